This is an optimization exercise on Yosys and OpenROAD, whose aim is small area, a short achievable clock period and few clock cycles per item, not a production implementation.
At most, simulation tests tie the RTL to the original design; equivalence was not proved.
The runs stand in the order in which they began. Some may have run side by side, so a run need not build on the results above it, and the first need not be the original design.
Not every run is shown, and edits may drop behaviour that the tests do not exercise.
No functional check of the RTL was part of runs 3, 4, 10, 20, 28 and 29.
Power is estimated from default activity; no workload was simulated.

<file path="flow/run.sh">
#!/bin/bash
# synth_recipe.tcl (not shown) runs the flow's synth.tcl, then flattens the netlist and writes it again
# the make line also repeats each setting of config.mk as NAME=value (left out here)
make -C /OpenROAD-flow-scripts/flow DESIGN_CONFIG=/design/flow/config.mk WORK_HOME=/design/flow/orfs CLKGATE_MAP_FILE= SYNTH_SCRIPT=/design/flow/synth_recipe.tcl finish
</file>
<file path="flow/config.mk">
export PLATFORM = sky130hd
export DESIGN_NAME = message_fifo_with_search_unit
export DESIGN_NICKNAME = message_fifo_with_search_unit
export VERILOG_FILES = /design/flow/design.v
export SDC_FILE = /design/flow/constraint.sdc
export NUM_CORES = 4
export LEC_CHECK = 0
export CAP_MARGIN = 20
export CORE_MARGIN = 2
export CORE_UTILIZATION = 40
export SLEW_MARGIN = 20
</file>
<file path="flow/constraint.sdc">
create_clock -name core_clock -period 5.0 [get_ports {i_clk}]
set_input_delay 1.0000 -clock core_clock [delete_from_list [all_inputs] [get_ports {i_clk}]]
set_output_delay 1.0000 -clock core_clock [all_outputs]
set_load 0.01 [all_outputs]
</file>
<file path="flow/design.v">
package mfs_pkg;
    localparam int QUEUE_DEPTH = 16;
    localparam int IDX_W       = (QUEUE_DEPTH > 1) ? $clog2(QUEUE_DEPTH) : 1;
    localparam int CNT_W       = $clog2(QUEUE_DEPTH + 1);
    localparam int REQ_W       = 2;
    localparam int SRC_W       = 16;
    localparam int MSG_W       = 32;
    localparam int PRI_W       = 8;
    localparam int OCC_W       = 5;
    typedef logic [IDX_W-1:0] t_idx;
    typedef logic [CNT_W-1:0] t_cnt;
    typedef enum logic [REQ_W-1:0] {
        REQ_ENQUEUE = 2'd0,
        REQ_DEQUEUE = 2'd1,
        REQ_SEARCH  = 2'd2,
        REQ_CLEAR   = 2'd3
    } t_req;
    typedef struct packed {
        logic        [SRC_W-1:0] source;
        logic signed [MSG_W-1:0] message;
        logic        [PRI_W-1:0] prio;
    } t_entry;
    typedef struct packed {
        logic               ok;
        t_entry             entry;
        logic [OCC_W-1:0]   occupancy;
    } t_res;
    typedef struct packed {
        logic done;
        t_res res;
    } t_res_bus;
    function automatic t_idx next_slot(t_idx idx);
        if (idx == IDX_W'(QUEUE_DEPTH - 1))
            next_slot = '0;
        else
            next_slot = t_idx'(idx + 1'b1);
    endfunction
endpackage
module mfs_store (
    input  logic              i_clk,
    input  logic              i_wr_en,
    input  mfs_pkg::t_idx     i_wr_addr,
    input  mfs_pkg::t_entry   i_wr_entry,
    input  mfs_pkg::t_idx     i_rd_addr,
    output mfs_pkg::t_entry   o_rd_entry
);
    logic [mfs_pkg::SRC_W+mfs_pkg::MSG_W+mfs_pkg::PRI_W-1:0] r_mem [0:mfs_pkg::QUEUE_DEPTH-1];
    mfs_pkg::t_entry r_rd_entry;
    always_ff @(posedge i_clk) begin
        if (i_wr_en) begin
            r_mem[i_wr_addr] <= i_wr_entry;
        end
        r_rd_entry <= r_mem[i_rd_addr];
    end
    assign o_rd_entry = r_rd_entry;
endmodule
module mfs_ctrl (
    input  logic                 i_clk,
    input  logic                 i_rst_n,
    input  logic                 i_req_valid,
    output logic                 o_req_ready,
    input  logic [mfs_pkg::REQ_W-1:0] i_req_type,
    input  logic [mfs_pkg::SRC_W-1:0] i_req_source,
    input  logic signed [mfs_pkg::MSG_W-1:0] i_req_message,
    input  logic [mfs_pkg::PRI_W-1:0] i_req_priority,
    output logic                 o_wr_en,
    output mfs_pkg::t_idx        o_wr_addr,
    output mfs_pkg::t_entry      o_wr_entry,
    output mfs_pkg::t_idx        o_rd_addr,
    input  mfs_pkg::t_entry      i_rd_entry,
    output mfs_pkg::t_res_bus    o_res,
    input  logic                 i_res_ready
);
    typedef enum logic [3:0] {
        S_IDLE = 4'b0001,
        S_DEQ  = 4'b0010,
        S_SCAN = 4'b0100,
        S_DONE = 4'b1000
    } t_state;
    t_state                         r_state, n_state;
    mfs_pkg::t_idx                  r_front, n_front;
    mfs_pkg::t_idx                  r_tail, n_tail;
    mfs_pkg::t_cnt                  r_count, n_count;
    mfs_pkg::t_idx                  r_pos, n_pos;
    mfs_pkg::t_cnt                  r_left, n_left;
    logic signed [mfs_pkg::MSG_W-1:0] r_key, n_key;
    logic                           r_ok, n_ok;
    mfs_pkg::t_entry                r_entry, n_entry;
    logic          accept;
    logic          full;
    logic          empty;
    mfs_pkg::t_req req;
    assign o_req_ready = (r_state == S_IDLE);
    assign accept      = i_req_valid && o_req_ready;
    assign req         = mfs_pkg::t_req'(i_req_type);
    assign full        = (r_count == mfs_pkg::CNT_W'(mfs_pkg::QUEUE_DEPTH));
    assign empty       = (r_count == '0);
    assign o_wr_en    = accept && (req == mfs_pkg::REQ_ENQUEUE) && !full;
    assign o_wr_addr  = r_tail;
    assign o_wr_entry = {i_req_source, i_req_message, i_req_priority};
    assign o_rd_addr  = (r_state == S_SCAN) ? mfs_pkg::next_slot(r_pos) : r_front;
    assign o_res.done          = (r_state == S_DONE);
    assign o_res.res.ok        = r_ok;
    assign o_res.res.entry     = r_entry;
    assign o_res.res.occupancy = mfs_pkg::OCC_W'(r_count);
    always_comb begin
        n_state = r_state;
        n_front = r_front;
        n_tail  = r_tail;
        n_count = r_count;
        n_pos   = r_pos;
        n_left  = r_left;
        n_key   = r_key;
        n_ok    = r_ok;
        n_entry = r_entry;
        case (r_state)
            S_IDLE: begin
                if (accept) begin
                    n_ok    = 1'b0;
                    n_entry = '0;
                    n_state = S_DONE;
                    case (req)
                        mfs_pkg::REQ_ENQUEUE: begin
                            if (!full) begin
                                n_tail  = mfs_pkg::next_slot(r_tail);
                                n_count = mfs_pkg::t_cnt'(r_count + 1'b1);
                                n_ok    = 1'b1;
                            end
                        end
                        mfs_pkg::REQ_DEQUEUE: begin
                            if (!empty) begin
                                n_state = S_DEQ;
                            end
                        end
                        mfs_pkg::REQ_SEARCH: begin
                            if (!empty) begin
                                n_pos   = r_front;
                                n_left  = r_count;
                                n_key   = i_req_message;
                                n_state = S_SCAN;
                            end
                        end
                        default: begin
                            n_front = '0;
                            n_tail  = '0;
                            n_count = '0;
                            n_ok    = 1'b1;
                        end
                    endcase
                end
            end
            S_DEQ: begin
                n_entry = i_rd_entry;
                n_ok    = 1'b1;
                n_front = mfs_pkg::next_slot(r_front);
                n_count = mfs_pkg::t_cnt'(r_count - 1'b1);
                n_state = S_DONE;
            end
            S_SCAN: begin
                if (i_rd_entry.message == r_key) begin
                    n_entry = i_rd_entry;
                    n_ok    = 1'b1;
                    n_state = S_DONE;
                end else if (r_left == mfs_pkg::CNT_W'(1)) begin
                    n_state = S_DONE;
                end else begin
                    n_left = mfs_pkg::t_cnt'(r_left - 1'b1);
                    n_pos  = mfs_pkg::next_slot(r_pos);
                end
            end
            S_DONE: begin
                if (i_res_ready) begin
                    n_state = S_IDLE;
                end
            end
            default: begin
                n_state = S_IDLE;
            end
        endcase
    end
    always_ff @(posedge i_clk) begin
        if (!i_rst_n) begin
            r_state <= S_IDLE;
            r_front <= '0;
            r_tail  <= '0;
            r_count <= '0;
        end else begin
            r_state <= n_state;
            r_front <= n_front;
            r_tail  <= n_tail;
            r_count <= n_count;
        end
    end
    always_ff @(posedge i_clk) begin
        r_pos   <= n_pos;
        r_left  <= n_left;
        r_key   <= n_key;
        r_ok    <= n_ok;
        r_entry <= n_entry;
    end
endmodule
module message_fifo_with_search_unit (
    input  logic       i_clk,
    input  logic       i_rst_n,
    input  logic                             i_req_valid,
    output logic                             o_req_ready,
    input  logic        [mfs_pkg::REQ_W-1:0] i_req_type,
    input  logic        [mfs_pkg::SRC_W-1:0] i_req_source,
    input  logic signed [mfs_pkg::MSG_W-1:0] i_req_message,
    input  logic        [mfs_pkg::PRI_W-1:0] i_req_priority,
    output logic                             o_rsp_valid,
    input  logic                             i_rsp_ready,
    output logic                             o_rsp_ok,
    output logic        [mfs_pkg::SRC_W-1:0] o_rsp_source,
    output logic signed [mfs_pkg::MSG_W-1:0] o_rsp_message,
    output logic        [mfs_pkg::PRI_W-1:0] o_rsp_priority,
    output logic        [mfs_pkg::OCC_W-1:0] o_rsp_occupancy
);
    logic               wr_en;
    mfs_pkg::t_idx      wr_addr;
    mfs_pkg::t_entry    wr_entry;
    mfs_pkg::t_idx      rd_addr;
    mfs_pkg::t_entry    rd_entry;
    mfs_pkg::t_res_bus  res;
    logic               res_ready;
    logic               r_out_valid;
    mfs_pkg::t_res      r_out;
    mfs_store u_store (
        .i_clk      (i_clk),
        .i_wr_en    (wr_en),
        .i_wr_addr  (wr_addr),
        .i_wr_entry (wr_entry),
        .i_rd_addr  (rd_addr),
        .o_rd_entry (rd_entry)
    );
    mfs_ctrl u_ctrl (
        .i_clk       (i_clk),
        .i_rst_n     (i_rst_n),
        .i_req_valid    (i_req_valid),
        .o_req_ready    (o_req_ready),
        .i_req_type     (i_req_type),
        .i_req_source   (i_req_source),
        .i_req_message  (i_req_message),
        .i_req_priority (i_req_priority),
        .o_wr_en     (wr_en),
        .o_wr_addr   (wr_addr),
        .o_wr_entry  (wr_entry),
        .o_rd_addr   (rd_addr),
        .i_rd_entry  (rd_entry),
        .o_res       (res),
        .i_res_ready (res_ready)
    );
    assign res_ready = !r_out_valid || i_rsp_ready;
    always_ff @(posedge i_clk) begin
        if (!i_rst_n) begin
            r_out_valid <= 1'b0;
        end else if (res.done && res_ready) begin
            r_out_valid <= 1'b1;
        end else if (i_rsp_ready) begin
            r_out_valid <= 1'b0;
        end
    end
    always_ff @(posedge i_clk) begin
        if (res.done && res_ready) begin
            r_out <= res.res;
        end
    end
    assign o_rsp_valid     = r_out_valid;
    assign o_rsp_ok        = r_out.ok;
    assign o_rsp_source    = r_out.entry.source;
    assign o_rsp_message   = r_out.entry.message;
    assign o_rsp_priority  = r_out.entry.prio;
    assign o_rsp_occupancy = r_out.occupancy;
endmodule
</file>
==> results of run 1 <==
==> worst max path at each step <==
stage	slack [ns]	start	end	depth (start not counted)
2_1_floorplan	0.20	i_req_type[0]	u_store.r_mem[12][0]	7
3_3_place_gp	0.68	i_req_type[0]	u_store.r_mem[5][27]	8
3_5_place_dp	0.70	i_req_type[0]	u_store.r_mem[5][29]	8
4_1_cts	1.19	u_ctrl.r_state[0]	u_store.r_mem[3][28]	8
5_1_grt	0.91	u_ctrl.r_state[0]	u_store.r_mem[3][22]	8
6_report	1.24	u_ctrl.r_state[0]	u_store.r_mem[3][22]	8
==> state kept, by name, indices dropped and copies added, names as in the netlist <==
register	cells
u_store.r_mem	896
r_out	62
u_ctrl.r_entry	56
u_store.r_rd_entry	56
u_ctrl.r_key	32
u_ctrl.r_count	5
u_ctrl.r_left	5
u_ctrl.r_front	4
u_ctrl.r_pos	4
u_ctrl.r_state	4
u_ctrl.r_tail	4
r_out_valid	1
u_ctrl.r_ok	1
==> power by group through the flow <==
| stage | logic, mW | clock network [mW] | registers [mW] |
|---|---|---|---|
| CTS | 0.585 | 8.37 | 10.7 |
| finish | 0.567 | 8.20 | 10.7 |
| floorplan | 0.208 | 0 | 10.9 |
| global route | 0.627 | 8.75 | 10.7 |
| global placement | 0.565 | 0 | 10.9 |
| detailed placement | 0.583 | 0 | 10.9 |
==> logic make-up (layout without fill, tap and decap cells) <==
family | count (synthesis) | count (layout)
AO/OA/AOI/OAI | 125 | 125
XOR/XNOR | 38 | 38
buffers and inverters | 155 | 407
AND/OR/NAND/NOR | 995 | 995
multiplexers | 117 | 117
flip-flops | 1130 | 1130
adder cells (fa/ha/maj) | 15 | 15
==> routing by layer <==
metal,GRT usage [%],share of wire (%),vias to the layer above
met5,0,0.010,-
met4,5.33,2.2,2
met3,2.98,5.8,155
met2,30.3,49,720
met1,25.0,43,11700
li1,-,-,10100
==> metrics by stage <==
stage / instances / worst slack (ns) / util [%]
after global placement: 4007 / 0.681 / 43.4
after floorplan: 2575 / 0.204 / -
after global routing: 4218 / 0.913 / 46.8
after detailed placement: 4007 / 0.700 / 43.4
after CTS: 4218 / 1.19 / 46.8
final: 4218 / 1.24 / 46.8
==> placed cells by master (no fill, tap or decap), types with 9 or more instances in the layout <==
cell type,netlist,layout
edfxtp_1,1056,1056
nand2_1,474,474
nand3_1,386,386
clkdlybuf4s50_1,0,125
mux4_2,112,112
clkbuf_16,0,112
dfxtp_1,74,74
nor2b_1,63,62
a22oi_1,56,56
clkbuf_1,81,41
xnor2_1,36,36
buf_4,4,35
o21ai_0,22,20
clkinv_2,0,20
buf_12,0,20
nor2_1,28,15
ha_1,15,15
inv_1,15,14
nand4_1,13,13
nor2_4,0,13
clkinv_1,0,13
a21oi_1,11,11
bufinv_16,0,9
==> layout make-up <==
cell class / instances / area (sq um) / share of cell area [%]
Multi-Input combinational cell: 1290 / 8760 / 17.8
Clock buffer: 158 / 3030 / 6.14
Timing Repair Buffer: 180 / 1910 / 3.88
Tap cell: 1391 / 1740 / 3.53
Sequential cell: 1130 / 33200 / 67.4
Clock inverter: 53 / 577 / 1.17
Inverter: 16 / 70.1 / 0.142
==> critical path, stage by stage, from the launching register on <==
cell	delay, ns
dfxtp_1	0.46
or4b_1	0.64
inv_1	0.19
and2_1	0.20
nand2_1	0.08
a31oi_1	0.50
nand2_1	0.40
nor3_4	0.23
buf_4	0.65
==> run notes, run 1 <==
status=finished clean; Yosys cell types=56; Min-Delay Path Depth=0; ANT cells=0; average size of a mapped cell=between 15 and 20 sq um; Layout Skew=between 0.05 and 0.06 ns; post_cts resized=0; number of global-route vias before repair=23500; fin crit period=3.76 ns; Critical Path RT=5.28 ns; achievable clock frequency=around 270 MHz; Ys Warns=3; final setup vio count=0; antenna violations before repair=3; Post-synth EDFFs=between 1000 and 1500; MaxCap Viol Count=0; WP data arrival=roughly 4.0 ns; Worst-Skew Late Latency=~0.70 ns; Placer Congestion=0.761; Post-CTS Setup Bufs=0; post-route cell area=49300 sq um; Max FO, Critical Path=42; Leak=15.9 nW; register area share after synthesis=78.3%; Hold Fails Final Rpt=0; crit path capture type=flop; share of cells above drive strength 1=12.7%; RSZ-0062 raised after global routing=false; routed via count=22700; IO Pins=126; Cell Rows=119; Root Buffer=clkbuf_16; core footprint=105000 sq um; worst hold path class=flop to flop; port bufs=125; Yosys top cell area share=74.8%; Worst-Margin Slew=approximately 1.1 ns; die extent in y=330 um; compound-gate portion of the synthesized area=slightly above 2%; die area=109000 sq um; drt total wl=98.7 mm; adder-cell share of the synthesized area=0.443%; Worst-path clk slew=0.06 ns; Gate Count Post-Synth=2575; Max Slew Vio Count=0; H-tree depth=3; # DRC=0; Initial Util=40.3%; most frequent cell after synthesis=edfxtp_1; post-synth top area cell=edfxtp_1; # hold bufs at CTS=0; CTS buffer count=112; placed cell area=around 46000 sq um; Int Power=15.5 mW; # clock sinks=1130; switch share=20.3%; VDD IR max=0.294 mV; synthesized area=42400 sq um; Hold Path End=r_out[30]; Pwr Total=approximately 19 mW; post-synthesis xor/xnor area fraction=0.785%; syn nets=2652; Setup Crit Path Kind=flop to flop; HPWL Detailed=56.4 mm; setup TNS=0 ns; post-synthesis register bit count=1130; Max-slew headroom=24.4%; Power Dens Cells=394 nW/um^2; DRT iter0 DRCs=2161; Routed WL per cell=23.4 um; largest family of logic cells by synthesized area=simple AND/OR/NAND/NOR gates; Period Utilization, post-route=75.3%; crit path launch type=flop; grt total ovfl=0; GRT Total Usage=18.3%; share of total power in sequential cells=around 55%; TritonRoute pass-1 iters=5; synthesis-to-layout area growth=16.3%; remaining antenna violation count after routing=0; largest cells by area after synthesis=edfxtp_1 75%, mux4_2 6.0%, nand3_1 4.6%; # fillers=8800; post-synthesis mux area share=6.07%; Worst Hold Launch=u_ctrl.r_entry[25]; Synth top cells by count=1056 x edfxtp_1, 474 x nand2_1, 386 x nand3_1; sw power=between 3 and 4 mW; worst reg-to-reg path cell count=8; async set or reset register ratio after synthesis=0%; simple-gate share of the synthesized area=10.7%; WHS=0.383 ns; CTS Buffer Depth=3; Logic pwr share=2.9%; largest net degree at the start of global routing=159; Synth Flop Type=edfxtp_1; CTS tree=done; vias per cell=around 5.4; reg-to-reg slack, setup=1.24 ns; nets@finish=2807; Die Wd=approximately 330 um; worst reg2reg endpoint=u_store.r_mem[3][22]; clock share of power=around 42%; RR Startpoint=u_ctrl.r_state[0]; first-pass GRT wire length=149 mm
Testbench counts, summed over its fixed seeds: cycles 97,621, items 24,000.
==> run 2: changes to the inputs <==
==> flow/design.v (replaced) <==
package mfs_pkg;
    localparam int QUEUE_DEPTH = 16;
    localparam int CNT_W       = $clog2(QUEUE_DEPTH + 1);
    localparam int REQ_W       = 2;
    localparam int SRC_W       = 16;
    localparam int MSG_W       = 32;
    localparam int PRI_W       = 8;
    localparam int OCC_W       = 5;
    localparam int ENT_W       = SRC_W + MSG_W + PRI_W;
    localparam logic [REQ_W-1:0] REQ_ENQUEUE = 2'd0;
    localparam logic [REQ_W-1:0] REQ_DEQUEUE = 2'd1;
    localparam logic [REQ_W-1:0] REQ_SEARCH  = 2'd2;
    localparam logic [REQ_W-1:0] REQ_CLEAR   = 2'd3;
endpackage
module mfs_store (
    input  logic                                  i_clk,
    input  logic                                  i_shift,
    input  logic [mfs_pkg::ENT_W-1:0]             i_wr_entry,
    input  logic [mfs_pkg::MSG_W-1:0]             i_key,
    output logic [mfs_pkg::QUEUE_DEPTH-1:0]       o_hit,
    output logic [mfs_pkg::QUEUE_DEPTH*mfs_pkg::ENT_W-1:0] o_slots
);
    logic [mfs_pkg::ENT_W-1:0] r_mem [0:mfs_pkg::QUEUE_DEPTH-1];
    always_ff @(posedge i_clk) begin
        if (i_shift) begin
            r_mem[0] <= i_wr_entry;
            for (int i = 1; i < mfs_pkg::QUEUE_DEPTH; i++)
                r_mem[i] <= r_mem[i-1];
        end
    end
    always_comb begin
        for (int i = 0; i < mfs_pkg::QUEUE_DEPTH; i++) begin
            o_slots[i*mfs_pkg::ENT_W +: mfs_pkg::ENT_W] = r_mem[i];
            o_hit[i]  = (r_mem[i][mfs_pkg::PRI_W +: mfs_pkg::MSG_W] == i_key);
        end
    end
endmodule
module mfs_ctrl (
    input  logic [mfs_pkg::QUEUE_DEPTH-1:0]       i_pick,
    input  logic [mfs_pkg::QUEUE_DEPTH*mfs_pkg::ENT_W-1:0] i_slots,
    output logic                                  o_found,
    output logic [mfs_pkg::ENT_W-1:0]             o_entry
);
    logic [mfs_pkg::QUEUE_DEPTH-1:0] above;
    logic [mfs_pkg::QUEUE_DEPTH-1:0] sel;
    always_comb begin
        above[mfs_pkg::QUEUE_DEPTH-1] = 1'b0;
        for (int i = mfs_pkg::QUEUE_DEPTH - 2; i >= 0; i--)
            above[i] = above[i+1] | i_pick[i+1];
        sel     = i_pick & ~above;
        o_found = |i_pick;
        o_entry = '0;
        for (int i = 0; i < mfs_pkg::QUEUE_DEPTH; i++)
            o_entry = o_entry | ({mfs_pkg::ENT_W{sel[i]}} & i_slots[i*mfs_pkg::ENT_W +: mfs_pkg::ENT_W]);
    end
endmodule
module message_fifo_with_search_unit (
    input  logic       i_clk,
    input  logic       i_rst_n,
    input  logic                             i_req_valid,
    output logic                             o_req_ready,
    input  logic        [mfs_pkg::REQ_W-1:0] i_req_type,
    input  logic        [mfs_pkg::SRC_W-1:0] i_req_source,
    input  logic signed [mfs_pkg::MSG_W-1:0] i_req_message,
    input  logic        [mfs_pkg::PRI_W-1:0] i_req_priority,
    output logic                             o_rsp_valid,
    input  logic                             i_rsp_ready,
    output logic                             o_rsp_ok,
    output logic        [mfs_pkg::SRC_W-1:0] o_rsp_source,
    output logic signed [mfs_pkg::MSG_W-1:0] o_rsp_message,
    output logic        [mfs_pkg::PRI_W-1:0] o_rsp_priority,
    output logic        [mfs_pkg::OCC_W-1:0] o_rsp_occupancy
);
    localparam int D = mfs_pkg::QUEUE_DEPTH;
    logic [D-1:0]               r_valid;     
    logic [mfs_pkg::CNT_W-1:0]  r_count;
    logic                       r_b_valid;
    logic                       r_b_ok;      
    logic [D-1:0]               r_b_pick;
    logic                       r_out_valid;
    logic                       r_out_ok;
    logic [mfs_pkg::ENT_W-1:0]  r_out_entry;
    logic [mfs_pkg::OCC_W-1:0]  r_out_occ;
    logic                       accept;
    logic                       full;
    logic                       empty;
    logic                       is_enq, is_deq, is_srch, is_clr;
    logic                       shift;
    logic [D-1:0]               hit;
    logic [D-1:0]               front;
    logic [D*mfs_pkg::ENT_W-1:0] slots;
    logic                       found;
    logic [mfs_pkg::ENT_W-1:0]  entry;
    logic                       b_move;
    assign full    = r_valid[D-1];
    assign empty   = !r_valid[0];
    assign is_enq  = (i_req_type == mfs_pkg::REQ_ENQUEUE);
    assign is_deq  = (i_req_type == mfs_pkg::REQ_DEQUEUE);
    assign is_srch = (i_req_type == mfs_pkg::REQ_SEARCH);
    assign is_clr  = (i_req_type == mfs_pkg::REQ_CLEAR);
    assign b_move      = !r_out_valid || i_rsp_ready;
    assign o_req_ready = !r_b_valid || b_move;
    assign accept      = i_req_valid && o_req_ready;
    assign shift       = accept && is_enq && !full;
    assign front = r_valid & ~{1'b0, r_valid[D-1:1]};
    mfs_store u_store (
        .i_clk      (i_clk),
        .i_shift    (shift),
        .i_wr_entry ({i_req_source, i_req_message, i_req_priority}),
        .i_key      (i_req_message),
        .o_hit      (hit),
        .o_slots    (slots)
    );
    mfs_ctrl u_pick (
        .i_pick  (r_b_pick),
        .i_slots (slots),
        .o_found (found),
        .o_entry (entry)
    );
    always_ff @(posedge i_clk) begin
        if (!i_rst_n) begin
            r_valid   <= '0;
            r_count   <= '0;
            r_b_valid <= 1'b0;
        end else begin
            if (accept) begin
                r_b_valid <= 1'b1;
                if (is_enq && !full) begin
                    r_valid <= {r_valid[D-2:0], 1'b1};
                    r_count <= r_count + 1'b1;
                end else if (is_deq && !empty) begin
                    r_valid <= {1'b0, r_valid[D-1:1]};
                    r_count <= r_count - 1'b1;
                end else if (is_clr) begin
                    r_valid <= '0;
                    r_count <= '0;
                end
            end else if (b_move) begin
                r_b_valid <= 1'b0;
            end
        end
    end
    always_ff @(posedge i_clk) begin
        if (accept) begin
            r_b_ok   <= (is_enq && !full) || is_clr;
            r_b_pick <= is_deq ? front : (is_srch ? (hit & r_valid) : '0);
        end
    end
    always_ff @(posedge i_clk) begin
        if (!i_rst_n) begin
            r_out_valid <= 1'b0;
        end else if (r_b_valid && b_move) begin
            r_out_valid <= 1'b1;
        end else if (i_rsp_ready) begin
            r_out_valid <= 1'b0;
        end
    end
    always_ff @(posedge i_clk) begin
        if (r_b_valid && b_move) begin
            r_out_ok    <= r_b_ok || found;
            r_out_entry <= entry;
            r_out_occ   <= r_count;
        end
    end
    assign o_rsp_valid     = r_out_valid;
    assign o_rsp_ok        = r_out_ok;
    assign o_rsp_source    = r_out_entry[mfs_pkg::PRI_W + mfs_pkg::MSG_W +: mfs_pkg::SRC_W];
    assign o_rsp_message   = r_out_entry[mfs_pkg::PRI_W +: mfs_pkg::MSG_W];
    assign o_rsp_priority  = r_out_entry[0 +: mfs_pkg::PRI_W];
    assign o_rsp_occupancy = r_out_occ;
endmodule
==> run 2 against run 1 <==
  * Sequential power shrank about 10%
  * Worst hold slack gained 0.055 ns
  * Power shrank 5.4%
  * Clock skew shrank 0.024 ns
  * Clock power shrank about 10%
  * Via count grew 21%
  * Synthesized area grew 1.7%
  * First-iteration DRC count grew 100%
  * Largest power group unchanged
==> run notes, run 2 <==
status=finished clean; IO Pins=126 (unchanged); Hold Fails Final Rpt=0 (unchanged); Worst-Margin Slew=1.15 ns (+0.0241 ns); Most flops, register=u_store.r_mem; Cell Rows=120 (+0.84%); first-pass GRT wire length=193 mm (+30%); remaining antenna violation count after routing=0 (unchanged); Critical Path Max Stage Delay=0.80 ns (+0.15 ns); die extent in y=332 um (+0.82%); Max FO, Critical Path=35 (-17%); worst reg-to-reg path cell count=6 (-2); WP data arrival=3.88 ns (-0.16 ns); nets@finish=3091 (+10%); MaxCap Viol Count=0 (unchanged); port bufs=125 (unchanged); Leak=15.4 nW (-3.5%); critical path's top delay family=compound AO/OA/AOI/OAI gates; post-place setup slack=1.03 ns (+0.326 ns); Initial Util=40.3% (+0.046 points); largest cells by area after synthesis=edfxtp_1 68%, xor2_1 6.5%, a22oi_1 4.4%; synthesized area=43100 sq um (+1.7%); Critical Path RT=5.39 ns (+0.11 ns); WP depth=6 (-2); async set or reset register ratio after synthesis=0% (unchanged); average size of a mapped cell=14.9 sq um (-9.6%); H-tree depth=3 (unchanged); DRT iter0 DRCs=4326 (+100%); Post-Layout Cell Count=4510 (+6.9%); routed via count=27400 (+21%); drt total wl=135 mm (+37%); Regs by FF count=u_store.r_mem: 896 flops, r_out_entry: 56 flops; Power Dens Cells=374 nW/um^2 (-5.1%); Routed WL per cell=30.0 um (+28%); setup ws final=1.51 ns (+0.276 ns); Yosys top cell area share=67.9% (-6.9 points); Die Wd=332 um (+0.82%); core footprint=107000 sq um (+1.6%); most common cell after layout, fill and taps aside=edfxtp_1; CTS Buffer Depth=3 (unchanged); Min-Delay Path Depth=0 (unchanged); Gate Count Post-Synth=2896 (+12%); worst path bufs/invs=2 (unchanged); CP most frequent cell=buf_4; VDD IR max=0.260 mV (-12%); Pwr Total=18.4 mW (-5.4%); post-synthesis register bit count=998 (-12%); register area share after synthesis=69.0% (-9.3 points); Post-CTS Setup Bufs=0 (unchanged); setup TNS=0 ns (unchanged); WHS=0.438 ns (+0.0547 ns); most frequent cells in the layout=975 x edfxtp_1, 320 x xor2_1, 251 x a22oi_1; worst hold path class=flop to flop; # clock sinks=998 (-12%); share of cells above drive strength 1=9.66% (-3.0 points); Layout Skew=0.0333 ns (-0.0238 ns); achievable clock frequency=287 MHz (+7.9%); die area=110000 sq um (+1.7%); Max Slew Vio Count=0 (unchanged); synthesis-to-layout area growth=14.0%; antenna violations before repair=0 (-3); max reg flops=896 (unchanged); crit path launch type=flop; GRT Total Usage=23.9% (+5.6 points); Period Utilization, post-route=69.8% (-5.5 points); placed insts=4324 (+7.9%); Post-synth EDFFs=975 (-7.7%); CTS buffer count=104 (-7.1%); post_cts resized=0 (unchanged); Synth Flop Type=edfxtp_1; ANT cells=0 (unchanged); vias per cell=6.09 (+13%); Setup Crit Path Kind=flop to flop; Synth top cells by count=975 x edfxtp_1, 320 x xor2_1, 251 x a22oi_1; Ys Warns=4 (+1); fin crit period=3.49 ns (-0.276 ns); crit path capture type=flop; HPWL Detailed=94.9 mm (+68%); RSZ-0062 raised after global routing=false; Yosys cell types=65 (+16%); CTS tree=done; number of global-route vias before repair=26700 (+14%); Worst-path clk slew=0.06 ns (about the same); crit-path cells=buf_4 -> or3_4 -> buf_4 -> o221ai_1 -> a211oi_1 -> nand2_1; grt total ovfl=0 (unchanged); syn nets=2960 (+12%); most frequent cell after synthesis=edfxtp_1; Root Buffer=clkbuf_16; Max-slew headroom=22.8% (-1.6 points); Worst-Skew Late Latency=0.69 ns (about the same); # DRC=0 (unchanged); TritonRoute pass-1 iters=9 (+4); post-synth top area cell=edfxtp_1; largest net degree at the start of global routing=118 (-26%); CP max stage cell=a211oi_1; # hold bufs at CTS=0 (unchanged); Placer Congestion=0.961 (+26%); final setup vio count=0 (unchanged)
-- run 2: changes by cell type after synthesis, moves of 66 or more --
cell,before,now
xnor2_1,36,189
a22oi_1,56,251
nand3_1,386,31
edfxtp_1,1056,975
nand4_1,13,79
mux4_2,112,0
a222oi_1,0,69
nor4_1,2,70
xor2_1,2,320
nand2_1,474,217
-- run 2: where the power goes --
| part | internal [mW] | switching, mW | total, mW |
|---|---|---|---|
| clock | 4.09 | 3.28 | 7.37 |
| sequential | 9.42 | 0.202 | 9.63 |
| combinational | 0.457 | 0.934 | 1.39 |
| total | 14.0 | 4.42 | 18.4 |
-- run 2: worst paths after layout --
path	endpoint	slack, ns	startpoint
max	r_out_entry[37]	1.51	r_b_pick[15]
min	u_store.r_mem[6][50]	0.44	u_store.r_mem[5][50]
max reg2reg	r_out_entry[37]	1.51	r_b_pick[15]
min reg2reg	u_store.r_mem[6][50]	0.44	u_store.r_mem[5][50]
-- run 2: metal layers --
| layer | vias up | GRT usage [%] | routed length, um |
|---|---|---|---|
| met4 | 0 | 11.4 | 6660 |
| met2 | 1599 | 36.6 | 61200 |
| li1 | 11600 | - | - |
| met3 | 252 | 3.25 | 11200 |
| met5 | - | 0 | 0 |
| met1 | 13900 | 33.7 | 56300 |
-- run 2: through the flow --
| step | cell area, sq um | util (%) |
|---|---|---|
| 6_report | 49100 | 45.9 |
| 3_5_place_dp | 45900 | 43.0 |
| 3_3_place_gp | 45900 | 43.0 |
| 2_1_floorplan | 43100 | - |
| 4_1_cts | 49100 | 45.9 |
| 5_1_grt | 49100 | 45.9 |
-- run 2: kinds of logic (layout without fill, tap and decap cells) --
family	count (synthesis)	count (layout)	synth area share [%]
AO/OA/AOI/OAI	612	612	10.7
XOR/XNOR	512	512	10.5
adder cells (fa/ha/maj)	2	2	0.0581
buffers and inverters	222	433	3.04
flip-flops	998	998	69.0
AND/OR/NAND/NOR	550	550	6.79
-- run 2: final cells by class --
type	instances	area (sq um)
clock buffers	136	2800
well taps	1403	1760
multi-input cells	1676	12200
inverters	5	18.8
clock inverters	50	373
flip-flops and latches	998	29700
fillers	9343	57800
repair buffers	242	2280
-- run 2: worst reg2reg max path: stages, from the launching register on --
cell and delay [ns]:
edfxtp_1 0.40, buf_4 0.39, or3_4 0.56, buf_4 0.55, o221ai_1 0.36, a211oi_1 0.81
nand2_1 0.15
Testbench counts for the RTL of run 2, summed over its fixed seeds: cycles 24,016, items 24,000.
==> run 3: changes to the inputs <==
--- a/flow/design.v
+++ b/flow/design.v
@@ -42,15 +42,9 @@
     output logic [mfs_pkg::ENT_W-1:0]             o_entry
 );
-    logic [mfs_pkg::QUEUE_DEPTH-1:0] above;
-    logic [mfs_pkg::QUEUE_DEPTH-1:0] sel;
     always_comb begin
-        above[mfs_pkg::QUEUE_DEPTH-1] = 1'b0;
-        for (int i = mfs_pkg::QUEUE_DEPTH - 2; i >= 0; i--)
-            above[i] = above[i+1] | i_pick[i+1];
-        sel     = i_pick & ~above;
         o_found = |i_pick;
         o_entry = '0;
         for (int i = 0; i < mfs_pkg::QUEUE_DEPTH; i++)
-            o_entry = o_entry | ({mfs_pkg::ENT_W{sel[i]}} & i_slots[i*mfs_pkg::ENT_W +: mfs_pkg::ENT_W]);
+            o_entry = o_entry | ({mfs_pkg::ENT_W{i_pick[i]}} & i_slots[i*mfs_pkg::ENT_W +: mfs_pkg::ENT_W]);
     end
 endmodule
@@ -89,4 +83,7 @@
     logic [D-1:0]               hit;
     logic [D-1:0]               front;
+    logic [D-1:0]               cand;
+    logic [D-1:0]               above;
+    logic [D-1:0]               first;
     logic [D*mfs_pkg::ENT_W-1:0] slots;
     logic                       found;
@@ -104,4 +101,11 @@
     assign shift       = accept && is_enq && !full;
     assign front = r_valid & ~{1'b0, r_valid[D-1:1]};
+    always_comb begin
+        cand = hit & r_valid;
+        above[D-1] = 1'b0;
+        for (int i = D - 2; i >= 0; i--)
+            above[i] = above[i+1] | cand[i+1];
+        first = cand & ~above;
+    end
     mfs_store u_store (
         .i_clk      (i_clk),
@@ -144,5 +148,5 @@
         if (accept) begin
             r_b_ok   <= (is_enq && !full) || is_clr;
-            r_b_pick <= is_deq ? front : (is_srch ? (hit & r_valid) : '0);
+            r_b_pick <= is_deq ? front : (is_srch ? first : '0);
         end
     end
==> run 3 against run 2 <==
  * Still clean
  * Final cell count down 7.4%
  * Synthesized cell count down 12%
  * Sequential share of layout area up 1.5 points
  * Critical path type is now input port to flop
  * Largest cell class unchanged
==> run notes, run 3 <==
Worst-path clk slew=0.06 ns (about the same); crit path capture type=flop; RSZ-0062 raised after global routing=false; core footprint=103000 sq um (-3.3%); Critical Path Max Stage Delay=0.92 ns (+0.12 ns); IO Pins=126 (unchanged); first-pass GRT wire length=207 mm (+7.0%); Max FO, Critical Path=10 (-71%); H-tree depth=3 (unchanged); register area share after synthesis=71.5% (+2.5 points); Initial Util=40.3% (-0.052 points); max reg flops=896 (unchanged); post-synthesis register bit count=998 (unchanged); syn nets=2603 (-12%); Leak=15.3 nW (-0.63%); crit-path cells=clkdlybuf4s50_1 -> buf_4 -> xor2_1 -> nor4_1 -> nand4_1 -> nor4_2 -> nor3_2 -> and3_1 -> a31o_1; Worst-Margin Slew=1.26 ns (+0.105 ns); # clock sinks=998 (unchanged); setup ws final=0.805 ns (-0.706 ns); port bufs=125 (unchanged); most common cell after layout, fill and taps aside=edfxtp_1; Cell Rows=118 (-1.7%); # hold bufs at CTS=0 (unchanged); Max Slew Vio Count=0 (unchanged); largest cells by area after synthesis=edfxtp_1 70%, xor2_1 7.4%, a221oi_1 5.0%; post-synth top area cell=edfxtp_1; Post-CTS Setup Bufs=0 (unchanged); number of global-route vias before repair=25100 (-5.9%); die extent in y=327 um (-1.7%); most frequent cells in the layout=975 x edfxtp_1, 352 x xor2_1, 237 x a221oi_1; CTS Buffer Depth=3 (unchanged); Routed met2 length=65.4 mm (+6.8%); Period Utilization, post-route=83.9% (+14 points); average size of a mapped cell=16.4 sq um (+10%); Ys Warns=4 (unchanged); Hold Path End=u_store.r_mem[15][43]; worst path bufs/invs=2 (unchanged); most frequent cell after synthesis=edfxtp_1; die area=107000 sq um (-3.4%); TritonRoute pass-1 iters=6 (-3); Hold Fails Final Rpt=0 (unchanged); MaxCap Viol Count=0 (unchanged); achievable clock frequency=238 MHz (-17%); grt total ovfl=0 (unchanged); switch share=24.2% (+0.15 points); final setup vio count=0 (unchanged); post_cts resized=0 (unchanged); max layer used=met5; WP data arrival=4.62 ns (+0.74 ns); post-place setup slack=0.142 ns (-0.884 ns); Die Wd=327 um (-1.7%); largest net degree at the start of global routing=178 (+51%); Most flops, register=u_store.r_mem; worst hold path class=flop to flop; routed via count=26500 (-3.4%); fin crit period=4.20 ns (+0.706 ns); RR Startpoint=u_store.r_mem[13][11]; Metal-1 WL=62.1 mm (+10%); CTS tree=done; Min-Delay Path Depth=0 (unchanged); status=finished clean; Critical Path RT=5.43 ns (+0.04 ns); Layout Skew=0.0417 ns (+0.00843 ns); Worst Hold Launch=u_store.r_mem[14][43]; synthesized area=41600 sq um (-3.4%); Max-slew headroom=16.1% (-6.8 points); # fillers=9021 (-3.4%); clock share of power=41.4% (+1.3 points); Root Buffer=clkbuf_16; synthesis-to-layout area growth=15.3%; worst reg-to-reg path cell count=7 (+1); Int Power=14.2 mW (+2.0%); antenna violations before repair=8 (+8); met3 wire len=14.8 mm (+32%); drt total wl=150 mm (+11%); CP max stage cell=nor4_1; critical path's top delay family=simple AND/OR/NAND/NOR gates; # DRC=0 (unchanged); Yosys top cell area share=70.4% (+2.4 points); Routed WL per cell=35.9 um (+20%); Post-synth EDFFs=975 (unchanged); worst reg2reg endpoint=r_b_pick[8]; Worst-Skew Late Latency=0.71 ns (+0.02 ns); DRT iter0 DRCs=4375 (+1.1%); crit path launch type=input port; Setup Crit Path Kind=input port to flop; share of total power in sequential cells=51.2% (-1.2 points); remaining antenna violation count after routing=0 (unchanged); reg-to-reg slack, setup=1.75 ns (+0.24 ns); GRT Total Usage=27.5% (+3.7 points); async set or reset register ratio after synthesis=0% (unchanged); Regs by FF count=u_store.r_mem: 896 flops, r_out_entry: 56 flops; nets@finish=2773 (-10%); setup TNS=0 ns (unchanged); Placer Congestion=1.13 (+18%); Power Dens Cells=392 nW/um^2 (+4.7%); Logic pwr share=7.5% (about the same); Synth Flop Type=edfxtp_1; Gate Count Post-Synth=2539 (-12%); Yosys cell types=48 (-26%); CTS buffer count=105 (+0.96%); vias per cell=6.35 (+4.3%); sw power=4.54 mW (+2.8%); VDD IR max=0.249 mV (-4.1%); HPWL Detailed=101 mm (+6.6%); Synth top cells by count=975 x edfxtp_1, 352 x xor2_1, 237 x a221oi_1; share of cells above drive strength 1=9.77% (+0.11 points)
==> run 3: cell families (layout without fill, tap and decap cells) <==
| family | Yosys count | in the layout | share of synthesized area [%] |
|---|---|---|---|
| compound gates | 502 | 502 | 10.4 |
| flops | 998 | 998 | 71.5 |
| xor+xnor | 509 | 509 | 10.8 |
| simple gates | 346 | 346 | 4.88 |
| fa+ha+maj | 2 | 2 | 0.0601 |
| buf+inv | 182 | 438 | 2.44 |
| other cells | 0 | 2 | 0 |
==> run 3: power by group through the flow <==
stage	clock network (mW)	registers [mW]	logic, mW
final	7.77	9.61	1.41
after global routing	8.20	9.62	1.43
after CTS	7.89	9.60	1.38
after detailed placement	0	9.77	1.37
after global placement	0	9.76	1.37
after floorplan	0	9.79	0.740
==> run 3: worst max path at each step <==
stage          cells after the start              from  slack [ns]           to
2_1_floorplan                      5     i_req_type[0]      -10.66  r_valid[15]
3_3_place_gp                       9  i_req_message[3]        0.15  r_b_pick[8]
3_5_place_dp                       9  i_req_message[3]        0.14  r_b_pick[8]
4_1_cts                            9  i_req_message[3]        0.85  r_b_pick[8]
5_1_grt                            9  i_req_message[3]        0.80  r_b_pick[5]
6_report                           9  i_req_message[3]        0.80  r_b_pick[8]
==> run 3: layout make-up <==
class / instances / area (sq um) / share of cell area, %
sequential: 998 / 29700 / 62.0
multi-input combinational: 1359 / 10900 / 22.7
clock buffer: 126 / 2780 / 5.80
timing repair buffer: 234 / 2190 / 4.58
tap: 1380 / 1730 / 3.60
clock inverter: 67 / 596 / 1.24
inverter: 11 / 41.3 / 0.0861
antenna: 2 / 5.00 / 0.0104
==> run 3: per-stage QoR <==
step,util (%),total power [mW],hold WS [ns],cell area (sq um),cells
floorplan,-,10.5,0.426,41600,2539
global placement,43.1,11.1,0.430,44600,3982
detailed placement,43.1,11.1,0.436,44600,3982
CTS,46.4,18.9,0.449,48000,4175
global route,46.4,19.3,0.457,48000,4176
finish,46.4,18.8,0.447,48000,4177
==> run 3: per-layer routing <==
metal / track usage [%] / vias to the layer above
met1: 39.6 / 13800
met3: 5.67 / 318
met5: 0 / -
met4: 12.5 / 10
li1: - / 10600
met2: 40.2 / 1761
==> run 4: changes to the inputs <==
--- a/flow/config.mk
+++ b/flow/config.mk
@@ -9,3 +9,4 @@
 export CORE_MARGIN = 2
 export CORE_UTILIZATION = 40
+export SETUP_SLACK_MARGIN = 2.5
 export SLEW_MARGIN = 20
==> run 4 against run 3 <==
  * Combinational power increased by 12%
  * Sequential power barely moved
  * Power grew 1.1%
  * Sequential share of layout area down 2.9 points
  * Register-to-register slack improved by 0.60 ns
  * Global-route usage rose by 0.57 points
  * Utilization rose by 2.3 points
  * Design area grew 4.9%
  * Flip-flop and latch count did not move
  * Final cell count is 1.8% higher
  * Critical path type unchanged
  * Critical endpoint is now r_b_pick[0]
==> run notes, run 4 <==
number of global-route vias before repair=25700 (+2.5%); Post-Layout Cell Count=4252 (+1.8%); GRT Total Usage=28.1% (+0.57 points); Max Slew Vio Count=0 (unchanged); Period Utilization, post-route=53.9% (-30 points); largest net degree at the start of global routing=178 (unchanged); simple-gate share of the synthesized area=4.88% (unchanged); post-synth top area cell=edfxtp_1; # hold bufs at CTS=0 (unchanged); nets@finish=2847 (+2.7%); Worst-path clk slew=0.06 ns (about the same); post-route cell area=50300 sq um (+4.9%); post-synthesis xor/xnor area fraction=10.8% (unchanged); Critical Path RT=5.54 ns (+0.11 ns); Most flops, register=u_store.r_mem; largest cells by area after synthesis=edfxtp_1 70%, xor2_1 7.4%, a221oi_1 5.0%; Worst-Skew Late Latency=0.71 ns (about the same); # fillers=8812 (-2.3%); Yosys cell types=48 (unchanged); IO Pins=126 (unchanged); Initial Util=40.3% (unchanged); Routed WL per cell=36.1 um (+0.60%); WP data arrival=3.23 ns (-1.39 ns); port bufs=125 (unchanged); Pwr Total=19.0 mW (+1.1%); die extent in y=327 um (unchanged); Placer Congestion=1.13 (unchanged); final setup vio count=0 (unchanged); average size of a mapped cell=16.4 sq um (unchanged); worst path bufs/invs=2 (unchanged); worst hold path class=flop to flop; HPWL Detailed=101 mm (unchanged); H-tree depth=3 (unchanged); Root Buffer=clkbuf_16; die area=107000 sq um (unchanged); antenna violations before repair=5 (-3); # clock sinks=998 (unchanged); Yosys top cell area share=70.4% (unchanged); Synth Flop Type=edfxtp_1; crit-path cells=buf_4 -> buf_6 -> xnor2_1 -> nand4_1 -> nor4_1 -> nand4_1 -> nor4_2 -> nand2_1 -> o22ai_1; Worst-Margin Slew=1.29 ns (+0.0312 ns); # DRC=0 (unchanged); synthesis-to-layout area growth=20.9%; MaxCap Viol Count=0 (unchanged); max reg flops=896 (unchanged); Layout Skew=0.0400 ns (-0.00173 ns); register area share after synthesis=71.5% (unchanged); most frequent cell after synthesis=edfxtp_1; Leak=16.2 nW (+6.3%); Critical Path Max Stage Delay=0.39 ns (-0.53 ns); CTS tree=done; Ys Warns=4 (unchanged); critical path's top delay family=simple AND/OR/NAND/NOR gates; placed insts=3982 (unchanged); TritonRoute pass-1 iters=8 (+2); Gate Count Post-Synth=2539 (unchanged); fin crit period=2.69 ns (-1.50 ns); crit path capture type=flop; Setup Crit Path Kind=input port to flop; RSZ-0062 raised after global routing=true; achievable clock frequency=371 MHz (+56%); Regs by FF count=u_store.r_mem: 896 flops, r_out_entry: 56 flops; Die Wd=327 um (unchanged); syn nets=2603 (unchanged); Max FO, Critical Path=10 (unchanged); largest family of logic cells by synthesized area=XOR/XNOR gates; remaining antenna violation count after routing=0 (unchanged); Max-slew headroom=14.0% (-2.1 points); CP max stage cell=nor4_2; Post-synth EDFFs=975 (unchanged); drt total wl=153 mm (+2.4%); synthesized area=41600 sq um (unchanged); adder-cell share of the synthesized area=0.0601% (unchanged); vias per cell=6.38 (+0.47%); Hold Fails Final Rpt=0 (unchanged); CTS buffer count=105 (unchanged); most frequent cells in the layout=975 x edfxtp_1, 307 x xor2_1, 237 x a221oi_1; setup ws final=2.31 ns (+1.50 ns); first-pass GRT wire length=211 mm (+1.9%); crit path launch type=input port; async set or reset register ratio after synthesis=0% (unchanged); CTS Buffer Depth=3 (unchanged); post-synthesis register bit count=998 (unchanged); Cell Rows=118 (unchanged); Synth top cells by count=975 x edfxtp_1, 352 x xor2_1, 237 x a221oi_1; DRT iter0 DRCs=4243 (-3.0%); core footprint=103000 sq um (unchanged); grt total ovfl=0 (unchanged); most common cell after layout, fill and taps aside=edfxtp_1; Power Dens Cells=377 nW/um^2 (-3.7%); share of cells above drive strength 1=18.3% (+8.5 points); VDD IR max=0.249 mV (+0.23%); post-synthesis mux area share=0% (unchanged); status=finished clean; post-place setup slack=0.142 ns (unchanged); compound-gate portion of the synthesized area=10.4% (unchanged); placed cell area=44600 sq um (unchanged); CP most frequent cell=nand4_1; routed via count=27100 (+2.3%)
==> run 4: cell counts after synthesis <==
Identical to the previous run, type by type.
==> run 4: logic make-up after synthesis <==
logic type,count (synthesis)
and+or+nand+nor,346
xor gates and xnor gates,509
adders and majority gates,2
AOI/OAI and AO/OA,502
DFF,998
buffers and inverters,182
==> run 4: final timing paths <==
path                         start                   to  slack (ns)  depth (start not counted)
min            u_store.r_mem[3][0]  u_store.r_mem[4][0]        0.45                          0
max              i_req_message[22]          r_b_pick[0]        2.31                          9
min reg2reg    u_store.r_mem[3][0]  u_store.r_mem[4][0]        0.45                          0
max reg2reg  u_store.r_mem[10][28]          r_b_pick[5]        2.35                          8
==> run 4: power by group <==
group / switching [mW] / total, mW / internal, mW
combinational: 1.05 / 1.58 / 0.532
clock: 3.37 / 7.79 / 4.42
sequential: 0.221 / 9.62 / 9.39
total: 4.64 / 19.0 / 14.3
==> run 4: timing repair <==
action,CTS,global route
pin swaps,54,31
endpoints found under the setup margin,939,512
resized for setup,465,68
gates cloned,12,6
endpoints found under the hold margin,0,0
setup buffers,40,16
==> run 4: area by class of cell <==
cell class / count / area, sq um / share of cell area [%]
clock inverters: 67 / 596 / 1.18
well taps: 1380 / 1730 / 3.43
inverters: 11 / 45.0 / 0.0895
diodes: 3 / 7.51 / 0.0149
multi-input cells: 1359 / 12200 / 24.2
flip-flops and latches: 998 / 29700 / 59.1
clock buffers: 126 / 2780 / 5.52
repair buffers: 308 / 3260 / 6.47
==> run 4: metal layers <==
| metal | up-vias | wire [um] | track usage [%] |
|---|---|---|---|
| met3 | 353 | 17100 | 6.42 |
| met2 | 1969 | 67300 | 41.2 |
| li1 | 10800 | - | - |
| met4 | 4 | 8110 | 13.1 |
| met1 | 14000 | 60900 | 39.8 |
| met5 | - | 30 | 0 |
==> run 4: stage by stage <==
| stage | utilization [%] | setup TNS, ns | hold slack [ns] |
|---|---|---|---|
| final | 48.7 | 0 | 0.446 |
| after global placement | 43.1 | 0 | 0.430 |
| after detailed placement | 43.1 | 0 | 0.436 |
| after CTS | 48.1 | 0 | 0.449 |
| after global routing | 48.7 | 0 | 0.457 |
| after floorplan | - | -9117.30 | 0.426 |
==> run 5: changes to the inputs <==
--- a/flow/design.v
+++ b/flow/design.v
@@ -42,9 +42,15 @@
     output logic [mfs_pkg::ENT_W-1:0]             o_entry
 );
+    logic [mfs_pkg::QUEUE_DEPTH-1:0] above;
+    logic [mfs_pkg::QUEUE_DEPTH-1:0] sel;
     always_comb begin
+        above[mfs_pkg::QUEUE_DEPTH-1] = 1'b0;
+        for (int i = mfs_pkg::QUEUE_DEPTH - 2; i >= 0; i--)
+            above[i] = above[i+1] | i_pick[i+1];
+        sel     = i_pick & ~above;
         o_found = |i_pick;
         o_entry = '0;
         for (int i = 0; i < mfs_pkg::QUEUE_DEPTH; i++)
-            o_entry = o_entry | ({mfs_pkg::ENT_W{i_pick[i]}} & i_slots[i*mfs_pkg::ENT_W +: mfs_pkg::ENT_W]);
+            o_entry = o_entry | ({mfs_pkg::ENT_W{sel[i]}} & i_slots[i*mfs_pkg::ENT_W +: mfs_pkg::ENT_W]);
     end
 endmodule
@@ -83,7 +89,4 @@
     logic [D-1:0]               hit;
     logic [D-1:0]               front;
-    logic [D-1:0]               cand;
-    logic [D-1:0]               above;
-    logic [D-1:0]               first;
     logic [D*mfs_pkg::ENT_W-1:0] slots;
     logic                       found;
@@ -101,11 +104,4 @@
     assign shift       = accept && is_enq && !full;
     assign front = r_valid & ~{1'b0, r_valid[D-1:1]};
-    always_comb begin
-        cand = hit & r_valid;
-        above[D-1] = 1'b0;
-        for (int i = D - 2; i >= 0; i--)
-            above[i] = above[i+1] | cand[i+1];
-        first = cand & ~above;
-    end
     mfs_store u_store (
         .i_clk      (i_clk),
@@ -148,5 +144,5 @@
         if (accept) begin
             r_b_ok   <= (is_enq && !full) || is_clr;
-            r_b_pick <= is_deq ? front : (is_srch ? first : '0);
+            r_b_pick <= is_deq ? front : (is_srch ? (hit & r_valid) : '0);
         end
     end
--- a/flow/config.mk
+++ b/flow/config.mk
@@ -9,4 +9,4 @@
 export CORE_MARGIN = 2
 export CORE_UTILIZATION = 40
-export SETUP_SLACK_MARGIN = 2.5
+export SETUP_SLACK_MARGIN = 3.0
 export SLEW_MARGIN = 20
==> run 5 against run 4 <==
  * Final cell count rose by 11%
  * Largest power group unchanged
  * Setup slack improved by 0.092 ns
  * Utilization rose by 2.1 points
  * Worst hold slack barely moved
  * Power rose by 1.7%
  * Clock power rose by 1%
==> run notes, run 5 <==
status=finished clean; Yosys cell types=65 (+35%); routed via count=29300 (+7.9%); Worst Hold Launch=u_store.r_mem[7][52]; Layout Utilization=50.8% (+2.1 points); Max Slew Vio Count=0 (unchanged); Synth Flop Type=edfxtp_1; CTS tree=done; Cell Rows=120 (+1.7%); Routed WL per cell=31.7 um (-12%); Yosys top cell area share=67.9% (-2.4 points); remaining antenna violation count after routing=0 (unchanged); H-tree depth=3 (unchanged); Placer Congestion=0.945 (-16%); worst hold path class=flop to flop; Min-Delay Path Depth=0 (unchanged); Leak=17.7 nW (+9.1%); crit path capture type=flop; VDD IR max=0.283 mV (+13%); async set or reset register ratio after synthesis=0% (unchanged); post-synth top area cell=edfxtp_1; share of total power in sequential cells=49.8% (-0.8 points); Hold Path End=u_store.r_mem[8][52]; syn nets=2960 (+14%); grt total ovfl=0 (unchanged); RR Startpoint=r_b_pick[5]; share of cells above drive strength 1=24.4% (+6.2 points); Critical Path RT=5.36 ns (-0.18 ns); max reg flops=896 (unchanged); crit path launch type=flop; Die Wd=332 um (+1.7%); vias per cell=6.18 (-3.1%); sw power=4.74 mW (+2.1%); Worst-Skew Late Latency=0.72 ns (about the same); Hold Fails Final Rpt=0 (unchanged); Synth top cells by count=975 x edfxtp_1, 320 x xor2_1, 251 x a22oi_1; Most flops, register=u_store.r_mem; first-pass GRT wire length=205 mm (-2.5%); synthesized area=43100 sq um (+3.6%); DRT iter0 DRCs=4872 (+15%); # DRC=0 (unchanged); Worst-path clk slew=0.07 ns (about the same); average size of a mapped cell=14.9 sq um (-9.2%); most frequent cells in the layout=975 x edfxtp_1, 289 x xor2_1, 247 x a22oi_1; port bufs=125 (unchanged); GRT Total Usage=25.8% (-2.4 points); post-synthesis register bit count=998 (unchanged); Gate Count Post-Synth=2896 (+14%); Logic pwr share=9.5% (+1.2 points); largest net degree at the start of global routing=62 (-65%); Layout Skew=0.0379 ns (-0.00206 ns); antenna violations before repair=5 (unchanged); IO Pins=126 (unchanged); Max FO, Critical Path=6 (-4); die extent in y=332 um (+1.7%); register area share after synthesis=69.0% (-2.5 points); WHS=0.446 ns (-0.000259 ns); synthesis-to-layout area growth=25.9%; Ys Warns=4 (unchanged); CTS buffer count=103 (-1.9%); Setup Crit Path Kind=flop to flop; final setup vio count=0 (unchanged); largest cells by area after synthesis=edfxtp_1 68%, xor2_1 6.5%, a22oi_1 4.4%; Root Buffer=clkbuf_16; switch share=24.5% (+0.097 points); nets@finish=3318 (+17%); achievable clock frequency=385 MHz (+3.6%); fin crit period=2.60 ns (-0.0924 ns); TritonRoute pass-1 iters=8 (unchanged); worst reg2reg endpoint=r_out_entry[19]; Regs by FF count=u_store.r_mem: 896 flops, r_out_entry: 56 flops; HPWL Detailed=93.8 mm (-7.2%); worst reg-to-reg path cell count=7 (-1); Max-slew headroom=44.9% (+31 points); die area=110000 sq um (+3.5%); Initial Util=40.3% (+0.052 points); CTS Buffer Depth=3 (unchanged); RSZ-0062 raised after global routing=true; core footprint=107000 sq um (+3.4%); Pwr Total=19.3 mW (+1.7%); # clock sinks=998 (unchanged); most frequent cell after synthesis=edfxtp_1; most common cell after layout, fill and taps aside=edfxtp_1; number of global-route vias before repair=28100 (+9.1%); Int Power=14.6 mW (+1.6%); clock share of power=40.8% (-0.2 points); Period Utilization, post-route=52.0% (-1.8 points); Power Dens Cells=356 nW/um^2 (-5.7%); WP data arrival=2.96 ns (-0.27 ns); Worst-Margin Slew=0.821 ns (-0.469 ns); MaxCap Viol Count=0 (unchanged); reg-to-reg slack, setup=2.40 ns (+0.05 ns); Post-synth EDFFs=975 (unchanged); drt total wl=150 mm (-2.4%)
## run 5: cell types whose count changed after synthesis, sizes merged, moves of 28 or more
cell,previous run,this run
a22oi,2,251
a22o,226,3
a221oi,237,17
nand2,25,217
o21ai,12,90
a222oi,1,69
o221ai,0,54
a211oi,4,57
xnor2,157,189
o22ai,5,34
xor2,352,323
clkbuf,78,106
## run 5: worst max path at each step
stage	slack [ns]	cells past startpoint	from	to
6_report	2.40	7	r_b_pick[5]	r_out_entry[19]
4_1_cts	2.55	7	r_b_pick[10]	r_out_entry[19]
5_1_grt	2.46	12	r_b_pick[7]	r_out_entry[11]
3_3_place_gp	1.05	7	i_req_message[24]	r_b_pick[11]
2_1_floorplan	-3.29	4	i_rsp_ready	r_valid[15]
3_5_place_dp	1.05	7	i_req_message[24]	r_b_pick[11]
## run 5: final cells by class
type | count | area [sq um]
inverter | 5 | 18.8
multi-input combinational | 1681 | 13700
timing repair buffer | 465 | 5660
clock buffer | 124 | 2690
clock inverter | 57 | 683
antenna | 1 | 2.50
tap | 1403 | 1760
fill | 8875 | 52600
sequential | 998 | 29700
## run 5: repair_timing
item                                    4_1_cts  5_1_grt
pin swaps                                    92      119
gates cloned                                 37       11
gates resized for setup                     769      214
hold buffers                                  0        0
setup buffers                               120       54
endpoints found under the setup margin     1098      765
## run 5: stage by stage
stage	std cells	worst slack, ns	instance area [sq um]	TNS [ns]
after floorplan	2896	-3.29	43300	-2726.96
after CTS	4668	2.55	52500	0
after global routing	4734	2.46	54300	0
after global placement	4330	1.05	46000	0
after detailed placement	4330	1.05	46000	0
final	4734	2.40	54300	0
## run 5: per-layer routing
metal,global-route usage [%],wire length [um],vias up
met5,0,21,-
met4,13.2,8470,4
met3,3.95,13600,317
met2,39.7,68000,1854
met1,35.4,59700,15000
li1,-,-,12100
## run 5: worst max-delay path, stage by stage, from the launching register on
cell	delay [ns]
edfxtp_1	0.61
nor4_4	0.13
nand3_4	0.14
nor3_4	0.06
buf_6	0.12
buf_12	0.14
a222oi_1	0.72
nand2_1	0.30
## run 5: logic make-up (layout without fill, tap and decap cells)
kind of cell	after synthesis	count (layout)	share of synthesized area, %
adder cells (fa/ha/maj)	2	2	0.0581
other	0	1	0
AND/OR/NAND/NOR	550	555	6.79
flip-flops	998	998	69.0
buffers and inverters	222	651	3.04
XOR/XNOR	512	512	10.5
AO/OA/AOI/OAI	612	612	10.7
## run 5: power by group through the flow
stage / Clock (mW) / Sequential (mW) / Combinational [mW]
floorplan: 0 / 9.78 / 0.793
global placement: 0 / 9.77 / 1.38
detailed placement: 0 / 9.79 / 1.39
CTS: 7.98 / 9.60 / 1.66
global route: 8.27 / 9.63 / 1.88
finish: 7.87 / 9.62 / 1.83
Testbench counts for the RTL of run 5, summed over its fixed seeds: cycles 24,016, items 24,000.
==> run 6: changes to the inputs <==
--- a/flow/config.mk
+++ b/flow/config.mk
@@ -9,4 +9,4 @@
 export CORE_MARGIN = 2
 export CORE_UTILIZATION = 40
-export SETUP_SLACK_MARGIN = 3.0
+export SETUP_SLACK_MARGIN = 2.5
 export SLEW_MARGIN = 20
==> run 6 against run 5 <==
  * Highest routed layer unchanged
  * Still clean on timing, DRC and antenna
  * Global-route usage fell by 0.95 points
  * Utilization fell by 3.6 points
  * Critical endpoint is now r_out_entry[11]
  * Design area fell by 7.0%
  * Sequential share of layout area rose by 4.1 points
==> run notes, run 6 <==
Gate Count Post-Synth=2896 (unchanged); post-synth top area cell=edfxtp_1; setup ws final=2.49 ns (+0.0931 ns); first-pass GRT wire length=200 mm (-2.9%); antenna violations before repair=4 (-1); port bufs=125 (unchanged); remaining antenna violation count after routing=0 (unchanged); IO Pins=126 (unchanged); switch share=24.7% (+0.12 points); Yosys cell types=65 (unchanged); share of total power in sequential cells=51.2% (+1.4 points); Root Buffer=clkbuf_16; Worst-Skew Late Latency=0.72 ns (about the same); nets@finish=3168 (-4.5%); TritonRoute pass-1 iters=11 (+3); # fillers=9244 (+4.2%); status=finished clean; register area share after synthesis=69.0% (unchanged); sw power=4.63 mW (-2.3%); Worst-path clk slew=0.06 ns (about the same); synthesized area=43100 sq um (unchanged); worst hold path class=flop to flop; Synth Flop Type=edfxtp_1; most common cell after layout, fill and taps aside=edfxtp_1; HPWL Detailed=96.7 mm (+3.1%); fin crit period=2.51 ns (-0.0931 ns); CTS tree=done; Critical Path RT=5.43 ns (+0.07 ns); drt total wl=142 mm (-4.9%); CTS Buffer Depth=3 (unchanged); RSZ-0062 raised after global routing=true; Hold Fails Final Rpt=0 (unchanged); Placer Congestion=0.994 (+5.2%); post-place setup slack=0.880 ns (-0.170 ns); Layout Skew=0.0356 ns (-0.00235 ns); async set or reset register ratio after synthesis=0% (unchanged); Logic pwr share=8.1% (-1.4 points); Period Utilization, post-route=50.1% (-1.9 points); post-synthesis register bit count=998 (unchanged); Layout Utilization=47.2% (-3.6 points); Most flops, register=u_store.r_mem; crit path launch type=flop; largest cells by area after synthesis=edfxtp_1 68%, xor2_1 6.5%, a22oi_1 4.4%; achievable clock frequency=399 MHz (+3.7%); core footprint=107000 sq um (unchanged); CTS buffer count=106 (+2.9%); Leak=16.1 nW (-8.9%); Regs by FF count=u_store.r_mem: 896 flops, r_out_entry: 56 flops; Max FO, Critical Path=17 (+11); Yosys top cell area share=67.9% (unchanged); Int Power=14.2 mW (-2.9%); final setup vio count=0 (unchanged); # DRC=0 (unchanged); DRT iter0 DRCs=4841 (-0.64%); Worst-Margin Slew=0.992 ns (+0.171 ns); WHS=0.445 ns (-0.000692 ns); routed via count=28200 (-3.6%); Cell Rows=120 (unchanged); syn nets=2960 (unchanged); Power Dens Cells=372 nW/um^2 (+4.6%); most frequent cell after synthesis=edfxtp_1; crit path capture type=flop; Post-synth EDFFs=975 (unchanged); die area=110000 sq um (unchanged); Max Slew Vio Count=0 (unchanged); GRT Total Usage=24.8% (-0.95 points); H-tree depth=3 (unchanged); average size of a mapped cell=14.9 sq um (unchanged); Synth top cells by count=975 x edfxtp_1, 320 x xor2_1, 251 x a22oi_1; share of cells above drive strength 1=14.6% (-9.9 points); Die Wd=332 um (unchanged); placed insts=4331 (+0.023%); most frequent cells in the layout=975 x edfxtp_1, 320 x xor2_1, 251 x a22oi_1; vias per cell=6.14 (-0.69%); Post-Layout Cell Count=4596 (-2.9%); synthesis-to-layout area growth=17.1%; Routed WL per cell=31.0 um (-2.1%); Setup Crit Path Kind=flop to flop; max reg flops=896 (unchanged); die extent in y=332 um (unchanged); largest net degree at the start of global routing=171 (+180%); clock share of power=40.7% (about the same); Max-slew headroom=33.6% (-11 points); MaxCap Viol Count=0 (unchanged); number of global-route vias before repair=27600 (-1.7%); VDD IR max=0.318 mV (+13%); WP data arrival=2.94 ns (-0.02 ns); # clock sinks=998 (unchanged); grt total ovfl=0 (unchanged); Initial Util=40.3% (unchanged); Ys Warns=4 (unchanged)
==> run 6: cell counts after synthesis <==
No cell type changed its count.
==> run 6: worst max-delay path: stages, from the launching register on <==
cell and delay [ns]:
edfxtp_1 0.45, buf_4 0.19, nor2b_4 0.14, buf_4 0.23, a22oi_1 0.18, o221ai_1 0.36
a211oi_2 0.53, nand2_1 0.15
==> run 6: cell type report <==
cell class              count  area, sq um  area share [%]
repair buffers            312         3040            6.03
well taps                1403         1760            3.48
diodes                      1         2.50         0.00496
multi-input cells        1681        12600            25.0
clock buffers             135         2800            5.55
clock inverters            61          499           0.989
inverters                   5         18.8          0.0372
flip-flops and latches    998        29700            58.9
==> run 6: per-layer routing <==
metal | GRT usage (%) | routed length [um]
met4 | 12.0 | 7410
met1 | 34.3 | 58500
met2 | 38.2 | 64400
met3 | 3.95 | 12100
met5 | 0 | 11
==> run 6: timing repair <==
item                                   4_1_cts  5_1_grt
gates cloned                                 7        6
gates resized for setup                    236       66
endpoints found under the hold margin        0        0
pin swaps                                    9       12
setup buffers                               40       15
hold buffers                                 0        0
setup endpoints to repair                 1012      198
==> run 6: power by group through the flow <==
stage	clock (mW)	sequential (mW)	combinational (mW)
after global routing	8.07	9.63	1.58
final	7.65	9.61	1.53
after CTS	7.75	9.61	1.46
after floorplan	0	9.78	0.775
after detailed placement	0	9.79	1.39
after global placement	0	9.78	1.39
==> run 6: cells by family (layout without fill, tap and decap cells) <==
kind of cell	Yosys count	after routing	synth area share [%]
DFF	998	998	69.0
AOI/OAI and AO/OA	612	612	10.7
and+or+nand+nor	550	555	6.79
xor gates and xnor gates	512	512	10.5
buffers and inverters	222	513	3.04
adders and majority gates	2	2	0.0581
other	0	1	0
==> run 6: path summary, 6_finish.rpt <==
path                             start                    end  slack [ns]  cells past startpoint
setup reg to reg          r_b_pick[11]        r_out_entry[11]        2.49                      7
hold reg to reg   u_store.r_mem[9][47]  u_store.r_mem[10][47]        0.45                      0
setup / recovery          r_b_pick[11]        r_out_entry[11]        2.49                      7
hold / removal    u_store.r_mem[9][47]  u_store.r_mem[10][47]        0.45                      0
==> run 6: metrics by stage <==
stage                     setup TNS (ns)  total power [mW]  instance area, sq um
after floorplan                 -2726.96              10.6                 43100
after global placement                 0              11.2                 45900
after detailed placement               0              11.2                 45900
after CTS                              0              18.8                 50000
after global routing                   0              19.3                 50500
final                                  0              18.8                 50500
==> run 7: changes to the inputs <==
--- a/flow/config.mk
+++ b/flow/config.mk
@@ -9,4 +9,5 @@
 export CORE_MARGIN = 2
 export CORE_UTILIZATION = 40
+export CTS_BUF_LIST = sky130_fd_sc_hd__clkbuf_8
 export SETUP_SLACK_MARGIN = 2.5
 export SLEW_MARGIN = 20
==> run 7 against run 6 <==
  * First-iteration DRC count up 3.6%
  * Non-clock buffer count fell by 13
  * Fmax decreased by 1.8%
  * Clock skew rose by 0.015 ns
==> run notes, run 7 <==
GRT Total Usage=25.0% (+0.22 points); Max-slew headroom=34.9% (+1.3 points); Post-Layout Cell Count=4679 (+1.8%); RSZ-0062 raised after global routing=true; worst hold path class=flop to flop; Routed WL per cell=30.5 um (-1.5%); post-synth top area cell=edfxtp_1; crit path capture type=flop; Placer Congestion=0.994 (unchanged); Max FO, Critical Path=34 (+17); core footprint=107000 sq um (unchanged); syn nets=2960 (unchanged); RR Startpoint=r_b_pick[12]; Worst Setup EP=u_store.r_mem[8][8]; worst reg-to-reg path cell count=9 (+2); worst reg2reg endpoint=r_out_entry[21]; port bufs=125 (unchanged); busiest grt layer=met2; Setup Crit Path Kind=input port to flop; achievable clock frequency=392 MHz (-1.8%); grt total ovfl=0 (unchanged); max reg flops=896 (unchanged); Root Buffer=clkbuf_8; Hold Fails Final Rpt=0 (unchanged); routed via count=28600 (+1.2%); largest net degree at the start of global routing=109 (-36%); Critical Path RT=5.53 ns (+0.10 ns); Worst Hold Launch=u_store.r_mem[6][54]; crit path launch type=input port; most frequent cell after synthesis=edfxtp_1; antenna violations before repair=2 (-2); Yosys top cell area share=67.9% (unchanged); Gate Count Post-Synth=2896 (unchanged); HPWL Detailed=96.7 mm (unchanged); Regs by FF count=u_store.r_mem: 896 flops, r_out_entry: 56 flops; post-place setup slack=0.880 ns (unchanged); Initial Util=40.3% (unchanged); remaining antenna violation count after routing=0 (unchanged); # clock sinks=998 (unchanged); Layout Utilization=46.5% (-0.69 points); Ys Warns=4 (unchanged); Worst-Margin Slew=0.977 ns (-0.0147 ns); die extent in y=332 um (unchanged); nets@finish=3214 (+1.5%); largest cells by area after synthesis=edfxtp_1 68%, xor2_1 6.5%, a22oi_1 4.4%; # DRC=0 (unchanged); CTS buffer count=165 (+56%); Worst-path clk slew=0.05 ns (about the same); average size of a mapped cell=14.9 sq um (unchanged); met2 Usage GRT=38.2% (about the same); share of cells above drive strength 1=17.0% (+2.4 points); final setup vio count=0 (unchanged); post-synthesis register bit count=998 (unchanged); Worst-Skew Late Latency=0.88 ns (+0.16 ns); placed cell area=45900 sq um (unchanged); fin crit period=2.55 ns (+0.0447 ns); Max Slew Vio Count=0 (unchanged); Yosys cell types=65 (unchanged); post-route cell area=49700 sq um (-1.5%); H-tree depth=4 (+1); async set or reset register ratio after synthesis=0% (unchanged); number of global-route vias before repair=28100 (+1.6%); drt total wl=143 mm (+0.29%); first-pass GRT wire length=201 mm (+0.65%); met1 GRT Util=34.3% (about the same); synthesis-to-layout area growth=15.4%; IO Pins=126 (unchanged); WP data arrival=3.08 ns (+0.14 ns); crit path from=i_req_type[0]; Synth Flop Type=edfxtp_1; DRT iter0 DRCs=5015 (+3.6%); Synth top cells by count=975 x edfxtp_1, 320 x xor2_1, 251 x a22oi_1; Power Dens Cells=360 nW/um^2 (-3.3%); register area share after synthesis=69.0% (unchanged); setup ws final=2.45 ns (-0.0447 ns); Min-Delay Path Depth=0 (unchanged); Leak=16.0 nW (-0.61%); vias per cell=6.10 (-0.58%); most frequent cells in the layout=975 x edfxtp_1, 320 x xor2_1, 251 x a22oi_1; TritonRoute pass-1 iters=9 (-2); Post-synth EDFFs=975 (unchanged); Most flops, register=u_store.r_mem; synthesized area=43100 sq um (unchanged); # hold bufs at CTS=0 (unchanged); Cell Rows=120 (unchanged); CTS Buffer Depth=3 (unchanged); Period Utilization, post-route=51.0% (+0.89 points); status=finished clean; met3 usage=4.45% (+0.51 points); die area=110000 sq um (unchanged); Layout Skew=0.0505 ns (+0.0149 ns); placed insts=4331 (unchanged); MaxCap Viol Count=0 (unchanged); CTS tree=done; reg-to-reg slack, setup=2.46 ns (-0.03 ns); most common cell after layout, fill and taps aside=edfxtp_1; VDD IR max=0.227 mV (-29%); Die Wd=332 um (unchanged)
==> run 7: cell types whose count changed in the layout (fill, tap and decap cells not counted), sizes merged, moves of 6 or more <==
cell	delta
inv	+50
dlygate4sd2	-60
clkdlybuf4s15	+6
buf	+35
clkinv	+9
clkbuf	+38
==> run 7: cell families (layout without fill, tap and decap cells) <==
| family | Yosys count | count (layout) | synth area share [%] |
|---|---|---|---|
| buffers and inverters | 222 | 596 | 3.04 |
| xor gates and xnor gates | 512 | 512 | 10.5 |
| AOI/OAI and AO/OA | 612 | 612 | 10.7 |
| and+or+nand+nor | 550 | 555 | 6.79 |
| DFF | 998 | 998 | 69.0 |
| adders and majority gates | 2 | 2 | 0.0581 |
| other | 0 | 1 | 0 |
==> run 7: worst min path at each step <==
stage                                        to  slack (ns)
after global placement    u_store.r_mem[14][53]        0.43
final                      u_store.r_mem[7][54]        0.43
after CTS                  u_store.r_mem[11][7]        0.44
after global routing       u_store.r_mem[7][54]        0.44
after floorplan                    r_out_occ[2]        0.41
after detailed placement    u_store.r_mem[1][1]        0.43
==> run 7: layout make-up <==
type | count | area (sq um)
Multi-Input combinational cell | 1681 | 12500
Clock buffer | 168 | 2310
Clock inverter | 124 | 673
Timing Repair Buffer | 299 | 2730
Tap cell | 1403 | 1760
Antenna cell | 1 | 2.50
Sequential cell | 998 | 29700
Fill cell | 9424 | 57200
Inverter | 5 | 18.8
==> run 7: through the flow <==
stage | hold slack [ns] | TNS [ns] | total power [mW]
after global placement | 0.429 | 0 | 11.2
after detailed placement | 0.431 | 0 | 11.2
after global routing | 0.444 | 0 | 18.4
after floorplan | 0.406 | -2726.96 | 10.6
final | 0.434 | 0 | 17.9
after CTS | 0.438 | 0 | 18.0
==> run 7: critical path, stage by stage <==
cell	delay [ns]
clkdlybuf4s50_1	0.55
nor3_4	0.22
buf_6	0.23
and3_4	0.24
buf_12	0.15
buf_12	0.23
bufbuf_16	0.41
==> run 7: metal layers <==
metal  vias up  share of wire (%)
met3       300                8.8
met4         0                5.2
met5         -                  0
met2      1794                 45
li1      11900                  -
met1     14500                 41
==> run 7: timing repair <==
item	CTS	global route
resized for setup	380	49
cloned	7	4
endpoints found under the setup margin	942	453
pin swaps	7	20
setup buffers	38	6
==> run 7: where the power goes <==
part / leakage, nW / switching (mW) / internal, mW / total [mW]
Combinational: 5.18 / 1.01 / 0.488 / 1.50
Sequential: 9.17 / 0.193 / 9.42 / 9.62
Clock: 1.69 / 3.44 / 3.34 / 6.78
==> run 8: changes to the inputs <==
--- a/flow/config.mk
+++ b/flow/config.mk
@@ -8,6 +8,5 @@
 export CAP_MARGIN = 20
 export CORE_MARGIN = 2
-export CORE_UTILIZATION = 40
-export CTS_BUF_LIST = sky130_fd_sc_hd__clkbuf_8
+export CORE_UTILIZATION = 55
 export SETUP_SLACK_MARGIN = 2.5
 export SLEW_MARGIN = 20
==> run 8 against run 7 <==
  * Synthesized area unchanged
  * Worst hold slack better by 0.010 ns
  * Wire length shrank 0.15%
  * Highest routed layer unchanged
  * Global-route usage rose by 9.1 points
  * Flip-flop and latch count unchanged
  * Sequential share of layout area down 1.0 points
  * Setup slack lost 0.088 ns
  * Sequential power about the same
  * Register-to-register slack got worse by 0.10 ns
  * Power increased by 5.7%
  * Clock skew decreased by 0.026 ns
  * Non-clock buffer count is 66 higher
==> run notes, run 8 <==
VDD IR max=0.275 mV (+21%); post-place setup slack=0.959 ns (+0.0793 ns); Post-Layout Cell Count=4285 (-8.4%); status=finished clean; most frequent cell after synthesis=edfxtp_1; setup ws final=2.36 ns (-0.0885 ns); Regs by FF count=u_store.r_mem: 896 flops, r_out_entry: 56 flops; Layout Skew=0.0245 ns (-0.0259 ns); register area share after synthesis=69.0% (unchanged); crit path launch type=flop; synthesis-to-layout area growth=17.4%; Hold Fails Final Rpt=0 (unchanged); largest net degree at the start of global routing=129 (+18%); Cell Rows=102 (-15%); Worst-path clk slew=0.07 ns (+0.02 ns); H-tree depth=3 (-1); # fillers=5616 (-40%); post-synthesis register bit count=998 (unchanged); worst path bufs/invs=2 (-3); simple-gate share of the synthesized area=6.79% (unchanged); synthesized area=43100 sq um (unchanged); crit-path cells=buf_4 -> nor2b_4 -> buf_12 -> a22oi_1 -> o221ai_1 -> a211oi_2 -> nand2_1; Post-synth EDFFs=975 (unchanged); Max Slew Vio Count=0 (unchanged); max reg flops=896 (unchanged); Yosys top cell area share=67.9% (unchanged); GRT Total Usage=34.1% (+9.1 points); critical path's top delay family=compound AO/OA/AOI/OAI gates; crit path capture type=flop; worst hold path class=flop to flop; drt total wl=143 mm (-0.15%); most common cell after layout, fill and taps aside=edfxtp_1; HPWL Detailed=94.5 mm (-2.3%); area of the multi-input gates=12700 sq um (+1.4%); first-pass GRT wire length=198 mm (-1.5%); Period Utilization, post-route=52.8% (+1.8 points); number of global-route vias before repair=27300 (-2.8%); Layout Utilization=65.3% (+19 points); CP max stage cell=edfxtp_1; placed cell area=45800 sq um (-0.36%); compound-gate portion of the synthesized area=10.7% (unchanged); Max-slew headroom=33.9% (-0.97 points); die extent in y=284 um (-15%); routed via count=28700 (+0.41%); grt total ovfl=0 (unchanged); Synth Flop Type=edfxtp_1; Max FO, Critical Path=32 (-5.9%); RSZ-0062 raised after global routing=true; syn nets=2960 (unchanged); async set or reset register ratio after synthesis=0% (unchanged); TritonRoute pass-1 iters=7 (-2); reg-to-reg slack, setup=2.36 ns (-0.10 ns); MaxCap Viol Count=0 (unchanged); largest cells by area after synthesis=edfxtp_1 68%, xor2_1 6.5%, a22oi_1 4.4%; IO Pins=126 (unchanged); CTS buffer count=102 (-38%); setup TNS=0 ns (unchanged); Leak=16.5 nW (+2.9%); Placer Congestion=0.976 (-1.8%); most frequent cells in the layout=975 x edfxtp_1, 320 x xor2_1, 251 x a22oi_1; antenna violations before repair=1 (-1); # hold bufs at CTS=0 (unchanged); WP data arrival=3.03 ns (-0.05 ns); Worst-Skew Late Latency=0.68 ns (-0.20 ns); Power Dens Cells=374 nW/um^2 (+3.9%); placed insts=3996 (-7.7%); Routed WL per cell=33.3 um (+9.0%); fin crit period=2.64 ns (+0.0885 ns); Yosys cell types=65 (unchanged); nets@finish=3221 (+0.22%); share of cells above drive strength 1=16.5% (-0.52 points); CTS tree=done; Critical Path Max Stage Delay=0.52 ns (-0.03 ns); remaining antenna violation count after routing=0 (unchanged); port bufs=125 (unchanged); post-synthesis mux area share=0% (unchanged); Synth top cells by count=975 x edfxtp_1, 320 x xor2_1, 251 x a22oi_1; post-route cell area=50600 sq um (+1.7%); Gate Count Post-Synth=2896 (unchanged); die area=80600 sq um (-27%); core footprint=77500 sq um (-28%); Root Buffer=clkbuf_16; Initial Util=55.6% (+15 points); CTS Buffer Depth=3 (unchanged); average size of a mapped cell=14.9 sq um (unchanged); largest family of logic cells by synthesized area=compound AO/OA/AOI/OAI gates; Worst-Margin Slew=0.987 ns (+0.0101 ns); Ys Warns=4 (unchanged); Register Area=29700 sq um (about the same); DRT iter0 DRCs=4898 (-2.3%); vias per cell=6.69 (+9.6%); post-synth top area cell=edfxtp_1; # clock sinks=998 (unchanged); # DRC=0 (unchanged); Most flops, register=u_store.r_mem; Die Wd=284 um (-15%); Critical Path RT=5.39 ns (-0.14 ns); achievable clock frequency=379 MHz (-3.4%); final setup vio count=0 (unchanged); Setup Crit Path Kind=flop to flop; adder-cell share of the synthesized area=0.0581% (unchanged); post-synthesis xor/xnor area fraction=10.5% (unchanged)
[run 8: worst paths after layout]
| kind | depth (start not counted) | endpoint | start |
|---|---|---|---|
| hold reg to reg | 0 | u_store.r_mem[11][46] | u_store.r_mem[10][46] |
| setup reg to reg | 7 | r_out_entry[39] | r_b_pick[11] |
| hold / removal | 0 | u_store.r_mem[11][46] | u_store.r_mem[10][46] |
| setup / recovery | 7 | r_out_entry[39] | r_b_pick[11] |
[run 8: worst reg2reg max path, cell delays in order (launching register included)]
cell and delay (ns):
edfxtp_1 0.52, buf_4 0.25, nor2b_4 0.17, buf_12 0.16, a22oi_1 0.23, o221ai_1 0.37
a211oi_2 0.50, nand2_1 0.15
[run 8: kinds of logic (layout without fill, tap and decap cells)]
| group | after synthesis | count (layout) |
|---|---|---|
| flip-flops | 998 | 998 |
| AO/OA/AOI/OAI | 612 | 612 |
| AND/OR/NAND/NOR | 550 | 559 |
| XOR/XNOR | 512 | 512 |
| buffers and inverters | 222 | 561 |
| adder cells (fa/ha/maj) | 2 | 2 |
| other | 0 | 1 |
[run 8: through the flow]
step | power [mW] | hold slack (ns)
2_1_floorplan | 10.6 | 0.406
3_3_place_gp | 11.2 | 0.426
3_5_place_dp | 11.2 | 0.432
4_1_cts | 18.9 | 0.442
5_1_grt | 19.4 | 0.451
6_report | 18.9 | 0.444
[run 8: final cells by class]
cell class                      count  area share (%)
Sequential cell                   998            58.8
Multi-Input combinational cell   1685            25.1
Timing Repair Buffer              365            6.94
Clock buffer                      131            5.49
Tap cell                         1040            2.57
Clock inverter                     60            1.14
Inverter                            5          0.0371
Antenna cell                        1         0.00494
[run 8: power breakdown]
group / internal (mW) / total, mW / switching, mW / leakage (nW)
Combinational: 0.530 / 1.58 / 1.05 / 5.68
Sequential: 9.42 / 9.61 / 0.187 / 9.17
Clock: 4.41 / 7.74 / 3.33 / 1.65
Total: 14.4 / 18.9 / 4.57 / 16.5
[run 8: what timing repair did]
item                       4_1_cts  5_1_grt
pin swaps                       17       21
setup endpoints to repair      895      569
resized for setup              235       92
setup buffers                   48       30
gates cloned                     9       10
[run 8: metal layers]
layer  share of wire [%]  track usage, %
met5                   0               0
met4                 3.8            12.7
met3                  11            6.85
met2                  44            49.0
met1                  41            51.6
==> run 9: changes to the inputs <==
--- a/flow/config.mk
+++ b/flow/config.mk
@@ -6,7 +6,8 @@
 export NUM_CORES = 4
 export LEC_CHECK = 0
+export ABC_AREA = 1
 export CAP_MARGIN = 20
 export CORE_MARGIN = 2
-export CORE_UTILIZATION = 55
+export CORE_UTILIZATION = 40
 export SETUP_SLACK_MARGIN = 2.5
 export SLEW_MARGIN = 20
==> run 9 against run 8 <==
  * Via count is 13% higher
  * Critical path type is now input port to flop
  * Global-route usage is 11 points lower
  * Combinational power is 12% lower
  * Clock power is 0.6% lower
  * Flip-flop and latch count stayed put
  * Non-clock buffer count is 85 lower
  * Synthesized area is 3.9% higher
  * Critical path depth is 3 higher
  * Fmax is 3.3% higher
  * Still clean on timing, DRC and antenna
  * Sequential power hardly changed
  * Clock-buffer cell count is 11 higher
  * Design area is 4.4% higher
==> run notes, run 9 <==
# clock sinks=998 (unchanged); Ys Warns=4 (unchanged); largest cells by area after synthesis=edfxtp_1 65%, nand3_1 5.8%, nand2_1 5.3%; H-tree depth=3 (unchanged); VDD IR max=0.282 mV (+2.4%); first-pass GRT wire length=202 mm (+2.0%); syn nets=4124 (+39%); worst hold path class=flop to flop; antenna violations before repair=7 (+6); Setup Crit Path Kind=input port to flop; share of total power in sequential cells=51.4% (+0.6 points); clock share of power=41.1% (+0.2 points); grt total ovfl=0 (unchanged); Layout Skew=0.0333 ns (+0.00880 ns); Int Power=14.2 mW (-1.1%); Post-synth EDFFs=975 (unchanged); Yosys top cell area share=65.4% (-2.5 points); # DRC=0 (unchanged); # fillers=10100 (+79%); register area share after synthesis=66.4% (-2.6 points); Placer Congestion=0.975 (about the same); synthesis-to-layout area growth=18.0%; async set or reset register ratio after synthesis=0% (unchanged); placed insts=5548 (+39%); WP data arrival=3.13 ns (+0.10 ns); max reg flops=896 (unchanged); most frequent cells in the layout=975 x edfxtp_1, 623 x nand2_1, 568 x nor2_1; achievable clock frequency=391 MHz (+3.3%); average size of a mapped cell=11.0 sq um (-26%); crit path launch type=input port; Worst-Margin Slew=1.12 ns (+0.138 ns); HPWL Detailed=87.0 mm (-8.0%); crit path from=i_req_message[2]; fin crit period=2.56 ns (-0.0853 ns); IO Pins=126 (unchanged); remaining antenna violation count after routing=0 (unchanged); die extent in y=339 um (+19%); Die Wd=339 um (+19%); Critical Path Max Stage Delay=0.55 ns (+0.03 ns); Leak=19.0 nW (+15%); share of cells above drive strength 1=10.9% (-5.6 points); most frequent cell after synthesis=edfxtp_1; GRT Total Usage=23.4% (-11 points); CP max stage cell=clkdlybuf4s50_1; Power Dens Cells=354 nW/um^2 (-5.4%); nets@finish=4311 (+34%); CTS tree=done; Regs by FF count=u_store.r_mem: 896 flops, r_out_entry: 56 flops; Worst Hold Launch=u_store.r_mem[14][49]; Max FO, Critical Path=17 (-47%); die area=115000 sq um (+42%); Max-slew headroom=25.0% (-8.9 points); area of the multi-input gates=13400 sq um (+5.7%); Logic pwr share=7.5% (-0.8 points); post-synthesis register bit count=998 (unchanged); Worst-Skew Late Latency=0.70 ns (+0.02 ns); Root Buffer=clkbuf_16; number of global-route vias before repair=30500 (+12%); TritonRoute pass-1 iters=7 (unchanged); Gate Count Post-Synth=4060 (+40%); Routed WL per cell=24.6 um (-26%); DRT iter0 DRCs=4425 (-9.7%); routed via count=32400 (+13%); crit-path cells=clkdlybuf4s50_1 -> buf_6 -> xor2_1 -> nor2_2 -> nand4_1 -> nor2_1 -> nand2_1 -> nor2_1 -> nand3_1 -> nand2_1; Most flops, register=u_store.r_mem; MaxCap Viol Count=0 (unchanged); Layout Utilization=47.7% (-18 points); vias per cell=5.55 (-17%); RSZ-0062 raised after global routing=true; Max Slew Vio Count=0 (unchanged); RR Startpoint=r_b_pick[15]; synthesized area=44800 sq um (+3.9%); largest net degree at the start of global routing=144 (+12%); switch share=24.0% (-0.10 points); status=finished clean; Critical Path RT=5.57 ns (+0.18 ns); Synth top cells by count=975 x edfxtp_1, 631 x nand2_1, 584 x nor2_1; CTS buffer count=106 (+3.9%); port bufs=125 (unchanged); drt total wl=144 mm (+0.73%); Hold Fails Final Rpt=0 (unchanged); final setup vio count=0 (unchanged); Post-Layout Cell Count=5829 (+36%); Period Utilization, post-route=51.1% (-1.7 points); Cell Rows=122 (+20%); post-synth top area cell=edfxtp_1; core footprint=111000 sq um (+43%); crit path capture type=flop; Yosys cell types=37 (-43%); CTS Buffer Depth=3 (unchanged); Initial Util=40.4% (-15 points); Synth Flop Type=edfxtp_1; most common cell after layout, fill and taps aside=edfxtp_1; Register Area=29700 sq um (about the same); sw power=4.49 mW (-1.7%); # hold bufs at CTS=0 (unchanged); Worst-path clk slew=0.06 ns (about the same)
==> run 9: changes by cell type after synthesis, sizes merged, moves of 22 or more <==
cell / delta
nor2: +540
nand3: +493
nand2: +415
inv: +305
a22oi: -251
xor2: -167
nand4: +102
or2: +71
a222oi: -69
o21ai: -54
o221ai: -54
a211oi: -53
nor4: -41
nor3: +22
==> run 9: final timing paths <==
| check | end | slack [ns] | cells after the start |
|---|---|---|---|
| setup / recovery | r_b_pick[15] | 2.44 | 10 |
| hold / removal | u_store.r_mem[15][49] | 0.44 | 0 |
| setup reg to reg | r_out_entry[17] | 2.48 | 12 |
| hold reg to reg | u_store.r_mem[15][49] | 0.44 | 0 |
==> run 9: worst max-delay path: cells and delay by family <==
family        cells  cell delay, ns
buf+inv           2            0.80
simple gates      7            1.19
xor+xnor          1            0.13
==> run 9: power groups by stage <==
stage / Combinational [mW] / Sequential, mW / Clock (mW)
6_report: 1.39 / 9.61 / 7.69
5_1_grt: 1.48 / 9.63 / 8.11
4_1_cts: 1.28 / 9.60 / 7.80
3_5_place_dp: 1.25 / 9.78 / 0
3_3_place_gp: 1.25 / 9.77 / 0
2_1_floorplan: 0.709 / 9.84 / 0
==> run 9: kinds of logic (layout without fill, tap and decap cells) <==
group	Yosys count	in the layout	synth area share (%)
AO/OA/AOI/OAI	126	126	1.71
flip-flops	998	998	66.4
XOR/XNOR	325	325	6.36
other	0	2	0
adder cells (fa/ha/maj)	2	2	0.0559
AND/OR/NAND/NOR	2087	2088	20.8
buffers and inverters	522	800	4.64
==> run 9: repair_timing <==
action	4_1_cts	5_1_grt
endpoints found under the setup margin	1012	951
gates resized for setup	180	88
gates cloned	5	20
hold endpoints to repair	0	0
pin swaps	9	15
setup buffers	30	24
==> run 9: cell type report <==
type / instances / share of cell area (%)
antenna: 2 / 0.00947
inverter: 315 / 2.37
clock inverter: 58 / 0.895
multi-input combinational: 2541 / 25.4
timing repair buffer: 280 / 6.06
timing repair inverter: 5 / 0.0640
clock buffer: 142 / 5.39
tap: 1488 / 3.52
sequential: 998 / 56.3
==> run 9: stage by stage <==
step	hold slack [ns]	setup slack (ns)	cell area, sq um	total power, mW	setup TNS [ns]
4_1_cts	0.443	2.44	51900	18.7	0
6_report	0.437	2.44	52800	18.7	0
2_1_floorplan	0.426	-10.07	44800	10.6	-9029.71
3_5_place_dp	0.432	1.19	47900	11.0	0
3_3_place_gp	0.427	1.20	47900	11.0	0
5_1_grt	0.448	2.41	52800	19.2	0
==> run 9: layer usage <==
| metal | part of all wire (%) | wire length [um] | track usage, % | vias to the layer above |
|---|---|---|---|---|
| li1 | - | - | - | 14400 |
| met2 | 44 | 62700 | 34.8 | 1859 |
| met1 | 41 | 58700 | 33.0 | 15800 |
| met4 | 4.0 | 5810 | 9.67 | 8 |
| met3 | 11 | 16400 | 5.36 | 288 |
| met5 | 0.033 | 48 | 0 | - |
==> run 10: changes to the inputs <==
--- a/flow/design.v
+++ b/flow/design.v
@@ -74,9 +74,9 @@
     localparam int D = mfs_pkg::QUEUE_DEPTH;
     logic [D-1:0]               r_valid;     
-    logic [mfs_pkg::CNT_W-1:0]  r_count;
     logic                       r_b_valid;
     logic                       r_b_ok;      
     logic [D-1:0]               r_b_pick;
     logic                       r_out_valid;
+    logic                       r_both;      
     logic                       r_out_ok;
     logic [mfs_pkg::ENT_W-1:0]  r_out_entry;
@@ -93,4 +93,7 @@
     logic [mfs_pkg::ENT_W-1:0]  entry;
     logic                       b_move;
+    logic                       n_b_valid;
+    logic                       n_out_valid;
+    logic [mfs_pkg::OCC_W-1:0]  occ;
     assign full    = r_valid[D-1];
     assign empty   = !r_valid[0];
@@ -100,8 +103,14 @@
     assign is_clr  = (i_req_type == mfs_pkg::REQ_CLEAR);
     assign b_move      = !r_out_valid || i_rsp_ready;
-    assign o_req_ready = !r_b_valid || b_move;
+    assign o_req_ready = !r_both || i_rsp_ready;
     assign accept      = i_req_valid && o_req_ready;
     assign shift       = accept && is_enq && !full;
     assign front = r_valid & ~{1'b0, r_valid[D-1:1]};
+    always_comb begin
+        occ = '0;
+        for (int i = 0; i < D; i++)
+            if (front[i])
+                occ = occ | mfs_pkg::OCC_W'(i + 1);
+    end
     mfs_store u_store (
         .i_clk      (i_clk),
@@ -120,23 +129,35 @@
     always_ff @(posedge i_clk) begin
         if (!i_rst_n) begin
-            r_valid   <= '0;
-            r_count   <= '0;
-            r_b_valid <= 1'b0;
+            r_valid <= '0;
+        end else if (accept) begin
+            if (is_enq && !full)
+                r_valid <= {r_valid[D-2:0], 1'b1};
+            else if (is_deq && !empty)
+                r_valid <= {1'b0, r_valid[D-1:1]};
+            else if (is_clr)
+                r_valid <= '0;
+        end
+    end
+    always_comb begin
+        n_b_valid = r_b_valid;
+        if (accept)
+            n_b_valid = 1'b1;
+        else if (b_move)
+            n_b_valid = 1'b0;
+        n_out_valid = r_out_valid;
+        if (r_b_valid && b_move)
+            n_out_valid = 1'b1;
+        else if (i_rsp_ready)
+            n_out_valid = 1'b0;
+    end
+    always_ff @(posedge i_clk) begin
+        if (!i_rst_n) begin
+            r_b_valid   <= 1'b0;
+            r_out_valid <= 1'b0;
+            r_both      <= 1'b0;
         end else begin
-            if (accept) begin
-                r_b_valid <= 1'b1;
-                if (is_enq && !full) begin
-                    r_valid <= {r_valid[D-2:0], 1'b1};
-                    r_count <= r_count + 1'b1;
-                end else if (is_deq && !empty) begin
-                    r_valid <= {1'b0, r_valid[D-1:1]};
-                    r_count <= r_count - 1'b1;
-                end else if (is_clr) begin
-                    r_valid <= '0;
-                    r_count <= '0;
-                end
-            end else if (b_move) begin
-                r_b_valid <= 1'b0;
-            end
+            r_b_valid   <= n_b_valid;
+            r_out_valid <= n_out_valid;
+            r_both      <= n_b_valid && n_out_valid;
         end
     end
@@ -148,17 +169,8 @@
     end
     always_ff @(posedge i_clk) begin
-        if (!i_rst_n) begin
-            r_out_valid <= 1'b0;
-        end else if (r_b_valid && b_move) begin
-            r_out_valid <= 1'b1;
-        end else if (i_rsp_ready) begin
-            r_out_valid <= 1'b0;
-        end
-    end
-    always_ff @(posedge i_clk) begin
         if (r_b_valid && b_move) begin
             r_out_ok    <= r_b_ok || found;
             r_out_entry <= entry;
-            r_out_occ   <= r_count;
+            r_out_occ   <= occ;
         end
     end
--- a/flow/config.mk
+++ b/flow/config.mk
@@ -6,5 +6,4 @@
 export NUM_CORES = 4
 export LEC_CHECK = 0
-export ABC_AREA = 1
 export CAP_MARGIN = 20
 export CORE_MARGIN = 2
==> run 10 against run 9 <==
  * Still clean
  * Utilization decreased by 0.53 points
  * Worst hold slack got worse by 0.0076 ns
  * Power increased by 1.0%
  * Die area decreased by 3.4%
  * Critical path depth decreased by 3
  * Synthesized area decreased by 3.5%
  * Register-to-register slack got worse by 0.08 ns
  * Sequential power about the same
  * Flip-flop and latch count decreased by 4
  * Via count decreased by 14%
  * Combinational power increased by 9%
  * Critical path type is now flop to flop
  * Highest routed layer is now met4
==> run notes, run 10 <==
antenna violations before repair=4 (-3); Leak=16.6 nW (-13%); port bufs=125 (unchanged); WHS=0.430 ns (-0.00760 ns); Yosys top cell area share=67.7% (+2.4 points); routed via count=27700 (-14%); Routed WL per cell=28.6 um (+16%); Worst-path clk slew=0.06 ns (about the same); Max Slew Vio Count=0 (unchanged); Worst-Margin Slew=1.11 ns (-0.0109 ns); Die Wd=333 um (-1.7%); Regs by FF count=u_store.r_mem: 896 flops, r_out_entry: 56 flops; register area share after synthesis=68.6% (+2.2 points); Max FO, Critical Path=25 (+8); H-tree depth=3 (unchanged); final setup vio count=0 (unchanged); achievable clock frequency=385 MHz (-1.7%); CTS tree=done; worst hold path class=flop to flop; setup ws final=2.40 ns (-0.0441 ns); Most flops, register=u_store.r_mem; Root Buffer=clkbuf_16; # hold bufs at CTS=0 (unchanged); Cell Rows=120 (-1.6%); drt total wl=135 mm (-5.7%); VDD IR max=0.290 mV (+3.0%); Placer Congestion=1.02 (+4.5%); grt total ovfl=0 (unchanged); GRT Total Usage=23.8% (+0.45 points); most common cell after layout, fill and taps aside=edfxtp_1; # clock sinks=994 (-0.40%); status=finished clean; MaxCap Viol Count=0 (unchanged); setup TNS=0 ns (unchanged); sw power=4.54 mW (+0.94%); Period Utilization, post-route=52.0% (+0.88 points); CTS buffer count=106 (unchanged); die area=111000 sq um (-3.4%); DRT iter0 DRCs=3881 (-12%); post-place setup slack=0.966 ns (-0.226 ns); # DRC=0 (unchanged); placed cell area=46300 sq um (-3.4%); Int Power=14.4 mW (+1.1%); share of total power in sequential cells=50.7% (-0.7 points); crit path capture type=flop; Layout Skew=0.0279 ns (-0.00539 ns); Hold Fails Final Rpt=0 (unchanged); share of cells above drive strength 1=11.8% (+0.90 points); Gate Count Post-Synth=3079 (-24%); fin crit period=2.60 ns (+0.0441 ns); async set or reset register ratio after synthesis=0% (unchanged); # fillers=9355 (-7.2%); number of global-route vias before repair=26300 (-14%); Synth top cells by count=975 x edfxtp_1, 379 x xor2_1, 183 x nand2_1; Post-synth EDFFs=975 (unchanged); core footprint=107000 sq um (-3.4%); Worst-Skew Late Latency=0.70 ns (about the same); HPWL Detailed=91.8 mm (+5.6%); die extent in y=333 um (-1.7%); Setup Crit Path Kind=flop to flop; Critical Path RT=5.47 ns (-0.10 ns); Initial Util=40.4% (about the same); vias per cell=5.86 (+5.5%); WP data arrival=3.06 ns (-0.07 ns); syn nets=3141 (-24%); switch share=24.0% (-0.026 points); most frequent cell after synthesis=edfxtp_1; crit path launch type=flop; remaining antenna violation count after routing=0 (unchanged); Power Dens Cells=374 nW/um^2 (+5.8%); post-synthesis register bit count=994 (-0.40%); most frequent cells in the layout=975 x edfxtp_1, 379 x xor2_1, 178 x a22oi_1; Ys Warns=4 (unchanged); largest cells by area after synthesis=edfxtp_1 68%, xor2_1 7.7%, a22oi_1 3.1%; clock share of power=41.2% (about the same); post-synth top area cell=edfxtp_1; average size of a mapped cell=14.0 sq um (+27%); synthesized area=43200 sq um (-3.5%); CTS Buffer Depth=3 (unchanged); RSZ-0062 raised after global routing=true; Yosys cell types=51 (+38%); Logic pwr share=8.1% (+0.6 points); largest net degree at the start of global routing=96 (-33%); nets@finish=3308 (-23%); first-pass GRT wire length=191 mm (-5.1%); IO Pins=126 (unchanged); synthesis-to-layout area growth=16.8%; Max-slew headroom=25.6% (+0.57 points); Synth Flop Type=edfxtp_1; TritonRoute pass-1 iters=5 (-2); max reg flops=896 (unchanged); post-route cell area=50500 sq um (-4.5%)
run 10: power groups by stage:
stage / combinational [mW] / sequential (mW) / clock [mW]
after detailed placement: 1.45 / 9.75 / 0
after global routing: 1.60 / 9.60 / 8.22
after floorplan: 0.800 / 9.76 / 0
after CTS: 1.48 / 9.57 / 7.92
final: 1.52 / 9.58 / 7.78
after global placement: 1.45 / 9.74 / 0
run 10: layout make-up:
type	instances	area, sq um	area share (%)
antenna	1	2.50	0.00496
clock buffer	133	2830	5.60
clock inverter	61	568	1.13
inverter	58	218	0.431
multi-input combinational	1810	12700	25.1
sequential	994	29700	58.8
tap	1403	1760	3.48
timing repair buffer	276	2770	5.48
run 10: logic make-up after synthesis:
group,Yosys count,share of synthesized area (%)
mux,1,0.0232
xor+xnor,511,10.4
flops,994,68.6
compound gates,668,10.5
simple gates,622,7.52
buf+inv,283,2.96
run 10: worst paths after layout:
path                  startpoint  cells after the start             endpoint  slack, ns
min          u_store.r_mem[1][5]                      0  u_store.r_mem[2][5]       0.43
max                  r_b_pick[7]                      7      r_out_entry[15]       2.40
max reg2reg          r_b_pick[7]                      7      r_out_entry[15]       2.40
min reg2reg  u_store.r_mem[1][5]                      0  u_store.r_mem[2][5]       0.43
run 10: per-layer routing:
metal | vias to the layer above | share of wire, % | global-route usage, %
li1 | 12100 | - | -
met1 | 13900 | 43 | 34.4
met2 | 1451 | 44 | 35.0
met3 | 218 | 8.7 | 4.58
met4 | 0 | 4.4 | 10.3
met5 | - | 0 | 0
run 10: repair_timing:
action | in CTS | in global routing
gates resized for setup | 188 | 65
pin swaps | 13 | 10
endpoints found under the setup margin | 1049 | 56
gates cloned | 8 | 2
setup buffers | 25 | 4
run 10: metrics by stage:
step           util, %  instances  power [mW]
2_1_floorplan        -       3079        10.6
3_3_place_gp      43.2       4501        11.2
3_5_place_dp      43.2       4502        11.2
4_1_cts           46.9       4729        19.0
5_1_grt           47.1       4735        19.4
6_report          47.1       4736        18.9
run 10: critical path, cell delays in order (launching register included):
cell      delay (ns)
edfxtp_1        0.44
buf_12          0.20
or3_4           0.44
nor4_4          0.31
and2_4          0.26
buf_4           0.13
nand2_1         0.22
nand4_1         0.36
==> run 11: changes to the inputs <==
--- a/flow/design.v
+++ b/flow/design.v
@@ -38,19 +38,26 @@
 module mfs_ctrl (
     input  logic [mfs_pkg::QUEUE_DEPTH-1:0]       i_pick,
+    input  logic [mfs_pkg::QUEUE_DEPTH/4-1:0]     i_grp,
     input  logic [mfs_pkg::QUEUE_DEPTH*mfs_pkg::ENT_W-1:0] i_slots,
     output logic                                  o_found,
     output logic [mfs_pkg::ENT_W-1:0]             o_entry
 );
-    logic [mfs_pkg::QUEUE_DEPTH-1:0] above;
-    logic [mfs_pkg::QUEUE_DEPTH-1:0] sel;
-    always_comb begin
-        above[mfs_pkg::QUEUE_DEPTH-1] = 1'b0;
-        for (int i = mfs_pkg::QUEUE_DEPTH - 2; i >= 0; i--)
-            above[i] = above[i+1] | i_pick[i+1];
-        sel     = i_pick & ~above;
-        o_found = |i_pick;
+    localparam int G = mfs_pkg::QUEUE_DEPTH / 4;
+    logic [G-1:0]              gsel;
+    logic [mfs_pkg::ENT_W-1:0] gval [0:G-1];
+    always_comb begin
+        for (int g = 0; g < G; g++) begin
+            gsel[g] = i_grp[g];
+            for (int h = g + 1; h < G; h++)
+                gsel[g] = gsel[g] & !i_grp[h];
+            gval[g] = '0;
+            for (int k = 0; k < 4; k++)
+                gval[g] = gval[g] | ({mfs_pkg::ENT_W{i_pick[4*g+k]}}
+                                     & i_slots[(4*g+k)*mfs_pkg::ENT_W +: mfs_pkg::ENT_W]);
+        end
+        o_found = |i_grp;
         o_entry = '0;
-        for (int i = 0; i < mfs_pkg::QUEUE_DEPTH; i++)
-            o_entry = o_entry | ({mfs_pkg::ENT_W{sel[i]}} & i_slots[i*mfs_pkg::ENT_W +: mfs_pkg::ENT_W]);
+        for (int g = 0; g < G; g++)
+            o_entry = o_entry | ({mfs_pkg::ENT_W{gsel[g]}} & gval[g]);
     end
 endmodule
@@ -73,8 +80,10 @@
 );
     localparam int D = mfs_pkg::QUEUE_DEPTH;
+    localparam int G = D / 4;
     logic [D-1:0]               r_valid;     
     logic                       r_b_valid;
     logic                       r_b_ok;      
-    logic [D-1:0]               r_b_pick;
+    logic [D-1:0]               r_b_pick;    
+    logic [G-1:0]               r_b_grp;     
     logic                       r_out_valid;
     logic                       r_both;      
@@ -89,4 +98,7 @@
     logic [D-1:0]               hit;
     logic [D-1:0]               front;
+    logic [D-1:0]               cand;
+    logic [D-1:0]               lfirst;
+    logic [G-1:0]               gany;
     logic [D*mfs_pkg::ENT_W-1:0] slots;
     logic                       found;
@@ -121,6 +133,17 @@
         .o_slots    (slots)
     );
+    always_comb begin
+        cand = is_deq ? front : (is_srch ? (hit & r_valid) : '0);
+        for (int g = 0; g < G; g++) begin
+            gany[g] = |cand[4*g +: 4];
+            lfirst[4*g+3] = cand[4*g+3];
+            lfirst[4*g+2] = cand[4*g+2] & !cand[4*g+3];
+            lfirst[4*g+1] = cand[4*g+1] & !cand[4*g+2] & !cand[4*g+3];
+            lfirst[4*g+0] = cand[4*g+0] & !cand[4*g+1] & !cand[4*g+2] & !cand[4*g+3];
+        end
+    end
     mfs_ctrl u_pick (
         .i_pick  (r_b_pick),
+        .i_grp   (r_b_grp),
         .i_slots (slots),
         .o_found (found),
@@ -165,5 +188,6 @@
         if (accept) begin
             r_b_ok   <= (is_enq && !full) || is_clr;
-            r_b_pick <= is_deq ? front : (is_srch ? (hit & r_valid) : '0);
+            r_b_pick <= lfirst;
+            r_b_grp  <= gany;
         end
     end
==> run 11 against run 10 <==
  * Power shrank 0.50%
  * Setup slack lost 0.0087 ns
  * Global-route usage grew 1.2 points
  * Still clean
  * Combinational power up 7%
  * Synthesized area is 2.4% lower
  * Critical path type unchanged
  * Sequential power grew 0.6%
==> run notes, run 11 <==
max reg flops=896 (unchanged); worst reg-to-reg path cell count=5 (-2); DRT iter0 DRCs=4237 (+9.2%); VDD IR max=0.292 mV (+0.66%); syn nets=2758 (-12%); Root Buffer=clkbuf_16; vias per cell=6.23 (+6.4%); die area=108000 sq um (-2.4%); Worst-Skew Late Latency=0.70 ns (about the same); grt total ovfl=0 (unchanged); Layout Skew=0.0410 ns (+0.0131 ns); Regs by FF count=u_store.r_mem: 896 flops, r_out_entry: 56 flops; register area share after synthesis=70.6% (+2.0 points); achievable clock frequency=383 MHz (-0.33%); Gate Count Post-Synth=2696 (-12%); Cell Rows=119 (-0.83%); worst hold path class=flop to flop; drt total wl=138 mm (+2.1%); HPWL Detailed=92.2 mm (+0.44%); Worst Hold Launch=u_store.r_mem[1][55]; largest cells by area after synthesis=edfxtp_1 70%, xor2_1 7.7%, a22oi_1 4.1%; post-synthesis register bit count=998 (+0.40%); async set or reset register ratio after synthesis=0% (unchanged); synthesis-to-layout area growth=17.5%; WP data arrival=2.97 ns (-0.09 ns); Power Dens Cells=379 nW/um^2 (+1.3%); setup TNS=0 ns (unchanged); # DRC=0 (unchanged); average size of a mapped cell=15.6 sq um (+11%); final setup vio count=0 (unchanged); GRT Total Usage=25.0% (+1.2 points); largest net degree at the start of global routing=106 (+10%); # hold bufs at CTS=0 (unchanged); port bufs=125 (unchanged); Max Slew Vio Count=0 (unchanged); CTS buffer count=105 (-0.94%); Max FO, Critical Path=31 (+24%); RSZ-0062 raised after global routing=true; reg-to-reg slack, setup=2.39 ns (about the same); Setup Crit Path Kind=flop to flop; crit path launch type=flop; Placer Congestion=0.973 (-4.6%); Routed WL per cell=31.6 um (+10%); routed via count=27300 (-1.6%); CTS Buffer Depth=3 (unchanged); Yosys cell types=45 (-12%); worst reg2reg endpoint=r_out_entry[39]; IO Pins=126 (unchanged); crit path capture type=flop; post-synth top area cell=edfxtp_1; Worst-path clk slew=0.06 ns (about the same); fin crit period=2.61 ns (+0.00873 ns); MaxCap Viol Count=0 (unchanged); status=finished clean; most frequent cell after synthesis=edfxtp_1; first-pass GRT wire length=195 mm (+1.8%); Synth Flop Type=edfxtp_1; Max-slew headroom=35.2% (+9.7 points); RR Startpoint=r_b_grp[2]; # clock sinks=998 (+0.40%); nets@finish=2967 (-10%); Min-Delay Path Depth=0 (unchanged); Period Utilization, post-route=52.2% (+0.17 points); Ys Warns=5 (+1); antenna violations before repair=6 (+2); Hold Fails Final Rpt=0 (unchanged); Critical Path RT=5.36 ns (-0.11 ns); placed cell area=45300 sq um (-2.1%); die extent in y=329 um (-1.2%); Worst-Margin Slew=0.971 ns (-0.143 ns); Hold Path End=u_store.r_mem[2][55]; core footprint=105000 sq um (-1.9%); Yosys top cell area share=69.7% (+1.9 points); remaining antenna violation count after routing=0 (unchanged); Die Wd=329 um (-1.2%); most common cell after layout, fill and taps aside=edfxtp_1; Most flops, register=u_store.r_mem; Synth top cells by count=979 x edfxtp_1, 369 x xor2_1, 233 x a22oi_1; number of global-route vias before repair=26100 (-0.75%); most frequent cells in the layout=979 x edfxtp_1, 366 x xor2_1, 233 x a22oi_1; Post-synth EDFFs=979 (+0.41%); H-tree depth=3 (unchanged); TritonRoute pass-1 iters=5 (unchanged); synthesized area=42200 sq um (-2.4%); post-route cell area=49600 sq um (-1.7%); share of cells above drive strength 1=14.2% (+2.4 points); Leak=16.3 nW (-1.5%); Pwr Total=18.8 mW (-0.50%); CTS tree=done; Initial Util=40.2% (-0.18 points)
-- run 11: cell type report --
class | instances | area (sq um)
flip-flops and latches | 998 | 29800
multi-input cells | 1502 | 12000
repair inverters | 1 | 5.00
clock buffers | 136 | 2790
fillers | 9031 | 55400
well taps | 1391 | 1740
diodes | 1 | 2.50
inverters | 4 | 18.8
clock inverters | 52 | 443
repair buffers | 293 | 2830
-- run 11: layer usage --
metal / global-route usage, % / wire [um]
met1: 36.6 / 58000
met2: 36.1 / 59900
met3: 5.71 / 15000
met4: 9.59 / 5330
met5: 0 / 13
-- run 11: logic make-up (layout without fill, tap and decap cells) --
| family | Yosys count | after routing | synth area share (%) |
|---|---|---|---|
| flops | 998 | 998 | 70.6 |
| buf+inv | 198 | 486 | 2.38 |
| xor+xnor | 512 | 512 | 10.6 |
| other cells | 0 | 1 | 0 |
| simple gates | 325 | 327 | 4.38 |
| compound gates | 663 | 663 | 12.0 |
-- run 11: worst max-delay path, cell delays in order (launching register included) --
cell      delay, ns
edfxtp_1       0.54
nand2b_4       0.32
buf_6          0.38
a21oi_1        0.12
a21oi_1        0.48
o221ai_2       0.36
-- run 11: metrics by stage --
step	hold slack, ns	setup slack [ns]	std cells	utilization [%]
after floorplan	0.426	-3.32	2696	-
after detailed placement	0.434	0.718	4134	43.2
final	0.433	2.39	4378	47.2
after global routing	0.452	2.35	4377	47.2
after global placement	0.431	0.793	4134	43.2
after CTS	0.425	2.38	4377	47.2
-- run 11: power by group --
| group | internal [mW] | total (mW) | switching (mW) |
|---|---|---|---|
| clock network | 4.22 | 7.53 | 3.30 |
| registers | 9.44 | 9.64 | 0.197 |
| logic | 0.538 | 1.63 | 1.09 |
-- run 11: what timing repair did --
item,CTS,global route
resized for setup,285,57
pin swaps,40,30
gates cloned,7,0
setup buffers,48,0
endpoints found under the setup margin,1052,25
-- run 11: worst max path at each step --
stage / endpoint / from / cells after the start / slack (ns)
after floorplan: r_valid[15] / i_req_type[0] / 4 / -3.32
after global placement: r_b_pick[4] / i_req_message[15] / 8 / 0.79
after detailed placement: r_b_pick[12] / i_req_message[15] / 8 / 0.72
after CTS: r_b_pick[12] / i_req_message[8] / 9 / 2.38
after global routing: r_b_pick[12] / i_req_message[15] / 8 / 2.35
final: r_out_entry[39] / r_b_grp[2] / 5 / 2.39
Testbench counts for the RTL of run 11, summed over its fixed seeds: cycles 24,016, items 24,000.
==> run 12: changes to the inputs <==
--- a/flow/config.mk
+++ b/flow/config.mk
@@ -9,4 +9,6 @@
 export CORE_MARGIN = 2
 export CORE_UTILIZATION = 40
+export CTS_CLUSTER_DIAMETER = 120
+export CTS_CLUSTER_SIZE = 24
 export SETUP_SLACK_MARGIN = 2.5
 export SLEW_MARGIN = 20
==> run 12 against run 11 <==
  * Largest power group unchanged
  * Fmax increased by 3.7%
  * Still clean
  * Flip-flop and latch count stayed put
  * Combinational power about the same
  * Design area decreased by 3.7%
  * Die area did not move
  * Synthesized area unchanged
==> run notes, run 12 <==
share of cells above drive strength 1=12.1% (-2.1 points); fin crit period=2.52 ns (-0.0927 ns); WP depth=4 (-1); HPWL Detailed=92.2 mm (unchanged); crit path launch type=flop; Setup Crit Path Kind=flop to flop; most frequent cells in the layout=979 x edfxtp_1, 366 x xor2_1, 233 x a22oi_1; Regs by FF count=u_store.r_mem: 896 flops, r_out_entry: 56 flops; final setup vio count=0 (unchanged); Max-slew headroom=30.7% (-4.6 points); post-route cell area=47800 sq um (-3.7%); syn nets=2758 (unchanged); number of global-route vias before repair=25600 (-2.2%); post-synthesis mux area share=0% (unchanged); # DRC=0 (unchanged); Hold Fails Final Rpt=0 (unchanged); critical path's top delay family=compound AO/OA/AOI/OAI gates; antenna violations before repair=7 (+1); Leak=15.4 nW (-5.6%); Root Buffer=clkbuf_16; most frequent cell after synthesis=edfxtp_1; Synth Flop Type=edfxtp_1; first-pass GRT wire length=192 mm (-1.3%); Most flops, register=u_store.r_mem; max reg flops=896 (unchanged); Logic pwr share=10.4% (+1.7 points); Ys Warns=5 (unchanged); MaxCap Viol Count=0 (unchanged); Routed WL per cell=32.2 um (+1.9%); synthesis-to-layout area growth=13.2%; nets@finish=2912 (-1.9%); DRT iter0 DRCs=4189 (-1.1%); Layout Skew=0.0333 ns (-0.00774 ns); Worst-Margin Slew=1.04 ns (+0.0688 ns); Min-Delay Path Depth=0 (unchanged); IO Pins=126 (unchanged); synthesized area=42200 sq um (unchanged); async set or reset register ratio after synthesis=0% (unchanged); post-synthesis xor/xnor area fraction=10.6% (unchanged); clock share of power=28.6% (-12 points); simple-gate share of the synthesized area=4.38% (unchanged); post-synthesis register bit count=998 (unchanged); Synth top cells by count=979 x edfxtp_1, 369 x xor2_1, 233 x a22oi_1; WP data arrival=2.88 ns (-0.09 ns); CTS buffer count=48 (-54%); share of total power in sequential cells=61.0% (+9.7 points); switch share=25.2% (+0.71 points); worst path bufs/invs=1 (unchanged); Cell Rows=119 (unchanged); remaining antenna violation count after routing=0 (unchanged); worst hold path class=flop to flop; core footprint=105000 sq um (unchanged); largest net degree at the start of global routing=106 (unchanged); CP max stage cell=a221oi_1; Yosys top cell area share=69.7% (unchanged); WHS=0.456 ns (+0.0228 ns); Placer Congestion=0.973 (unchanged); grt total ovfl=0 (unchanged); placed cell area=45300 sq um (unchanged); register area share after synthesis=70.6% (unchanged); achievable clock frequency=398 MHz (+3.7%); RSZ-0062 raised after global routing=false; H-tree depth=2 (-1); compound-gate portion of the synthesized area=12.0% (unchanged); GRT Total Usage=24.7% (-0.34 points); Int Power=11.8 mW (-17%); largest family of logic cells by synthesized area=compound AO/OA/AOI/OAI gates; Max FO, Critical Path=56 (+81%); die extent in y=329 um (unchanged); largest cells by area after synthesis=edfxtp_1 70%, xor2_1 7.7%, a22oi_1 4.1%; # clock sinks=998 (unchanged); drt total wl=137 mm (-0.98%); Power Dens Cells=330 nW/um^2 (-13%); average size of a mapped cell=15.6 sq um (unchanged); die area=108000 sq um (unchanged); VDD IR max=0.246 mV (-16%); post-synth top area cell=edfxtp_1; Yosys cell types=45 (unchanged); crit-path cells=buf_4 -> a22o_1 -> a221oi_1 -> o221ai_1; Critical Path Max Stage Delay=0.81 ns (+0.27 ns); Layout Utilization=45.5% (-1.7 points); sw power=3.97 mW (-14%); status=finished clean; crit path capture type=flop; Worst-path clk slew=0.11 ns (+0.05 ns); TritonRoute pass-1 iters=7 (+2); port bufs=125 (unchanged); CTS Buffer Depth=3 (unchanged); Gate Count Post-Synth=2696 (unchanged); adder-cell share of the synthesized area=0% (unchanged); Die Wd=329 um (unchanged); setup TNS=0 ns (unchanged); Critical Path RT=5.36 ns (about the same); most common cell after layout, fill and taps aside=edfxtp_1; Initial Util=40.2% (unchanged); worst reg-to-reg path cell count=4 (-1); Post-synth EDFFs=979 (unchanged); vias per cell=6.30 (+0.98%); CTS tree=done; Worst-Skew Late Latency=0.67 ns (-0.03 ns); Max Slew Vio Count=0 (unchanged); routed via count=26800 (-1.9%); Period Utilization, post-route=50.3% (-1.9 points); # fillers=9145 (+1.3%)
## run 12: cell count changes in the layout (fill, tap and decap cells not counted), moves of 3 or more
cell,previous run,this run
clkinv_1,22,0
clkbuf_16,106,48
inv_6,4,1
clkinv_2,14,0
buf_6,7,10
bufinv_16,6,1
clkbuf_1,28,7
## run 12: per-stage QoR
stage	power, mW	setup slack, ns	std cells
2_1_floorplan	10.6	-3.32	2696
3_3_place_gp	11.3	0.793	4134
3_5_place_dp	11.3	0.718	4134
4_1_cts	15.8	2.47	4253
5_1_grt	16.2	2.49	4253
6_report	15.8	2.48	4254
## run 12: routing by layer
| metal | GRT usage (%) | routed length [um] | up-vias |
|---|---|---|---|
| met2 | 36.1 | 59500 | 1742 |
| met4 | 7.87 | 4960 | 4 |
| met5 | 0 | 24 | - |
| met3 | 5.34 | 15000 | 214 |
| li1 | - | - | 11000 |
| met1 | 36.5 | 57400 | 13800 |
## run 12: cell families after synthesis
family | count (synthesis)
xor+xnor | 512
buf+inv | 198
flops | 998
simple gates | 325
compound gates | 663
## run 12: area by class of cell
type	count	area [sq um]	share of cell area, %
Multi-Input combinational cell	1502	12000	25.1
Clock buffer	55	1230	2.57
Tap cell	1391	1740	3.64
Timing Repair Buffer	295	2890	6.05
Sequential cell	998	29800	62.4
Inverter	4	18.8	0.0393
Clock inverter	7	111	0.233
Antenna cell	1	2.50	0.00524
Timing Repair inverter	1	5.00	0.0105
## run 12: worst paths after layout
kind	start	to	slack [ns]
max	r_b_pick[7]	r_out_entry[37]	2.48
min	u_store.r_mem[1][55]	u_store.r_mem[2][55]	0.46
max reg2reg	r_b_pick[7]	r_out_entry[37]	2.48
min reg2reg	u_store.r_mem[1][55]	u_store.r_mem[2][55]	0.46
## run 12: power groups by stage
stage	clock [mW]	combinational, mW	sequential (mW)
after global placement	0	1.50	9.80
final	4.51	1.64	9.62
after floorplan	0	0.826	9.80
after global routing	4.86	1.71	9.64
after CTS	4.60	1.60	9.61
after detailed placement	0	1.50	9.81
## run 12: what timing repair did
| action | 4_1_cts | 5_1_grt |
|---|---|---|
| hold buffers | 0 | 0 |
| cloned | 8 | 0 |
| setup endpoints to repair | 1052 | 30 |
| pin swaps | 36 | 26 |
| setup buffers | 49 | 0 |
| gates resized for setup | 292 | 60 |
==> run 13: changes to the inputs <==
==> flow/flow/run.sh (new file) <==
#!/bin/bash
# Layout flow: the standard flow (standard.sh, unchanged synthesis), with
# the input and output port buffers made from sky130_fd_sc_hd__buf_2 cells
# instead of the cell buffer_ports picks by default.
# The ORFS make output goes to standard.log; each step's own log is kept under
# orfs/logs/ by ORFS.
set -euo pipefail
export BUFFER_PORTS_ARGS="-buffer_cell sky130_fd_sc_hd__buf_2"
bash standard.sh > standard.log 2>&1
==> flow/standard.sh (new file) <==
#!/bin/bash
# synth_recipe.tcl (not shown) runs the flow's synth.tcl, then flattens the netlist and writes it again
# the make line also repeats each setting of config.mk as NAME=value (left out here)
make -C /OpenROAD-flow-scripts/flow DESIGN_CONFIG=/design/flow/config.mk WORK_HOME=/design/flow/orfs CLKGATE_MAP_FILE= SYNTH_SCRIPT=/design/flow/synth_recipe.tcl "${@:-finish}"
removed: flow/run.sh
==> run 13 against run 12 <==
  * Sequential power barely moved
  * Clock-buffer cell count rose by 3
  * Combinational power fell by 7%
  * Global-route usage fell by 0.58 points
  * Utilization fell by 1.2 points
  * Synthesized cell count did not move
  * Synthesized area did not move
  * Wire length fell by 2.2%
  * Clock power barely moved
  * Critical endpoint is now r_b_pick[8]
==> run notes, run 13 <==
Most flops, register=u_store.r_mem; core footprint=105000 sq um (unchanged); Hold Fails Final Rpt=0 (unchanged); placed insts=4099 (-0.85%); routed via count=26300 (-1.9%); status=finished clean; vias per cell=6.29 (-0.16%); Int Power=11.8 mW (-0.16%); Gate Count Post-Synth=2696 (unchanged); Min-Delay Path Depth=0 (unchanged); Logic pwr share=9.7% (-0.7 points); switch share=24.8% (-0.32 points); Worst-Skew Late Latency=0.66 ns (about the same); Leak=14.8 nW (-3.8%); VDD IR max=0.254 mV (+3.4%); antenna violations before repair=8 (+1); syn nets=2758 (unchanged); post-synth top area cell=edfxtp_1; worst hold path class=flop to flop; Layout Skew=0.0465 ns (+0.0133 ns); Post-synth EDFFs=979 (unchanged); port bufs=125 (unchanged); WP data arrival=2.97 ns (+0.09 ns); Ys Warns=5 (unchanged); share of total power in sequential cells=61.4% (+0.4 points); nets@finish=2836 (-2.6%); most common cell after layout, fill and taps aside=edfxtp_1; crit path launch type=input port; GRT Total Usage=24.1% (-0.58 points); Die Wd=329 um (unchanged); Worst-Margin Slew=0.942 ns (-0.0979 ns); Period Utilization, post-route=51.3% (+0.96 points); share of cells above drive strength 1=12.4% (+0.25 points); RSZ-0062 raised after global routing=false; Initial Util=40.2% (unchanged); remaining antenna violation count after routing=0 (unchanged); largest net degree at the start of global routing=121 (+14%); async set or reset register ratio after synthesis=0% (unchanged); CTS Buffer Depth=3 (unchanged); WHS=0.456 ns (+0.000780 ns); sw power=3.89 mW (-1.9%); drt total wl=134 mm (-2.2%); synthesis-to-layout area growth=10.2%; # clock sinks=998 (unchanged); CTS tree=done; most frequent cells in the layout=979 x edfxtp_1, 368 x xor2_1, 233 x a22oi_1; IO Pins=126 (unchanged); ANT cells=0 (-1); most frequent cell after synthesis=edfxtp_1; Regs by FF count=u_store.r_mem: 896 flops, r_out_entry: 56 flops; Worst-path clk slew=0.11 ns (about the same); Setup Crit Path Kind=input port to flop; clock share of power=28.9% (+0.3 points); Root Buffer=clkbuf_16; Max FO, Critical Path=12 (-79%); worst reg2reg endpoint=r_out_entry[6]; average size of a mapped cell=15.6 sq um (unchanged); Critical Path RT=5.41 ns (+0.05 ns); HPWL Detailed=91.4 mm (-0.87%); max reg flops=896 (unchanged); register area share after synthesis=70.6% (unchanged); achievable clock frequency=390 MHz (-1.9%); reg-to-reg slack, setup=2.48 ns (about the same); RR Startpoint=r_b_grp[2]; Register Area=29800 sq um (unchanged); Placer Congestion=0.960 (-1.3%); largest cells by area after synthesis=edfxtp_1 70%, xor2_1 7.7%, a22oi_1 4.1%; H-tree depth=2 (unchanged); synthesized area=42200 sq um (unchanged); final setup vio count=0 (unchanged); crit path capture type=flop; first-pass GRT wire length=189 mm (-2.0%); # DRC=0 (unchanged); Synth top cells by count=979 x edfxtp_1, 369 x xor2_1, 233 x a22oi_1; number of global-route vias before repair=25200 (-1.4%); worst reg-to-reg path cell count=6 (+2); Post-Layout Cell Count=4178 (-1.8%); Yosys top cell area share=69.7% (unchanged); Max Slew Vio Count=0 (unchanged); # hold bufs at CTS=0 (unchanged); area of the multi-input gates=11800 sq um (-1.3%); TritonRoute pass-1 iters=6 (-1); Hold Path End=u_store.r_mem[15][41]; Worst Hold Launch=u_store.r_mem[14][41]; Max-slew headroom=37.2% (+6.5 points); die area=108000 sq um (unchanged); post-route cell area=46500 sq um (-2.6%); Yosys cell types=45 (unchanged); Power Dens Cells=337 nW/um^2 (+2.1%); Routed WL per cell=32.0 um (-0.44%); post-synthesis register bit count=998 (unchanged); DRT iter0 DRCs=3826 (-8.7%); grt total ovfl=0 (unchanged); fin crit period=2.56 ns (+0.0480 ns); placed cell area=44400 sq um (-2.0%); Cell Rows=119 (unchanged); die extent in y=329 um (unchanged); Synth Flop Type=edfxtp_1; # fillers=9203 (+0.63%); MaxCap Viol Count=0 (unchanged); CTS buffer count=48 (unchanged)
==> run 13: cell count changes in the layout (fill, tap and decap cells not counted), sizes merged <==
| cell | before | now |
|---|---|---|
| buf | 180 | 216 |
| bufbuf | 5 | 0 |
| clkbuf | 68 | 60 |
| clkdlybuf4s15 | 3 | 0 |
| clkdlybuf4s50 | 26 | 0 |
| clkinv | 1 | 2 |
| diode | 1 | 0 |
| dlygate4sd2 | 68 | 0 |
| inv | 7 | 4 |
| nand2b | 6 | 7 |
==> run 13: metal layers <==
metal | GRT usage [%] | vias to the layer above | wire (um)
met1 | 35.3 | 13600 | 55900
met3 | 5.16 | 210 | 14100
li1 | - | 10900 | -
met2 | 35.5 | 1591 | 59000
met4 | 7.99 | 10 | 4820
met5 | 0 | - | 69
==> run 13: how the worst max path moves through the flow <==
stage / to / start / cells past startpoint / slack (ns)
2_1_floorplan: r_valid[15] / i_req_type[0] / 4 / -3.32
3_3_place_gp: r_b_pick[0] / i_req_message[26] / 8 / 1.32
3_5_place_dp: r_b_pick[0] / i_req_message[26] / 8 / 1.24
4_1_cts: o_req_ready / i_rsp_ready / 3 / 2.43
5_1_grt: r_b_grp[0] / i_req_message[13] / 7 / 2.47
6_report: r_b_pick[8] / i_req_message[10] / 7 / 2.44
==> run 13: layout make-up <==
cell class / count / share of cell area [%]
Clock buffer: 58 / 2.75
Clock inverter: 5 / 0.178
Inverter: 4 / 0.0404
Multi-Input combinational cell: 1503 / 25.4
Sequential cell: 998 / 64.0
Tap cell: 1391 / 3.74
Timing Repair Buffer: 218 / 3.79
Timing Repair inverter: 1 / 0.0161
==> run 13: critical path, stage by stage <==
cell     delay (ns)
buf_4          0.19
xor2_1         0.17
nor4_1         0.67
nand4_1        0.23
nor4_1         0.34
a22oi_1        0.16
nor4b_2        0.19
==> run 13: power by group through the flow <==
stage          combinational (mW)  sequential [mW]  clock (mW)
2_1_floorplan               0.826             9.80           0
3_3_place_gp                 1.41             9.80           0
3_5_place_dp                 1.41             9.81           0
4_1_cts                      1.47             9.62        4.63
5_1_grt                      1.59             9.65        4.88
6_report                     1.52             9.63        4.53
==> run 13: cells by family (layout without fill, tap and decap cells) <==
family | Yosys count | count (layout) | synth area share [%]
DFF | 998 | 998 | 70.6
AOI/OAI and AO/OA | 663 | 663 | 12.0
xor gates and xnor gates | 512 | 512 | 10.6
and+or+nand+nor | 325 | 328 | 4.38
buffers and inverters | 198 | 286 | 2.38
==> run 13: per-stage QoR <==
step | util, % | total power, mW | worst slack (ns) | setup TNS (ns)
2_1_floorplan | - | 10.6 | -3.32 | -2737.28
3_3_place_gp | 42.3 | 11.2 | 1.32 | 0
3_5_place_dp | 42.3 | 11.2 | 1.24 | 0
4_1_cts | 44.0 | 15.7 | 2.43 | 0
5_1_grt | 44.3 | 16.1 | 2.47 | 0
6_report | 44.3 | 15.7 | 2.44 | 0
==> run 13: timing repair <==
item / 4_1_cts / 5_1_grt
resized for setup: 69 / 62
pin swaps: 6 / 13
gates cloned: 3 / 1
setup buffers: 8 / 4
endpoints found under the hold margin: 0 / 0
setup endpoints to repair: 858 / 42
==> run 14: changes to the inputs <==
==> flow/run.sh (new file) <==
#!/bin/bash
# synth_recipe.tcl (not shown) runs the flow's synth.tcl, then flattens the netlist and writes it again
# the make line also repeats each setting of config.mk as NAME=value (left out here)
make -C /OpenROAD-flow-scripts/flow DESIGN_CONFIG=/design/flow/config.mk WORK_HOME=/design/flow/orfs CLKGATE_MAP_FILE= SYNTH_SCRIPT=/design/flow/synth_recipe.tcl finish
--- a/flow/config.mk
+++ b/flow/config.mk
@@ -11,4 +11,4 @@
 export CTS_CLUSTER_DIAMETER = 120
 export CTS_CLUSTER_SIZE = 24
-export SETUP_SLACK_MARGIN = 2.5
+export SETUP_SLACK_MARGIN = 2.7
 export SLEW_MARGIN = 20
removed: flow/flow/run.sh
removed: flow/standard.sh
==> run 14 against run 13 <==
  * Design area rose by 4.1%
  * Clock power decreased by 0.9%
  * Synthesized cell count unchanged
  * Worst hold slack worse by 0.0020 ns
  * Critical path depth is 5 higher
  * Setup slack better by 0.20 ns
  * Non-clock buffer count grew 103
  * Global-route usage shrank 0.58 points
  * Clock-buffer cell count unchanged
  * Register-to-register slack improved by 0.16 ns
  * First-iteration DRC count increased by 8.9%
  * Critical path type unchanged
==> run notes, run 14 <==
remaining antenna violation count after routing=0 (unchanged); worst hold path class=flop to flop; core footprint=105000 sq um (unchanged); Layout Utilization=46.1% (+1.8 points); largest net degree at the start of global routing=87 (-28%); crit path capture type=flop; post-synth top area cell=edfxtp_1; Critical Path RT=5.52 ns (+0.11 ns); Setup Crit Path Kind=input port to flop; crit path launch type=input port; Leak=15.6 nW (+5.4%); Logic pwr share=10.6% (+0.9 points); TritonRoute pass-1 iters=6 (unchanged); Max FO, Critical Path=7 (-5); vias per cell=6.24 (-0.77%); fin crit period=2.37 ns (-0.196 ns); die area=108000 sq um (unchanged); number of global-route vias before repair=25700 (+1.9%); Regs by FF count=u_store.r_mem: 896 flops, r_out_entry: 56 flops; routed via count=26700 (+1.6%); most common cell after layout, fill and taps aside=edfxtp_1; MaxCap Viol Count=0 (unchanged); port bufs=125 (unchanged); share of total power in sequential cells=60.9% (-0.5 points); Max Slew Vio Count=0 (unchanged); die extent in y=329 um (unchanged); Most flops, register=u_store.r_mem; Layout Skew=0.0574 ns (+0.0109 ns); Yosys top cell area share=69.7% (unchanged); Synth top cells by count=979 x edfxtp_1, 369 x xor2_1, 233 x a22oi_1; async set or reset register ratio after synthesis=0% (unchanged); HPWL Detailed=87.8 mm (-4.0%); Pwr Total=15.8 mW (+0.77%); Yosys cell types=45 (unchanged); # fillers=9031 (-1.9%); Die Wd=329 um (unchanged); Period Utilization, post-route=47.3% (-3.9 points); Worst-Skew Late Latency=0.68 ns (+0.02 ns); Max-slew headroom=27.5% (-9.7 points); Routed WL per cell=30.7 um (-4.3%); average size of a mapped cell=15.6 sq um (unchanged); status=finished clean; Post-synth EDFFs=979 (unchanged); post-place setup slack=0.851 ns (-0.385 ns); Power Dens Cells=326 nW/um^2 (-3.2%); # clock sinks=998 (unchanged); first-pass GRT wire length=186 mm (-1.4%); # DRC=0 (unchanged); VDD IR max=0.270 mV (+6.2%); Root Buffer=clkbuf_16; register area share after synthesis=70.6% (unchanged); setup ws final=2.63 ns (+0.196 ns); IO Pins=126 (unchanged); Ys Warns=5 (unchanged); post-synthesis register bit count=998 (unchanged); Worst-Margin Slew=1.09 ns (+0.146 ns); nets@finish=2938 (+3.6%); reg-to-reg slack, setup=2.64 ns (+0.16 ns); antenna violations before repair=6 (-2); final setup vio count=0 (unchanged); largest cells by area after synthesis=edfxtp_1 70%, xor2_1 7.7%, a22oi_1 4.1%; CTS Buffer Depth=3 (unchanged); Hold Fails Final Rpt=0 (unchanged); RSZ-0062 raised after global routing=true; Initial Util=40.2% (unchanged); synthesis-to-layout area growth=14.8%; max reg flops=896 (unchanged); Int Power=11.9 mW (+0.78%); Cell Rows=119 (unchanged); most frequent cell after synthesis=edfxtp_1; grt total ovfl=0 (unchanged); sw power=3.92 mW (+0.73%); Worst-path clk slew=0.10 ns (about the same); CTS buffer count=48 (unchanged); setup TNS=0 ns (unchanged); DRT iter0 DRCs=4165 (+8.9%); share of cells above drive strength 1=16.8% (+4.4 points); synthesized area=42200 sq um (unchanged); most frequent cells in the layout=979 x edfxtp_1, 351 x xor2_1, 230 x a22oi_1; syn nets=2758 (unchanged); Placer Congestion=1.06 (+10%); # hold bufs at CTS=0 (unchanged); switch share=24.8% (about the same); drt total wl=131 mm (-1.9%); achievable clock frequency=422 MHz (+8.3%); H-tree depth=2 (unchanged); WP data arrival=2.88 ns (-0.09 ns); Synth Flop Type=edfxtp_1; clock share of power=28.5% (-0.4 points); WHS=0.454 ns (-0.00205 ns); CTS tree=done; GRT Total Usage=23.5% (-0.58 points); Gate Count Post-Synth=2696 (unchanged)
## run 14: cell count changes in the layout (fill, tap and decap cells not counted), sizes merged
cell / previous run / this run
buf: 216 / 278
bufbuf: 0 / 1
bufinv: 1 / 0
clkbuf: 60 / 70
clkdlybuf4s15: 0 / 3
clkdlybuf4s50: 0 / 26
clkinvlp: 3 / 2
diode: 0 / 1
dlygate4sd2: 0 / 1
inv: 4 / 5
nand2b: 7 / 6
## run 14: cell type report
class | count | area [sq um] | area share (%)
antenna | 1 | 2.50 | 0.00517
clock buffer | 58 | 1300 | 2.69
clock inverter | 4 | 52.6 | 0.109
inverter | 4 | 18.8 | 0.0388
multi-input combinational | 1502 | 12300 | 25.4
sequential | 998 | 29800 | 61.5
tap | 1391 | 1740 | 3.59
timing repair buffer | 321 | 3220 | 6.65
timing repair inverter | 1 | 7.51 | 0.0155
## run 14: timing repair
item | in CTS | in global routing
pin swaps | 50 | 60
cloned | 7 | 1
endpoints found under the setup margin | 1050 | 167
setup buffers | 57 | 30
gates resized for setup | 545 | 160
## run 14: per-layer routing
| metal | wire, um | part of all wire (%) | global-route usage, % |
|---|---|---|---|
| met5 | 21 | 0.016 | 1.02 |
| met1 | 54800 | 42 | 34.2 |
| met3 | 14000 | 11 | 5.21 |
| met4 | 5590 | 4.3 | 9.08 |
| met2 | 56900 | 43 | 34.1 |
## run 14: power groups by stage
stage,clock network [mW],logic [mW],registers [mW]
floorplan,0,0.831,9.80
global placement,0,1.46,9.80
detailed placement,0,1.46,9.81
CTS,4.58,1.57,9.61
global route,4.85,1.74,9.64
finish,4.49,1.68,9.62
## run 14: final timing paths
kind / cells after the start / startpoint / endpoint
max: 12 / i_req_message[15] / r_b_grp[3]
max reg2reg: 4 / r_b_pick[6] / r_out_entry[37]
min: 0 / u_store.r_mem[7][0] / u_store.r_mem[8][0]
min reg2reg: 0 / u_store.r_mem[7][0] / u_store.r_mem[8][0]
## run 14: critical path, stage by stage
cell and delay [ns]:
buf_6 0.10, buf_12 0.14, buf_4 0.13, buf_6 0.12, buf_6 0.13, xor2_4 0.16
nor4_2 0.14, nand4_1 0.13, nor4_2 0.40, buf_4 0.18, a22oi_1 0.09, nand4b_1 0.14
## run 14: metrics by stage
step           cell area, sq um  std cells
4_1_cts                   47600       4248
3_5_place_dp              45200       4122
6_report                  48400       4280
2_1_floorplan             42400       2696
3_3_place_gp              45200       4122
5_1_grt                   48400       4280
## run 14: cells by family (layout without fill, tap and decap cells)
kind of cell / after synthesis / in the layout / synth area share, %
buffers and inverters: 198 / 388 / 2.38
other: 0 / 1 / 0
and+or+nand+nor: 325 / 327 / 4.38
xor gates and xnor gates: 512 / 512 / 10.6
DFF: 998 / 998 / 70.6
AOI/OAI and AO/OA: 663 / 663 / 12.0
==> run 15: changes to the inputs <==
==> flow/flow/run.sh (new file) <==
#!/bin/bash
# Layout flow: the standard flow (standard.sh, unchanged synthesis), with
# the input and output port buffers made from sky130_fd_sc_hd__buf_2 cells
# instead of the cell buffer_ports picks by default.
# The ORFS make output goes to standard.log; each step's own log is kept under
# orfs/logs/ by ORFS.
set -euo pipefail
export BUFFER_PORTS_ARGS="-buffer_cell sky130_fd_sc_hd__buf_2"
bash standard.sh > standard.log 2>&1
==> flow/standard.sh (new file) <==
#!/bin/bash
# synth_recipe.tcl (not shown) runs the flow's synth.tcl, then flattens the netlist and writes it again
# the make line also repeats each setting of config.mk as NAME=value (left out here)
make -C /OpenROAD-flow-scripts/flow DESIGN_CONFIG=/design/flow/config.mk WORK_HOME=/design/flow/orfs CLKGATE_MAP_FILE= SYNTH_SCRIPT=/design/flow/synth_recipe.tcl "${@:-finish}"
--- a/flow/config.mk
+++ b/flow/config.mk
@@ -11,4 +11,4 @@
 export CTS_CLUSTER_DIAMETER = 120
 export CTS_CLUSTER_SIZE = 24
-export SETUP_SLACK_MARGIN = 2.7
+export SETUP_SLACK_MARGIN = 3.0
 export SLEW_MARGIN = 20
removed: flow/run.sh
==> run 15 against run 14 <==
  * Still clean on timing, DRC and antenna
  * Die area unchanged
  * Fmax increased by 0.98%
  * Register-to-register slack improved by 0.07 ns
  * Synthesized cell count unchanged
  * Clock skew decreased by 0.015 ns
  * Non-clock buffer count increased by 22
  * Global-route usage increased by 1.6 points
  * Clock-buffer cell count decreased by 1
  * Critical endpoint is now o_req_ready
  * Highest routed layer unchanged
==> run notes, run 15 <==
status=finished clean; antenna violations before repair=4 (-2); Routed WL per cell=32.7 um (+6.7%); clock share of power=27.5% (-1.0 points); Root Buffer=clkbuf_16; vias per cell=6.31 (+1.2%); crit path launch type=input port; MaxCap Viol Count=0 (unchanged); Period Utilization, post-route=46.9% (-0.46 points); Max FO, Critical Path=2 (-5); Setup Crit Path Kind=input port to output pin; most common cell after layout, fill and taps aside=edfxtp_1; Layout Utilization=47.2% (+1.0 points); VDD IR max=0.342 mV (+27%); sw power=4.00 mW (+2.0%); share of cells above drive strength 1=21.1% (+4.4 points); Gate Count Post-Synth=2696 (unchanged); worst reg-to-reg path cell count=6 (+2); Placer Congestion=0.970 (-8.4%); die extent in y=329 um (unchanged); compound-gate portion of the synthesized area=12.0% (unchanged); Min-Delay Path Depth=0 (unchanged); # DRC=0 (unchanged); HPWL Detailed=92.2 mm (+5.1%); Yosys top cell area share=69.7% (unchanged); Yosys cell types=45 (unchanged); grt total ovfl=0 (unchanged); port bufs=125 (unchanged); synthesis-to-layout area growth=17.4%; core footprint=105000 sq um (unchanged); # clock sinks=998 (unchanged); post-synthesis register bit count=998 (unchanged); routed via count=27200 (+1.7%); simple-gate share of the synthesized area=4.38% (unchanged); async set or reset register ratio after synthesis=0% (unchanged); Worst-Skew Late Latency=0.65 ns (-0.03 ns); Hold Path End=u_store.r_mem[6][1]; worst reg2reg endpoint=r_b_pick[8]; CTS Buffer Depth=3 (unchanged); RSZ-0062 raised after global routing=true; CTS tree=done; Ys Warns=5 (unchanged); achievable clock frequency=427 MHz (+0.98%); Layout Skew=0.0424 ns (-0.0151 ns); remaining antenna violation count after routing=0 (unchanged); nets@finish=2960 (+0.75%); average size of a mapped cell=15.6 sq um (unchanged); Int Power=11.8 mW (-0.61%); placed insts=4096 (-0.63%); Leak=16.0 nW (+2.4%); syn nets=2758 (unchanged); Hold Fails Final Rpt=0 (unchanged); post-place setup slack=1.27 ns (+0.420 ns); setup TNS=0 ns (unchanged); TritonRoute pass-1 iters=6 (unchanged); setup ws final=2.66 ns (+0.0230 ns); CP max stage cell=nand2b_4; Worst-Margin Slew=0.805 ns (-0.283 ns); Initial Util=40.2% (unchanged); drt total wl=141 mm (+7.3%); CTS buffer count=47 (-2.1%); Max-slew headroom=46.2% (+19 points); Die Wd=329 um (unchanged); Max Slew Vio Count=0 (unchanged); synthesized area=42200 sq um (unchanged); DRT iter0 DRCs=3914 (-6.0%); fin crit period=2.34 ns (-0.0230 ns); final setup vio count=0 (unchanged); Most flops, register=u_store.r_mem; Post-Layout Cell Count=4302 (+0.51%); share of total power in sequential cells=60.9% (about the same); largest family of logic cells by synthesized area=compound AO/OA/AOI/OAI gates; largest cells by area after synthesis=edfxtp_1 70%, xor2_1 7.7%, a22oi_1 4.1%; crit path capture type=output pin; # fillers=8981 (-0.55%); Power Dens Cells=319 nW/um^2 (-2.1%); Critical Path Max Stage Delay=0.13 ns (-0.27 ns); number of global-route vias before repair=25800 (+0.30%); Cell Rows=119 (unchanged); worst hold path class=flop to flop; adder-cell share of the synthesized area=0% (unchanged); post-synthesis mux area share=0% (unchanged); Critical Path RT=4.00 ns (-1.52 ns); Worst-path clk slew=0.10 ns (about the same); RR Startpoint=u_store.r_mem[9][19]; Logic pwr share=11.6% (+1.0 points); most frequent cell after synthesis=edfxtp_1; Worst Hold Launch=u_store.r_mem[5][1]; Regs by FF count=u_store.r_mem: 896 flops, r_out_entry: 56 flops; Synth top cells by count=979 x edfxtp_1, 369 x xor2_1, 233 x a22oi_1; first-pass GRT wire length=195 mm (+4.9%); Post-synth EDFFs=979 (unchanged); IO Pins=126 (unchanged); switch share=25.3% (+0.49 points); reg-to-reg slack, setup=2.71 ns (+0.07 ns); largest net degree at the start of global routing=116 (+33%); Synth Flop Type=edfxtp_1; max reg flops=896 (unchanged); H-tree depth=2 (unchanged); most frequent cells in the layout=979 x edfxtp_1, 347 x xor2_1, 227 x a22oi_1; die area=108000 sq um (unchanged); register area share after synthesis=70.6% (unchanged); crit-path cells=buf_8 -> nand2b_4 -> buf_6; post-synth top area cell=edfxtp_1; GRT Total Usage=25.1% (+1.6 points); post-synthesis xor/xnor area fraction=10.6% (unchanged); WP data arrival=1.34 ns (-1.54 ns)
-- run 15: worst max-delay path, delay by kind of cell --
kind                   cells  cell delay, ns
AND/OR/NAND/NOR            1            0.13
buffers and inverters      2            0.22
-- run 15: worst max path at each step --
stage                            from          end  slack, ns  cells past startpoint
finish                    i_rsp_ready  o_req_ready       2.66                      3
global route              i_rsp_ready  o_req_ready       2.64                      3
CTS                       i_rsp_ready  o_req_ready       2.65                      3
detailed placement  i_req_message[26]  r_b_pick[0]       1.27                      8
global placement    i_req_message[26]  r_b_pick[0]       1.34                      8
floorplan               i_req_type[0]  r_valid[15]      -3.32                      4
-- run 15: timing repair --
item / 4_1_cts / 5_1_grt
cloned: 12 / 15
setup endpoints to repair: 1054 / 610
gates resized for setup: 328 / 109
hold endpoints to repair: 0 / 0
setup buffers: 88 / 29
hold buffers: 0 / 0
pin swaps: 71 / 39
-- run 15: area by class of cell --
class	count	area, sq um	share of cell area, %
Sequential cell	998	29800	60.2
Multi-Input combinational cell	1503	13100	26.4
Timing Repair Buffer	343	3630	7.33
Tap cell	1391	1740	3.52
Clock buffer	57	1210	2.45
Clock inverter	4	23.8	0.0480
Inverter	4	18.8	0.0379
Timing Repair inverter	1	7.51	0.0152
Antenna cell	1	2.50	0.00505
-- run 15: cells by family (layout without fill, tap and decap cells) --
family,count (synthesis),after routing
DFF,998,998
AOI/OAI and AO/OA,663,663
xor gates and xnor gates,512,512
other,0,1
and+or+nand+nor,325,328
buffers and inverters,198,409
-- run 15: through the flow --
step / cell area, sq um / hold slack (ns) / power [mW]
6_report: 49500 / 0.445 / 15.8
5_1_grt: 49500 / 0.457 / 16.2
4_1_cts: 48400 / 0.436 / 15.7
3_5_place_dp: 44400 / 0.435 / 11.2
3_3_place_gp: 44400 / 0.429 / 11.2
2_1_floorplan: 42400 / 0.426 / 10.6
-- run 15: routing by layer --
layer	up-vias	wire length, um	global-route usage (%)
li1	11100	-	-
met1	14000	58700	36.9
met2	1758	60900	36.4
met3	228	15500	5.48
met4	2	5660	8.99
met5	-	13	0
-- run 15: power by group through the flow --
stage	clock network [mW]	logic, mW	registers [mW]
5_1_grt	4.67	1.89	9.65
6_report	4.34	1.83	9.63
3_5_place_dp	0	1.41	9.81
4_1_cts	4.42	1.70	9.62
2_1_floorplan	0	0.834	9.80
3_3_place_gp	0	1.42	9.80
==> run 16: changes to the inputs <==
--- a/flow/config.mk
+++ b/flow/config.mk
@@ -11,4 +11,4 @@
 export CTS_CLUSTER_DIAMETER = 120
 export CTS_CLUSTER_SIZE = 24
-export SETUP_SLACK_MARGIN = 3.0
+export SETUP_SLACK_MARGIN = 2.7
 export SLEW_MARGIN = 20
==> run 16 against run 15 <==
  * Still clean on timing, DRC and antenna
  * Final cell count decreased by 2.2%
  * Clock-buffer cell count fell by 2
  * Combinational power down 14%
  * Via count fell by 2.7%
  * Sequential share of layout area up 2.8 points
  * Utilization shrank 2.1 points
  * Sequential power about the same
  * Global-route usage down 1.4 points
==> run notes, run 16 <==
die extent in y=329 um (unchanged); remaining antenna violation count after routing=0 (unchanged); max reg flops=896 (unchanged); Regs by FF count=u_store.r_mem: 896 flops, r_out_entry: 56 flops; GRT Total Usage=23.7% (-1.4 points); antenna violations before repair=5 (+1); Hold Fails Final Rpt=0 (unchanged); register area share after synthesis=70.6% (unchanged); Post-synth EDFFs=979 (unchanged); Placer Congestion=0.969 (about the same); RR Startpoint=r_b_grp[2]; routed via count=26400 (-2.7%); TritonRoute pass-1 iters=6 (unchanged); crit path capture type=flop; Synth Flop Type=edfxtp_1; largest cells by area after synthesis=edfxtp_1 70%, xor2_1 7.7%, a22oi_1 4.1%; Worst-Margin Slew=1.11 ns (+0.301 ns); die area=108000 sq um (unchanged); CTS tree=done; syn nets=2758 (unchanged); share of total power in sequential cells=61.3% (+0.4 points); Max Slew Vio Count=0 (unchanged); first-pass GRT wire length=186 mm (-4.5%); number of global-route vias before repair=25100 (-2.5%); VDD IR max=0.233 mV (-32%); DRT iter0 DRCs=4204 (+7.4%); most frequent cells in the layout=979 x edfxtp_1, 361 x xor2_1, 231 x a22oi_1; post-place setup slack=1.29 ns (+0.0215 ns); Yosys top cell area share=69.7% (unchanged); worst hold path class=flop to flop; Setup Crit Path Kind=input port to flop; core footprint=105000 sq um (unchanged); drt total wl=133 mm (-5.4%); Worst-Skew Late Latency=0.67 ns (+0.02 ns); Routed WL per cell=31.6 um (-3.3%); # hold bufs at CTS=0 (unchanged); switch share=25.1% (-0.20 points); setup ws final=2.59 ns (-0.0667 ns); Initial Util=40.2% (unchanged); achievable clock frequency=415 MHz (-2.8%); Power Dens Cells=332 nW/um^2 (+4.1%); Root Buffer=clkbuf_16; largest net degree at the start of global routing=111 (-4.3%); most frequent cell after synthesis=edfxtp_1; # DRC=0 (unchanged); average size of a mapped cell=15.6 sq um (unchanged); final setup vio count=0 (unchanged); Worst-path clk slew=0.10 ns (about the same); crit path launch type=input port; fin crit period=2.41 ns (+0.0667 ns); RSZ-0062 raised after global routing=true; Die Wd=329 um (unchanged); port bufs=125 (unchanged); async set or reset register ratio after synthesis=0% (unchanged); placed insts=4097 (+0.024%); vias per cell=6.28 (-0.53%); HPWL Detailed=90.5 mm (-1.9%); synthesized area=42200 sq um (unchanged); IO Pins=126 (unchanged); synthesis-to-layout area growth=12.1%; crit path from=i_req_message[1]; CTS buffer count=48 (+2.1%); share of cells above drive strength 1=15.0% (-6.2 points); Synth top cells by count=979 x edfxtp_1, 369 x xor2_1, 233 x a22oi_1; status=finished clean; Layout Skew=0.0467 ns (+0.00432 ns); most common cell after layout, fill and taps aside=edfxtp_1; clock share of power=28.6% (+1.1 points); post-synth top area cell=edfxtp_1; ANT cells=0 (-1); Critical Path RT=5.43 ns (+1.43 ns); MaxCap Viol Count=0 (unchanged); grt total ovfl=0 (unchanged); Ys Warns=5 (unchanged); post-synthesis register bit count=998 (unchanged); WP data arrival=2.84 ns (+1.50 ns); Leak=15.1 nW (-5.4%); Yosys cell types=45 (unchanged); Cell Rows=119 (unchanged); # clock sinks=998 (unchanged); sw power=3.94 mW (-1.4%); Most flops, register=u_store.r_mem; Max FO, Critical Path=17 (+15); H-tree depth=2 (unchanged); Period Utilization, post-route=48.2% (+1.3 points); Max-slew headroom=26.3% (-20 points); Int Power=11.8 mW (-0.35%); Layout Utilization=45.0% (-2.1 points); Pwr Total=15.7 mW (-0.61%); Logic pwr share=10.1% (-1.5 points); Post-Layout Cell Count=4208 (-2.2%); nets@finish=2868 (-3.1%); Worst Hold Launch=u_store.r_mem[4][1]; Gate Count Post-Synth=2696 (unchanged); CTS Buffer Depth=3 (unchanged)
run 16: repair_timing:
item / in CTS / in global routing
setup buffers: 27 / 18
setup endpoints to repair: 965 / 38
pin swaps: 18 / 45
hold endpoints to repair: 0 / 0
resized for setup: 140 / 91
cloned: 2 / 3
run 16: path summary, 6_finish.rpt:
path	endpoint	cells after the start	slack, ns
setup / recovery	r_b_pick[0]	7	2.59
hold / removal	u_store.r_mem[5][1]	0	0.44
setup reg to reg	r_out_entry[38]	2	2.66
hold reg to reg	u_store.r_mem[5][1]	0	0.44
run 16: final cells by class:
| cell class | count | area, sq um |
|---|---|---|
| repair inverters | 1 | 5.00 |
| flip-flops and latches | 998 | 29800 |
| inverters | 4 | 18.8 |
| clock buffers | 55 | 1230 |
| well taps | 1391 | 1740 |
| multi-input cells | 1503 | 12200 |
| fillers | 9124 | 57700 |
| repair buffers | 250 | 2220 |
| clock inverters | 6 | 91.3 |
run 16: routing by layer:
layer / part of all wire (%) / up-vias / wire length, um / GRT usage [%]
li1: - / 10900 / - / -
met3: 10 / 211 / 13900 / 4.88
met4: 3.9 / 4 / 5160 / 8.23
met5: 0.020 / - / 27 / 0
met1: 42 / 13700 / 55500 / 34.9
met2: 44 / 1616 / 58600 / 34.8
run 16: through the flow:
| stage | hold WS, ns | TNS (ns) | area (sq um) |
|---|---|---|---|
| after global placement | 0.430 | 0 | 44400 |
| after detailed placement | 0.433 | 0 | 44400 |
| after CTS | 0.431 | 0 | 46600 |
| after floorplan | 0.426 | -2737.28 | 42400 |
| after global routing | 0.454 | 0 | 47300 |
| final | 0.441 | 0 | 47300 |
run 16: power groups by stage:
stage | Clock (mW) | Combinational, mW | Sequential (mW)
finish | 4.50 | 1.58 | 9.62
global route | 4.80 | 1.65 | 9.64
detailed placement | 0 | 1.42 | 9.80
CTS | 4.56 | 1.51 | 9.61
floorplan | 0 | 0.831 | 9.80
global placement | 0 | 1.41 | 9.79
run 16: cells by family (layout without fill, tap and decap cells):
kind of cell | after synthesis | in the layout | share of synthesized area, %
AO/OA/AOI/OAI | 663 | 663 | 12.0
XOR/XNOR | 512 | 512 | 10.6
AND/OR/NAND/NOR | 325 | 328 | 4.38
flip-flops | 998 | 998 | 70.6
buffers and inverters | 198 | 316 | 2.38
run 16: critical path: stages:
cell	delay, ns
buf_6	0.21
xor2_1	0.24
nor4_2	0.37
nand4_1	0.31
nor4_2	0.38
a22oi_2	0.12
nor4b_2	0.18
==> run 17: changes to the inputs <==
--- a/flow/config.mk
+++ b/flow/config.mk
@@ -11,4 +11,5 @@
 export CTS_CLUSTER_DIAMETER = 120
 export CTS_CLUSTER_SIZE = 24
+export PLACE_DENSITY = 0.8
 export SETUP_SLACK_MARGIN = 2.7
 export SLEW_MARGIN = 20
==> run 17 against run 16 <==
  * Setup slack got worse by 0.019 ns
  * Power down 1.3%
  * Largest power group unchanged
  * Via count grew 1.2%
  * Die area did not move
  * Critical path type is now flop to flop
  * Critical path depth fell by 3
  * Still clean
  * Clock power down 2%
  * Non-clock buffer count fell by 36
  * Final cell count is 0.69% lower
==> run notes, run 17 <==
fin crit period=2.43 ns (+0.0192 ns); RR Startpoint=r_b_pick[7]; # clock sinks=998 (unchanged); Root Buffer=clkbuf_16; DRT iter0 DRCs=4739 (+13%); CTS tree=done; sw power=3.78 mW (-4.0%); core footprint=105000 sq um (unchanged); reg-to-reg slack, setup=2.57 ns (-0.09 ns); WP data arrival=2.74 ns (-0.10 ns); port bufs=125 (unchanged); final setup vio count=0 (unchanged); worst hold path class=flop to flop; Max FO, Critical Path=53 (+36); Post-synth EDFFs=979 (unchanged); post-synthesis register bit count=998 (unchanged); Initial Util=40.2% (unchanged); Power Dens Cells=333 nW/um^2 (+0.15%); remaining antenna violation count after routing=0 (unchanged); Leak=14.8 nW (-2.1%); die extent in y=329 um (unchanged); Critical Path RT=5.31 ns (-0.12 ns); routed via count=26700 (+1.2%); drt total wl=123 mm (-7.7%); post-synth top area cell=edfxtp_1; synthesis-to-layout area growth=10.5%; vias per cell=6.40 (+1.9%); worst reg2reg endpoint=r_out_entry[37]; Metal-1 WL=46.8 mm (-16%); Worst Hold Launch=u_store.r_mem[14][54]; Gate Count Post-Synth=2696 (unchanged); largest net degree at the start of global routing=120 (+8.1%); most frequent cell after synthesis=edfxtp_1; synthesized area=42200 sq um (unchanged); syn nets=2758 (unchanged); max reg flops=896 (unchanged); die area=108000 sq um (unchanged); HPWL Detailed=82.9 mm (-8.4%); post-route cell area=46600 sq um (-1.4%); max layer used=met5; grt total ovfl=0 (unchanged); average size of a mapped cell=15.6 sq um (unchanged); Setup Crit Path Kind=flop to flop; post-place setup slack=1.46 ns (+0.165 ns); Routed met2 length=53.1 mm (-9.3%); Most flops, register=u_store.r_mem; H-tree depth=2 (unchanged); Period Utilization, post-route=48.6% (+0.38 points); Max Slew Vio Count=0 (unchanged); Die Wd=329 um (unchanged); Cell Rows=119 (unchanged); register area share after synthesis=70.6% (unchanged); IO Pins=126 (unchanged); clock share of power=28.3% (-0.3 points); ANT cells=0 (unchanged); achievable clock frequency=411 MHz (-0.79%); CTS Buffer Depth=3 (unchanged); Hold Path End=u_store.r_mem[15][54]; Int Power=11.7 mW (-0.32%); Regs by FF count=u_store.r_mem: 896 flops, r_out_entry: 56 flops; Placer Congestion=1.05 (+8.0%); share of total power in sequential cells=62.1% (+0.8 points); Worst-Margin Slew=1.04 ns (-0.0647 ns); most frequent cells in the layout=979 x edfxtp_1, 365 x xor2_1, 233 x a22oi_1; Yosys top cell area share=69.7% (unchanged); MaxCap Viol Count=0 (unchanged); Min-Delay Path Depth=0 (unchanged); # fillers=9021 (-1.1%); number of global-route vias before repair=25000 (-0.30%); # DRC=0 (unchanged); Routed WL per cell=29.4 um (-7.1%); Ys Warns=5 (unchanged); Hold Fails Final Rpt=0 (unchanged); worst reg-to-reg path cell count=4 (+2); nets@finish=2830 (-1.3%); met3 wire len=15.0 mm (+8.1%); crit path capture type=flop; Logic pwr share=9.7% (-0.4 points); Synth Flop Type=edfxtp_1; first-pass GRT wire length=174 mm (-6.4%); status=finished clean; VDD IR max=0.427 mV (+83%); TritonRoute pass-1 iters=6 (unchanged); CTS buffer count=47 (-2.1%); most common cell after layout, fill and taps aside=edfxtp_1; share of cells above drive strength 1=12.8% (-2.1 points); antenna violations before repair=5 (unchanged); # hold bufs at CTS=0 (unchanged); RSZ-0062 raised after global routing=true; Yosys cell types=45 (unchanged); crit path launch type=flop; Max-slew headroom=30.6% (+4.3 points); Synth top cells by count=979 x edfxtp_1, 369 x xor2_1, 233 x a22oi_1; GRT Total Usage=21.9% (-1.8 points); Worst-Skew Late Latency=0.67 ns (about the same); Worst-path clk slew=0.11 ns (about the same); Layout Skew=0.0368 ns (-0.00990 ns); largest cells by area after synthesis=edfxtp_1 70%, xor2_1 7.7%, a22oi_1 4.1%; placed cell area=44200 sq um (-0.54%); switch share=24.4% (-0.71 points); setup ws final=2.57 ns (-0.0192 ns); async set or reset register ratio after synthesis=0% (unchanged)
## run 17: changes by cell type in the layout (fill, tap and decap cells not counted), sizes merged
cell	previous run	this run
clkbuf	56	67
inv	6	3
bufinv	1	0
buf	249	213
bufbuf	0	1
nand2	70	69
## run 17: per-layer routing
metal  up-vias  track usage (%)
met2      2220             31.7
met5         -                0
met4         4             12.2
met3       366             5.03
li1      10900                -
met1     13300             30.4
## run 17: cell families after synthesis
family	count (synthesis)	share of synthesized area, %
AND/OR/NAND/NOR	325	4.38
AO/OA/AOI/OAI	663	12.0
XOR/XNOR	512	10.6
flip-flops	998	70.6
buffers and inverters	198	2.38
## run 17: what timing repair did
| item | CTS | global route |
|---|---|---|
| setup buffers | 24 | 13 |
| pin swaps | 11 | 19 |
| cloned | 3 | 1 |
| endpoints found under the setup margin | 958 | 49 |
| resized for setup | 98 | 65 |
## run 17: final cells by class
cell class	instances	area (sq um)	share of cell area, %
Timing Repair Buffer	214	1820	3.91
Inverter	4	18.8	0.0403
Clock buffer	67	1300	2.80
Tap cell	1391	1740	3.73
Clock inverter	2	12.5	0.0268
Multi-Input combinational cell	1502	11900	25.6
Sequential cell	998	29800	63.9
Timing Repair inverter	1	5.00	0.0107
## run 17: worst max-delay path, cell delays in order (launching register included)
cell	delay, ns
edfxtp_1	0.54
buf_6	0.32
a22o_1	0.27
a221oi_1	0.50
o221ai_1	0.41
## run 17: how the worst max path moves through the flow
stage / start / to / cells past startpoint
2_1_floorplan: i_req_type[0] / r_valid[15] / 4
6_report: r_b_pick[7] / r_out_entry[37] / 4
3_3_place_gp: i_req_message[14] / r_b_pick[0] / 8
5_1_grt: r_b_pick[7] / r_out_entry[13] / 4
4_1_cts: i_rsp_ready / o_req_ready / 3
3_5_place_dp: i_req_message[14] / r_b_pick[0] / 8
## run 17: power by group through the flow
| stage | clock [mW] | sequential [mW] | combinational (mW) |
|---|---|---|---|
| 4_1_cts | 4.42 | 9.61 | 1.43 |
| 2_1_floorplan | 0 | 9.80 | 0.831 |
| 3_3_place_gp | 0 | 9.80 | 1.32 |
| 5_1_grt | 4.67 | 9.64 | 1.55 |
| 6_report | 4.39 | 9.62 | 1.50 |
| 3_5_place_dp | 0 | 9.82 | 1.34 |
## run 17: metrics by stage
step	total power [mW]	util, %	setup TNS (ns)	hold slack, ns	std cells
after CTS	15.5	44.0	0	0.437	4165
after global placement	11.1	42.1	0	0.428	4069
after detailed placement	11.2	42.1	0	0.435	4069
after floorplan	10.6	-	-2737.28	0.426	2696
final	15.5	44.4	0	0.442	4179
after global routing	15.9	44.4	0	0.456	4179
==> run 18: changes to the inputs <==
--- a/flow/config.mk
+++ b/flow/config.mk
@@ -11,5 +11,5 @@
 export CTS_CLUSTER_DIAMETER = 120
 export CTS_CLUSTER_SIZE = 24
-export PLACE_DENSITY = 0.8
 export SETUP_SLACK_MARGIN = 2.7
 export SLEW_MARGIN = 20
+export TNS_END_PERCENT = 20
==> run 18 against run 17 <==
  * Register-to-register slack got worse by 0.07 ns
  * Setup slack got worse by 0.071 ns
  * Synthesized cell count unchanged
  * Power increased by 1.3%
  * Via count increased by 0.25%
  * Worst hold slack got worse by 0.0029 ns
  * Critical path type unchanged
  * Sequential share of layout area decreased by 0.80 points
  * Clock power increased by 3%
  * Non-clock buffer count increased by 47
  * First-iteration DRC count decreased by 15%
  * Flip-flop and latch count unchanged
  * Combinational power increased by 5%
==> run notes, run 18 <==
fin crit period=2.50 ns (+0.0707 ns); Synth Flop Type=edfxtp_1; syn nets=2758 (unchanged); async set or reset register ratio after synthesis=0% (unchanged); Max FO, Critical Path=22 (-58%); Yosys top cell area share=69.7% (unchanged); most common cell after layout, fill and taps aside=edfxtp_1; compound-gate portion of the synthesized area=12.0% (unchanged); port bufs=125 (unchanged); max reg flops=896 (unchanged); # DRC=0 (unchanged); Logic pwr share=10.1% (+0.4 points); Worst-path clk slew=0.11 ns (about the same); post-synthesis register bit count=998 (unchanged); Layout Skew=0.0403 ns (+0.00350 ns); synthesized area=42200 sq um (unchanged); grt total ovfl=0 (unchanged); post-synthesis mux area share=0% (unchanged); share of total power in sequential cells=61.3% (-0.8 points); crit path capture type=flop; WP data arrival=2.78 ns (+0.04 ns); CTS tree=done; Routed WL per cell=31.6 um (+7.6%); CP max stage cell=edfxtp_1; antenna violations before repair=6 (+1); largest net degree at the start of global routing=91 (-24%); # clock sinks=998 (unchanged); worst hold path class=flop to flop; average size of a mapped cell=15.6 sq um (unchanged); nets@finish=2878 (+1.7%); most frequent cell after synthesis=edfxtp_1; simple-gate share of the synthesized area=4.38% (unchanged); Int Power=11.8 mW (+0.41%); achievable clock frequency=400 MHz (-2.8%); post-synthesis xor/xnor area fraction=10.6% (unchanged); RSZ-0062 raised after global routing=true; ANT cells=0 (unchanged); drt total wl=134 mm (+8.9%); Worst Hold Launch=u_store.r_mem[13][42]; adder-cell share of the synthesized area=0% (unchanged); status=finished clean; Layout Utilization=45.0% (+0.57 points); largest cells by area after synthesis=edfxtp_1 70%, xor2_1 7.7%, a22oi_1 4.1%; Max-slew headroom=38.2% (+7.6 points); sw power=3.94 mW (+4.0%); Regs by FF count=u_store.r_mem: 896 flops, r_out_entry: 56 flops; share of cells above drive strength 1=14.4% (+1.5 points); Most flops, register=u_store.r_mem; Synth top cells by count=979 x edfxtp_1, 369 x xor2_1, 233 x a22oi_1; Setup Crit Path Kind=flop to flop; Critical Path RT=5.28 ns (-0.03 ns); Max Slew Vio Count=0 (unchanged); IO Pins=126 (unchanged); die area=108000 sq um (unchanged); routed via count=26800 (+0.25%); die extent in y=329 um (unchanged); H-tree depth=2 (unchanged); Worst-Skew Late Latency=0.68 ns (about the same); MaxCap Viol Count=0 (unchanged); GRT Total Usage=23.9% (+2.0 points); Gate Count Post-Synth=2696 (unchanged); DRT iter0 DRCs=4034 (-15%); synthesis-to-layout area growth=11.9%; Ys Warns=5 (unchanged); # hold bufs at CTS=0 (unchanged); CTS buffer count=48 (+2.1%); Initial Util=40.2% (unchanged); Register Area=29800 sq um (unchanged); remaining antenna violation count after routing=0 (unchanged); CP most frequent cell=a21oi_1; vias per cell=6.34 (-0.93%); Placer Congestion=1.03 (-1.9%); Cell Rows=119 (unchanged); Die Wd=329 um (unchanged); final setup vio count=0 (unchanged); largest family of logic cells by synthesized area=compound AO/OA/AOI/OAI gates; switch share=25.1% (+0.66 points); post-synth top area cell=edfxtp_1; Post-synth EDFFs=979 (unchanged); Root Buffer=clkbuf_16; crit path launch type=flop; clock share of power=28.7% (+0.4 points); Yosys cell types=45 (unchanged); number of global-route vias before repair=25300 (+1.3%); core footprint=105000 sq um (unchanged); Post-Layout Cell Count=4229 (+1.2%); first-pass GRT wire length=187 mm (+7.7%); Worst-Margin Slew=0.927 ns (-0.114 ns); RR Startpoint=r_b_grp[3]; Power Dens Cells=333 nW/um^2 (about the same); most frequent cells in the layout=979 x edfxtp_1, 361 x xor2_1, 232 x a22oi_1; area of the multi-input gates=12000 sq um (+0.59%); register area share after synthesis=70.6% (unchanged); Critical Path Max Stage Delay=0.46 ns (-0.08 ns); placed insts=4097 (+0.69%); HPWL Detailed=91.0 mm (+9.9%); Hold Fails Final Rpt=0 (unchanged); Period Utilization, post-route=50.0% (+1.4 points); Pwr Total=15.7 mW (+1.3%); crit path from=r_b_grp[3]; Leak=15.2 nW (+2.2%); TritonRoute pass-1 iters=6 (unchanged); VDD IR max=0.239 mV (-44%); # fillers=9135 (+1.3%); crit-path cells=buf_6 -> nand2b_4 -> a21oi_1 -> a21oi_1 -> o221ai_1; CTS Buffer Depth=3 (unchanged)
## run 18: cell type report
class | instances | share of cell area [%]
clock buffers | 67 | 2.74
clock inverters | 5 | 0.119
inverters | 4 | 0.0318
multi-input cells | 1503 | 25.4
flip-flops and latches | 998 | 63.1
well taps | 1391 | 3.69
repair buffers | 261 | 4.92
## run 18: critical path, delay by kind of cell (launching register included)
kind	cells	cell delay [ns]
simple gates	1	0.43
buf+inv	1	0.32
compound gates	3	0.89
flops	1	0.46
## run 18: worst paths after layout
| path | to | slack (ns) | depth (start not counted) |
|---|---|---|---|
| hold reg to reg | u_store.r_mem[14][42] | 0.44 | 0 |
| setup reg to reg | r_out_entry[39] | 2.50 | 5 |
| setup / recovery | r_out_entry[39] | 2.50 | 5 |
| hold / removal | u_store.r_mem[14][42] | 0.44 | 0 |
## run 18: what timing repair did
action | 4_1_cts | 5_1_grt
resized for setup | 73 | 137
pin swaps | 8 | 44
endpoints found under the setup margin | 964 | 58
cloned | 3 | 0
setup buffers | 12 | 45
## run 18: layer usage
layer  track usage [%]  vias up  wire [um]
met3              5.02      307      14100
li1                  -    11000          -
met5                 0        -         42
met2              35.4     1801      59300
met4              9.35        6       6070
met1              34.2    13700      54200
## run 18: kinds of logic (layout without fill, tap and decap cells)
family | count (synthesis) | after routing
flops | 998 | 998
compound gates | 663 | 663
xor+xnor | 512 | 512
simple gates | 325 | 328
buf+inv | 198 | 337
## run 18: stage by stage
stage	setup WS, ns	hold slack (ns)	area [sq um]	TNS (ns)
6_report	2.50	0.439	47200	0
5_1_grt	2.56	0.449	47200	0
4_1_cts	2.49	0.444	46200	0
3_5_place_dp	1.30	0.434	44400	0
3_3_place_gp	1.13	0.429	44400	0
2_1_floorplan	-3.32	0.426	42200	-2737.28
## run 18: power by group through the flow
stage | clock (mW) | sequential, mW | combinational, mW
4_1_cts | 4.57 | 9.61 | 1.48
5_1_grt | 4.83 | 9.64 | 1.64
3_3_place_gp | 0 | 9.79 | 1.41
2_1_floorplan | 0 | 9.80 | 0.814
3_5_place_dp | 0 | 9.80 | 1.42
6_report | 4.50 | 9.62 | 1.58
==> run 19: changes to the inputs <==
--- a/flow/config.mk
+++ b/flow/config.mk
@@ -11,5 +11,4 @@
 export CTS_CLUSTER_DIAMETER = 120
 export CTS_CLUSTER_SIZE = 24
-export SETUP_SLACK_MARGIN = 2.7
+export SETUP_SLACK_MARGIN = 2.8
 export SLEW_MARGIN = 20
-export TNS_END_PERCENT = 20
==> run 19 against run 18 <==
  * Still clean on timing, DRC and antenna
  * Flip-flop and latch count stayed put
  * First-iteration DRC count is 2.3% higher
  * Non-clock buffer count decreased by 6
  * Register-to-register slack improved by 0.18 ns
  * Design area grew 1.1%
  * Worst hold slack better by 0.011 ns
  * Die area stayed put
  * Combinational power rose by 5%
  * Critical path depth rose by 4
  * Clock skew fell by 0.010 ns
  * Power up 0.61%
==> run notes, run 19 <==
Synth top cells by count=979 x edfxtp_1, 369 x xor2_1, 233 x a22oi_1; most frequent cell after synthesis=edfxtp_1; # fillers=9145 (+0.11%); MaxCap Viol Count=0 (unchanged); Placer Congestion=0.979 (-4.6%); Yosys top cell area share=69.7% (unchanged); register area share after synthesis=70.6% (unchanged); antenna violations before repair=5 (-1); synthesis-to-layout area growth=13.1%; placed insts=4086 (-0.27%); syn nets=2758 (unchanged); crit path launch type=input port; Pwr Total=15.8 mW (+0.61%); Root Buffer=clkbuf_16; Initial Util=40.2% (unchanged); post-synth top area cell=edfxtp_1; most common cell after layout, fill and taps aside=edfxtp_1; grt total ovfl=0 (unchanged); placed cell area=44300 sq um (-0.29%); Cell Rows=119 (unchanged); average size of a mapped cell=15.6 sq um (unchanged); routed via count=26800 (-0.13%); TritonRoute pass-1 iters=9 (+3); WP data arrival=2.80 ns (+0.02 ns); die extent in y=329 um (unchanged); Yosys cell types=45 (unchanged); ANT cells=0 (unchanged); final setup vio count=0 (unchanged); status=finished clean; Regs by FF count=u_store.r_mem: 896 flops, r_out_entry: 56 flops; core footprint=105000 sq um (unchanged); drt total wl=139 mm (+3.6%); Post-Layout Cell Count=4212 (-0.40%); CTS Buffer Depth=3 (unchanged); post-route cell area=47700 sq um (+1.1%); # hold bufs at CTS=0 (unchanged); Max Slew Vio Count=0 (unchanged); # clock sinks=998 (unchanged); DRT iter0 DRCs=4127 (+2.3%); HPWL Detailed=91.7 mm (+0.68%); number of global-route vias before repair=25700 (+1.3%); post-place setup slack=1.26 ns (-0.0344 ns); worst hold path class=flop to flop; Power Dens Cells=331 nW/um^2 (-0.50%); Critical Path RT=5.42 ns (+0.14 ns); Die Wd=329 um (unchanged); VDD IR max=0.276 mV (+16%); vias per cell=6.36 (+0.27%); async set or reset register ratio after synthesis=0% (unchanged); achievable clock frequency=419 MHz (+4.8%); Gate Count Post-Synth=2696 (unchanged); Layout Skew=0.0300 ns (-0.0103 ns); setup ws final=2.61 ns (+0.114 ns); Ys Warns=5 (unchanged); RSZ-0062 raised after global routing=true; Leak=15.3 nW (+0.88%); port bufs=125 (unchanged); die area=108000 sq um (unchanged); H-tree depth=2 (unchanged); largest cells by area after synthesis=edfxtp_1 70%, xor2_1 7.7%, a22oi_1 4.1%; Post-synth EDFFs=979 (unchanged); CTS buffer count=48 (unchanged); Most flops, register=u_store.r_mem; Max-slew headroom=35.9% (-2.3 points); IO Pins=126 (unchanged); synthesized area=42200 sq um (unchanged); Worst-Margin Slew=0.961 ns (+0.0342 ns); share of cells above drive strength 1=16.4% (+2.1 points); crit path capture type=flop; Hold Fails Final Rpt=0 (unchanged); GRT Total Usage=24.7% (+0.85 points); fin crit period=2.39 ns (-0.114 ns); Worst-path clk slew=0.10 ns (about the same); max reg flops=896 (unchanged); Routed WL per cell=32.9 um (+4.0%); Synth Flop Type=edfxtp_1; Setup Crit Path Kind=input port to flop; first-pass GRT wire length=193 mm (+2.8%); CTS tree=done; Worst-Skew Late Latency=0.66 ns (-0.02 ns); # DRC=0 (unchanged); largest net degree at the start of global routing=102 (+12%); post-synthesis register bit count=998 (unchanged); Period Utilization, post-route=47.7% (-2.3 points); nets@finish=2875 (-0.10%); remaining antenna violation count after routing=0 (unchanged); Max FO, Critical Path=6 (-73%); most frequent cells in the layout=979 x edfxtp_1, 360 x xor2_1, 233 x a22oi_1; WHS=0.450 ns (+0.0107 ns)
==> run 19: metal layers <==
layer  GRT usage (%)  wire length, um
met1            36.3            57800
met2            36.3            60500
met3            5.27            15000
met4            8.27             5210
met5               0               27
==> run 19: repair_timing <==
item | 4_1_cts | 5_1_grt
endpoints found under the setup margin | 1033 | 316
cloned | 5 | 5
resized for setup | 211 | 79
pin swaps | 38 | 43
setup buffers | 45 | 13
==> run 19: worst paths after layout <==
check / start / to / slack, ns / depth (start not counted)
setup / recovery: i_req_message[11] / r_b_pick[12] / 2.61 / 9
hold / removal: u_store.r_mem[1][55] / u_store.r_mem[2][55] / 0.45 / 0
setup reg to reg: u_store.r_mem[7][19] / r_b_pick[4] / 2.68 / 6
hold reg to reg: u_store.r_mem[1][55] / u_store.r_mem[2][55] / 0.45 / 0
==> run 19: cell families after synthesis <==
kind of cell	Yosys count	share of synthesized area, %
AO/OA/AOI/OAI	663	12.0
buffers and inverters	198	2.38
XOR/XNOR	512	10.6
flip-flops	998	70.6
AND/OR/NAND/NOR	325	4.38
==> run 19: area by class of cell <==
cell class                 count  area, sq um  area share [%]
clock buffer                  51         1250            2.63
timing repair buffer         255         2340            4.91
timing repair inverter         1         5.00          0.0105
clock inverter                 7         87.6           0.183
sequential                   998        29800            62.4
tap                         1391         1740            3.65
multi-input combinational   1505        12500            26.2
inverter                       4         18.8          0.0393
==> run 19: stage by stage <==
step | TNS [ns] | util [%]
after floorplan | -2737.28 | -
after detailed placement | 0 | 42.2
after global routing | 0 | 45.5
after global placement | 0 | 42.2
after CTS | 0 | 44.9
final | 0 | 45.5
==> run 19: worst max-delay path, cell delays in order <==
cell	delay [ns]
buf_12	0.12
buf_12	0.14
buf_8	0.13
xor2_2	0.14
nor4_2	0.31
nand4_1	0.29
nor4_1	0.34
a22o_2	0.24
nor4b_2	0.07
==> run 19: power by group <==
part / switching, mW / total (mW) / internal, mW
combinational: 1.12 / 1.66 / 0.536
sequential: 0.204 / 9.63 / 9.42
clock: 2.65 / 4.52 / 1.87
total: 3.98 / 15.8 / 11.8
==> run 20: changes to the inputs <==
--- a/flow/design.v
+++ b/flow/design.v
@@ -44,11 +44,7 @@
 );
     localparam int G = mfs_pkg::QUEUE_DEPTH / 4;
-    logic [G-1:0]              gsel;
     logic [mfs_pkg::ENT_W-1:0] gval [0:G-1];
     always_comb begin
         for (int g = 0; g < G; g++) begin
-            gsel[g] = i_grp[g];
-            for (int h = g + 1; h < G; h++)
-                gsel[g] = gsel[g] & !i_grp[h];
             gval[g] = '0;
             for (int k = 0; k < 4; k++)
@@ -59,5 +55,5 @@
         o_entry = '0;
         for (int g = 0; g < G; g++)
-            o_entry = o_entry | ({mfs_pkg::ENT_W{gsel[g]}} & gval[g]);
+            o_entry = o_entry | ({mfs_pkg::ENT_W{i_grp[g]}} & gval[g]);
     end
 endmodule
@@ -101,4 +97,5 @@
     logic [D-1:0]               lfirst;
     logic [G-1:0]               gany;
+    logic [G-1:0]               gsel;
     logic [D*mfs_pkg::ENT_W-1:0] slots;
     logic                       found;
@@ -142,4 +139,9 @@
             lfirst[4*g+0] = cand[4*g+0] & !cand[4*g+1] & !cand[4*g+2] & !cand[4*g+3];
         end
+        for (int g = 0; g < G; g++) begin
+            gsel[g] = gany[g];
+            for (int h = g + 1; h < G; h++)
+                gsel[g] = gsel[g] & !gany[h];
+        end
     end
     mfs_ctrl u_pick (
@@ -189,5 +191,5 @@
             r_b_ok   <= (is_enq && !full) || is_clr;
             r_b_pick <= lfirst;
-            r_b_grp  <= gany;
+            r_b_grp  <= gsel;
         end
     end
--- a/flow/config.mk
+++ b/flow/config.mk
@@ -11,4 +11,4 @@
 export CTS_CLUSTER_DIAMETER = 120
 export CTS_CLUSTER_SIZE = 24
-export SETUP_SLACK_MARGIN = 2.8
+export SETUP_SLACK_MARGIN = 2.7
 export SLEW_MARGIN = 20
==> run 20 against run 19 <==
  * Still clean on timing, DRC and antenna
  * Non-clock buffer count up 60
  * Die area up 0.48%
  * Synthesized area up 0.49%
  * Combinational power up 4%
  * First-iteration DRC count up 5.5%
  * Utilization up 0.50 points
  * Sequential share of layout area down 0.85 points
  * Register-to-register slack worse by 0.25 ns
  * Sequential power about the same
  * Critical endpoint is now r_b_grp[0]
  * Largest cell class unchanged
  * Largest power group unchanged
==> run notes, run 20 <==
crit path capture type=flop; die area=109000 sq um (+0.48%); Cell Rows=119 (unchanged); synthesized area=42400 sq um (+0.49%); Yosys top cell area share=69.4% (-0.34 points); RR Startpoint=u_store.r_mem[10][18]; drt total wl=143 mm (+3.5%); antenna violations before repair=1 (-4); syn nets=2917 (+5.8%); Period Utilization, post-route=51.9% (+4.2 points); IO Pins=126 (unchanged); # DRC=0 (unchanged); ANT cells=0 (unchanged); Hold Path End=u_store.r_mem[15][6]; Ys Warns=5 (unchanged); worst reg2reg endpoint=r_b_grp[0]; most frequent cells in the layout=979 x edfxtp_1, 562 x a22oi_1, 323 x xor2_1; RSZ-0062 raised after global routing=true; worst hold path class=flop to flop; Layout Utilization=46.0% (+0.50 points); WP data arrival=3.09 ns (+0.29 ns); HPWL Detailed=97.9 mm (+6.8%); async set or reset register ratio after synthesis=0% (unchanged); Worst-Skew Late Latency=0.68 ns (+0.02 ns); routed via count=27600 (+3.0%); Die Wd=330 um (+0.24%); status=finished clean; Initial Util=40.3% (+0.081 points); Yosys cell types=41 (-8.9%); # clock sinks=998 (unchanged); CTS Buffer Depth=3 (unchanged); Worst-Margin Slew=1.11 ns (+0.150 ns); core footprint=105000 sq um (+0.28%); register area share after synthesis=70.2% (-0.34 points); MaxCap Viol Count=0 (unchanged); Routed WL per cell=32.4 um (-1.5%); Regs by FF count=u_store.r_mem: 896 flops, r_out_entry: 56 flops; Root Buffer=clkbuf_16; Hold Fails Final Rpt=0 (unchanged); number of global-route vias before repair=26100 (+1.8%); max reg flops=896 (unchanged); fin crit period=2.60 ns (+0.208 ns); most frequent cell after synthesis=edfxtp_1; Placer Congestion=1.01 (+3.4%); most common cell after layout, fill and taps aside=edfxtp_1; remaining antenna violation count after routing=0 (unchanged); achievable clock frequency=385 MHz (-8.0%); Critical Path RT=5.49 ns (+0.07 ns); Synth top cells by count=979 x edfxtp_1, 569 x a22oi_1, 342 x xor2_1; post-place setup slack=0.811 ns (-0.450 ns); final setup vio count=0 (unchanged); post-synth top area cell=edfxtp_1; Max FO, Critical Path=6 (unchanged); TritonRoute pass-1 iters=7 (-2); crit path launch type=input port; VDD IR max=0.327 mV (+19%); largest net degree at the start of global routing=116 (+14%); port bufs=125 (unchanged); Setup Crit Path Kind=input port to flop; average size of a mapped cell=14.8 sq um (-5.1%); post-synthesis register bit count=998 (unchanged); H-tree depth=2 (unchanged); DRT iter0 DRCs=4356 (+5.5%); Max Slew Vio Count=0 (unchanged); Synth Flop Type=edfxtp_1; synthesis-to-layout area growth=14.2%; largest cells by area after synthesis=edfxtp_1 69%, a22oi_1 10%, xor2_1 7.1%; vias per cell=6.23 (-2.0%); Gate Count Post-Synth=2855 (+5.9%); Max-slew headroom=25.9% (-10 points); worst reg-to-reg path cell count=7 (+1); CTS tree=done; setup TNS=0 ns (unchanged); Worst Hold Launch=u_store.r_mem[14][6]; CTS buffer count=47 (-2.1%); Layout Skew=0.0286 ns (-0.00135 ns); die extent in y=330 um (+0.24%); GRT Total Usage=25.6% (+0.91 points); share of cells above drive strength 1=16.2% (-0.24 points); crit path from=i_req_type[1]; nets@finish=3089 (+7.4%); Most flops, register=u_store.r_mem; Worst-path clk slew=0.11 ns (about the same); Power Dens Cells=326 nW/um^2 (-1.7%); Post-synth EDFFs=979 (unchanged); reg-to-reg slack, setup=2.43 ns (-0.25 ns); grt total ovfl=0 (unchanged); first-pass GRT wire length=199 mm (+3.4%); # hold bufs at CTS=0 (unchanged); Min-Delay Path Depth=0 (unchanged); setup ws final=2.40 ns (-0.208 ns); Leak=16.3 nW (+6.8%)
run 20: cell count changes after synthesis, sizes merged, moves of 56 or more:
cell    previous run  this run
a22oi            233       569
nand2             69       290
a221oi           122         0
a22o             117         3
a21oi            117         5
o221ai            56         0
run 20: critical path, stage by stage:
cell and delay (ns):
buf_2 0.20, nor2b_1 0.20, buf_6 0.20, buf_12 0.14
buf_4 0.13, nand4_1 0.10, nor4_2 0.35, buf_4 0.23
a22o_1 0.16, nor3_2 0.07, a2111oi_4 0.29
run 20: cell type report:
cell class	instances	area, sq um
Clock buffer	55	1230
Clock inverter	3	61.3
Fill cell	9117	56900
Inverter	3	15.0
Multi-Input combinational cell	1661	12700
Sequential cell	998	29800
Tap cell	1391	1740
Timing Repair Buffer	315	2890
Timing Repair inverter	1	5.00
run 20: kinds of logic (layout without fill, tap and decap cells):
| family | count (synthesis) | count (layout) | share of synthesized area [%] |
|---|---|---|---|
| simple gates | 537 | 538 | 6.14 |
| compound gates | 611 | 611 | 11.0 |
| flops | 998 | 998 | 70.2 |
| buf+inv | 197 | 377 | 2.04 |
| xor+xnor | 512 | 512 | 10.6 |
run 20: through the flow:
stage | cells | total power, mW | instance area (sq um) | hold slack, ns
floorplan | 2855 | 10.7 | 42700 | 0.427
global placement | 4261 | 11.3 | 44700 | 0.429
detailed placement | 4262 | 11.3 | 44700 | 0.433
CTS | 4390 | 15.8 | 47800 | 0.453
global route | 4427 | 16.2 | 48400 | 0.462
finish | 4427 | 15.8 | 48400 | 0.453
run 20: metal layers:
metal / vias up / GRT usage, % / wire (um)
met5: - / 0 / 16
met4: 2 / 10.5 / 7010
met3: 288 / 5.06 / 15200
met2: 1797 / 38.3 / 63500
met1: 14200 / 36.6 / 57700
li1: 11300 / - / -
run 20: worst max-delay path by stage:
stage,end,slack (ns)
3_5_place_dp,r_b_grp[0],0.81
5_1_grt,r_b_grp[0],2.39
6_report,r_b_grp[0],2.40
3_3_place_gp,r_b_grp[0],0.84
2_1_floorplan,r_valid[15],-3.32
4_1_cts,r_b_grp[0],2.38
run 20: where the power goes:
part / internal (mW) / total (mW) / switching, mW
Clock: 1.77 / 4.40 / 2.63
Combinational: 0.564 / 1.72 / 1.16
Sequential: 9.42 / 9.63 / 0.210
run 20: timing repair:
item / in CTS / in global routing
gates cloned: 2 / 3
pin swaps: 47 / 30
resized for setup: 223 / 59
setup buffers: 68 / 34
setup endpoints to repair: 987 / 40
==> run 21: changes to the inputs <==
--- a/flow/design.v
+++ b/flow/design.v
@@ -44,7 +44,11 @@
 );
     localparam int G = mfs_pkg::QUEUE_DEPTH / 4;
+    logic [G-1:0]              gsel;
     logic [mfs_pkg::ENT_W-1:0] gval [0:G-1];
     always_comb begin
         for (int g = 0; g < G; g++) begin
+            gsel[g] = i_grp[g];
+            for (int h = g + 1; h < G; h++)
+                gsel[g] = gsel[g] & !i_grp[h];
             gval[g] = '0;
             for (int k = 0; k < 4; k++)
@@ -55,5 +59,5 @@
         o_entry = '0;
         for (int g = 0; g < G; g++)
-            o_entry = o_entry | ({mfs_pkg::ENT_W{i_grp[g]}} & gval[g]);
+            o_entry = o_entry | ({mfs_pkg::ENT_W{gsel[g]}} & gval[g]);
     end
 endmodule
@@ -97,5 +101,4 @@
     logic [D-1:0]               lfirst;
     logic [G-1:0]               gany;
-    logic [G-1:0]               gsel;
     logic [D*mfs_pkg::ENT_W-1:0] slots;
     logic                       found;
@@ -139,9 +142,4 @@
             lfirst[4*g+0] = cand[4*g+0] & !cand[4*g+1] & !cand[4*g+2] & !cand[4*g+3];
         end
-        for (int g = 0; g < G; g++) begin
-            gsel[g] = gany[g];
-            for (int h = g + 1; h < G; h++)
-                gsel[g] = gsel[g] & !gany[h];
-        end
     end
     mfs_ctrl u_pick (
@@ -191,5 +189,5 @@
             r_b_ok   <= (is_enq && !full) || is_clr;
             r_b_pick <= lfirst;
-            r_b_grp  <= gsel;
+            r_b_grp  <= gany;
         end
     end
--- a/flow/config.mk
+++ b/flow/config.mk
@@ -6,4 +6,5 @@
 export NUM_CORES = 4
 export LEC_CHECK = 0
+export ABC_CLOCK_PERIOD_IN_PS = 2400
 export CAP_MARGIN = 20
 export CORE_MARGIN = 2
==> run 21 against run 20 <==
  * Final cell count is 4.9% lower
  * Critical path depth is 4 lower
  * Sequential power hardly changed
  * Power is 0.30% lower
  * Design area is 2.3% lower
  * Utilization is 0.94 points lower
  * Die area is 0.48% lower
  * Sequential share of layout area is 1.5 points higher
  * Wire length is 7.1% lower
  * Synthesized area is 0.48% lower
  * Combinational power is 8% lower
  * Largest cell class unchanged
  * Largest power group unchanged
==> run notes, run 21 <==
HPWL Detailed=90.5 mm (-7.5%); Worst-path clk slew=0.10 ns (about the same); Cell Rows=119 (unchanged); DRT iter0 DRCs=4204 (-3.5%); crit path launch type=input port; fin crit period=2.41 ns (-0.184 ns); CTS tree=done; worst hold path class=flop to flop; H-tree depth=2 (unchanged); Ys Warns=5 (unchanged); register area share after synthesis=70.6% (+0.34 points); core footprint=105000 sq um (-0.28%); crit-path cells=buf_6 -> xor2_1 -> nor4_2 -> nand4_1 -> nor4_2 -> a22oi_2 -> nor4b_2; syn nets=2758 (-5.5%); status=finished clean; Worst-Skew Late Latency=0.67 ns (about the same); first-pass GRT wire length=186 mm (-6.6%); drt total wl=133 mm (-7.1%); CP most frequent cell=nor4_2; nets@finish=2868 (-7.2%); Worst Hold Launch=u_store.r_mem[4][1]; Hold Fails Final Rpt=0 (unchanged); Placer Congestion=0.969 (-4.2%); ANT cells=0 (unchanged); CTS Buffer Depth=3 (unchanged); worst path bufs/invs=1 (-4); # DRC=0 (unchanged); post-synthesis register bit count=998 (unchanged); worst reg-to-reg path cell count=2 (-5); Synth Flop Type=edfxtp_1; Power Dens Cells=332 nW/um^2 (+2.1%); final setup vio count=0 (unchanged); Critical Path Max Stage Delay=0.38 ns (+0.03 ns); Yosys cell types=45 (+9.8%); # hold bufs at CTS=0 (unchanged); Yosys top cell area share=69.7% (+0.34 points); Period Utilization, post-route=48.2% (-3.7 points); setup TNS=0 ns (unchanged); VDD IR max=0.233 mV (-29%); crit path capture type=flop; Leak=15.1 nW (-7.3%); synthesized area=42200 sq um (-0.48%); Post-synth EDFFs=979 (unchanged); Root Buffer=clkbuf_16; GRT Total Usage=23.7% (-1.9 points); remaining antenna violation count after routing=0 (unchanged); critical path's top delay family=simple AND/OR/NAND/NOR gates; Routed WL per cell=31.6 um (-2.3%); Max-slew headroom=26.3% (+0.35 points); number of global-route vias before repair=25100 (-4.0%); MaxCap Viol Count=0 (unchanged); reg-to-reg slack, setup=2.66 ns (+0.23 ns); most frequent cells in the layout=979 x edfxtp_1, 361 x xor2_1, 231 x a22oi_1; Max Slew Vio Count=0 (unchanged); async set or reset register ratio after synthesis=0% (unchanged); RSZ-0062 raised after global routing=true; Worst-Margin Slew=1.11 ns (-0.00521 ns); # clock sinks=998 (unchanged); post-place setup slack=1.29 ns (+0.481 ns); RR Startpoint=r_b_grp[2]; Initial Util=40.2% (-0.081 points); die area=108000 sq um (-0.48%); Max FO, Critical Path=17 (+11); post-synth top area cell=edfxtp_1; most common cell after layout, fill and taps aside=edfxtp_1; Layout Utilization=45.0% (-0.94 points); grt total ovfl=0 (unchanged); Layout Skew=0.0467 ns (+0.0181 ns); TritonRoute pass-1 iters=6 (-1); Gate Count Post-Synth=2696 (-5.6%); Die Wd=329 um (-0.24%); most frequent cell after synthesis=edfxtp_1; average size of a mapped cell=15.6 sq um (+5.4%); largest net degree at the start of global routing=111 (-4.3%); port bufs=125 (unchanged); max reg flops=896 (unchanged); routed via count=26400 (-4.2%); die extent in y=329 um (-0.24%); Critical Path RT=5.43 ns (-0.06 ns); largest cells by area after synthesis=edfxtp_1 70%, xor2_1 7.7%, a22oi_1 4.1%; Regs by FF count=u_store.r_mem: 896 flops, r_out_entry: 56 flops; CP max stage cell=nor4_2; Hold Path End=u_store.r_mem[5][1]; WP data arrival=2.84 ns (-0.25 ns); CTS buffer count=48 (+2.1%); Setup Crit Path Kind=input port to flop; Min-Delay Path Depth=0 (unchanged); Most flops, register=u_store.r_mem; Synth top cells by count=979 x edfxtp_1, 369 x xor2_1, 233 x a22oi_1; share of cells above drive strength 1=15.0% (-1.2 points); antenna violations before repair=5 (+4); worst reg2reg endpoint=r_out_entry[38]; synthesis-to-layout area growth=12.1%; vias per cell=6.28 (+0.80%); IO Pins=126 (unchanged); setup ws final=2.59 ns (+0.184 ns); achievable clock frequency=415 MHz (+7.6%)
## run 21: worst max-delay path by stage
| stage | startpoint | to | slack [ns] | cells after the start |
|---|---|---|---|---|
| floorplan | i_req_type[0] | r_valid[15] | -3.32 | 4 |
| global placement | i_req_message[14] | r_b_pick[0] | 1.29 | 8 |
| detailed placement | i_req_type[1] | r_b_pick[0] | 1.29 | 7 |
| CTS | i_req_message[14] | r_b_pick[0] | 2.57 | 8 |
| global route | i_rsp_ready | o_req_ready | 2.64 | 3 |
| finish | i_req_message[1] | r_b_pick[0] | 2.59 | 7 |
## run 21: timing repair
| action | in CTS | in global routing |
|---|---|---|
| endpoints found under the hold margin | 0 | 0 |
| cloned | 2 | 3 |
| pin swaps | 18 | 45 |
| resized for setup | 140 | 91 |
| setup endpoints to repair | 965 | 38 |
| setup buffers | 27 | 18 |
## run 21: through the flow
stage / hold slack [ns] / cells / cell area [sq um] / power [mW]
2_1_floorplan: 0.426 / 2696 / 42400 / 10.6
3_3_place_gp: 0.430 / 4096 / 44400 / 11.2
3_5_place_dp: 0.433 / 4097 / 44400 / 11.2
4_1_cts: 0.431 / 4187 / 46600 / 15.7
5_1_grt: 0.454 / 4208 / 47300 / 16.1
6_report: 0.441 / 4208 / 47300 / 15.7
## run 21: power breakdown
group,switching (mW),internal [mW],leakage [nW]
combinational,1.07,0.513,5.32
clock,2.67,1.82,0.645
sequential,0.199,9.42,9.18
total,3.94,11.8,15.1
## run 21: logic make-up after synthesis
kind of cell	count (synthesis)	share of synthesized area, %
AO/OA/AOI/OAI	663	12.0
AND/OR/NAND/NOR	325	4.38
flip-flops	998	70.6
XOR/XNOR	512	10.6
buffers and inverters	198	2.38
## run 21: layer usage
metal	vias up	wire (um)	part of all wire, %	global-route usage (%)
met5	-	27	0.020	0
met4	4	5160	3.9	8.23
met3	211	13900	10	4.88
met2	1616	58600	44	34.8
met1	13700	55500	42	34.9
li1	10900	-	-	-
## run 21: final cells by class
class,instances,area [sq um]
Fill cell,9124,57700
Sequential cell,998,29800
Multi-Input combinational cell,1503,12200
Timing Repair Buffer,250,2220
Tap cell,1391,1740
Clock buffer,55,1230
Clock inverter,6,91.3
Inverter,4,18.8
Timing Repair inverter,1,5.00
Testbench counts for the RTL of run 21, summed over its fixed seeds: cycles 24,016, items 24,000.
==> run 22: changes to the inputs <==
--- a/flow/config.mk
+++ b/flow/config.mk
@@ -6,5 +6,4 @@
 export NUM_CORES = 4
 export LEC_CHECK = 0
-export ABC_CLOCK_PERIOD_IN_PS = 2400
 export CAP_MARGIN = 20
 export CORE_MARGIN = 2
@@ -12,4 +11,5 @@
 export CTS_CLUSTER_DIAMETER = 120
 export CTS_CLUSTER_SIZE = 24
+export GPL_TIMING_DRIVEN = 0
 export SETUP_SLACK_MARGIN = 2.7
 export SLEW_MARGIN = 20
==> run 22 against run 21 <==
  * Largest cell class unchanged
  * First-iteration DRC count up 2.2%
  * Clock skew up 0.0025 ns
  * Still clean on timing, DRC and antenna
  * Synthesized area unchanged
==> run notes, run 22 <==
Critical Path Max Stage Delay=0.45 ns (+0.07 ns); VDD IR max=0.268 mV (+15%); crit path launch type=input port; final setup vio count=0 (unchanged); worst reg2reg endpoint=r_b_pick[4]; Synth Flop Type=edfxtp_1; first-pass GRT wire length=212 mm (+14%); most frequent cell after synthesis=edfxtp_1; Worst Hold Launch=u_store.r_mem[13][2]; Routed WL per cell=35.6 um (+12%); # clock sinks=998 (unchanged); GRT Total Usage=28.3% (+4.6 points); largest cells by area after synthesis=edfxtp_1 70%, xor2_1 7.7%, a22oi_1 4.1%; placed insts=4232 (+3.3%); crit-path cells=buf_2 -> buf_6 -> buf_12 -> xor2_1 -> nor4_2 -> nand2_1 -> nor4_2 -> a31oi_1 -> buf_4 -> nand4b_1; Layout Skew=0.0492 ns (+0.00251 ns); WP data arrival=3.06 ns (+0.22 ns); Max FO, Critical Path=10 (-7); Post-synth EDFFs=979 (unchanged); Worst-path clk slew=0.11 ns (about the same); die extent in y=329 um (unchanged); most common cell after layout, fill and taps aside=edfxtp_1; register area share after synthesis=70.6% (unchanged); Max Slew Vio Count=0 (unchanged); CTS tree=done; share of cells above drive strength 1=22.0% (+7.0 points); Worst-Skew Late Latency=0.69 ns (+0.02 ns); routed via count=27800 (+5.2%); Gate Count Post-Synth=2696 (unchanged); Hold Path End=u_store.r_mem[14][2]; Ys Warns=5 (unchanged); die area=108000 sq um (unchanged); CP max stage cell=nor4_2; post-synth top area cell=edfxtp_1; antenna violations before repair=3 (-2); nets@finish=3059 (+6.7%); Most flops, register=u_store.r_mem; synthesized area=42200 sq um (unchanged); Die Wd=329 um (unchanged); DRT iter0 DRCs=4295 (+2.2%); Metal-1 WL=66.3 mm (+19%); Critical Path RT=5.53 ns (+0.10 ns); TritonRoute pass-1 iters=6 (unchanged); Post-Layout Cell Count=4407 (+4.7%); Routed met2 length=68.1 mm (+16%); CP most frequent cell=nor4_2; Worst-Margin Slew=1.02 ns (-0.0853 ns); Min-Delay Path Depth=0 (unchanged); remaining antenna violation count after routing=0 (unchanged); RSZ-0062 raised after global routing=true; Placer Congestion=1.00 (+3.2%); # fillers=9037 (-0.95%); # hold bufs at CTS=0 (unchanged); average size of a mapped cell=15.6 sq um (unchanged); IO Pins=126 (unchanged); reg-to-reg slack, setup=2.59 ns (-0.07 ns); max layer used=met4; max reg flops=896 (unchanged); worst hold path class=flop to flop; async set or reset register ratio after synthesis=0% (unchanged); Cell Rows=119 (unchanged); Leak=16.4 nW (+8.3%); MaxCap Viol Count=0 (unchanged); most frequent cells in the layout=979 x edfxtp_1, 336 x xor2_1, 228 x a22oi_1; Register Area=29800 sq um (unchanged); Synth top cells by count=979 x edfxtp_1, 369 x xor2_1, 233 x a22oi_1; met3 wire len=16.6 mm (+20%); syn nets=2758 (unchanged); Power Dens Cells=321 nW/um^2 (-3.5%); Max-slew headroom=31.6% (+5.3 points); Pwr Total=16.1 mW (+2.3%); Period Utilization, post-route=50.7% (+2.5 points); Hold Fails Final Rpt=0 (unchanged); Setup Crit Path Kind=input port to flop; # DRC=0 (unchanged); area of the multi-input gates=13000 sq um (+6.4%); grt total ovfl=0 (unchanged); post-synthesis register bit count=998 (unchanged); CTS buffer count=47 (-2.1%); H-tree depth=2 (unchanged); fin crit period=2.53 ns (+0.123 ns); core footprint=105000 sq um (unchanged); crit path capture type=flop; number of global-route vias before repair=26000 (+3.4%); port bufs=125 (unchanged); status=finished clean; achievable clock frequency=395 MHz (-4.8%); RR Startpoint=u_store.r_mem[7][18]; largest net degree at the start of global routing=59 (-47%); CTS Buffer Depth=3 (unchanged); Yosys top cell area share=69.7% (unchanged); Initial Util=40.2% (unchanged); vias per cell=6.31 (+0.50%); worst reg-to-reg path cell count=6 (+4); synthesis-to-layout area growth=18.7%; HPWL Detailed=117 mm (+29%); Root Buffer=clkbuf_16; drt total wl=157 mm (+18%); Yosys cell types=45 (unchanged); Regs by FF count=u_store.r_mem: 896 flops, r_out_entry: 56 flops
run 22: cell counts after synthesis:
No cell type changed its count.
run 22: worst max-delay path by stage:
| stage | endpoint | from | cells past startpoint | slack (ns) |
|---|---|---|---|---|
| final | r_b_grp[0] | i_req_message[29] | 10 | 2.47 |
| after global routing | r_b_grp[0] | i_req_message[22] | 10 | 2.47 |
| after CTS | r_b_pick[8] | i_req_message[10] | 9 | 2.55 |
| after detailed placement | u_store.r_mem[1][13] | i_req_type[0] | 7 | 1.06 |
| after global placement | r_valid[15] | i_req_type[0] | 5 | -6.00 |
| after floorplan | r_valid[15] | i_req_type[0] | 4 | -3.32 |
run 22: area by class of cell:
cell class                 instances  area share [%]
timing repair inverter             1          0.0100
tap                             1391            3.48
inverter                           4          0.0375
sequential                       998            59.5
buffer                           194            3.59
clock inverter                     4           0.132
multi-input combinational       1502            25.9
antenna                            1         0.00500
clock buffer                      63            2.47
timing repair buffer             249            4.91
run 22: cell families after synthesis:
family	share of synthesized area, %
AOI/OAI and AO/OA	12.0
and+or+nand+nor	4.38
xor gates and xnor gates	10.6
buffers and inverters	2.38
DFF	70.6
run 22: per-stage QoR:
step                      hold slack (ns)  worst slack [ns]  utilization, %  area, sq um  setup TNS (ns)
after detailed placement            0.435              1.06            43.1        45300               0
after CTS                           0.451              2.55            47.3        49600               0
after global placement              0.428             -6.00            42.6        44800        -5095.33
after floorplan                     0.426             -3.32               -        42400        -2737.28
after global routing                0.461              2.47            47.7        50100               0
final                               0.453              2.47            47.7        50100               0
run 22: worst max-delay path: cells and delay by family:
kind	cells	cell delay, ns
AND/OR/NAND/NOR	4	1.01
XOR/XNOR	1	0.10
buffers and inverters	4	0.79
AO/OA/AOI/OAI	1	0.15
run 22: report_power, final:
part	total, mW	switching, mW	internal, mW
sequential	9.63	0.206	9.42
combinational	1.94	1.27	0.671
clock	4.49	2.73	1.76
total	16.1	4.20	11.9
run 22: repair_timing:
| item | 4_1_cts | 5_1_grt |
|---|---|---|
| endpoints found under the hold margin | 0 | 0 |
| pin swaps | 74 | 18 |
| resized for setup | 447 | 84 |
| cloned | 16 | 3 |
| endpoints found under the setup margin | 798 | 217 |
| setup buffers | 81 | 7 |
run 22: metal layers:
layer	GRT usage (%)	vias to the layer above
met3	5.04	225
met5	0	-
met4	9.49	0
met1	42.3	14300
li1	-	11300
met2	41.5	1930
==> run 23: changes to the inputs <==
--- a/flow/config.mk
+++ b/flow/config.mk
@@ -9,7 +9,7 @@
 export CORE_MARGIN = 2
 export CORE_UTILIZATION = 40
-export CTS_CLUSTER_DIAMETER = 120
-export CTS_CLUSTER_SIZE = 24
-export GPL_TIMING_DRIVEN = 0
+export CTS_BUF_LIST = sky130_fd_sc_hd__clkbuf_8 sky130_fd_sc_hd__clkbuf_16
+export CTS_CLUSTER_DIAMETER = 100
+export CTS_CLUSTER_SIZE = 16
 export SETUP_SLACK_MARGIN = 2.7
 export SLEW_MARGIN = 20
==> run 23 against run 22 <==
  * Still clean
  * Setup slack gained 0.10 ns
  * First-iteration DRC count down 0.95%
  * Fmax up 4.2%
  * Non-clock buffer count is 199 lower
  * Via count is 4.3% lower
  * Wire length fell by 15%
  * Global-route usage shrank 4.3 points
  * Die area unchanged
  * Worst hold slack worse by 0.019 ns
  * Synthesized area is the same
==> run notes, run 23 <==
status=finished clean; crit path capture type=flop; Min-Delay Path Depth=0 (unchanged); placed cell area=44400 sq um (-1.8%); synthesized area=42200 sq um (unchanged); Ys Warns=5 (unchanged); Max-slew headroom=36.7% (+5.1 points); post-route cell area=47800 sq um (-4.5%); HPWL Detailed=90.5 mm (-23%); final setup vio count=0 (unchanged); worst hold path class=flop to flop; CTS Buffer Depth=3 (unchanged); syn nets=2758 (unchanged); placed insts=4097 (-3.2%); Synth Flop Type=edfxtp_1; synthesis-to-layout area growth=13.3%; Power Dens Cells=352 nW/um^2 (+9.6%); # DRC=0 (unchanged); first-pass GRT wire length=187 mm (-12%); remaining antenna violation count after routing=0 (unchanged); Initial Util=40.2% (unchanged); Regs by FF count=u_store.r_mem: 896 flops, r_out_entry: 56 flops; VDD IR max=0.226 mV (-16%); die area=108000 sq um (unchanged); Post-synth EDFFs=979 (unchanged); H-tree depth=3 (+1); Period Utilization, post-route=48.6% (-2.0 points); worst reg-to-reg path cell count=6 (unchanged); grt total ovfl=0 (unchanged); Die Wd=329 um (unchanged); drt total wl=133 mm (-15%); # fillers=9107 (+0.77%); nets@finish=2888 (-5.6%); fin crit period=2.43 ns (-0.102 ns); Gate Count Post-Synth=2696 (unchanged); Post-Layout Cell Count=4234 (-3.9%); post-synth top area cell=edfxtp_1; Worst-Skew Late Latency=0.66 ns (-0.03 ns); Critical Path RT=5.47 ns (-0.06 ns); max reg flops=896 (unchanged); RSZ-0062 raised after global routing=true; Cell Rows=119 (unchanged); vias per cell=6.29 (-0.36%); Setup Crit Path Kind=input port to flop; IO Pins=126 (unchanged); GRT Total Usage=24.0% (-4.3 points); register area share after synthesis=70.6% (unchanged); number of global-route vias before repair=25300 (-2.6%); # clock sinks=998 (unchanged); Yosys cell types=45 (unchanged); # hold bufs at CTS=0 (unchanged); crit path launch type=input port; Placer Congestion=0.969 (-3.1%); Synth top cells by count=979 x edfxtp_1, 369 x xor2_1, 233 x a22oi_1; Worst-path clk slew=0.09 ns (-0.02 ns); Hold Fails Final Rpt=0 (unchanged); Max Slew Vio Count=0 (unchanged); most frequent cell after synthesis=edfxtp_1; Most flops, register=u_store.r_mem; CTS tree=done; MaxCap Viol Count=0 (unchanged); largest net degree at the start of global routing=111 (+88%); share of cells above drive strength 1=15.6% (-6.4 points); post-synthesis register bit count=998 (unchanged); die extent in y=329 um (unchanged); DRT iter0 DRCs=4254 (-0.95%); core footprint=105000 sq um (unchanged); most frequent cells in the layout=979 x edfxtp_1, 363 x xor2_1, 232 x a22oi_1; largest cells by area after synthesis=edfxtp_1 70%, xor2_1 7.7%, a22oi_1 4.1%; average size of a mapped cell=15.6 sq um (unchanged); Root Buffer=clkbuf_16; Layout Skew=0.0356 ns (-0.0136 ns); TritonRoute pass-1 iters=6 (unchanged); Leak=15.4 nW (-5.9%); antenna violations before repair=10 (+7); achievable clock frequency=411 MHz (+4.2%); CTS buffer count=73 (+55%); most common cell after layout, fill and taps aside=edfxtp_1; port bufs=125 (unchanged); Routed WL per cell=31.5 um (-11%); async set or reset register ratio after synthesis=0% (unchanged); WP data arrival=2.90 ns (-0.16 ns); Yosys top cell area share=69.7% (unchanged); Max FO, Critical Path=17 (+7); routed via count=26600 (-4.3%); Worst-Margin Slew=0.950 ns (-0.0702 ns)
run 23: path summary, 6_finish.rpt:
check                        startpoint                   end  slack [ns]
setup / recovery      i_req_message[28]          r_b_pick[12]        2.57
hold / removal     u_store.r_mem[1][48]  u_store.r_mem[2][48]        0.43
setup reg to reg  u_store.r_mem[12][16]          r_b_pick[12]        2.68
hold reg to reg    u_store.r_mem[1][48]  u_store.r_mem[2][48]        0.43
run 23: cell type report:
cell class / count / area, sq um / area share, %
flip-flops and latches: 998 / 29800 / 62.3
multi-input cells: 1504 / 12100 / 25.4
diodes: 3 / 7.51 / 0.0157
well taps: 1391 / 1740 / 3.64
repair inverters: 1 / 5.00 / 0.0105
clock buffers: 75 / 1880 / 3.93
repair buffers: 244 / 2120 / 4.43
clock inverters: 14 / 128 / 0.267
inverters: 4 / 18.8 / 0.0393
run 23: through the flow:
stage | TNS [ns] | hold slack [ns] | total power [mW] | setup slack (ns) | utilization, %
4_1_cts | 0 | 0.430 | 16.8 | 2.65 | 45.1
5_1_grt | 0 | 0.455 | 17.3 | 2.58 | 45.5
2_1_floorplan | -2737.28 | 0.426 | 10.6 | -3.32 | -
3_5_place_dp | 0 | 0.433 | 11.2 | 1.29 | 42.3
3_3_place_gp | 0 | 0.430 | 11.2 | 1.29 | 42.3
6_report | 0 | 0.434 | 16.8 | 2.57 | 45.5
run 23: cells by family after synthesis:
logic type,count (synthesis),synth area share [%]
compound gates,663,12.0
xor+xnor,512,10.6
buf+inv,198,2.38
flops,998,70.6
simple gates,325,4.38
run 23: worst max-delay path, stage by stage:
cell     delay [ns]
buf_6          0.25
xor2_1         0.13
nor4_1         0.52
nand4_1        0.29
nor4_1         0.27
a21oi_1        0.15
nor4b_2        0.28
run 23: timing repair:
action	4_1_cts	5_1_grt
setup buffers	24	16
gates resized for setup	146	65
endpoints found under the setup margin	967	49
cloned	3	2
pin swaps	26	36
run 23: per-layer routing:
metal	GRT usage, %	wire length, um
met1	34.6	55600
met2	34.8	58400
met3	5.89	14200
met4	8.98	5290
met5	0	9
run 23: where the power goes:
| group | switching, mW | internal (mW) |
|---|---|---|
| Combinational | 1.07 | 0.506 |
| Clock | 2.91 | 2.70 |
| Sequential | 0.199 | 9.43 |
| Total | 4.18 | 12.6 |
==> run 24: changes to the inputs <==
--- a/flow/config.mk
+++ b/flow/config.mk
@@ -9,7 +9,7 @@
 export CORE_MARGIN = 2
 export CORE_UTILIZATION = 40
-export CTS_BUF_LIST = sky130_fd_sc_hd__clkbuf_8 sky130_fd_sc_hd__clkbuf_16
-export CTS_CLUSTER_DIAMETER = 100
-export CTS_CLUSTER_SIZE = 16
+export CTS_BUF_LIST = sky130_fd_sc_hd__clkbuf_8
+export CTS_CLUSTER_DIAMETER = 80
+export CTS_CLUSTER_SIZE = 12
 export SETUP_SLACK_MARGIN = 2.7
 export SLEW_MARGIN = 20
==> run 24 against run 23 <==
  * Still clean on timing, DRC and antenna
  * Clock-buffer cell count rose by 19
  * Wire length barely moved
  * Clock power fell by 19%
  * Combinational power barely moved
  * Design area fell by 1.8%
  * Synthesized cell count did not move
  * Fmax rose by 3.8%
  * Sequential share of layout area rose by 1.2 points
  * Die area did not move
  * Via count fell by 0.13%
  * Critical endpoint is now o_rsp_source[0]
  * Largest power group unchanged
==> run notes, run 24 <==
status=finished clean; largest net degree at the start of global routing=111 (unchanged); critical path's top delay family=flip-flops; synthesized area=42200 sq um (unchanged); setup ws final=2.66 ns (+0.0893 ns); WHS=0.418 ns (-0.0158 ns); Regs by FF count=u_store.r_mem: 896 flops, r_out_entry: 56 flops; MaxCap Viol Count=0 (unchanged); CTS tree=done; grt total ovfl=0 (unchanged); antenna violations before repair=7 (-3); Leak=15.1 nW (-2.0%); Synth top cells by count=979 x edfxtp_1, 369 x xor2_1, 233 x a22oi_1; switch share=25.9% (+0.99 points); Initial Util=40.2% (unchanged); achievable clock frequency=427 MHz (+3.8%); Post-synth EDFFs=979 (unchanged); most frequent cell after synthesis=edfxtp_1; most common cell after layout, fill and taps aside=edfxtp_1; Routed met2 length=58.7 mm (+0.41%); # DRC=0 (unchanged); Setup Crit Path Kind=flop to output pin; share of total power in sequential cells=61.3% (+4.1 points); # fillers=9214 (+1.2%); Die Wd=329 um (unchanged); first-pass GRT wire length=187 mm (about the same); fin crit period=2.34 ns (-0.0893 ns); Max-slew headroom=33.9% (-2.7 points); Root Buffer=clkbuf_8; most frequent cells in the layout=979 x edfxtp_1, 369 x xor2_1, 232 x a22oi_1; Worst-Margin Slew=0.991 ns (+0.0408 ns); max layer used=met5; core footprint=105000 sq um (unchanged); die area=108000 sq um (unchanged); Cell Rows=119 (unchanged); nets@finish=2900 (+0.42%); synthesis-to-layout area growth=11.3%; post-synthesis register bit count=998 (unchanged); Ys Warns=5 (unchanged); clock share of power=28.8% (-4.6 points); Yosys top cell area share=69.7% (unchanged); Synth Flop Type=edfxtp_1; final setup vio count=0 (unchanged); met3 wire len=14.2 mm (about the same); post-synth top area cell=edfxtp_1; vias per cell=6.25 (-0.58%); Most flops, register=u_store.r_mem; Layout Skew=0.0579 ns (+0.0223 ns); Max FO, Critical Path=1 (-16); drt total wl=134 mm (about the same); Critical Path RT=4.00 ns (-1.47 ns); VDD IR max=0.184 mV (-18%); number of global-route vias before repair=25500 (+0.93%); Worst-Skew Late Latency=0.79 ns (+0.13 ns); Worst-path clk slew=0.09 ns (about the same); Gate Count Post-Synth=2696 (unchanged); syn nets=2758 (unchanged); Hold Fails Final Rpt=0 (unchanged); max reg flops=896 (unchanged); # hold bufs at CTS=0 (unchanged); Logic pwr share=9.9% (+0.5 points); Int Power=11.6 mW (-7.9%); Critical Path Max Stage Delay=0.44 ns (-0.08 ns); worst path bufs/invs=1 (unchanged); Placer Congestion=0.969 (unchanged); CTS buffer count=93 (+27%); Period Utilization, post-route=46.8% (-1.8 points); placed insts=4097 (unchanged); CP max stage cell=edfxtp_1; Routed WL per cell=31.4 um (-0.38%); Power Dens Cells=334 nW/um^2 (-5.0%); IO Pins=126 (unchanged); register area share after synthesis=70.6% (unchanged); crit path capture type=output pin; CTS Buffer Depth=3 (unchanged); share of cells above drive strength 1=15.3% (-0.29 points); crit path from=r_out_entry[40]; crit-path cells=buf_2; post-place setup slack=1.29 ns (unchanged); Metal-1 WL=55.4 mm (-0.27%); HPWL Detailed=90.5 mm (unchanged); average size of a mapped cell=15.6 sq um (unchanged); WP data arrival=1.34 ns (-1.56 ns); Worst Hold Launch=i_req_priority[2]; sw power=4.06 mW (-3.0%); area of the multi-input gates=12000 sq um (-1.1%); async set or reset register ratio after synthesis=0% (unchanged); Yosys cell types=45 (unchanged); port bufs=125 (unchanged); # clock sinks=998 (unchanged); worst hold path class=input port to flop; Layout Utilization=44.7% (-0.83 points); RSZ-0062 raised after global routing=true; crit path launch type=flop; RR Startpoint=r_b_grp[2]; largest cells by area after synthesis=edfxtp_1 70%, xor2_1 7.7%, a22oi_1 4.1%; Post-Layout Cell Count=4253 (+0.45%); remaining antenna violation count after routing=0 (unchanged); routed via count=26600 (-0.13%); TritonRoute pass-1 iters=6 (unchanged); H-tree depth=3 (unchanged); GRT Total Usage=24.0% (about the same); Register Area=29800 sq um (about the same); Max Slew Vio Count=0 (unchanged); DRT iter0 DRCs=3886 (-8.7%); die extent in y=329 um (unchanged); Pwr Total=15.7 mW (-6.7%)
run 24: changes by cell type in the layout (fill, tap and decap cells not counted), moves of 5 or more:
| cell | previous run | this run |
|---|---|---|
| xor2_1 | 363 | 369 |
| clkbuf_16 | 75 | 1 |
| inv_1 | 9 | 20 |
| buf_6 | 32 | 26 |
| nor4_1 | 44 | 53 |
| buf_4 | 85 | 91 |
| xor2_2 | 5 | 0 |
| clkbuf_8 | 0 | 94 |
| buf_8 | 10 | 4 |
| nor4_2 | 48 | 40 |
run 24: worst reg2reg max path, cell delays in order, from the launching register on:
cell and delay, ns:
edfxtp_1 0.68, nand2b_2 0.64, o221ai_1 0.70
run 24: power by group through the flow:
stage	registers [mW]	logic [mW]	clock network, mW
global route	9.64	1.62	4.88
floorplan	9.80	0.831	0
global placement	9.79	1.41	0
CTS	9.61	1.49	4.62
detailed placement	9.80	1.42	0
finish	9.62	1.55	4.52
run 24: final cells by class:
| cell class | count | share of cell area (%) |
|---|---|---|
| diodes | 1 | 0.00533 |
| clock buffers | 94 | 2.76 |
| clock inverters | 24 | 0.288 |
| inverters | 4 | 0.0400 |
| multi-input cells | 1504 | 25.6 |
| flip-flops and latches | 998 | 63.4 |
| well taps | 1391 | 3.71 |
| repair buffers | 236 | 4.18 |
| repair inverters | 1 | 0.0107 |
run 24: kinds of logic after synthesis:
group           count (synthesis)  synth area share [%]
buf+inv                       198                  2.38
flops                         998                  70.6
simple gates                  325                  4.38
xor+xnor                      512                  10.6
compound gates                663                  12.0
run 24: worst paths after layout:
path | to | cells after the start | slack, ns
worst min-delay path | u_store.r_mem[0][2] | 1 | 0.42
worst min register to register | u_store.r_mem[15][0] | 0 | 0.44
worst max-delay path | o_rsp_source[0] | 1 | 2.66
worst max register to register | r_out_entry[38] | 2 | 2.68
run 24: routing by layer:
| metal | vias to the layer above | track usage [%] |
|---|---|---|
| met1 | 13800 | 34.6 |
| met2 | 1590 | 35.0 |
| met4 | 6 | 9.40 |
| li1 | 11000 | - |
| met3 | 221 | 5.56 |
| met5 | - | 0 |
run 24: repair_timing:
item	CTS	global route
endpoints found under the setup margin	1019	147
gates resized for setup	90	75
setup buffers	19	12
gates cloned	2	4
pin swaps	9	27
run 24: per-stage QoR:
| stage | TNS [ns] | instance area [sq um] |
|---|---|---|
| detailed placement | 0 | 44400 |
| finish | 0 | 46900 |
| global placement | 0 | 44400 |
| floorplan | -2737.28 | 42400 |
| global route | 0 | 46900 |
| CTS | 0 | 46400 |
==> run 25: changes to the inputs <==
--- a/flow/config.mk
+++ b/flow/config.mk
@@ -12,4 +12,4 @@
 export CTS_CLUSTER_DIAMETER = 80
 export CTS_CLUSTER_SIZE = 12
-export SETUP_SLACK_MARGIN = 2.7
+export SETUP_SLACK_MARGIN = 2.6
 export SLEW_MARGIN = 20
==> run 25 against run 24 <==
  * Via count decreased by 0.75%
  * Sequential share of layout area up 0.63 points
  * Critical path depth is 6 higher
  * Power down 0.39%
  * Final cell count is 0.42% lower
  * Synthesized area is the same
  * Non-clock buffer count down 14
  * Design area decreased by 0.99%
  * Clock power is essentially flat
  * Critical endpoint is now r_b_pick[8]
  * Highest routed layer is now met4
==> run notes, run 25 <==
status=finished clean; crit path capture type=flop; Yosys cell types=45 (unchanged); Cell Rows=119 (unchanged); Logic pwr share=9.5% (-0.4 points); Layout Utilization=44.3% (-0.44 points); largest net degree at the start of global routing=129 (+16%); die extent in y=329 um (unchanged); setup ws final=2.56 ns (-0.102 ns); largest cells by area after synthesis=edfxtp_1 70%, xor2_1 7.7%, a22oi_1 4.1%; sw power=4.00 mW (-1.3%); Int Power=11.6 mW (about the same); Worst-Margin Slew=0.997 ns (+0.00552 ns); CTS Buffer Depth=3 (unchanged); worst hold path class=input port to flop; Most flops, register=u_store.r_mem; Critical Path Max Stage Delay=0.60 ns (+0.16 ns); Max-slew headroom=33.4% (-0.50 points); Max Slew Vio Count=0 (unchanged); Root Buffer=clkbuf_8; VDD IR max=0.170 mV (-8.0%); crit path launch type=input port; post-route cell area=46500 sq um (-0.99%); Regs by FF count=u_store.r_mem: 896 flops, r_out_entry: 56 flops; Setup Crit Path Kind=input port to flop; Placer Congestion=0.978 (+0.90%); RSZ-0062 raised after global routing=true; final setup vio count=0 (unchanged); drt total wl=131 mm (-1.8%); CP max stage cell=nor4_1; H-tree depth=3 (unchanged); share of cells above drive strength 1=13.9% (-1.4 points); Max FO, Critical Path=17 (+16); Pwr Total=15.6 mW (-0.39%); Gate Count Post-Synth=2696 (unchanged); remaining antenna violation count after routing=0 (unchanged); Min-Delay Path Depth=1 (unchanged); clock share of power=28.9% (about the same); port bufs=125 (unchanged); CP most frequent cell=nor4_1; MaxCap Viol Count=0 (unchanged); Synth Flop Type=edfxtp_1; worst reg-to-reg path cell count=5 (+3); most common cell after layout, fill and taps aside=edfxtp_1; Worst-path clk slew=0.09 ns (about the same); Ys Warns=5 (unchanged); post-synth top area cell=edfxtp_1; post-place setup slack=1.42 ns (+0.128 ns); Routed WL per cell=31.0 um (-1.4%); placed insts=4088 (-0.22%); die area=108000 sq um (unchanged); crit-path cells=buf_4 -> xor2_1 -> nor4_1 -> nand4_1 -> nor4_1 -> a22oi_1 -> nor4b_2; Period Utilization, post-route=48.9% (+2.0 points); Synth top cells by count=979 x edfxtp_1, 369 x xor2_1, 233 x a22oi_1; Power Dens Cells=336 nW/um^2 (+0.60%); async set or reset register ratio after synthesis=0% (unchanged); switch share=25.6% (-0.23 points); share of total power in sequential cells=61.6% (+0.3 points); register area share after synthesis=70.6% (unchanged); GRT Total Usage=23.7% (-0.24 points); # DRC=0 (unchanged); # hold bufs at CTS=0 (unchanged); Hold Path End=u_store.r_mem[0][7]; WP data arrival=2.96 ns (+1.62 ns); core footprint=105000 sq um (unchanged); nets@finish=2882 (-0.62%); Initial Util=40.2% (unchanged); post-synthesis register bit count=998 (unchanged); max reg flops=896 (unchanged); syn nets=2758 (unchanged); synthesis-to-layout area growth=10.2%; fin crit period=2.44 ns (+0.102 ns); Post-synth EDFFs=979 (unchanged); worst reg2reg endpoint=r_out_entry[23]; routed via count=26400 (-0.75%); grt total ovfl=0 (unchanged); number of global-route vias before repair=25500 (-0.11%); IO Pins=126 (unchanged); average size of a mapped cell=15.6 sq um (unchanged); DRT iter0 DRCs=3712 (-4.5%); most frequent cell after synthesis=edfxtp_1; achievable clock frequency=409 MHz (-4.2%); CTS buffer count=93 (unchanged); RR Startpoint=r_b_grp[3]; Worst Hold Launch=i_req_priority[7]; Layout Skew=0.0591 ns (+0.00120 ns); first-pass GRT wire length=186 mm (-0.76%); vias per cell=6.23 (-0.33%); Die Wd=329 um (unchanged); most frequent cells in the layout=979 x edfxtp_1, 369 x xor2_1, 233 x a22oi_1; TritonRoute pass-1 iters=6 (unchanged); CTS tree=done; Worst-Skew Late Latency=0.77 ns (-0.02 ns); reg-to-reg slack, setup=2.56 ns (-0.12 ns); Leak=15.0 nW (-1.1%); Hold Fails Final Rpt=0 (unchanged); placed cell area=44300 sq um (-0.31%); synthesized area=42200 sq um (unchanged); Yosys top cell area share=69.7% (unchanged); antenna violations before repair=4 (-3); Critical Path RT=5.51 ns (+1.51 ns); Post-Layout Cell Count=4235 (-0.42%); # clock sinks=998 (unchanged); HPWL Detailed=89.9 mm (-0.71%)
## run 25: per-layer routing
layer	vias to the layer above	part of all wire [%]	track usage, %
met4	0	3.7	8.89
li1	10900	-	-
met1	13600	42	34.3
met5	-	0	0
met2	1655	44	35.1
met3	205	10	4.97
## run 25: cell type report
class                           count  area [sq um]
Antenna cell                        1          2.50
Clock buffer                       95          1310
Clock inverter                     23           129
Fill cell                        9318         58500
Inverter                            4          18.8
Multi-Input combinational cell   1501         11800
Sequential cell                   998         29800
Tap cell                         1391          1740
Timing Repair Buffer              222          1700
## run 25: cells by family (layout without fill, tap and decap cells)
group,count (synthesis),after routing,synth area share (%)
flops,998,998,70.6
compound gates,663,663,12.0
xor+xnor,512,512,10.6
simple gates,325,326,4.38
buf+inv,198,344,2.38
other cells,0,1,0
## run 25: how the worst max path moves through the flow
stage,startpoint,cells past startpoint,end
after floorplan,i_req_type[0],4,r_valid[15]
after global routing,i_req_message[11],8,r_b_pick[0]
after CTS,r_out_entry[52],1,o_rsp_source[12]
after global placement,i_req_message[18],7,r_b_pick[4]
final,i_req_message[10],7,r_b_pick[8]
after detailed placement,i_req_message[14],7,r_b_pick[0]
## run 25: per-stage QoR
stage / setup TNS, ns / hold slack [ns]
after global placement: 0 / 0.431
after floorplan: -2737.28 / 0.426
after global routing: 0 / 0.384
final: 0 / 0.431
after CTS: 0 / 0.367
after detailed placement: 0 / 0.432
## run 25: repair_timing
action | CTS | global route
pin swaps | 3 | 8
setup endpoints to repair | 954 | 32
setup buffers | 17 | 9
resized for setup | 59 | 50
cloned | 1 | 0
## run 25: critical path: cells and delay by family
family | cells | cell delay (ns)
and+or+nand+nor | 4 | 1.34
buffers and inverters | 1 | 0.30
AOI/OAI and AO/OA | 1 | 0.17
xor gates and xnor gates | 1 | 0.12
## run 25: power groups by stage
stage,Clock (mW),Combinational (mW),Sequential [mW]
2_1_floorplan,0,0.829,9.80
3_3_place_gp,0,1.38,9.81
3_5_place_dp,0,1.38,9.82
4_1_cts,4.61,1.43,9.62
5_1_grt,4.90,1.55,9.65
6_report,4.51,1.49,9.63
==> run 26: changes to the inputs <==
--- a/flow/config.mk
+++ b/flow/config.mk
@@ -12,4 +12,5 @@
 export CTS_CLUSTER_DIAMETER = 80
 export CTS_CLUSTER_SIZE = 12
-export SETUP_SLACK_MARGIN = 2.6
+export PLACE_DENSITY = 0.7
+export SETUP_SLACK_MARGIN = 2.7
 export SLEW_MARGIN = 20
==> run 26 against run 25 <==
  * First-iteration DRC count up 9.6%
  * Combinational power about the same
  * Fmax about the same
  * Utilization up 0.37 points
  * Die area unchanged
  * Clock skew up 0.014 ns
  * Non-clock buffer count up 8
  * Wire length down 3.6%
  * Via count up 0.21%
  * Clock-buffer cell count down 1
  * Critical path depth down 3
  * Critical endpoint is now r_out_entry[21]
  * Largest power group unchanged
==> run notes, run 26 <==
status=finished clean; Layout Skew=0.0728 ns (+0.0137 ns); Yosys top cell area share=69.7% (unchanged); core footprint=105000 sq um (unchanged); Logic pwr share=9.6% (about the same); sw power=3.99 mW (-0.30%); first-pass GRT wire length=179 mm (-3.5%); drt total wl=127 mm (-3.6%); most common cell after layout, fill and taps aside=edfxtp_1; fin crit period=2.45 ns (+0.00169 ns); Critical Path Max Stage Delay=0.91 ns (+0.31 ns); share of total power in sequential cells=61.4% (-0.2 points); Register Area=29800 sq um (unchanged); routed via count=26400 (+0.21%); Worst-path clk slew=0.09 ns (about the same); Leak=15.1 nW (+0.96%); Int Power=11.7 mW (+0.58%); placed cell area=44400 sq um (+0.24%); crit path launch type=flop; Regs by FF count=u_store.r_mem: 896 flops, r_out_entry: 56 flops; number of global-route vias before repair=25300 (-0.79%); CTS buffer count=94 (+1.1%); Hold Fails Final Rpt=0 (unchanged); Routed WL per cell=29.8 um (-3.9%); Layout Utilization=44.6% (+0.37 points); post-place setup slack=1.47 ns (+0.0544 ns); port bufs=125 (unchanged); die extent in y=329 um (unchanged); # DRC=0 (unchanged); # clock sinks=998 (unchanged); Cell Rows=119 (unchanged); share of cells above drive strength 1=14.7% (+0.81 points); crit-path cells=buf_4 -> a22o_1 -> a221oi_1 -> o221ai_1; antenna violations before repair=3 (-1); WP data arrival=2.91 ns (-0.05 ns); Most flops, register=u_store.r_mem; Max FO, Critical Path=33 (+16); switch share=25.5% (-0.17 points); die area=108000 sq um (unchanged); TritonRoute pass-1 iters=6 (unchanged); synthesized area=42200 sq um (unchanged); HPWL Detailed=86.0 mm (-4.3%); Initial Util=40.2% (unchanged); clock share of power=29.0% (about the same); H-tree depth=3 (unchanged); post-route cell area=46900 sq um (+0.83%); final setup vio count=0 (unchanged); CP max stage cell=a221oi_1; most frequent cells in the layout=979 x edfxtp_1, 366 x xor2_1, 233 x a22oi_1; grt total ovfl=0 (unchanged); post-synthesis register bit count=998 (unchanged); average size of a mapped cell=15.6 sq um (unchanged); most frequent cell after synthesis=edfxtp_1; Post-synth EDFFs=979 (unchanged); Max-slew headroom=22.2% (-11 points); max reg flops=896 (unchanged); CTS Buffer Depth=3 (unchanged); Gate Count Post-Synth=2696 (unchanged); CTS tree=done; Critical Path RT=5.46 ns (-0.05 ns); worst hold path class=input port to flop; Placer Congestion=1.01 (+3.4%); Power Dens Cells=335 nW/um^2 (-0.47%); post-synth top area cell=edfxtp_1; DRT iter0 DRCs=4070 (+9.6%); largest cells by area after synthesis=edfxtp_1 70%, xor2_1 7.7%, a22oi_1 4.1%; register area share after synthesis=70.6% (unchanged); GRT Total Usage=22.7% (-0.99 points); achievable clock frequency=409 MHz (about the same); Max Slew Vio Count=0 (unchanged); Synth top cells by count=979 x edfxtp_1, 369 x xor2_1, 233 x a22oi_1; remaining antenna violation count after routing=0 (unchanged); Synth Flop Type=edfxtp_1; async set or reset register ratio after synthesis=0% (unchanged); VDD IR max=0.237 mV (+39%); syn nets=2758 (unchanged); Worst-Skew Late Latency=0.79 ns (+0.02 ns); MaxCap Viol Count=0 (unchanged); Worst-Margin Slew=1.17 ns (+0.171 ns); setup ws final=2.55 ns (-0.00169 ns); vias per cell=6.22 (-0.12%); nets@finish=2892 (+0.35%); area of the multi-input gates=11900 sq um (+0.90%); Die Wd=329 um (unchanged); Root Buffer=clkbuf_8; # fillers=9247 (-0.76%); IO Pins=126 (unchanged); RSZ-0062 raised after global routing=true; Pwr Total=15.7 mW (+0.36%); synthesis-to-layout area growth=11.1%; Yosys cell types=45 (unchanged); Ys Warns=5 (unchanged); Period Utilization, post-route=48.9% (about the same); largest net degree at the start of global routing=117 (-9.3%); Setup Crit Path Kind=flop to flop; crit path capture type=flop
==> run 26: worst max-delay path, delay by kind of cell (launching register included) <==
family          cells  cell delay, ns
compound gates      3            1.45
buf+inv             1            0.29
flops               1            0.39
==> run 26: routing by layer <==
metal | up-vias | routed length, um | track usage (%)
li1 | 11000 | - | -
met1 | 13400 | 50700 | 32.1
met2 | 1800 | 55100 | 32.9
met3 | 266 | 14500 | 5.80
met4 | 2 | 6140 | 10.6
met5 | - | 7 | 0
==> run 26: what timing repair did <==
action | in CTS | in global routing
hold buffers | 0 | 0
gates resized for setup | 86 | 63
endpoints found under the setup margin | 1006 | 247
setup buffers | 15 | 17
cloned | 2 | 1
pin swaps | 6 | 26
==> run 26: power by group through the flow <==
stage	clock network [mW]	registers, mW	logic [mW]
final	4.54	9.62	1.51
after global routing	4.90	9.64	1.58
after CTS	4.62	9.61	1.44
after detailed placement	0	9.81	1.38
after global placement	0	9.80	1.37
after floorplan	0	9.80	0.831
==> run 26: final timing paths <==
check	startpoint	to	cells after the start	slack [ns]
max	r_b_pick[7]	r_out_entry[21]	4	2.55
min	i_req_source[7]	u_store.r_mem[0][47]	1	0.44
max reg2reg	r_b_pick[7]	r_out_entry[21]	4	2.55
min reg2reg	u_store.r_mem[14][51]	u_store.r_mem[15][51]	0	0.44
==> run 26: cell type report <==
class | count | share of cell area, %
antenna | 1 | 0.00534
clock buffer | 94 | 2.76
clock inverter | 29 | 0.384
inverter | 4 | 0.0400
multi-input combinational | 1502 | 25.4
sequential | 998 | 63.5
tap | 1391 | 3.71
timing repair buffer | 230 | 4.15
==> run 26: cells by family (layout without fill, tap and decap cells) <==
logic type / count (synthesis) / count (layout) / synth area share, %
AO/OA/AOI/OAI: 663 / 663 / 12.0
flip-flops: 998 / 998 / 70.6
AND/OR/NAND/NOR: 325 / 327 / 4.38
XOR/XNOR: 512 / 512 / 10.6
buffers and inverters: 198 / 357 / 2.38
other: 0 / 1 / 0
==> run 26: through the flow <==
stage / setup TNS [ns] / hold slack, ns / instances
final: 0 / 0.435 / 4249
after global routing: 0 / 0.406 / 4249
after CTS: 0 / 0.376 / 4230
after detailed placement: 0 / 0.434 / 4090
after global placement: 0 / 0.429 / 4090
after floorplan: -2737.28 / 0.426 / 2696
==> run 27: changes to the inputs <==
--- a/flow/config.mk
+++ b/flow/config.mk
@@ -10,7 +10,6 @@
 export CORE_UTILIZATION = 40
 export CTS_BUF_LIST = sky130_fd_sc_hd__clkbuf_8
-export CTS_CLUSTER_DIAMETER = 80
-export CTS_CLUSTER_SIZE = 12
-export PLACE_DENSITY = 0.7
+export CTS_CLUSTER_DIAMETER = 90
+export CTS_CLUSTER_SIZE = 14
 export SETUP_SLACK_MARGIN = 2.7
 export SLEW_MARGIN = 20
==> run 27 against run 26 <==
  * Largest cell class unchanged
  * Highest routed layer unchanged
  * Sequential share of layout area hardly changed
  * Critical path depth grew 1
  * Clock skew fell by 0.018 ns
  * Clock-buffer cell count down 10
  * Critical path type unchanged
  * Combinational power rose by 3%
  * Still clean
==> run notes, run 27 <==
status=finished clean; Gate Count Post-Synth=2696 (unchanged); drt total wl=134 mm (+5.6%); largest net degree at the start of global routing=111 (-5.1%); Placer Congestion=0.969 (-4.1%); Root Buffer=clkbuf_8; crit path capture type=flop; largest cells by area after synthesis=edfxtp_1 70%, xor2_1 7.7%, a22oi_1 4.1%; GRT Total Usage=23.9% (+1.2 points); Max Slew Vio Count=0 (unchanged); async set or reset register ratio after synthesis=0% (unchanged); achievable clock frequency=427 MHz (+4.4%); Pwr Total=15.5 mW (-1.1%); Worst-path clk slew=0.11 ns (+0.02 ns); DRT iter0 DRCs=4032 (-0.93%); post-synthesis register bit count=998 (unchanged); first-pass GRT wire length=187 mm (+4.4%); Initial Util=40.2% (unchanged); CTS tree=done; Critical Path RT=5.41 ns (-0.05 ns); die extent in y=329 um (unchanged); Worst Hold Launch=u_store.r_mem[1][55]; Power Dens Cells=331 nW/um^2 (-1.0%); VDD IR max=0.175 mV (-26%); synthesis-to-layout area growth=11.0% (about the same); Most flops, register=u_store.r_mem; post-place setup slack=1.29 ns (-0.182 ns); Cell Rows=119 (unchanged); placed insts=4097 (+0.17%); share of total power in sequential cells=62.0% (+0.6 points); CTS Buffer Depth=3 (unchanged); crit path launch type=flop; Synth Flop Type=edfxtp_1; clock share of power=28.0% (-1.0 points); syn nets=2758 (unchanged); most frequent cells in the layout=979 x edfxtp_1, 369 x xor2_1, 231 x a22oi_1; HPWL Detailed=90.5 mm (+5.3%); most frequent cell after synthesis=edfxtp_1; RSZ-0062 raised after global routing=true; CTS buffer count=82 (-13%); register area share after synthesis=70.6% (unchanged); grt total ovfl=0 (unchanged); worst reg-to-reg path cell count=5 (+1); remaining antenna violation count after routing=0 (unchanged); Setup Crit Path Kind=flop to flop; switch share=25.8% (+0.32 points); Worst-Margin Slew=1.03 ns (-0.133 ns); average size of a mapped cell=15.6 sq um (unchanged); Hold Path End=u_store.r_mem[2][55]; core footprint=105000 sq um (unchanged); H-tree depth=3 (unchanged); Max FO, Critical Path=56 (+70%); Yosys cell types=45 (unchanged); # DRC=0 (unchanged); sw power=4.00 mW (+0.17%); Int Power=11.5 mW (-1.5%); # clock sinks=998 (unchanged); number of global-route vias before repair=25300 (-0.032%); antenna violations before repair=8 (+5); Post-Layout Cell Count=4244 (-0.12%); worst reg2reg endpoint=r_out_entry[39]; vias per cell=6.25 (+0.42%); Leak=15.1 nW (-0.31%); routed via count=26500 (+0.31%); IO Pins=126 (unchanged); Max-slew headroom=31.0% (+8.8 points); max reg flops=896 (unchanged); die area=108000 sq um (unchanged); Hold Fails Final Rpt=0 (unchanged); Layout Skew=0.0546 ns (-0.0181 ns); worst hold path class=flop to flop; # hold bufs at CTS=0 (unchanged); MaxCap Viol Count=0 (unchanged); setup ws final=2.66 ns (+0.102 ns); Yosys top cell area share=69.7% (unchanged); WP data arrival=2.76 ns (-0.15 ns); port bufs=125 (unchanged); Logic pwr share=10.0% (+0.4 points); reg-to-reg slack, setup=2.66 ns (+0.10 ns); post-synth top area cell=edfxtp_1; Worst-Skew Late Latency=0.76 ns (-0.03 ns); final setup vio count=0 (unchanged); share of cells above drive strength 1=15.1% (+0.34 points); most common cell after layout, fill and taps aside=edfxtp_1; Min-Delay Path Depth=0 (-1); crit path from=r_b_pick[9]; synthesized area=42200 sq um (unchanged); fin crit period=2.34 ns (-0.102 ns); TritonRoute pass-1 iters=5 (-1); Ys Warns=5 (unchanged); Routed WL per cell=31.5 um (+5.7%); Post-synth EDFFs=979 (unchanged); Regs by FF count=u_store.r_mem: 896 flops, r_out_entry: 56 flops; Layout Utilization=44.6% (about the same); # fillers=9199 (-0.52%); RR Startpoint=r_b_pick[9]; Period Utilization, post-route=46.9% (-2.0 points); nets@finish=2891 (-0.035%); Synth top cells by count=979 x edfxtp_1, 369 x xor2_1, 233 x a22oi_1; Die Wd=329 um (unchanged)
## run 27: cell counts after synthesis
No cell type changed its count.
## run 27: power by group through the flow
stage,logic [mW],clock network (mW),registers (mW)
after detailed placement,1.42,0,9.80
final,1.55,4.34,9.62
after global placement,1.41,0,9.79
after global routing,1.62,4.72,9.64
after floorplan,0.831,0,9.80
after CTS,1.49,4.45,9.61
## run 27: kinds of logic (layout without fill, tap and decap cells)
group,count (synthesis),count (layout),share of synthesized area [%]
AO/OA/AOI/OAI,663,663,12.0
XOR/XNOR,512,512,10.6
buffers and inverters,198,350,2.38
flip-flops,998,998,70.6
other,0,1,0
AND/OR/NAND/NOR,325,329,4.38
## run 27: worst max-delay path by stage
stage	to	slack, ns	cells past startpoint
floorplan	r_valid[15]	-3.32	4
global placement	r_b_pick[0]	1.29	8
detailed placement	r_b_pick[0]	1.29	7
CTS	r_b_pick[0]	2.53	8
global route	o_rsp_occupancy[4]	2.64	1
finish	r_out_entry[39]	2.66	5
## run 27: routing by layer
| metal | wire length, um | vias to the layer above | track usage, % |
|---|---|---|---|
| li1 | - | 11000 | - |
| met1 | 56000 | 13700 | 34.9 |
| met2 | 58300 | 1565 | 34.9 |
| met3 | 14100 | 229 | 5.22 |
| met4 | 5040 | 10 | 9.04 |
| met5 | 77 | - | 0 |
## run 27: cell type report
type / instances / area, sq um / area share, %
clock inverter: 23 / 153 / 0.326
timing repair buffer: 238 / 1980 / 4.24
inverter: 4 / 18.8 / 0.0401
antenna: 1 / 2.50 / 0.00534
sequential: 998 / 29800 / 63.6
multi-input combinational: 1504 / 12000 / 25.6
timing repair inverter: 1 / 5.00 / 0.0107
clock buffer: 84 / 1160 / 2.47
tap: 1391 / 1740 / 3.72
## run 27: worst max-delay path, stage by stage, from the launching register on
cell and delay [ns]:
edfxtp_1 0.38, buf_4 0.41, a22oi_1 0.27, a21oi_1 0.09, a21oi_1 0.46, o221ai_2 0.37
## run 27: timing repair
action / in CTS / in global routing
setup endpoints to repair: 1017 / 109
setup buffers: 20 / 14
resized for setup: 91 / 76
pin swaps: 10 / 27
cloned: 2 / 3
## run 27: metrics by stage
stage,area [sq um],setup TNS (ns),hold WS (ns)
after floorplan,42400,-2737.28,0.426
after global placement,44400,0,0.430
after detailed placement,44400,0,0.433
after CTS,46300,0,0.377
after global routing,46800,0,0.411
final,46800,0,0.443
==> run 28: changes to the inputs <==
--- a/flow/design.v
+++ b/flow/design.v
@@ -44,6 +44,6 @@
 );
     localparam int G = mfs_pkg::QUEUE_DEPTH / 4;
-    logic [G-1:0]              gsel;
-    logic [mfs_pkg::ENT_W-1:0] gval [0:G-1];
+    logic [G-1:0]                    gsel;
+    logic [mfs_pkg::QUEUE_DEPTH-1:0] sel;
     always_comb begin
         for (int g = 0; g < G; g++) begin
@@ -51,13 +51,12 @@
             for (int h = g + 1; h < G; h++)
                 gsel[g] = gsel[g] & !i_grp[h];
-            gval[g] = '0;
-            for (int k = 0; k < 4; k++)
-                gval[g] = gval[g] | ({mfs_pkg::ENT_W{i_pick[4*g+k]}}
-                                     & i_slots[(4*g+k)*mfs_pkg::ENT_W +: mfs_pkg::ENT_W]);
-        end
+        end
+        for (int i = 0; i < mfs_pkg::QUEUE_DEPTH; i++)
+            sel[i] = i_pick[i] & gsel[i/4];
         o_found = |i_grp;
         o_entry = '0;
-        for (int g = 0; g < G; g++)
-            o_entry = o_entry | ({mfs_pkg::ENT_W{gsel[g]}} & gval[g]);
+        for (int i = 0; i < mfs_pkg::QUEUE_DEPTH; i++)
+            o_entry = o_entry | ({mfs_pkg::ENT_W{sel[i]}}
+                                 & i_slots[i*mfs_pkg::ENT_W +: mfs_pkg::ENT_W]);
     end
 endmodule
==> run 28 against run 27 <==
  * Clock power fell by 2%
  * Largest power group unchanged
  * Sequential power about the same
  * Highest routed layer unchanged
  * Global-route usage grew 2.2 points
  * Synthesized area down 1.1%
==> run notes, run 28 <==
Max FO, Critical Path=8 (-86%); Die Wd=327 um (-0.53%); Hold Fails Final Rpt=0 (unchanged); Worst-Margin Slew=1.33 ns (+0.293 ns); number of global-route vias before repair=25700 (+1.4%); share of cells above drive strength 1=27.3% (+12 points); reg-to-reg slack, setup=2.32 ns (-0.34 ns); Leak=16.3 nW (+8.0%); # hold bufs at CTS=0 (unchanged); Synth top cells by count=979 x edfxtp_1, 368 x xor2_1, 233 x a22oi_1; switch share=25.8% (+0.027 points); Critical Path RT=5.60 ns (+0.19 ns); Min-Delay Path Depth=1 (+1); largest net degree at the start of global routing=158 (+42%); Worst-Skew Late Latency=0.77 ns (about the same); Hold Path End=u_store.r_mem[0][5]; Routed WL per cell=33.7 um (+7.0%); Gate Count Post-Synth=2629 (-2.5%); clock share of power=27.3% (-0.7 points); H-tree depth=3 (unchanged); Root Buffer=clkbuf_8; crit path launch type=flop; remaining antenna violation count after routing=0 (unchanged); post-route cell area=50400 sq um (+7.5%); Max-slew headroom=10.9% (-20 points); most frequent cell after synthesis=edfxtp_1; grt total ovfl=0 (unchanged); Max Slew Vio Count=0 (unchanged); worst reg2reg endpoint=r_out_entry[9]; max reg flops=896 (unchanged); antenna violations before repair=6 (-2); TritonRoute pass-1 iters=6 (+1); drt total wl=146 mm (+9.2%); HPWL Detailed=88.4 mm (-2.4%); CP most frequent cell=buf_6; Post-synth EDFFs=979 (unchanged); largest family of logic cells by synthesized area=XOR/XNOR gates; final setup vio count=0 (unchanged); DRT iter0 DRCs=3734 (-7.4%); CTS Buffer Depth=3 (unchanged); first-pass GRT wire length=198 mm (+6.0%); placed cell area=43900 sq um (-1.2%); crit path capture type=flop; Period Utilization, post-route=53.7% (+6.8 points); Worst-path clk slew=0.11 ns (about the same); Most flops, register=u_store.r_mem; compound-gate portion of the synthesized area=9.46% (-2.6 points); most frequent cells in the layout=979 x edfxtp_1, 349 x xor2_1, 176 x a22oi_1; async set or reset register ratio after synthesis=0% (unchanged); Initial Util=40.3% (+0.13 points); Critical Path Max Stage Delay=0.44 ns (-0.02 ns); RSZ-0062 raised after global routing=true; # clock sinks=998 (unchanged); syn nets=2691 (-2.4%); GRT Total Usage=26.1% (+2.2 points); routed via count=27000 (+1.8%); Ys Warns=4 (-1); Yosys cell types=46 (+2.2%); post-synthesis register bit count=998 (unchanged); vias per cell=6.23 (-0.28%); port bufs=125 (unchanged); Cell Rows=118 (-0.84%); Yosys top cell area share=70.4% (+0.76 points); CTS buffer count=81 (-1.2%); Synth Flop Type=edfxtp_1; Post-Layout Cell Count=4334 (+2.1%); status=finished clean; CP max stage cell=edfxtp_1; Placer Congestion=1.03 (+5.8%); IO Pins=126 (unchanged); post-synthesis mux area share=0% (unchanged); die area=107000 sq um (-1.1%); VDD IR max=0.218 mV (+25%); worst hold path class=input port to flop; placed insts=4025 (-1.8%); fin crit period=2.68 ns (+0.340 ns); adder-cell share of the synthesized area=0% (unchanged); synthesis-to-layout area growth=20.7%; Power Dens Cells=310 nW/um^2 (-6.4%); Setup Crit Path Kind=flop to flop; post-synthesis xor/xnor area fraction=10.8% (+0.13 points); RR Startpoint=r_b_grp[3]; Layout Skew=0.0558 ns (+0.00114 ns); Logic pwr share=10.9% (+0.9 points); CTS tree=done; register area share after synthesis=71.4% (+0.77 points); simple-gate share of the synthesized area=6.19% (+1.8 points); Regs by FF count=u_store.r_mem: 896 flops, r_out_entry: 56 flops; Int Power=11.6 mW (+0.64%); WP data arrival=3.29 ns (+0.53 ns); nets@finish=3002 (+3.8%); post-synth top area cell=edfxtp_1; # DRC=0 (unchanged); synthesized area=41700 sq um (-1.1%); die extent in y=327 um (-0.53%); achievable clock frequency=373 MHz (-13%); most common cell after layout, fill and taps aside=edfxtp_1; Worst Hold Launch=i_req_priority[5]; largest cells by area after synthesis=edfxtp_1 70%, xor2_1 7.7%, a22oi_1 4.2%; sw power=4.03 mW (+0.78%); crit-path cells=buf_6 -> buf_4 -> buf_6 -> buf_6 -> nor2_4 -> and3_4 -> buf_12 -> buf_4 -> nand2_1 -> nand4_1 -> a211oi_2 -> nand3_1; core footprint=103000 sq um (-1.4%); worst reg-to-reg path cell count=12 (+7); share of total power in sequential cells=61.8% (-0.2 points); MaxCap Viol Count=0 (unchanged); average size of a mapped cell=15.9 sq um (+1.4%)
run 28: changes by cell type in the layout (fill, tap and decap cells not counted), moves of 39 or more:
cell	previous run	this run
nand4_1	62	118
a22oi_1	231	176
a21oi_1	107	5
o221ai_1	48	0
a211oi_2	0	52
nand3_1	8	47
a22oi_2	2	57
a221oi_1	118	11
buf_4	88	136
run 28: worst max path at each step:
stage / end / startpoint / slack (ns) / cells after the start
after global routing: r_out_entry[16] / r_b_grp[3] / 2.31 / 8
after floorplan: r_valid[15] / i_req_type[0] / -3.32 / 4
after CTS: r_out_entry[16] / r_b_grp[3] / 2.35 / 8
after global placement: r_b_pick[0] / i_req_message[16] / 0.71 / 7
final: r_out_entry[9] / r_b_grp[3] / 2.32 / 12
after detailed placement: r_b_pick[4] / i_req_message[21] / 1.03 / 8
run 28: critical path, delay by kind of cell, from the launching register on:
family | cells | cell delay (ns)
simple gates | 5 | 1.13
compound gates | 1 | 0.10
flops | 1 | 0.44
buf+inv | 6 | 0.82
run 28: through the flow:
stage / hold WS (ns) / setup WS (ns) / power (mW) / utilization, % / setup TNS [ns]
after global placement: 0.433 / 0.712 / 11.1 / 42.4 / 0
after floorplan: 0.426 / -3.32 / 10.5 / - / -2737.28
after CTS: 0.378 / 2.35 / 15.5 / 47.0 / 0
after global routing: 0.413 / 2.31 / 16.0 / 48.7 / 0
after detailed placement: 0.432 / 1.03 / 11.1 / 42.4 / 0
final: 0.427 / 2.32 / 15.6 / 48.7 / 0
run 28: timing repair:
action                     in CTS  in global routing
gates cloned                   35                  9
pin swaps                     136                133
hold endpoints to repair        0                  0
setup endpoints to repair    1014                286
resized for setup             361                192
setup buffers                 108                 60
run 28: area by class of cell:
type,instances,area (sq um)
fill,8677,53100
clock buffer,84,1160
antenna,1,2.50
timing repair buffer,379,4220
inverter,4,18.8
clock inverter,12,75.1
sequential,998,29800
tap,1380,1730
multi-input combinational,1476,13400
run 28: logic make-up after synthesis:
| logic type | after synthesis |
|---|---|
| XOR/XNOR | 512 |
| buffers and inverters | 174 |
| AO/OA/AOI/OAI | 495 |
| flip-flops | 998 |
| AND/OR/NAND/NOR | 450 |
run 28: power by group through the flow:
stage / Sequential (mW) / Combinational [mW] / Clock (mW)
2_1_floorplan: 9.81 / 0.733 / 0
3_3_place_gp: 9.78 / 1.28 / 0
3_5_place_dp: 9.80 / 1.28 / 0
4_1_cts: 9.63 / 1.57 / 4.34
5_1_grt: 9.67 / 1.76 / 4.61
6_report: 9.65 / 1.70 / 4.26
run 28: layer usage:
metal	wire (um)	vias to the layer above	track usage (%)
met5	13	-	0
met2	65400	1721	39.1
met1	58200	14000	36.3
met3	13900	308	5.01
met4	8400	2	13.5
li1	-	11000	-
==> run 29: changes to the inputs <==
--- a/flow/design.v
+++ b/flow/design.v
@@ -44,6 +44,7 @@
 );
     localparam int G = mfs_pkg::QUEUE_DEPTH / 4;
-    logic [G-1:0]                    gsel;
-    logic [mfs_pkg::QUEUE_DEPTH-1:0] sel;
+    logic [G-1:0]              gsel;
+    logic [mfs_pkg::QUEUE_DEPTH-1:0] lfirst;
+    logic [mfs_pkg::ENT_W-1:0] gval [0:G-1];
     always_comb begin
         for (int g = 0; g < G; g++) begin
@@ -51,12 +52,17 @@
             for (int h = g + 1; h < G; h++)
                 gsel[g] = gsel[g] & !i_grp[h];
-        end
-        for (int i = 0; i < mfs_pkg::QUEUE_DEPTH; i++)
-            sel[i] = i_pick[i] & gsel[i/4];
+            lfirst[4*g+3] = i_pick[4*g+3];
+            lfirst[4*g+2] = i_pick[4*g+2] & !i_pick[4*g+3];
+            lfirst[4*g+1] = i_pick[4*g+1] & !i_pick[4*g+2] & !i_pick[4*g+3];
+            lfirst[4*g+0] = i_pick[4*g+0] & !i_pick[4*g+1] & !i_pick[4*g+2] & !i_pick[4*g+3];
+            gval[g] = '0;
+            for (int k = 0; k < 4; k++)
+                gval[g] = gval[g] | ({mfs_pkg::ENT_W{lfirst[4*g+k]}}
+                                     & i_slots[(4*g+k)*mfs_pkg::ENT_W +: mfs_pkg::ENT_W]);
+        end
         o_found = |i_grp;
         o_entry = '0;
-        for (int i = 0; i < mfs_pkg::QUEUE_DEPTH; i++)
-            o_entry = o_entry | ({mfs_pkg::ENT_W{sel[i]}}
-                                 & i_slots[i*mfs_pkg::ENT_W +: mfs_pkg::ENT_W]);
+        for (int g = 0; g < G; g++)
+            o_entry = o_entry | ({mfs_pkg::ENT_W{gsel[g]}} & gval[g]);
     end
 endmodule
@@ -98,5 +104,4 @@
     logic [D-1:0]               front;
     logic [D-1:0]               cand;
-    logic [D-1:0]               lfirst;
     logic [G-1:0]               gany;
     logic [D*mfs_pkg::ENT_W-1:0] slots;
@@ -136,8 +141,4 @@
         for (int g = 0; g < G; g++) begin
             gany[g] = |cand[4*g +: 4];
-            lfirst[4*g+3] = cand[4*g+3];
-            lfirst[4*g+2] = cand[4*g+2] & !cand[4*g+3];
-            lfirst[4*g+1] = cand[4*g+1] & !cand[4*g+2] & !cand[4*g+3];
-            lfirst[4*g+0] = cand[4*g+0] & !cand[4*g+1] & !cand[4*g+2] & !cand[4*g+3];
         end
     end
@@ -187,5 +188,5 @@
         if (accept) begin
             r_b_ok   <= (is_enq && !full) || is_clr;
-            r_b_pick <= lfirst;
+            r_b_pick <= cand;
             r_b_grp  <= gany;
         end
==> run 29 against run 28 <==
  * First-iteration DRC count increased by 1.1%
  * Clock power about the same
  * Design area decreased by 3.2%
  * Highest routed layer unchanged
  * Synthesized cell count increased by 7.1%
  * Die area increased by 2.5%
  * Flip-flop and latch count unchanged
  * Utilization decreased by 2.6 points
  * Synthesized area increased by 2.5%
  * Sequential power about the same
  * Sequential share of layout area increased by 2.0 points
==> run notes, run 29 <==
crit-path cells=buf_2; Hold Fails Final Rpt=0 (unchanged); Pwr Total=15.6 mW (-0.28%); Gate Count Post-Synth=2816 (+7.1%); # DRC=0 (unchanged); busiest grt layer=met2; synthesized area=42800 sq um (+2.5%); fin crit period=2.47 ns (-0.213 ns); CTS Buffer Depth=3 (unchanged); synthesis-to-layout area growth=13.9%; CTS buffer count=82 (+1.2%); grt total ovfl=0 (unchanged); crit path launch type=flop; CP max stage cell=edfxtp_1; achievable clock frequency=405 MHz (+8.6%); vias per cell=6.22 (-0.24%); Layout Skew=0.0601 ns (+0.00433 ns); Initial Util=40.5% (+0.15 points); Worst Hold Launch=u_store.r_mem[9][5]; # fillers=9118 (+5.1%); Synth top cells by count=979 x edfxtp_1, 368 x xor2_1, 324 x a22oi_1; H-tree depth=3 (unchanged); RR Startpoint=r_b_pick[2]; Most flops, register=u_store.r_mem; Period Utilization, post-route=49.4% (-4.3 points); final setup vio count=0 (unchanged); Power Dens Cells=320 nW/um^2 (+3.0%); most frequent cell after synthesis=edfxtp_1; Min-Delay Path Depth=0 (-1); register area share after synthesis=69.6% (-1.8 points); async set or reset register ratio after synthesis=0% (unchanged); met3 usage=3.67% (-1.3 points); VDD IR max=0.164 mV (-25%); Max FO, Critical Path=1 (-7); core footprint=106000 sq um (+2.1%); Worst-Skew Late Latency=0.77 ns (about the same); syn nets=2878 (+6.9%); worst reg-to-reg path cell count=7 (-5); Yosys cell types=46 (unchanged); DRT iter0 DRCs=3776 (+1.1%); switch share=25.7% (-0.13 points); HPWL Detailed=89.1 mm (+0.81%); Critical Path RT=4.00 ns (-1.60 ns); GRT Total Usage=23.4% (-2.7 points); nets@finish=2997 (-0.17%); worst path bufs/invs=1 (-5); critical path's top delay family=flip-flops; Regs by FF count=u_store.r_mem: 896 flops, r_out_entry: 56 flops; Max Slew Vio Count=0 (unchanged); worst reg2reg endpoint=r_out_entry[37]; Post-synth EDFFs=979 (unchanged); Routed WL per cell=31.2 um (-7.4%); Leak=15.4 nW (-5.5%); Int Power=11.6 mW (-0.10%); Die Wd=331 um (+1.2%); Ys Warns=5 (+1); WHS=0.435 ns (+0.00744 ns); most common cell after layout, fill and taps aside=edfxtp_1; met1 GRT Util=33.7% (-2.6 points); WP data arrival=1.47 ns (-1.82 ns); Max-slew headroom=31.8% (+21 points); Placer Congestion=0.978 (-4.7%); drt total wl=136 mm (-7.0%); average size of a mapped cell=15.2 sq um (-4.3%); Cell Rows=119 (+0.85%); Yosys top cell area share=68.7% (-1.7 points); WP depth=1 (-11); setup TNS=0 ns (unchanged); remaining antenna violation count after routing=0 (unchanged); # clock sinks=998 (unchanged); sw power=4.00 mW (-0.79%); Logic pwr share=10.6% (-0.3 points); met2 Usage GRT=35.0% (-4.1 points); reg-to-reg slack, setup=2.62 ns (+0.30 ns); Critical Path Max Stage Delay=0.53 ns (+0.09 ns); number of global-route vias before repair=25900 (+0.95%); # hold bufs at CTS=0 (unchanged); max reg flops=896 (unchanged); Synth Flop Type=edfxtp_1; routed via count=27100 (+0.17%); Root Buffer=clkbuf_8; port bufs=125 (unchanged); clock share of power=27.5% (+0.2 points); most frequent cells in the layout=979 x edfxtp_1, 368 x xor2_1, 301 x a22oi_1; die extent in y=331 um (+1.2%); Hold Path End=u_store.r_mem[10][5]; first-pass GRT wire length=186 mm (-6.3%); Worst-path clk slew=0.10 ns (about the same); post-synthesis register bit count=998 (unchanged); Worst-Margin Slew=1.02 ns (-0.305 ns); TritonRoute pass-1 iters=6 (unchanged); IO Pins=126 (unchanged); largest net degree at the start of global routing=157 (-0.63%); share of cells above drive strength 1=18.5% (-8.8 points); RSZ-0062 raised after global routing=true; antenna violations before repair=8 (+2); post-synth top area cell=edfxtp_1; CTS tree=done; status=finished clean; largest cells by area after synthesis=edfxtp_1 69%, xor2_1 7.5%, a22oi_1 5.7%; worst hold path class=flop to flop; Setup Crit Path Kind=flop to output pin; MaxCap Viol Count=0 (unchanged); die area=110000 sq um (+2.5%); crit path capture type=output pin; share of total power in sequential cells=61.9% (about the same)
[run 29: cell types whose count changed after synthesis, moves of 13 or more]
cell      delta
buf_1       -20
a22o_1      -95
o21ai_0    +109
nand4_1     -59
a22oi_1     +91
nand3_1     -50
a221oi_1    +58
a211oi_1    -56
and2_1      -13
o22ai_1     +51
a221o_1     +49
nor2_1      +91
clkbuf_1    +62
nand2_1     -45
[run 29: final cells by class]
type / count / area, sq um / area share, %
Inverter: 1 / 7.51 / 0.0154
Tap cell: 1391 / 1740 / 3.57
Clock inverter: 19 / 92.6 / 0.190
Clock buffer: 87 / 1200 / 2.46
Timing Repair Buffer: 247 / 2460 / 5.05
Multi-Input combinational cell: 1605 / 13400 / 27.6
Antenna cell: 4 / 10.0 / 0.0205
Sequential cell: 998 / 29800 / 61.1
[run 29: routing by layer]
metal | up-vias | part of all wire (%)
met5 | - | 0.021
met4 | 6 | 5.0
met3 | 282 | 8.9
met2 | 1642 | 45
met1 | 13700 | 41
li1 | 11400 | -
[run 29: repair_timing]
action,CTS,global route
cloned,8,16
setup buffers,28,24
endpoints found under the setup margin,1000,367
pin swaps,10,31
gates resized for setup,142,195
[run 29: worst max path at each step]
stage | start | to | slack [ns]
2_1_floorplan | i_req_type[0] | r_valid[15] | -3.32
3_3_place_gp | i_req_message[19] | r_b_grp[2] | 1.63
3_5_place_dp | i_req_message[18] | r_b_grp[0] | 1.58
4_1_cts | r_out_occ[0] | o_rsp_occupancy[0] | 2.50
5_1_grt | r_out_occ[0] | o_rsp_occupancy[0] | 2.48
6_report | r_out_occ[0] | o_rsp_occupancy[0] | 2.53
[run 29: worst reg2reg max path: cells and delay by family, from the launching register on]
family / cells / cell delay, ns
AO/OA/AOI/OAI: 4 / 1.28
buffers and inverters: 2 / 0.31
flip-flops: 1 / 0.45
AND/OR/NAND/NOR: 1 / 0.06
[run 29: cell families after synthesis]
kind of cell              after synthesis  share of synthesized area (%)
and+or+nand+nor                       384                           4.94
DFF                                   998                           69.6
xor gates and xnor gates              512                           10.5
AOI/OAI and AO/OA                     705                           12.3
buffers and inverters                 217                           2.65
[run 29: stage by stage]
step	utilization [%]	cell area [sq um]	cells	setup WS, ns
5_1_grt	46.1	48700	4351	2.48
2_1_floorplan	-	43300	2816	-3.32
3_5_place_dp	42.2	44700	4166	1.58
3_3_place_gp	42.2	44700	4166	1.63
4_1_cts	44.6	47100	4308	2.50
6_report	46.1	48700	4352	2.53
[run 29: power groups by stage]
stage | sequential, mW | combinational, mW | clock, mW
floorplan | 9.80 | 0.883 | 0
global placement | 9.80 | 1.36 | 0
detailed placement | 9.81 | 1.37 | 0
CTS | 9.62 | 1.49 | 4.37
global route | 9.66 | 1.73 | 4.64
finish | 9.63 | 1.66 | 4.28
==> run 30: changes to the inputs <==
--- a/flow/design.v
+++ b/flow/design.v
@@ -45,5 +45,4 @@
     localparam int G = mfs_pkg::QUEUE_DEPTH / 4;
     logic [G-1:0]              gsel;
-    logic [mfs_pkg::QUEUE_DEPTH-1:0] lfirst;
     logic [mfs_pkg::ENT_W-1:0] gval [0:G-1];
     always_comb begin
@@ -52,11 +51,7 @@
             for (int h = g + 1; h < G; h++)
                 gsel[g] = gsel[g] & !i_grp[h];
-            lfirst[4*g+3] = i_pick[4*g+3];
-            lfirst[4*g+2] = i_pick[4*g+2] & !i_pick[4*g+3];
-            lfirst[4*g+1] = i_pick[4*g+1] & !i_pick[4*g+2] & !i_pick[4*g+3];
-            lfirst[4*g+0] = i_pick[4*g+0] & !i_pick[4*g+1] & !i_pick[4*g+2] & !i_pick[4*g+3];
             gval[g] = '0;
             for (int k = 0; k < 4; k++)
-                gval[g] = gval[g] | ({mfs_pkg::ENT_W{lfirst[4*g+k]}}
+                gval[g] = gval[g] | ({mfs_pkg::ENT_W{i_pick[4*g+k]}}
                                      & i_slots[(4*g+k)*mfs_pkg::ENT_W +: mfs_pkg::ENT_W]);
         end
@@ -104,4 +99,5 @@
     logic [D-1:0]               front;
     logic [D-1:0]               cand;
+    logic [D-1:0]               lfirst;
     logic [G-1:0]               gany;
     logic [D*mfs_pkg::ENT_W-1:0] slots;
@@ -141,4 +137,8 @@
         for (int g = 0; g < G; g++) begin
             gany[g] = |cand[4*g +: 4];
+            lfirst[4*g+3] = cand[4*g+3];
+            lfirst[4*g+2] = cand[4*g+2] & !cand[4*g+3];
+            lfirst[4*g+1] = cand[4*g+1] & !cand[4*g+2] & !cand[4*g+3];
+            lfirst[4*g+0] = cand[4*g+0] & !cand[4*g+1] & !cand[4*g+2] & !cand[4*g+3];
         end
     end
@@ -188,5 +188,5 @@
         if (accept) begin
             r_b_ok   <= (is_enq && !full) || is_clr;
-            r_b_pick <= cand;
+            r_b_pick <= lfirst;
             r_b_grp  <= gany;
         end
--- a/flow/config.mk
+++ b/flow/config.mk
@@ -8,5 +8,5 @@
 export CAP_MARGIN = 20
 export CORE_MARGIN = 2
-export CORE_UTILIZATION = 40
+export CORE_UTILIZATION = 50
 export CTS_BUF_LIST = sky130_fd_sc_hd__clkbuf_8
 export CTS_CLUSTER_DIAMETER = 90
==> run 30 against run 29 <==
  * Global-route usage grew 6.4 points
  * Final cell count shrank 9.2%
  * Register-to-register slack gained 0.07 ns
  * Largest cell class unchanged
  * Worst hold slack gained 0.012 ns
  * Clock power shrank 1%
  * Flip-flop and latch count is the same
==> run notes, run 30 <==
crit path capture type=flop; Layout Utilization=55.6% (+9.5 points); Power Dens Cells=331 nW/um^2 (+3.7%); most frequent cells in the layout=979 x edfxtp_1, 369 x xor2_1, 233 x a22oi_1; Leak=15.1 nW (-1.7%); Post-Layout Cell Count=3950 (-9.2%); Min-Delay Path Depth=0 (unchanged); largest cells by area after synthesis=edfxtp_1 70%, xor2_1 7.7%, a22oi_1 4.1%; largest net degree at the start of global routing=98 (-38%); Yosys top cell area share=69.7% (+0.98 points); async set or reset register ratio after synthesis=0% (unchanged); most common cell after layout, fill and taps aside=edfxtp_1; Worst-path clk slew=0.09 ns (about the same); post-place setup slack=1.28 ns (-0.302 ns); # hold bufs at CTS=0 (unchanged); worst reg-to-reg path cell count=6 (-1); IO Pins=126 (unchanged); Critical Path RT=5.52 ns (+1.52 ns); CTS buffer count=81 (-1.2%); nets@finish=2911 (-2.9%); port bufs=125 (unchanged); vias per cell=6.75 (+8.5%); Routed WL per cell=33.3 um (+6.8%); Synth Flop Type=edfxtp_1; H-tree depth=3 (unchanged); max reg flops=896 (unchanged); final setup vio count=0 (unchanged); Placer Congestion=0.987 (+0.96%); Gate Count Post-Synth=2696 (-4.3%); core footprint=83600 sq um (-21%); setup TNS=0 ns (unchanged); Synth top cells by count=979 x edfxtp_1, 369 x xor2_1, 233 x a22oi_1; Layout Skew=0.0319 ns (-0.0282 ns); Worst-Margin Slew=1.08 ns (+0.0536 ns); Setup Crit Path Kind=input port to flop; syn nets=2758 (-4.2%); HPWL Detailed=88.1 mm (-1.1%); grt total ovfl=0 (unchanged); fin crit period=2.38 ns (-0.0910 ns); remaining antenna violation count after routing=0 (unchanged); Max FO, Critical Path=6 (+5); Max-slew headroom=28.3% (-3.4 points); RSZ-0062 raised after global routing=true; Post-synth EDFFs=979 (unchanged); CTS Buffer Depth=3 (unchanged); VDD IR max=0.226 mV (+38%); Die Wd=294 um (-11%); status=finished clean; Worst-Skew Late Latency=0.73 ns (-0.04 ns); # DRC=0 (unchanged); routed via count=26700 (-1.5%); synthesized area=42200 sq um (-1.4%); Cell Rows=106 (-11%); WHS=0.447 ns (+0.0118 ns); Period Utilization, post-route=47.6% (-1.8 points); die extent in y=294 um (-11%); average size of a mapped cell=15.6 sq um (+3.0%); DRT iter0 DRCs=4765 (+26%); Regs by FF count=u_store.r_mem: 896 flops, r_out_entry: 56 flops; Root Buffer=clkbuf_8; Ys Warns=5 (unchanged); Initial Util=50.5% (+10 points); most frequent cell after synthesis=edfxtp_1; share of cells above drive strength 1=15.2% (-3.3 points); CTS tree=done; register area share after synthesis=70.6% (+0.99 points); number of global-route vias before repair=25200 (-2.8%); post-synthesis register bit count=998 (unchanged); post-synth top area cell=edfxtp_1; TritonRoute pass-1 iters=8 (+2); # clock sinks=998 (unchanged); first-pass GRT wire length=185 mm (-0.52%); Most flops, register=u_store.r_mem; MaxCap Viol Count=0 (unchanged); crit path launch type=input port; setup ws final=2.62 ns (+0.0910 ns); WP data arrival=2.90 ns (+1.43 ns); GRT Total Usage=29.8% (+6.4 points); drt total wl=132 mm (-3.1%); Yosys cell types=45 (-2.2%); Max Slew Vio Count=0 (unchanged); die area=86700 sq um (-21%); Hold Fails Final Rpt=0 (unchanged); synthesis-to-layout area growth=10.1%; antenna violations before repair=11 (+3); placed insts=3777 (-9.3%); worst hold path class=flop to flop; achievable clock frequency=420 MHz (+3.8%)
run 30: worst max-delay path: stages:
cell	delay (ns)
buf_4	0.18
buf_12	0.17
buf_12	0.13
xor2_1	0.18
nor4_2	0.23
nand4_1	0.31
nor4_2	0.33
a31oi_1	0.09
nor4b_1	0.29
run 30: worst paths after layout:
path	startpoint	endpoint	slack (ns)
worst max-delay path	i_req_message[13]	r_b_pick[0]	2.62
worst min-delay path	u_store.r_mem[7][49]	u_store.r_mem[8][49]	0.45
worst max register to register	u_store.r_mem[0][12]	r_b_pick[0]	2.69
worst min register to register	u_store.r_mem[7][49]	u_store.r_mem[8][49]	0.45
run 30: timing repair:
action                     CTS  global route
setup buffers               36            27
gates cloned                 4             2
hold endpoints to repair     0             0
resized for setup           95            60
pin swaps                   12            15
setup endpoints to repair  988            74
run 30: area by class of cell:
| class | instances | area [sq um] |
|---|---|---|
| fill | 6736 | 37100 |
| clock inverter | 21 | 138 |
| tap | 1080 | 1350 |
| clock buffer | 81 | 1110 |
| multi-input combinational | 1504 | 11900 |
| sequential | 998 | 29800 |
| timing repair inverter | 1 | 5.00 |
| antenna | 2 | 5.00 |
| timing repair buffer | 259 | 2100 |
| inverter | 4 | 18.8 |
run 30: kinds of logic (layout without fill, tap and decap cells):
group                  count (synthesis)  in the layout  synth area share (%)
AND/OR/NAND/NOR                      325            329                  4.38
other                                  0              2                     0
flip-flops                           998            998                  70.6
buffers and inverters                198            366                  2.38
XOR/XNOR                             512            512                  10.6
AO/OA/AOI/OAI                        663            663                  12.0
run 30: layer usage:
metal | vias up | GRT usage (%) | routed length (um)
met3 | 210 | 6.73 | 15300
met2 | 1779 | 42.5 | 56600
li1 | 11000 | - | -
met1 | 13700 | 44.9 | 54800
met5 | - | 0 | 23
met4 | 4 | 10.5 | 4810
run 30: power by group:
| group | switching [mW] | internal (mW) | total, mW |
|---|---|---|---|
| registers | 0.196 | 9.42 | 9.62 |
| logic | 1.06 | 0.494 | 1.55 |
| clock network | 2.72 | 1.50 | 4.22 |
run 30: per-stage QoR:
| stage | cell area, sq um | total power [mW] |
|---|---|---|
| floorplan | 42400 | 10.6 |
| CTS | 45900 | 15.4 |
| global route | 46400 | 15.8 |
| global placement | 43900 | 11.2 |
| finish | 46400 | 15.4 |
| detailed placement | 43900 | 11.2 |
Testbench counts for the RTL of run 30, summed over its fixed seeds: cycles 24,016, items 24,000.
==> run 31: changes to the inputs <==
--- a/flow/config.mk
+++ b/flow/config.mk
@@ -8,5 +8,5 @@
 export CAP_MARGIN = 20
 export CORE_MARGIN = 2
-export CORE_UTILIZATION = 50
+export CORE_UTILIZATION = 30
 export CTS_BUF_LIST = sky130_fd_sc_hd__clkbuf_8
 export CTS_CLUSTER_DIAMETER = 90
==> run 31 against run 30 <==
  * Worst hold slack got worse by 0.063 ns
  * Synthesized area unchanged
  * Synthesized cell count is the same
  * Power is essentially flat
  * Critical endpoint is now o_rsp_occupancy[0]
  * Largest cell class unchanged
  * Register-to-register slack got worse by 0.04 ns
  * Clock skew increased by 0.045 ns
==> run notes, run 31 <==
status=finished clean; Yosys top cell area share=69.7% (unchanged); largest family of logic cells by synthesized area=compound AO/OA/AOI/OAI gates; largest net degree at the start of global routing=127 (+30%); Synth Flop Type=edfxtp_1; Leak=14.9 nW (-1.2%); # DRC=0 (unchanged); Layout Skew=0.0771 ns (+0.0452 ns); CTS buffer count=81 (unchanged); Initial Util=30.2% (-20 points); Max Slew Vio Count=0 (unchanged); Ys Warns=5 (unchanged); MaxCap Viol Count=0 (unchanged); Max FO, Critical Path=1 (-5); synthesis-to-layout area growth=11.6%; Die Wd=379 um (+29%); WP data arrival=1.49 ns (-1.41 ns); area of the multi-input gates=11800 sq um (-0.94%); Pwr Total=15.4 mW (about the same); antenna violations before repair=8 (-3); Yosys cell types=45 (unchanged); Root Buffer=clkbuf_8; Period Utilization, post-route=49.7% (+2.1 points); vias per cell=5.53 (-18%); GRT Total Usage=17.9% (-12 points); Regs by FF count=u_store.r_mem: 896 flops, r_out_entry: 56 flops; number of global-route vias before repair=25000 (-0.76%); most frequent cells in the layout=979 x edfxtp_1, 368 x xor2_1, 233 x a22oi_1; compound-gate portion of the synthesized area=12.0% (unchanged); nets@finish=2872 (-1.3%); Placer Congestion=0.983 (-0.42%); routed via count=26000 (-2.4%); DRT iter0 DRCs=3803 (-20%); async set or reset register ratio after synthesis=0% (unchanged); CTS Buffer Depth=3 (unchanged); post-synthesis xor/xnor area fraction=10.6% (unchanged); # clock sinks=998 (unchanged); post-synth top area cell=edfxtp_1; grt total ovfl=0 (unchanged); Hold Fails Final Rpt=0 (unchanged); die area=144000 sq um (+66%); Cell Rows=137 (+29%); crit path launch type=flop; achievable clock frequency=402 MHz (-4.2%); Routed WL per cell=27.9 um (-16%); Critical Path RT=4.00 ns (-1.52 ns); H-tree depth=3 (unchanged); setup ws final=2.51 ns (-0.105 ns); setup TNS=0 ns (unchanged); CTS tree=done; share of cells above drive strength 1=13.6% (-1.6 points); port bufs=125 (unchanged); CP max stage cell=edfxtp_1; die extent in y=379 um (+29%); post-route cell area=47100 sq um (+1.4%); Max-slew headroom=39.0% (+11 points); register area share after synthesis=70.6% (unchanged); Worst-path clk slew=0.10 ns (about the same); remaining antenna violation count after routing=0 (unchanged); crit path capture type=output pin; Setup Crit Path Kind=flop to output pin; Power Dens Cells=327 nW/um^2 (-1.5%); first-pass GRT wire length=186 mm (+0.38%); Post-synth EDFFs=979 (unchanged); final setup vio count=0 (unchanged); HPWL Detailed=90.1 mm (+2.2%); critical path's top delay family=flip-flops; average size of a mapped cell=15.6 sq um (unchanged); IO Pins=126 (unchanged); simple-gate share of the synthesized area=4.38% (unchanged); most frequent cell after synthesis=edfxtp_1; core footprint=140000 sq um (+67%); worst path bufs/invs=1 (-2); RSZ-0062 raised after global routing=true; post-synthesis register bit count=998 (unchanged); Register Area=29800 sq um (about the same); Critical Path Max Stage Delay=0.49 ns (+0.16 ns); TritonRoute pass-1 iters=6 (-2); syn nets=2758 (unchanged); largest cells by area after synthesis=edfxtp_1 70%, xor2_1 7.7%, a22oi_1 4.1%; post-synthesis mux area share=0% (unchanged); drt total wl=132 mm (about the same); adder-cell share of the synthesized area=0% (unchanged); worst hold path class=input port to flop; Worst-Margin Slew=0.915 ns (-0.160 ns); post-place setup slack=1.47 ns (+0.193 ns); crit-path cells=buf_2; Worst-Skew Late Latency=0.84 ns (+0.11 ns); Synth top cells by count=979 x edfxtp_1, 369 x xor2_1, 233 x a22oi_1; # fillers=13600 (+100%); max reg flops=896 (unchanged); VDD IR max=0.215 mV (-4.9%); Most flops, register=u_store.r_mem; most common cell after layout, fill and taps aside=edfxtp_1; Gate Count Post-Synth=2696 (unchanged); fin crit period=2.49 ns (+0.105 ns); placed cell area=44900 sq um (+2.4%); synthesized area=42200 sq um (unchanged)
-- run 31: cell counts after synthesis --
No cell type changed its count.
-- run 31: worst paths after layout --
kind                            cells past startpoint           startpoint                   end  slack, ns
worst max-delay path                                1         r_out_occ[0]    o_rsp_occupancy[0]       2.51
worst min-delay path                                1      i_req_source[7]  u_store.r_mem[0][47]       0.38
worst max register to register                      6           r_b_grp[3]       r_out_entry[17]       2.65
worst min register to register                      0  u_store.r_mem[7][5]   u_store.r_mem[8][5]       0.42
-- run 31: power breakdown --
part / leakage (nW) / switching (mW) / internal [mW]
combinational: 5.04 / 1.04 / 0.477
clock: 0.705 / 2.74 / 1.50
sequential: 9.18 / 0.192 / 9.42
-- run 31: kinds of logic after synthesis --
| kind of cell | count (synthesis) |
|---|---|
| AO/OA/AOI/OAI | 663 |
| XOR/XNOR | 512 |
| buffers and inverters | 198 |
| flip-flops | 998 |
| AND/OR/NAND/NOR | 325 |
-- run 31: per-layer routing --
metal / track usage, % / vias up / part of all wire (%)
met2: 26.1 / 1420 / 43
met1: 25.3 / 13400 / 43
met3: 3.37 / 255 / 8.6
li1: - / 10900 / -
met5: 0 / - / 0.030
met4: 8.71 / 6 / 5.1
-- run 31: cell type report --
| type | instances | area share, % |
|---|---|---|
| Timing Repair inverter | 1 | 0.0106 |
| Clock buffer | 81 | 2.37 |
| Multi-Input combinational cell | 1501 | 25.1 |
| Antenna cell | 1 | 0.00531 |
| Inverter | 4 | 0.0399 |
| Tap cell | 1876 | 4.98 |
| Sequential cell | 998 | 63.2 |
| Clock inverter | 24 | 0.300 |
| Timing Repair Buffer | 223 | 3.99 |
-- run 31: timing repair --
action,CTS,global route
pin swaps,7,13
hold buffers,0,0
setup endpoints to repair,1013,90
setup buffers,19,16
gates resized for setup,92,48
cloned,1,1
-- run 31: metrics by stage --
stage	util (%)	hold WS, ns	cells
after floorplan	-	0.426	2696
final	33.8	0.384	4709
after global routing	33.8	0.340	4709
after detailed placement	32.2	0.433	4566
after CTS	33.5	0.300	4691
after global placement	32.2	0.427	4566

[afterwards: timing with drivers on the ports]
Ports are ideal in the flow. The routed layouts listed here were re-timed in OpenROAD. Step 1 (the two cells are an assumption about what drives the block):
set clk [get_ports {i_clk}]
set_driving_cell -lib_cell sky130_fd_sc_hd__clkbuf_16 $clk
set_driving_cell -lib_cell sky130_fd_sc_hd__buf_2 [delete_from_list [all_inputs] $clk]
Step 2 adds t to the input delays and takes it off the output delays; t is the mean of the earliest and latest rising clock arrival at the registers after step 1. Input paths then give back, and output paths get back, about the clock's delay inside the block. Three values: no drivers, after step 1, after step 2; two values: the first two.
run	t, ns	slack for setup (ns)	worst data-port slew with drivers (ns)	cell pins on the clock port's net
run 1	0.746	1.235 / 1.235 / 0.728	0.09	1
run 2	0.736	1.511 / 1.511 / 0.997	0.07	1
run 3	0.760	0.805 / 0.848 / 0.088	0.11	1
run 4	0.758	2.307 / 2.311 / 1.553	0.12	1
run 5	0.768	2.400 / 2.400 / 2.087	0.18	1
run 6	0.764	2.493 / 2.485 / 1.788	0.07	1
run 7	0.911	2.448 / 2.460 / 1.549	0.07	1
run 8	0.739	2.360 / 2.360 / 1.780	0.11	1
run 9	0.754	2.445 / 2.365 / 1.612	0.15	1
run 10	0.749	2.401 / 2.401 / 1.770	0.06	1
run 11	0.755	2.392 / 2.392 / 1.697	0.08	1
run 12	0.720	2.485 / 2.485 / 1.820	0.08	1
run 13	0.709	2.437 / 2.478 / 1.769	0.11	1
run 14	0.723	2.633 / 2.616 / 1.893	0.15	1
run 15	0.704	2.656 / 2.614 / 1.943	0.22	1
run 16	0.714	2.589 / 2.609 / 1.894	0.10	1
run 17	0.722	2.570 / 2.570 / 1.970	0.11	1
run 18	0.711	2.499 / 2.499 / 1.914	0.12	1
run 19	0.714	2.613 / 2.554 / 1.918	0.10	1
run 20	0.729	2.405 / 2.403 / 1.674	0.19	1
run 21	0.714	2.589 / 2.609 / 1.894	0.10	1
run 22	0.732	2.466 / 2.505 / 1.772	0.07	1
run 23	0.706	2.569 / 2.537 / 1.831	0.10	1
run 24	0.823	2.658 / 2.594 / 1.860	0.09	1
run 25	0.799	2.556 / 2.556 / 1.792	0.08	1
run 26	0.824	2.554 / 2.545 / 1.872	0.08	1
run 27	0.797	2.656 / 2.615 / 1.880	0.10	1
run 28	0.807	2.316 / 2.316 / 1.690	0.09	1
run 29	0.794	2.529 / 2.467 / 1.902	0.13	1
run 30	0.786	2.620 / 2.594 / 1.878	0.06	1
run 31	0.876	2.514 / 2.436 / 1.826	0.10	1
After both steps setup and hold are still met in every run listed. The setup slack of run 7, which loses most, moves by +0.012 ns with the drivers and by -0.899 ns with both steps.
